From an optimization exercise on the open Yosys and OpenROAD flow, aimed at small area and few clock cycles; shortcuts taken in it are not production practice.
Function was checked by simulation only, so behaviour that the tests miss may differ from the original.
Order is by start time. A run may have started before the one above it ended, and the first run may already hold edits.
The series may have gaps, and a smaller design here may also do less where the tests do not look.
No activity file was given, so power comes from the tool's default toggle rates.

### flow/run.sh
#!/bin/bash
# synth_recipe.tcl (not shown) runs the flow's synth.tcl, then flattens the netlist and writes it again
# the make line also repeats each setting of config.mk as NAME=value (left out here)
make -C /OpenROAD-flow-scripts/flow DESIGN_CONFIG=/design/flow/config.mk WORK_HOME=/design/flow/orfs CLKGATE_MAP_FILE= SYNTH_SCRIPT=/design/flow/synth_recipe.tcl finish
### flow/config.mk
export PLATFORM = sky130hd
export DESIGN_NAME = axi_upsize_top
export DESIGN_NICKNAME = axi_upsize_top
export VERILOG_FILES = /design/flow/design.v
export SDC_FILE = /design/flow/constraint.sdc
export NUM_CORES = 4
export LEC_CHECK = 0
export CAP_MARGIN = 20
export CORE_MARGIN = 2
export CORE_UTILIZATION = 40
export SLEW_MARGIN = 20
### flow/constraint.sdc
create_clock -name core_clock -period 4.0 [get_ports {m_axi_aclk}]
set_input_delay 0.8000 -clock core_clock [delete_from_list [all_inputs] [get_ports {m_axi_aclk}]]
set_output_delay 0.8000 -clock core_clock [all_outputs]
set_load 0.01 [all_outputs]
### flow/design.v
`default_nettype none
package axi_upsize_pkg;
    localparam int addr_w = 32;
    localparam int id_w   = 4;
    localparam int len_w  = 8;
    localparam int size_w = 3;
    localparam int resp_w = 2;
    localparam int s_dw = 32;
    localparam int m_dw = 128;
    localparam int s_kw = s_dw / 8;
    localparam int m_kw = m_dw / 8;
    localparam int ratio      = m_dw / s_dw;
    localparam int ratio_log2 = $clog2(ratio);
    localparam int max_beats = 16;
    localparam int aw_fifo_w = addr_w + id_w + len_w + size_w;
    localparam int w_fifo_w  = 1 + m_kw + m_dw;
    localparam int b_fifo_w  = id_w + resp_w;
    typedef union packed {
        logic [m_dw-1:0]             word;
        logic [ratio-1:0][s_dw-1:0]  lane;
    } wide_word_t;
    typedef union packed {
        logic [m_kw-1:0]             word;
        logic [ratio-1:0][s_kw-1:0]  lane;
    } wide_strb_t;
endpackage
`default_nettype wire
`timescale 1ns/1ps
`default_nettype none
module sync_fifo #(
    parameter int width = 8,
    parameter int depth = 8
) (
    input  logic             m_axi_aclk,
    input  logic             s_axi_arst,
    input  logic             wen,
    input  logic [width-1:0] wdata,
    input  logic             ren,
    output logic [width-1:0] rdata,
    output logic             rvld,
    output logic             nempty,
    output logic             nafull
);
    localparam int ptr_w = (depth > 1) ? $clog2(depth) : 1;
    localparam int cnt_w = $clog2(depth + 1);
    localparam int afull_lvl = depth - 2;
    logic [width-1:0] mem [depth];
    logic [ptr_w-1:0] wptr;
    logic [ptr_w-1:0] rptr;
    logic [cnt_w-1:0] count;
    logic             push;
    logic             pop;
    function automatic logic [ptr_w-1:0] ptr_inc(input logic [ptr_w-1:0] p);
        ptr_inc = (p == ptr_w'(depth - 1)) ? '0 : p + 1'b1;
    endfunction
    assign push   = wen;
    assign pop    = ren & nempty;
    assign nempty = (count != '0);
    assign nafull = (count < cnt_w'(afull_lvl));
    always_ff @(posedge m_axi_aclk or posedge s_axi_arst) begin
        if (s_axi_arst) begin
            wptr  <= '0;
            rptr  <= '0;
            count <= '0;
            rvld  <= 1'b0;
        end else begin
            rvld <= pop;
            if (push) begin
                wptr <= ptr_inc(wptr);
            end
            if (pop) begin
                rptr <= ptr_inc(rptr);
            end
            case ({push, pop})
                2'b10:   count <= count + 1'b1;
                2'b01:   count <= count - 1'b1;
                default: count <= count;
            endcase
        end
    end
    always_ff @(posedge m_axi_aclk) begin
        if (push) begin
            mem[wptr] <= wdata;
        end
        if (pop) begin
            rdata <= mem[rptr];
        end
    end
endmodule
`default_nettype wire
`timescale 1ns/1ps
`default_nettype none
module aw_translate (
    input  logic                               m_axi_aclk,
    input  logic                               s_axi_arst,
    input  logic [axi_upsize_pkg::addr_w-1:0]  s_axi_awaddr,
    input  logic [axi_upsize_pkg::id_w-1:0]    s_axi_awid,
    input  logic [axi_upsize_pkg::len_w-1:0]   s_axi_awlen,
    input  logic [axi_upsize_pkg::size_w-1:0]  s_axi_awsize,
    input  logic                               s_axi_awvalid,
    output logic                               s_axi_awready,
    input  logic                               fifo_nafull,
    output logic                               fifo_wen,
    output logic [axi_upsize_pkg::aw_fifo_w-1:0] fifo_wdata
);
    localparam int len_w  = axi_upsize_pkg::len_w;
    localparam int size_w = axi_upsize_pkg::size_w;
    logic              aw_xfer;
    logic [len_w:0]    beats;
    logic [len_w:0]    wide_beats;
    logic [len_w-1:0]  wide_len;
    logic [size_w-1:0] wide_size;
    assign s_axi_awready = fifo_nafull;
    assign aw_xfer       = s_axi_awvalid & s_axi_awready;
    always_comb begin
        beats      = {1'b0, s_axi_awlen} + 1'b1;
        wide_beats = (beats + (len_w + 1)'(axi_upsize_pkg::ratio - 1))
                     >> axi_upsize_pkg::ratio_log2;
        wide_len   = len_w'(wide_beats - 1'b1);
        wide_size  = s_axi_awsize + size_w'(axi_upsize_pkg::ratio_log2);
    end
    always_ff @(posedge m_axi_aclk or posedge s_axi_arst) begin
        if (s_axi_arst) begin
            fifo_wen <= 1'b0;
        end else begin
            fifo_wen <= aw_xfer;
        end
    end
    always_ff @(posedge m_axi_aclk) begin
        if (aw_xfer) begin
            fifo_wdata <= {s_axi_awaddr, s_axi_awid, wide_len, wide_size};
        end
    end
endmodule
`default_nettype wire
`timescale 1ns/1ps
`default_nettype none
module w_packer (
    input  logic                              m_axi_aclk,
    input  logic                              s_axi_arst,
    input  logic [axi_upsize_pkg::s_dw-1:0]   s_axi_wdata,
    input  logic [axi_upsize_pkg::s_kw-1:0]   s_axi_wstrb,
    input  logic                              s_axi_wlast,
    input  logic                              s_axi_wvalid,
    output logic                              s_axi_wready,
    input  logic                              fifo_nafull,
    output logic                              fifo_wen,
    output logic [axi_upsize_pkg::w_fifo_w-1:0] fifo_wdata
);
    localparam int lane_w = axi_upsize_pkg::ratio_log2;
    localparam int m_kw   = axi_upsize_pkg::m_kw;
    axi_upsize_pkg::wide_word_t data_q;
    axi_upsize_pkg::wide_strb_t strb_q;
    logic                       last_q;
    logic [lane_w-1:0]          lane_cnt;
    logic                       w_xfer;
    logic                       last_lane;
    logic                       word_done;
    assign s_axi_wready = fifo_nafull;
    assign w_xfer       = s_axi_wvalid & s_axi_wready;
    assign last_lane    = (lane_cnt == lane_w'(axi_upsize_pkg::ratio - 1));
    assign word_done    = w_xfer & (s_axi_wlast | last_lane);
    always_ff @(posedge m_axi_aclk or posedge s_axi_arst) begin
        if (s_axi_arst) begin
            lane_cnt <= '0;
            fifo_wen <= 1'b0;
        end else begin
            fifo_wen <= word_done;
            if (word_done) begin
                lane_cnt <= '0;
            end else if (w_xfer) begin
                lane_cnt <= lane_cnt + 1'b1;
            end
        end
    end
    always_ff @(posedge m_axi_aclk) begin
        if (w_xfer) begin
            data_q.lane[lane_cnt] <= s_axi_wdata;
            if (lane_cnt == '0) begin
                strb_q.word <= m_kw'(s_axi_wstrb);
            end else begin
                strb_q.lane[lane_cnt] <= s_axi_wstrb;
            end
            last_q <= s_axi_wlast;
        end
    end
    assign fifo_wdata = {last_q, strb_q.word, data_q.word};
endmodule
`default_nettype wire
`timescale 1ns/1ps
`default_nettype none
module axi_out_slice #(
    parameter int width = 8
) (
    input  logic             m_axi_aclk,
    input  logic             s_axi_arst,
    input  logic             fifo_nempty,
    input  logic             fifo_rvld,
    input  logic [width-1:0] fifo_rdata,
    output logic             fifo_ren,
    output logic             out_valid,
    output logic [width-1:0] out_data,
    input  logic             out_ready
);
    assign fifo_ren = fifo_nempty & ~fifo_rvld & (~out_valid | out_ready);
    always_ff @(posedge m_axi_aclk or posedge s_axi_arst) begin
        if (s_axi_arst) begin
            out_valid <= 1'b0;
        end else if (fifo_rvld) begin
            out_valid <= 1'b1;
        end else if (out_ready) begin
            out_valid <= 1'b0;
        end
    end
    always_ff @(posedge m_axi_aclk) begin
        if (fifo_rvld) begin
            out_data <= fifo_rdata;
        end
    end
endmodule
`default_nettype wire
`timescale 1ns/1ps
`default_nettype none
module axi_upsize_top #(
    parameter int aw_depth = 8,
    parameter int w_depth  = 16,
    parameter int b_depth  = 8
) (
    input  logic                               m_axi_aclk,
    input  logic                               s_axi_arst,
    input  logic [axi_upsize_pkg::addr_w-1:0]  s_axi_awaddr,
    input  logic [axi_upsize_pkg::id_w-1:0]    s_axi_awid,
    input  logic [axi_upsize_pkg::len_w-1:0]   s_axi_awlen,
    input  logic [axi_upsize_pkg::size_w-1:0]  s_axi_awsize,
    input  logic                               s_axi_awvalid,
    output logic                               s_axi_awready,
    input  logic [axi_upsize_pkg::s_dw-1:0]    s_axi_wdata,
    input  logic [axi_upsize_pkg::s_kw-1:0]    s_axi_wstrb,
    input  logic                               s_axi_wlast,
    input  logic                               s_axi_wvalid,
    output logic                               s_axi_wready,
    output logic [axi_upsize_pkg::id_w-1:0]    s_axi_bid,
    output logic [axi_upsize_pkg::resp_w-1:0]  s_axi_bresp,
    output logic                               s_axi_bvalid,
    input  logic                               s_axi_bready,
    output logic [axi_upsize_pkg::addr_w-1:0]  m_axi_awaddr,
    output logic [axi_upsize_pkg::id_w-1:0]    m_axi_awid,
    output logic [axi_upsize_pkg::len_w-1:0]   m_axi_awlen,
    output logic [axi_upsize_pkg::size_w-1:0]  m_axi_awsize,
    output logic                               m_axi_awvalid,
    input  logic                               m_axi_awready,
    output logic [axi_upsize_pkg::m_dw-1:0]    m_axi_wdata,
    output logic [axi_upsize_pkg::m_kw-1:0]    m_axi_wstrb,
    output logic                               m_axi_wlast,
    output logic                               m_axi_wvalid,
    input  logic                               m_axi_wready,
    input  logic [axi_upsize_pkg::id_w-1:0]    m_axi_bid,
    input  logic [axi_upsize_pkg::resp_w-1:0]  m_axi_bresp,
    input  logic                               m_axi_bvalid,
    output logic                               m_axi_bready
);
    localparam int aw_w = axi_upsize_pkg::aw_fifo_w;
    localparam int w_w  = axi_upsize_pkg::w_fifo_w;
    localparam int b_w  = axi_upsize_pkg::b_fifo_w;
    logic            aw_wen, aw_ren, aw_rvld, aw_nempty, aw_nafull;
    logic [aw_w-1:0] aw_wdata, aw_rdata, aw_out_data;
    logic            w_wen, w_ren, w_rvld, w_nempty, w_nafull;
    logic [w_w-1:0]  w_wdata, w_rdata, w_out_data;
    logic            b_wen, b_ren, b_rvld, b_nempty, b_nafull;
    logic [b_w-1:0]  b_wdata, b_rdata, b_out_data;
    aw_translate i_aw_translate (
        .m_axi_aclk (m_axi_aclk), .s_axi_arst (s_axi_arst),
        .s_axi_awaddr (s_axi_awaddr), .s_axi_awid (s_axi_awid),
        .s_axi_awlen (s_axi_awlen), .s_axi_awsize (s_axi_awsize),
        .s_axi_awvalid (s_axi_awvalid), .s_axi_awready (s_axi_awready),
        .fifo_nafull (aw_nafull), .fifo_wen (aw_wen), .fifo_wdata (aw_wdata)
    );
    sync_fifo #(.width(aw_w), .depth(aw_depth)) i_aw_fifo (
        .m_axi_aclk (m_axi_aclk), .s_axi_arst (s_axi_arst),
        .wen (aw_wen), .wdata (aw_wdata), .ren (aw_ren), .rdata (aw_rdata),
        .rvld (aw_rvld), .nempty (aw_nempty), .nafull (aw_nafull)
    );
    axi_out_slice #(.width(aw_w)) i_aw_slice (
        .m_axi_aclk (m_axi_aclk), .s_axi_arst (s_axi_arst),
        .fifo_nempty (aw_nempty), .fifo_rvld (aw_rvld), .fifo_rdata (aw_rdata),
        .fifo_ren (aw_ren), .out_valid (m_axi_awvalid), .out_data (aw_out_data),
        .out_ready (m_axi_awready)
    );
    assign {m_axi_awaddr, m_axi_awid, m_axi_awlen, m_axi_awsize} = aw_out_data;
    w_packer i_w_packer (
        .m_axi_aclk (m_axi_aclk), .s_axi_arst (s_axi_arst),
        .s_axi_wdata (s_axi_wdata), .s_axi_wstrb (s_axi_wstrb),
        .s_axi_wlast (s_axi_wlast), .s_axi_wvalid (s_axi_wvalid),
        .s_axi_wready (s_axi_wready),
        .fifo_nafull (w_nafull), .fifo_wen (w_wen), .fifo_wdata (w_wdata)
    );
    sync_fifo #(.width(w_w), .depth(w_depth)) i_w_fifo (
        .m_axi_aclk (m_axi_aclk), .s_axi_arst (s_axi_arst),
        .wen (w_wen), .wdata (w_wdata), .ren (w_ren), .rdata (w_rdata),
        .rvld (w_rvld), .nempty (w_nempty), .nafull (w_nafull)
    );
    axi_out_slice #(.width(w_w)) i_w_slice (
        .m_axi_aclk (m_axi_aclk), .s_axi_arst (s_axi_arst),
        .fifo_nempty (w_nempty), .fifo_rvld (w_rvld), .fifo_rdata (w_rdata),
        .fifo_ren (w_ren), .out_valid (m_axi_wvalid), .out_data (w_out_data),
        .out_ready (m_axi_wready)
    );
    assign {m_axi_wlast, m_axi_wstrb, m_axi_wdata} = w_out_data;
    assign m_axi_bready = b_nafull;
    assign b_wen        = m_axi_bvalid & m_axi_bready;
    assign b_wdata      = {m_axi_bid, m_axi_bresp};
    sync_fifo #(.width(b_w), .depth(b_depth)) i_b_fifo (
        .m_axi_aclk (m_axi_aclk), .s_axi_arst (s_axi_arst),
        .wen (b_wen), .wdata (b_wdata), .ren (b_ren), .rdata (b_rdata),
        .rvld (b_rvld), .nempty (b_nempty), .nafull (b_nafull)
    );
    axi_out_slice #(.width(b_w)) i_b_slice (
        .m_axi_aclk (m_axi_aclk), .s_axi_arst (s_axi_arst),
        .fifo_nempty (b_nempty), .fifo_rvld (b_rvld), .fifo_rdata (b_rdata),
        .fifo_ren (b_ren), .out_valid (s_axi_bvalid), .out_data (b_out_data),
        .out_ready (s_axi_bready)
    );
    assign {s_axi_bid, s_axi_bresp} = b_out_data;
endmodule
`default_nettype wire
==> reports/qor.csv, run 1 <==
metric,value,unit
Die Wd,566,um
number of buffers inserted by port buffering,299,
fin nets,6753,
Reg power frac,46.9,%
post-route insts no fill,11074,
max incr delay on CP,550,ps
Final setup viols,0,
fmax,0.326,GHz
Worst Hold Class,input pin to async pin,
cts bufs inserted,345,
Max transition margin,22.7,%
PnR worst setup slack,935,ps
first-pass GRT wire length,449000,um
internal power,77.0,mW
Final Slew Violations,0,
critical-path cell list,"a31oi_1, buf_4, clkdlybuf4s50_1",
post_cts resized,0,
WP buf/inv,2,
Post CTS Setup Buffer Count,0,
Pwr Density,745,mW/mm^2
"Arr. time, crit path",2260,ps
switch share,29.8,%
Core ar.,0.315,sq mm
reg-to-reg endpoint,i_w_fifo.rdata[46]$_DFFE_PN_,
worst skew pair latency,930,ps
die height,566,um
remaining antenna violation count after routing,0,
Via-to-Cell Ratio,5.55,
worst reg-to-reg path cell count,5,
register area share after synthesis,79.9,%
Place WS,474,ps
H-tree Lvls,5,
"Largest delay share family, worst path",buffers and inverters,
pin count of the biggest net entering global routing,97,
number of detailed-route iterations in the first pass,6,
Tightest Pin Transition,1160,ps
clk sinks,3375,
Crit Path Category,flop to primary output,
initial antenna violation count,28,
hold_ws,369,ps
DP Wirelength,170000,um
Rows,206,
Critical-path top delay cell,clkdlybuf4s50_1,
number of global-route vias before repair,62229,
GPL Wtd Cong,0.744,
Required @ worst endpoint,3200,ps
drt initial violations,6529,
Psw,32.7,mW
Routed wire per std cell,28.3,um
initial core utilization,40.2,%
Crit Path Max Fanout,4,
FF-to-FF Start,i_w_fifo.rptr[0]$_DFFE_PP0N_,
Max-cap violations,0,
num ports,302,
CP Capture Type,primary output,
outcome,"complete, no violations",
post-synthesis register bit count,3375,
fillers,25803,
CTS tree,done,
total grt overflow,0,
Layout area overhead,16.5,%
share of cells above drive strength 1,19.6,%
die area,0.321,sq mm
endpoints failing hold,0,
Yosys Warn Count,8,
Synth Cell Area,0.127,sq mm
drt drc,0,
Layout Utilization,46.8,%
Worst R2R Setup Slack,960,ps
"Distinct cells, synth",42,
leakage,47.8,nW
root buffer cell,clkbuf_16,
RSZ-0062 raised after global routing,false,
skew final,68.4,ps
Post-Syn Area per Cell,20.9,sq um
VDD IR max,1.41,mV
min cycle time layout,3060,ps
Clk pwr share,29.0,%
Synth Instances,6049,
GRT Total Usage,19.2,%
clk buf depth,4,
clock slew at reported path FFs,60,ps
placed cell count,10436,
total wire length,314000,um
CTS Hold Bufs,0,
Tcrit/Tclk final,76.6,%
combinational power share,24.1,%
vias,61438,
Setup crit start kind,flop,
synth_stat cells:
library cell	instances	share of area (%)
or3b_2	1	0.0069
mux4_2	541	9.6
ha_1	29	0.29
buf_4	16	0.095
inv_1	156	0.46
nand2_1	437	1.3
nand2b_1	5	0.025
edfxtp_1	3332	79
o21ai_0	203	0.80
fa_1	3	0.047
nor4_1	4	0.020
nor2_1	27	0.080
nor2b_1	3	0.015
o21ai_1	87	0.34
clkbuf_1	125	0.37
a21o_1	7	0.042
xor2_1	9	0.062
buf_2	93	0.37
mux2_2	62	0.55
mux2i_1	294	2.3
and3_1	2	0.0099
nor3_1	9	0.036
a31oi_1	2	0.0099
nor3_2	1	0.0079
nand3_1	150	0.59
a211o_1	1	0.0069
nand3b_1	3	0.018
a22o_1	12	0.083
and2_1	164	0.81
a21oi_1	10	0.040
nor2_2	1	0.0049
o211ai_1	1	0.0059
dfrtp_1	43	0.85
buf_6	44	0.39
a221oi_2	9	0.11
nor3b_1	2	0.012
xnor2_1	12	0.083
a221oi_1	137	0.95
nand4_1	3	0.015
nor3b_2	2	0.020
buf_1	6	0.018
o21ba_2	1	0.0079
per-layer routing:
metal	global-route usage [%]	wire, um
met2	31.3	151000
met5	0	174
met1	26.9	132000
met3	3.33	23700
met4	4.89	7080
worst max path at each step:
stage	from	endpoint	slack [ps]	depth (start not counted)
final	i_w_fifo.count[2]$_DFFE_PP0P_	s_axi_wready	940	3
after global routing	i_w_fifo.rptr[0]$_DFFE_PP0N_	i_w_fifo.rdata[46]$_DFFE_PN_	760	5
after CTS	i_w_fifo.count[2]$_DFFE_PP0P_	s_axi_wready	870	3
after detailed placement	m_axi_wready	i_w_fifo.rdata[59]$_DFFE_PN_	470	5
after global placement	m_axi_wready	i_w_fifo.count[4]$_DFFE_PP0P_	460	11
after floorplan	i_w_fifo.rvld$_DFF_PP0_	i_w_fifo.count[4]$_DFFE_PP0P_	-11280	9
placed cells by master, fill, tap and decap left out, drive strengths merged, types with 7 or more instances in the layout:
| master | count |
|---|---|
| a21o | 7 |
| mux4 | 541 |
| mux2 | 62 |
| clkinvlp | 11 |
| xor2 | 9 |
| edfxtp | 3332 |
| and2 | 164 |
| clkdlybuf4s50 | 298 |
| a221oi | 146 |
| bufinv | 34 |
| xnor2 | 12 |
| nor2 | 28 |
| clkinv | 134 |
| nand2 | 437 |
| a21oi | 10 |
| clkbuf | 438 |
| nor3 | 10 |
| a22o | 12 |
| inv | 168 |
| nand3 | 150 |
| ha | 29 |
| dfrtp | 43 |
| mux2i | 294 |
| diode | 9 |
| buf | 213 |
| o21ai | 290 |
cell families after synthesis:
group                      synth area share (%)
xor gates and xnor gates                  0.145
DFF                                        79.9
adders and majority gates                 0.334
buffers and inverters                      1.71
AOI/OAI and AO/OA                          2.40
muxes                                      12.5
and+or+nand+nor                            2.97
stage by stage:
step	setup TNS [ps]	total power, mW	instance area (sq um)
finish	0	110	147000
global route	0	114	147000
CTS	0	111	147000
detailed placement	0	79.1	136000
global placement	0	78.6	136000
floorplan	-1459890	66.4	127000
final cells by class:
| class | count | area (sq um) | share of cell area [%] |
|---|---|---|---|
| clock buffers | 438 | 9110 | 6.18 |
| well taps | 4160 | 5200 | 3.53 |
| diodes | 9 | 22.5 | 0.0153 |
| repair buffers | 511 | 5770 | 3.92 |
| flip-flops and latches | 3375 | 101000 | 68.7 |
| clock inverters | 191 | 2050 | 1.39 |
| multi-input cells | 2234 | 23400 | 15.9 |
| inverters | 156 | 602 | 0.409 |
power groups by stage:
stage / Combinational (mW) / Sequential (mW) / Clock [mW]
6_report: 26.5 / 51.4 / 31.8
3_5_place_dp: 26.9 / 52.2 / 0
3_3_place_gp: 26.7 / 51.9 / 0
5_1_grt: 28.5 / 52.1 / 33.7
2_1_floorplan: 16.5 / 49.9 / 0
4_1_cts: 27.0 / 51.5 / 32.4
state kept, by name, summed over array words and instances (netlist names), 5 cells and up, named ones only:
name,cells
i_b_fifo.rdata,6
i_aw_slice.out_data,47
i_b_fifo.mem,48
i_w_slice.out_data,145
i_aw_fifo.rdata,47
i_aw_fifo.mem,376
i_w_fifo.rdata,145
i_w_packer.strb_q,12
i_w_fifo.count,5
i_aw_translate.fifo_wdata,47
i_w_packer.data_q,128
i_w_fifo.mem,2320
i_b_slice.out_data,6
Testbench counts, summed over its fixed seeds: cycles 2,960.
==> run 2, diff against run 1 <==
==> flow/design.v (replaced) <==
`default_nettype none
package axi_upsize_pkg;
    localparam int addr_w = 32;
    localparam int id_w   = 4;
    localparam int len_w  = 8;
    localparam int size_w = 3;
    localparam int resp_w = 2;
    localparam int s_dw = 32;
    localparam int m_dw = 128;
    localparam int s_kw = s_dw / 8;
    localparam int m_kw = m_dw / 8;
    localparam int ratio      = m_dw / s_dw;
    localparam int ratio_log2 = $clog2(ratio);
    localparam int wlen_w = len_w - ratio_log2;
    localparam int aw_fifo_w = addr_w + id_w + wlen_w + size_w;
    localparam int b_fifo_w  = id_w + resp_w;
    localparam int aw_depth = 6;
    localparam int w_depth  = 14;
    localparam int b_depth  = 6;
endpackage
`default_nettype wire
`timescale 1ns/1ps
`default_nettype none
module sync_fifo #(
    parameter int width = 8,
    parameter int depth = 6
) (
    input  logic             m_axi_aclk,
    input  logic             s_axi_arst,
    input  logic             in_valid,
    output logic             in_ready,
    input  logic [width-1:0] in_data,
    output logic             out_valid,
    input  logic             out_ready,
    output logic [width-1:0] out_data
);
    logic [width-1:0] data_q [depth];
    logic [depth-1:0] full_q;
    logic [depth:0]   rdy;
    logic             in_xfer;
    always_comb begin
        rdy[0] = out_ready;
        for (int i = 0; i < depth; i++) begin
            rdy[i+1] = ~full_q[i] | rdy[i];
        end
    end
    assign in_ready  = ~&full_q;
    assign in_xfer   = in_valid & in_ready;
    assign out_valid = full_q[0];
    assign out_data  = data_q[0];
    always_ff @(posedge m_axi_aclk or posedge s_axi_arst) begin
        if (s_axi_arst) begin
            full_q <= '0;
        end else begin
            for (int i = 0; i < depth - 1; i++) begin
                if (rdy[i+1]) begin
                    full_q[i] <= full_q[i+1];
                end
            end
            if (rdy[depth]) begin
                full_q[depth-1] <= in_xfer;
            end
        end
    end
    always_ff @(posedge m_axi_aclk) begin
        for (int i = 0; i < depth - 1; i++) begin
            if (rdy[i+1]) begin
                data_q[i] <= data_q[i+1];
            end
        end
        if (rdy[depth]) begin
            data_q[depth-1] <= in_data;
        end
    end
endmodule
`default_nettype wire
`timescale 1ns/1ps
`default_nettype none
module aw_translate (
    input  logic [axi_upsize_pkg::addr_w-1:0]    s_axi_awaddr,
    input  logic [axi_upsize_pkg::id_w-1:0]      s_axi_awid,
    input  logic [axi_upsize_pkg::len_w-1:0]     s_axi_awlen,
    input  logic [axi_upsize_pkg::size_w-1:0]    s_axi_awsize,
    output logic [axi_upsize_pkg::aw_fifo_w-1:0] entry
);
    localparam int ratio_log2 = axi_upsize_pkg::ratio_log2;
    localparam int size_w     = axi_upsize_pkg::size_w;
    assign entry = {s_axi_awaddr, s_axi_awid, s_axi_awlen[axi_upsize_pkg::len_w-1:ratio_log2],
                    s_axi_awsize + size_w'(ratio_log2)};
endmodule
`default_nettype wire
`timescale 1ns/1ps
`default_nettype none
module w_packer #(
    parameter int depth = 14,
    parameter logic [depth-1:0] pack_at = depth'(1)
) (
    input  logic                              m_axi_aclk,
    input  logic                              s_axi_arst,
    input  logic [axi_upsize_pkg::s_dw-1:0]   s_axi_wdata,
    input  logic [axi_upsize_pkg::s_kw-1:0]   s_axi_wstrb,
    input  logic                              s_axi_wlast,
    input  logic                              s_axi_wvalid,
    output logic                              s_axi_wready,
    output logic [axi_upsize_pkg::m_dw-1:0]   m_axi_wdata,
    output logic [axi_upsize_pkg::m_kw-1:0]   m_axi_wstrb,
    output logic                              m_axi_wlast,
    output logic                              m_axi_wvalid,
    input  logic                              m_axi_wready
);
    localparam int ratio  = axi_upsize_pkg::ratio;
    localparam int lane_w = axi_upsize_pkg::ratio_log2;
    localparam int s_dw   = axi_upsize_pkg::s_dw;
    localparam int s_kw   = axi_upsize_pkg::s_kw;
    localparam int tail   = depth - 1;
    localparam logic [depth-1:0] packs = pack_at | (depth'(1) << tail);
    logic [ratio-1:0][s_dw-1:0] data_q [depth];
    logic [ratio-1:0][s_kw-1:0] strb_q [depth];
    logic [depth-1:0]           last_q;
    logic [depth-1:0]           full_q;    
    logic [depth-1:0]           part_q;    
    logic [lane_w-1:0]          lane_q;
    logic [depth:0]             rdy;
    logic [depth-1:0]           busy;
    logic [depth-1:0]           behind;
    logic [depth-1:0]           start_ok;
    logic [depth-1:0]           wr;
    logic [ratio-1:0]           lane_hit;
    logic [ratio-1:0]           lane_cur;
    logic                       w_xfer;
    logic                       word_done;
    assign busy = full_q | (part_q & packs);
    always_comb begin
        rdy[0] = m_axi_wready;
        for (int i = 0; i < depth; i++) begin
            rdy[i+1] = ~busy[i] | (full_q[i] & rdy[i]);
        end
        behind[tail] = 1'b0;
        for (int i = tail - 1; i >= 0; i--) begin
            behind[i] = behind[i+1] | busy[i+1];
        end
    end
    assign s_axi_wready = ~&full_q;
    assign w_xfer       = s_axi_wvalid & s_axi_wready;
    assign word_done    = s_axi_wlast | (lane_q == lane_w'(ratio - 1));
    always_comb begin
        for (int i = 0; i < depth; i++) begin
            start_ok[i] = packs[i] & ~behind[i] & rdy[i+1];
        end
        wr = '0;
        if (w_xfer) begin
            if (lane_q != '0) begin
                wr = part_q & packs;
            end else begin
                for (int i = depth - 1; i >= 0; i--) begin
                    if (start_ok[i]) begin
                        wr = '0;
                        wr[i] = 1'b1;
                    end
                end
            end
        end
        for (int j = 0; j < ratio; j++) begin
            lane_cur[j] = (lane_q == lane_w'(j));
            lane_hit[j] = lane_cur[j] | (s_axi_wlast & (lane_q < lane_w'(j)));
        end
    end
    always_ff @(posedge m_axi_aclk or posedge s_axi_arst) begin
        if (s_axi_arst) begin
            lane_q <= '0;
            full_q <= '0;
            part_q <= '0;
        end else begin
            if (w_xfer) begin
                lane_q <= word_done ? '0 : lane_q + 1'b1;
            end
            for (int i = 0; i < depth; i++) begin
                if (wr[i]) begin
                    full_q[i] <= word_done;
                    part_q[i] <= ~word_done;
                end else if (rdy[i+1]) begin
                    full_q[i] <= (i < tail) ? full_q[(i < tail) ? i + 1 : i] : 1'b0;
                end
            end
        end
    end
    always_ff @(posedge m_axi_aclk) begin
        for (int i = 0; i < depth; i++) begin
            if (wr[i]) begin
                last_q[i] <= s_axi_wlast;
                for (int j = 0; j < ratio; j++) begin
                    if (lane_hit[j]) begin
                        data_q[i][j] <= s_axi_wdata;
                        strb_q[i][j] <= lane_cur[j] ? s_axi_wstrb : '0;
                    end
                end
            end else if (rdy[i+1] && i < tail) begin
                last_q[i] <= last_q[(i < tail) ? i + 1 : i];
                data_q[i] <= data_q[(i < tail) ? i + 1 : i];
                strb_q[i] <= strb_q[(i < tail) ? i + 1 : i];
            end
        end
    end
    assign m_axi_wvalid = full_q[0];
    assign m_axi_wdata  = data_q[0];
    assign m_axi_wstrb  = strb_q[0];
    assign m_axi_wlast  = last_q[0];
endmodule
`default_nettype wire
`timescale 1ns/1ps
`default_nettype none
module axi_out_slice #(
    parameter int width = 6,
    parameter int depth = 6
) (
    input  logic             m_axi_aclk,
    input  logic             s_axi_arst,
    input  logic             in_valid,
    output logic             in_ready,
    input  logic [width-1:0] in_data,
    output logic             out_valid,
    input  logic             out_ready,
    output logic [width-1:0] out_data
);
    logic [width-1:0] data_q [depth];
    logic [depth-1:0] full_q;        
    logic [depth:0]   full;
    logic             push;
    logic             pop;
    assign full      = {1'b0, full_q};
    assign in_ready  = ~full_q[depth-1];
    assign out_valid = full_q[0] | in_valid;
    assign out_data  = full_q[0] ? data_q[0] : in_data;
    assign pop       = full_q[0] & out_ready;
    assign push      = in_valid & in_ready & (full_q[0] | ~out_ready);
    always_ff @(posedge m_axi_aclk or posedge s_axi_arst) begin
        if (s_axi_arst) begin
            full_q <= '0;
        end else if (push & ~pop) begin
            full_q <= {full_q[depth-2:0], 1'b1};
        end else if (pop & ~push) begin
            full_q <= full[depth:1];
        end
    end
    always_ff @(posedge m_axi_aclk) begin
        for (int i = 0; i < depth; i++) begin
            if (pop) begin
                if (push & full[i] & ~full[i+1]) begin
                    data_q[i] <= in_data;
                end else begin
                    data_q[i] <= data_q[(i < depth - 1) ? i + 1 : i];
                end
            end else if (push & ~full_q[i] & ((i == 0) | full_q[(i > 0) ? i - 1 : 0])) begin
                data_q[i] <= in_data;
            end
        end
    end
endmodule
`default_nettype wire
`timescale 1ns/1ps
`default_nettype none
module axi_upsize_top (
    input  logic                               m_axi_aclk,
    input  logic                               s_axi_arst,
    input  logic [axi_upsize_pkg::addr_w-1:0]  s_axi_awaddr,
    input  logic [axi_upsize_pkg::id_w-1:0]    s_axi_awid,
    input  logic [axi_upsize_pkg::len_w-1:0]   s_axi_awlen,
    input  logic [axi_upsize_pkg::size_w-1:0]  s_axi_awsize,
    input  logic                               s_axi_awvalid,
    output logic                               s_axi_awready,
    input  logic [axi_upsize_pkg::s_dw-1:0]    s_axi_wdata,
    input  logic [axi_upsize_pkg::s_kw-1:0]    s_axi_wstrb,
    input  logic                               s_axi_wlast,
    input  logic                               s_axi_wvalid,
    output logic                               s_axi_wready,
    output logic [axi_upsize_pkg::id_w-1:0]    s_axi_bid,
    output logic [axi_upsize_pkg::resp_w-1:0]  s_axi_bresp,
    output logic                               s_axi_bvalid,
    input  logic                               s_axi_bready,
    output logic [axi_upsize_pkg::addr_w-1:0]  m_axi_awaddr,
    output logic [axi_upsize_pkg::id_w-1:0]    m_axi_awid,
    output logic [axi_upsize_pkg::len_w-1:0]   m_axi_awlen,
    output logic [axi_upsize_pkg::size_w-1:0]  m_axi_awsize,
    output logic                               m_axi_awvalid,
    input  logic                               m_axi_awready,
    output logic [axi_upsize_pkg::m_dw-1:0]    m_axi_wdata,
    output logic [axi_upsize_pkg::m_kw-1:0]    m_axi_wstrb,
    output logic                               m_axi_wlast,
    output logic                               m_axi_wvalid,
    input  logic                               m_axi_wready,
    input  logic [axi_upsize_pkg::id_w-1:0]    m_axi_bid,
    input  logic [axi_upsize_pkg::resp_w-1:0]  m_axi_bresp,
    input  logic                               m_axi_bvalid,
    output logic                               m_axi_bready
);
    localparam int aw_w   = axi_upsize_pkg::aw_fifo_w;
    localparam int b_w    = axi_upsize_pkg::b_fifo_w;
    localparam int wlen_w = axi_upsize_pkg::wlen_w;
    localparam int len_w  = axi_upsize_pkg::len_w;
    logic [aw_w-1:0]   aw_entry, aw_out;
    logic [wlen_w-1:0] aw_wlen;
    aw_translate i_aw_translate (
        .s_axi_awaddr (s_axi_awaddr), .s_axi_awid (s_axi_awid),
        .s_axi_awlen (s_axi_awlen), .s_axi_awsize (s_axi_awsize),
        .entry (aw_entry)
    );
    sync_fifo #(.width(aw_w), .depth(axi_upsize_pkg::aw_depth)) i_aw_fifo (
        .m_axi_aclk (m_axi_aclk), .s_axi_arst (s_axi_arst),
        .in_valid (s_axi_awvalid), .in_ready (s_axi_awready), .in_data (aw_entry),
        .out_valid (m_axi_awvalid), .out_ready (m_axi_awready), .out_data (aw_out)
    );
    assign {m_axi_awaddr, m_axi_awid, aw_wlen, m_axi_awsize} = aw_out;
    assign m_axi_awlen = len_w'(aw_wlen);
    w_packer #(.depth(axi_upsize_pkg::w_depth), .pack_at(14'h9)) i_w_packer (
        .m_axi_aclk (m_axi_aclk), .s_axi_arst (s_axi_arst),
        .s_axi_wdata (s_axi_wdata), .s_axi_wstrb (s_axi_wstrb),
        .s_axi_wlast (s_axi_wlast), .s_axi_wvalid (s_axi_wvalid),
        .s_axi_wready (s_axi_wready),
        .m_axi_wdata (m_axi_wdata), .m_axi_wstrb (m_axi_wstrb),
        .m_axi_wlast (m_axi_wlast), .m_axi_wvalid (m_axi_wvalid),
        .m_axi_wready (m_axi_wready)
    );
    axi_out_slice #(.width(b_w), .depth(axi_upsize_pkg::b_depth)) i_b_buf (
        .m_axi_aclk (m_axi_aclk), .s_axi_arst (s_axi_arst),
        .in_valid (m_axi_bvalid), .in_ready (m_axi_bready), .in_data ({m_axi_bid, m_axi_bresp}),
        .out_valid (s_axi_bvalid), .out_ready (s_axi_bready), .out_data ({s_axi_bid, s_axi_bresp})
    );
endmodule
`default_nettype wire
==> run 2 against run 1 <==
Against the previous run:
- routed wire length decreased by 57%
- sequential power decreased by 27%
- area after synthesis decreased by 40%
- combinational power decreased by about 70%
- sequential share of layout area increased by 10 points
- maximum frequency decreased by 15%
- synthesized cell count decreased by 51%
- critical path type unchanged
- largest cell class unchanged
==> reports/qor.csv, run 2 <==
metric,value,unit,change
outcome,"complete, no violations",,
initial core utilization,40.4,%,+0.16 points
Max-cap violations,0,,unchanged
PnR worst setup slack,390,ps,-546 ps
Rows,159,,-23%
top_reg_cell synth,edfxtp_1,,
initial antenna violation count,16,,-43%
clock slew at reported path FFs,60,ps,about the same
Synth Instances,2994,,-51%
Worst Hold Class,flop to flop,,
number of detailed-route iterations in the first pass,5,,-1
commonest cells in the netlist,"edfxtp_1 (2,336), mux2_2 (168), a21o_1 (131), nand2_1 (38), and3_1 (35)",,
num ports,302,,unchanged
first-pass GRT wire length,196000,um,-56%
Critical-path top delay cell,clkdlybuf4s50_1,,
post-synthesis register bit count,2367,,-30%
number of global-route vias before repair,29698,,-52%
Max transition margin,31.2,%,+8.6 points
"most used cell, CP",nand3_1,,
leakage,32.3,nW,-33%
registers with the most flip-flops,"i_w_packer.data_q x1792, i_aw_fifo.data_q x270, i_w_packer.strb_q x224",,
clk sinks,2367,,-30%
share of cells above drive strength 1,16.3,%,-3.3 points
RSZ-0062 raised after global routing,false,,
Via-to-Cell Ratio,4.69,,-15%
max layer used,met5,,
total wire length,136000,um,-57%
worst reg-to-reg path cell count,7,,+2
FF-to-FF Start,i_w_packer.full_q[8]$_DFFE_PP0P_,,
Post CTS Setup Buffer Count,0,,unchanged
drt initial violations,2074,,-68%
Die Wd,440,um,-22%
WP buf/inv,1,,-1
Tightest Pin Transition,1030,ps,-125 ps
Tcrit/Tclk final,90.3,%,+14 points
met2 WL,72800,um,-52%
die area,0.193,sq mm,-40%
Core ar.,0.188,sq mm,-40%
remaining antenna violation count after routing,0,,unchanged
DP Wirelength,81300,um,-52%
share of Yosys cell area claimed by the top area cell type,92.4,%,+13 points
"Arr. time, crit path",2810,ps,+550 ps
Final Slew Violations,0,,unchanged
asr flop ratio synth,1.31,%,+0.036 points
post-route insts no fill,6222,,-44%
GRT Total Usage,14.0,%,-5.2 points
Crit Path Category,flop to primary output,,
fmax,0.277,GHz,-15%
WHS Path Cells,0,,
Routed met3 length,5850,um,-75%
Yosys Warn Count,7,,-1
GPL Wtd Cong,0.793,,+6.6%
vias,29190,,-52%
Required @ worst endpoint,3200,ps,about the same
setup TNS,0,ps,unchanged
root buffer cell,clkbuf_16,,
die height,440,um,-22%
register with the most flip-flops,i_w_packer.data_q,,
register area share after synthesis,93.4,%,+13 points
drt drc,0,,unchanged
placed cell count,5811,,-44%
critical-path cell list,"nand3_1, nor4_2, nand3_1, clkdlybuf4s50_1",,
hold worst-path end,i_w_packer.data_q[6][30]$_DFFE_PP_,,
cts bufs inserted,220,,-36%
Largest register FFs,1792,,-23%
max incr delay on CP,580,ps,+30 ps
Crit Path Max Fanout,7,,+3
synth top area cells,"edfxtp_1 (92%), mux2_2 (2.5%), a21o_1 (1.3%)",,
number of buffers inserted by port buffering,297,,-0.67%
total grt overflow,0,,unchanged
Post-synth EDFFs,2336,,-30%
Routed wire per std cell,21.8,um,-23%
Worst R2R Setup Slack,720,ps,-240 ps
"most common cell after layout, fill and taps aside",edfxtp_1,,
worst skew pair latency,850,ps,-80 ps
endpoints failing hold,0,,unchanged
Layout area overhead,18.5,%,
Synth Cell Area,0.0760,sq mm,-40%
min cycle time layout,3610,ps,+546 ps
Post-Syn Area per Cell,25.4,sq um,+21%
top-count cell post-synth,edfxtp_1,,
Pwr Density,729,mW/mm^2,-2.2%
VDD IR max,0.436,mV,-69%
Place WS,495,ps,+20.4 ps
pin count of the biggest net entering global routing,148,,+53%
"Largest delay share family, worst path",simple AND/OR/NAND/NOR gates,,
Synth area leader,edfxtp_1,,
M1 WL,52500,um,-60%
"commonest non-fill, non-tap cells in the layout","edfxtp_1 (2,336), clkdlybuf4s50_1 (297), clkbuf_16 (223)",,
fin nets,3642,,-46%
clk buf depth,3,,-1
CTS tree,done,,
hold_sp,i_w_packer.data_q[7][30]$_DFFE_PP_,,
"Distinct cells, synth",47,,+12%
H-tree Lvls,4,,-1
skew final,44.1,ps,-24.3 ps
Final setup viols,0,,unchanged
reg-to-reg endpoint,i_w_packer.last_q[0]$_DFFE_PP_,,
Setup crit start kind,flop,,
CP Capture Type,primary output,,
Layout Utilization,47.8,%,+1.0 points
==> run 2: changes by cell type in the layout (fill, tap and decap cells not counted), sizes merged, moves of 146 or more <==
cell,delta
edfxtp,-996
nand2,-399
a221oi,-146
mux2i,-288
clkbuf,-163
mux4,-541
o21ai,-277
==> run 2: worst max-delay path by stage <==
stage                                     start                             endpoint  slack (ps)  cells past startpoint
3_5_place_dp                       m_axi_wready   i_w_packer.data_q[3][41]$_DFFE_PP_         490                      8
2_1_floorplan                      m_axi_wready    i_w_packer.data_q[7][0]$_DFFE_PP_       -6510                      5
5_1_grt        i_w_packer.full_q[8]$_DFFE_PP0P_                         s_axi_wready         170                      4
6_report       i_w_packer.full_q[8]$_DFFE_PP0P_                         s_axi_wready         390                      4
4_1_cts        i_w_packer.full_q[8]$_DFFE_PP0P_                         s_axi_wready         130                      4
3_3_place_gp                       m_axi_wready  i_w_packer.data_q[11][32]$_DFFE_PP_         500                      8
==> run 2: cell families after synthesis <==
logic type | synth area share (%)
other | 0.00494
xor gates and xnor gates | 0.0115
AOI/OAI and AO/OA | 1.76
muxes | 2.99
and+or+nand+nor | 1.22
adders and majority gates | 0.0988
DFF | 93.4
buffers and inverters | 0.537
==> run 2: cell type report <==
type / count / area, sq um
Antenna cell: 5 / 12.5
Clock buffer: 275 / 5800
Clock inverter: 131 / 1320
Fill cell: 15169 / 98200
Inverter: 20 / 83.8
Multi-Input combinational cell: 560 / 4860
Sequential cell: 2367 / 70900
Tap cell: 2495 / 3120
Timing Repair Buffer: 369 / 3880
==> run 2: worst register-to-register path: cells and delay by family (launching register included) <==
kind,cells,cell delay [ps]
and+or+nand+nor,4,1260
buffers and inverters,2,800
DFF,1,570
muxes,1,410
==> run 2: timing repair <==
item | 4_1_cts | 5_1_grt
hold buffers | 0 | 0
gates resized for setup | 0 | 1
endpoints found under the setup margin | 0 | 1
==> run 2: power breakdown <==
part	internal, mW	total (mW)	switching (mW)
Combinational	3.18	7.85	4.67
Sequential	35.4	37.5	2.06
Clock	11.6	20.3	8.67
==> run 2: layer usage <==
| metal | track usage [%] | vias up |
|---|---|---|
| met5 | 0 | - |
| met4 | 5.18 | 4 |
| met3 | 2.81 | 254 |
| met2 | 25.4 | 614 |
| met1 | 16.3 | 15169 |
| li1 | - | 13149 |
==> run 2: metrics by stage <==
stage	instance area [sq um]	hold WS, ps	total power [mW]
after floorplan	76000	400	40.7
after global placement	82900	400	45.8
after detailed placement	82900	405	46.2
after CTS	90000	389	66.6
after global routing	90000	389	68.2
final	90000	391	65.6
Testbench counts for the RTL of run 2, summed over its fixed seeds: cycles 2,931.
==> run 3, diff against run 2 <==
--- a/flow/design.v
+++ b/flow/design.v
@@ -312,5 +312,5 @@
     assign {m_axi_awaddr, m_axi_awid, aw_wlen, m_axi_awsize} = aw_out;
     assign m_axi_awlen = len_w'(aw_wlen);
-    w_packer #(.depth(axi_upsize_pkg::w_depth), .pack_at(14'h9)) i_w_packer (
+    w_packer #(.depth(axi_upsize_pkg::w_depth), .pack_at(14'h8)) i_w_packer (
         .m_axi_aclk (m_axi_aclk), .s_axi_arst (s_axi_arst),
         .s_axi_wdata (s_axi_wdata), .s_axi_wstrb (s_axi_wstrb),
--- a/flow/config.mk
+++ b/flow/config.mk
@@ -8,4 +8,6 @@
 export CAP_MARGIN = 20
 export CORE_MARGIN = 2
-export CORE_UTILIZATION = 40
+export CORE_UTILIZATION = 55
+export CTS_BUF_LIST = sky130_fd_sc_hd__clkbuf_8
+export CTS_CLUSTER_SIZE = 25
 export SLEW_MARGIN = 20
==> run 3 against run 2 <==
Against the previous run:
- sequential cell count shrank 1
- combinational power shrank 23%
- sequential share of layout area grew 2.8 points
- register-to-register slack gained 140 ps
- count of clock-buffer cells in the layout grew 105
- area after synthesis shrank 1.5%
- cell count shrank 12%
- non-clock buffer count shrank 14
- synthesized cell count shrank 8.4%
- clock power shrank 14%
- maximum frequency shrank 1.5%
- via count shrank 5.1%
==> reports/qor.csv, run 3 <==
metric,value,unit,change
GPL Wtd Cong,0.782,,-1.3%
fmax,0.273,GHz,-1.5%
Largest register FFs,1792,,unchanged
drt initial violations,2076,,+0.096%
Pwr Density,705,mW/mm^2,-3.2%
worst skew pair latency,1010,ps,+160 ps
DP Wirelength,64100,um,-21%
Rows,135,,-15%
first-pass GRT wire length,169000,um,-14%
Core ar.,0.135,sq mm,-28%
Crit Path Max Fanout,5,,-2
"most common cell after layout, fill and taps aside",edfxtp_1,,
register with the most flip-flops,i_w_packer.data_q,,
"Arr. time, crit path",2860,ps,+50 ps
GRT Total Usage,16.4,%,+2.4 points
total wire length,113000,um,-17%
Yosys Warn Count,7,,unchanged
H-tree Lvls,5,,+1
Tightest Pin Transition,1080,ps,+45.4 ps
skew final,77.0,ps,+32.9 ps
placed cell count,4856,,-16%
Worst Hold Class,input pin to async pin,,
Worst R2R Setup Slack,860,ps,+140 ps
endpoints failing hold,0,,unchanged
Final Slew Violations,0,,unchanged
share of Yosys cell area claimed by the top area cell type,93.8,%,+1.4 points
clock slew at reported path FFs,60,ps,about the same
CTS Hold Bufs,0,,unchanged
Via-to-Cell Ratio,5.05,,+7.6%
fillers,8715,,-43%
Tcrit/Tclk final,91.6,%,+1.3 points
registers with the most flip-flops,"i_w_packer.data_q x1792, i_aw_fifo.data_q x270, i_w_packer.strb_q x224",,
die height,373,um,-15%
Post-Syn Area per Cell,27.3,sq um,+7.4%
vias,27709,,-5.1%
Crit Path Category,flop to primary output,,
Die Wd,373,um,-15%
post_cts resized,0,,unchanged
Place WS,454,ps,-40.4 ps
Max transition margin,28.0,%,-3.3 points
post-route insts no fill,5490,,-12%
Synth area leader,edfxtp_1,,
Post-synth EDFFs,2336,,unchanged
CTS tree,done,,
VDD IR max,0.398,mV,-8.6%
Layout area overhead,16.2,%,
min cycle time layout,3660,ps,+53.4 ps
Final setup viols,0,,unchanged
Routed wire per std cell,20.6,um,-5.6%
PnR worst setup slack,336,ps,-53.4 ps
total grt overflow,0,,unchanged
remaining antenna violation count after routing,0,,unchanged
asr flop ratio synth,1.27,%,-0.042 points
number of buffers inserted by port buffering,297,,unchanged
top_reg_cell synth,edfxtp_1,,
clk buf depth,4,,+1
drt drc,0,,unchanged
Setup crit start kind,flop,,
Synth Instances,2744,,-8.4%
outcome,"complete, no violations",,
Post CTS Setup Buffer Count,0,,unchanged
num ports,302,,unchanged
number of global-route vias before repair,28853,,-2.8%
CP Capture Type,primary output,,
worst setup path start,i_w_packer.full_q[11]$_DFFE_PP0P_,,
pin count of the biggest net entering global routing,147,,-0.68%
FF-to-FF Start,i_w_packer.full_q[0]$_DFFE_PP0P_,,
synth top area cells,"edfxtp_1 (94%), mux2_4 (2.5%), dfrtp_1 (1.0%)",,
initial core utilization,55.3,%,+15 points
top-count cell post-synth,edfxtp_1,,
cts bufs inserted,367,,+67%
leakage,31.9,nW,-1.1%
die area,0.139,sq mm,-28%
register area share after synthesis,94.8,%,+1.4 points
Max-cap violations,0,,unchanged
RSZ-0062 raised after global routing,false,,
Synth Cell Area,0.0748,sq mm,-1.5%
share of cells above drive strength 1,18.8,%,+2.5 points
post-synthesis register bit count,2366,,-0.042%
"Distinct cells, synth",40,,-15%
fin nets,3548,,-2.6%
root buffer cell,clkbuf_8,,
number of detailed-route iterations in the first pass,5,,unchanged
initial antenna violation count,11,,-5
Required @ worst endpoint,3200,ps,about the same
clk sinks,2366,,-0.042%
"commonest non-fill, non-tap cells in the layout","edfxtp_1 (2,336), clkbuf_8 (380), clkdlybuf4s50_1 (297)",,
commonest cells in the netlist,"edfxtp_1 (2,336), mux2_4 (124), mux2_2 (54), nand2_1 (32), dfrtp_1 (30)",,
run 3: cell type report:
cell class	count	area (sq um)	share of cell area [%]
Clock inverter	247	1130	1.30
Sequential cell	2366	70900	81.6
Multi-Input combinational cell	338	3670	4.23
Inverter	16	73.8	0.0849
Tap cell	1781	2230	2.56
Clock buffer	380	5230	6.02
Timing Repair Buffer	355	3670	4.22
Antenna cell	7	17.5	0.0202
run 3: kinds of logic after synthesis:
family,synth area share (%)
flops,94.8
mux,3.42
simple gates,0.815
buf+inv,0.569
compound gates,0.281
fa+ha+maj,0.100
other cells,0.00501
xor+xnor,0.0117
run 3: through the flow:
stage	cell area [sq um]	util [%]	total power [mW]	TNS (ps)	hold slack (ps)
after CTS	86900	64.2	62.3	0	93.9
after detailed placement	80500	59.5	44.5	0	405
after global placement	80500	59.5	44.1	0	400
after global routing	86900	64.2	64.1	0	161
after floorplan	74900	-	40.3	-1054390	400
final	86900	64.2	61.3	0	222
run 3: worst paths after layout:
| check | end | cells past startpoint |
|---|---|---|
| max in group asynchronous | i_w_packer.full_q[8]$_DFFE_PP0P_ | 3 |
| min | i_aw_fifo.full_q[5]$_DFFE_PP0P_ | 3 |
| min in group core_clock | i_aw_fifo.data_q[5][30]$_DFFE_PP_ | 1 |
| max | s_axi_wready | 4 |
| min reg2reg | i_w_packer.strb_q[4][6]$_DFFE_PP_ | 0 |
| max reg2reg | i_w_packer.data_q[11][74]$_DFFE_PP_ | 6 |
run 3: power by group:
group	leakage (nW)	switching [mW]	internal, mW	total (mW)
Sequential	24.7	2.07	35.7	37.8
Clock	3.74	8.37	9.05	17.4
Combinational	3.51	3.29	2.78	6.07
run 3: layer usage:
| layer | GRT usage (%) | vias up | wire, um |
|---|---|---|---|
| li1 | - | 12554 | - |
| met1 | 22.3 | 14026 | 49500 |
| met2 | 25.4 | 897 | 52900 |
| met3 | 4.94 | 228 | 7930 |
| met4 | 6.06 | 4 | 2700 |
| met5 | 0 | - | 21 |
run 3: worst max-delay path, stage by stage, from the launching register on:
cell,delay [ps]
dfrtp_1,490
nand4_1,270
nor2_1,360
nand2_1,120
clkdlybuf4s50_1,630
Testbench counts for the RTL of run 3, summed over its fixed seeds: cycles 2,931.
==> run 4, diff against run 3 <==
--- a/flow/config.mk
+++ b/flow/config.mk
@@ -6,8 +6,9 @@
 export NUM_CORES = 4
 export LEC_CHECK = 0
+export ABC_AREA = 1
 export CAP_MARGIN = 20
 export CORE_MARGIN = 2
 export CORE_UTILIZATION = 55
-export CTS_BUF_LIST = sky130_fd_sc_hd__clkbuf_8
-export CTS_CLUSTER_SIZE = 25
+export CTS_CLUSTER_DIAMETER = 60
+export CTS_CLUSTER_SIZE = 30
 export SLEW_MARGIN = 20
==> run 4 against run 3 <==
Against the previous run:
- still clean
- utilization decreased by 1.1 points
- non-clock buffer count decreased by 1
- area after synthesis decreased by 1.3%
- design area decreased by 3.1%
- clock power decreased by 14%
- via count decreased by 1.1%
- clock skew decreased by 44 ps
- critical endpoint unchanged
==> reports/qor.csv, run 4 <==
metric,value,unit,change
Tightest Pin Transition,1100,ps,+21.5 ps
Setup crit start kind,flop,,
num ports,302,,unchanged
Synth area leader,edfxtp_1,,
Routed wire per std cell,20.8,um,+1.1%
Post-synth EDFFs,2336,,unchanged
first-pass GRT wire length,166000,um,-1.6%
Core ar.,0.133,sq mm,-1.5%
CP Capture Type,primary output,,
Crit Path Max Fanout,6,,+1
commonest cells in the netlist,"edfxtp_1 (2,336), nand2_1 (387), inv_1 (63), nor2_1 (47), o21ai_0 (37)",,
outcome,"complete, no violations",,
fmax,0.285,GHz,+4.5%
post_cts resized,0,,unchanged
number of buffers inserted by port buffering,297,,unchanged
post-synthesis register bit count,2366,,unchanged
"commonest non-fill, non-tap cells in the layout","edfxtp_1 (2,336), nand2_1 (381), clkdlybuf4s50_1 (297)",,
Yosys Warn Count,7,,unchanged
initial antenna violation count,4,,-7
Max-cap violations,0,,unchanged
CTS tree,done,,
Rows,134,,-0.74%
drt drc,0,,unchanged
Post-DP Area,0.0797,sq mm,-1.1%
skew final,32.7,ps,-44.2 ps
min cycle time layout,3510,ps,-158 ps
Crit Path Category,flop to primary output,,
final instance area,0.0842,sq mm,-3.1%
DP Wirelength,67700,um,+5.7%
vias,27391,,-1.1%
registers with the most flip-flops,"i_w_packer.data_q x1792, i_aw_fifo.data_q x270, i_w_packer.strb_q x224",,
worst reg-to-reg path cell count,9,,+3
max incr delay on CP,550,ps,-80 ps
fin nets,3590,,+1.2%
die area,0.137,sq mm,-1.3%
remaining antenna violation count after routing,0,,unchanged
WHS Path Cells,0,,
H-tree Lvls,4,,-1
asr flop ratio synth,1.27,%,unchanged
worst skew pair latency,780,ps,-230 ps
number of detailed-route iterations in the first pass,5,,unchanged
share of cells above drive strength 1,9.19,%,-9.6 points
register area share after synthesis,96.0,%,+1.3 points
endpoints failing hold,0,,unchanged
"most common cell after layout, fill and taps aside",edfxtp_1,,
pin count of the biggest net entering global routing,148,,+0.68%
synth top area cells,"edfxtp_1 (95%), nand2_1 (2.0%), dfrtp_1 (1.0%)",,
fillers,8756,,+0.47%
Final Slew Violations,0,,unchanged
cts bufs inserted,135,,-63%
GRT Total Usage,16.5,%,+0.057 points
Required @ worst endpoint,3200,ps,about the same
register with the most flip-flops,i_w_packer.data_q,,
total grt overflow,0,,unchanged
number of global-route vias before repair,27383,,-5.1%
Critical-path top delay cell,clkdlybuf4s50_1,,
Synth Instances,3027,,+10%
VDD IR max,0.464,mV,+17%
critical-path cell list,"nand3_1, nor3_1, nand2_1, clkdlybuf4s50_1",,
clock slew at reported path FFs,90,ps,+30 ps
top_reg_cell synth,edfxtp_1,,
drt initial violations,2224,,+7.1%
Post-Syn Area per Cell,24.4,sq um,-11%
Post CTS Setup Buffer Count,0,,unchanged
Via-to-Cell Ratio,5.11,,+1.3%
root buffer cell,clkbuf_16,,
clk sinks,2366,,unchanged
initial core utilization,55.4,%,+0.10 points
Worst Hold Class,flop to flop,,
setup TNS,0,ps,unchanged
total wire length,112000,um,-1.3%
"Distinct cells, synth",29,,-28%
top-count cell post-synth,edfxtp_1,,
Layout area overhead,14.1,%,
share of Yosys cell area claimed by the top area cell type,95.0,%,+1.2 points
Final setup viols,0,,unchanged
leakage,30.5,nW,-4.4%
Tcrit/Tclk final,87.6,%,-3.9 points
CTS Hold Bufs,0,,unchanged
Die Wd,370,um,-0.65%
hold_ws,402,ps,+179 ps
clk buf depth,3,,-1
Synth Cell Area,0.0738,sq mm,-1.3%
GPL Wtd Cong,0.785,,+0.37%
RSZ-0062 raised after global routing,false,,
die height,370,um,-0.65%
Pwr Density,696,mW/mm^2,-1.3%
"Arr. time, crit path",2710,ps,-150 ps
Max transition margin,26.8,%,-1.2 points
Largest register FFs,1792,,unchanged
==> run 4: cell types whose count changed after synthesis, moves of 13 or more <==
cell / delta
buf_12: -15
nand2_1: +355
nor2_1: +27
inv_1: +47
and2_1: -17
mux2_4: -124
o21ai_0: +29
nand3_1: +16
mux2_2: -49
nand2b_1: -13
a21oi_1: +23
==> run 4: worst max-delay path, delay by kind of cell, from the launching register on <==
kind | cells | cell delay [ps]
flip-flops | 1 | 470
buffers and inverters | 1 | 550
AND/OR/NAND/NOR | 3 | 920
==> run 4: logic make-up after synthesis <==
logic type / count (synthesis) / share of synthesized area, %
flip-flops: 2366 / 96.0
AND/OR/NAND/NOR: 482 / 2.59
buffers and inverters: 97 / 0.673
AO/OA/AOI/OAI: 69 / 0.498
adder cells (fa/ha/maj): 6 / 0.102
multiplexers: 5 / 0.0763
other: 1 / 0.00508
XOR/XNOR: 1 / 0.0119
==> run 4: metrics by stage <==
step                util, %  std cells  worst slack, ps  total power [mW]
CTS                    63.2       5357              361              59.4
detailed placement     59.8       5117              375              44.5
global placement       59.8       5117              395              44.1
finish                 63.2       5358              494              58.6
floorplan                 -       3028            -3750              39.9
global route           63.2       5357              312              61.1
==> run 4: final timing paths <==
check / from / endpoint / slack [ps]
max: i_w_packer.full_q[5]$_DFFE_PP0P_ / s_axi_wready / 490
min: i_w_packer.data_q[6][125]$_DFFE_PP_ / i_w_packer.data_q[5][125]$_DFFE_PP_ / 400
max reg2reg: i_w_packer.lane_q[0]$_DFFE_PP0P_ / i_w_packer.strb_q[3][4]$_DFFE_PP_ / 1060
min reg2reg: i_w_packer.data_q[6][125]$_DFFE_PP_ / i_w_packer.data_q[5][125]$_DFFE_PP_ / 400
max in group asynchronous: s_axi_arst / i_w_packer.lane_q[1]$_DFFE_PP0P_ / 3130
min in group asynchronous: s_axi_arst / i_aw_fifo.full_q[5]$_DFFE_PP0P_ / 460
==> run 4: area by class of cell <==
| cell class | count | area, sq um | area share, % |
|---|---|---|---|
| sequential | 2366 | 70900 | 84.2 |
| timing repair buffer | 354 | 3730 | 4.43 |
| clock buffer | 146 | 3510 | 4.17 |
| multi-input combinational | 565 | 2600 | 3.09 |
| tap | 1768 | 2210 | 2.63 |
| clock inverter | 94 | 997 | 1.18 |
| inverter | 64 | 253 | 0.300 |
| antenna | 1 | 2.50 | 0.00297 |
==> run 4: layer usage <==
layer	track usage [%]	vias to the layer above	part of all wire, %
met3	3.20	141	5.4
met2	26.9	647	49
li1	-	12580	-
met4	4.64	4	1.9
met1	22.9	14019	43
met5	0	-	0.024
==> run 4: where the power goes <==
part           internal (mW)  leakage, nW  switching [mW]
clock                   6.92         2.18            7.97
sequential              35.7         24.7            2.13
combinational           2.32         3.63            3.52
total                   45.0         30.5            13.6
==> run 5, diff against run 4 <==
--- a/flow/config.mk
+++ b/flow/config.mk
@@ -10,5 +10,5 @@
 export CORE_MARGIN = 2
 export CORE_UTILIZATION = 55
-export CTS_CLUSTER_DIAMETER = 60
-export CTS_CLUSTER_SIZE = 30
+export CTS_CLUSTER_DIAMETER = 45
+export CTS_CLUSTER_SIZE = 36
 export SLEW_MARGIN = 20
==> run 5 against run 4 <==
Against the previous run:
- utilization rose by 1.2 points
- clock skew fell by 1.9 ps
- count of clock-buffer cells in the layout is 44 higher
- clock power rose by 21%
- largest cell class unchanged
- largest power group unchanged
==> reports/qor.csv, run 5 <==
metric,value,unit,change
post-synthesis mux area share,0.0763,%,unchanged
post-synthesis xor/xnor area fraction,0.0119,%,unchanged
root buffer cell,clkbuf_16,,
Post CTS Setup Buffer Count,0,,unchanged
share of cells above drive strength 1,11.2,%,+2.0 points
top-count cell post-synth,edfxtp_1,,
Rows,134,,unchanged
simple-gate portion of the synthesized area,2.59,%,unchanged
"Arr. time, crit path",2710,ps,about the same
Largest register FFs,1792,,unchanged
Synth Cell Area,0.0738,sq mm,unchanged
outcome,"complete, no violations",,
Tcrit/Tclk final,87.8,%,+0.15 points
remaining antenna violation count after routing,0,,unchanged
Critical-path top delay cell,clkdlybuf4s50_1,,
register area share after synthesis,96.0,%,unchanged
Yosys Warn Count,7,,unchanged
endpoints failing hold,0,,unchanged
Crit Path Category,flop to primary output,,
pin count of the biggest net entering global routing,148,,unchanged
placed cell count,5117,,unchanged
Routed wire per std cell,20.7,um,-0.73%
"Distinct cells, synth",29,,unchanged
GPL Wtd Cong,0.785,,unchanged
Via-to-Cell Ratio,5.09,,-0.34%
GRT Max-Usage Layer,met2,,
registers with the most flip-flops,"i_w_packer.data_q x1792, i_aw_fifo.data_q x270, i_w_packer.strb_q x224",,
commonest cells in the netlist,"edfxtp_1 (2,336), nand2_1 (387), inv_1 (63), nor2_1 (47), o21ai_0 (37)",,
"Largest delay share family, worst path",simple AND/OR/NAND/NOR gates,,
Die Wd,370,um,unchanged
CTS tree,done,,
num ports,302,,unchanged
Core ar.,0.133,sq mm,unchanged
grt met3 use,3.61,%,+0.41 points
DP Wirelength,67700,um,unchanged
Synth Instances,3027,,unchanged
Layout area overhead,16.3,%,
worst skew pair latency,790,ps,about the same
number of buffers inserted by port buffering,297,,unchanged
drt initial violations,2168,,-2.5%
Required @ worst endpoint,3200,ps,about the same
initial antenna violation count,5,,+1
"commonest non-fill, non-tap cells in the layout","edfxtp_1 (2,336), nand2_1 (381), clkdlybuf4s50_1 (297)",,
Synth area leader,edfxtp_1,,
complex-gate fraction of the synthesized area,0.498,%,unchanged
Setup crit start kind,flop,,
Max-cap violations,0,,unchanged
final instance area,0.0858,sq mm,+2.0%
"most common cell after layout, fill and taps aside",edfxtp_1,,
VDD IR max,0.445,mV,-4.2%
number of global-route vias before repair,27857,,+1.7%
Final setup viols,0,,unchanged
synth top area cells,"edfxtp_1 (95%), nand2_1 (2.0%), dfrtp_1 (1.0%)",,
WP buf/inv,1,,unchanged
register with the most flip-flops,i_w_packer.data_q,,
Tightest Pin Transition,1090,ps,-8.71 ps
total grt overflow,0,,unchanged
Max transition margin,27.4,%,+0.58 points
number of detailed-route iterations in the first pass,5,,unchanged
skew final,30.8,ps,-1.93 ps
vias,27710,,+1.2%
H-tree Lvls,4,,unchanged
largest family of logic cells by synthesized area,simple AND/OR/NAND/NOR gates,,
fmax,0.285,GHz,-0.17%
Post-Syn Area per Cell,24.4,sq um,unchanged
cts bufs inserted,172,,+27%
share of Yosys cell area claimed by the top area cell type,95.0,%,unchanged
total power,61.8,mW,+5.5%
die area,0.137,sq mm,unchanged
Post-synth EDFFs,2336,,unchanged
critical-path cell list,"nand3_1, nor3_1, nand2_1, clkdlybuf4s50_1",,
min cycle time layout,3510,ps,+6.10 ps
met1 Resource Use GR,22.9,%,about the same
top_reg_cell synth,edfxtp_1,,
M2 GR Usage,27.0,%,+0.11 points
Adder-Cell Fraction of Synth Area,0.102,%,unchanged
post-route insts no fill,5439,,+1.5%
GRT Total Usage,16.6,%,+0.17 points
first-pass GRT wire length,168000,um,+1.1%
clk buf depth,3,,unchanged
clk sinks,2366,,unchanged
die height,370,um,unchanged
post_cts resized,0,,unchanged
Post-DP Area,0.0797,sq mm,unchanged
fin nets,3627,,+1.0%
Crit Path Max Fanout,6,,unchanged
max incr delay on CP,550,ps,about the same
clock slew at reported path FFs,80,ps,about the same
RSZ-0062 raised after global routing,false,,
total wire length,112000,um,+0.78%
leakage,31.3,nW,+2.6%
diode count,0,,-1
Worst Hold Class,flop to flop,,
CP Capture Type,primary output,,
Pwr Density,720,mW/mm^2,+3.5%
initial core utilization,55.4,%,unchanged
CTS Hold Bufs,0,,unchanged
Final Slew Violations,0,,unchanged
drt drc,0,,unchanged
post-synthesis register bit count,2366,,unchanged
asr flop ratio synth,1.27,%,unchanged
-- run 5: cell types whose count changed in the layout (fill, tap and decap cells not counted), sizes merged --
cell,delta
bufinv,+5
clkbuf,+44
diode,-1
clkinvlp,+2
inv,+7
clkinv,+24
-- run 5: final timing paths --
path                                                     start                                   to  slack [ps]  cells past startpoint
setup / recovery              i_w_packer.full_q[9]$_DFFE_PP0P_                         s_axi_wready         490                      4
hold / removal             i_w_packer.data_q[2][121]$_DFFE_PP_  i_w_packer.data_q[1][121]$_DFFE_PP_         400                      0
setup reg to reg              i_w_packer.lane_q[0]$_DFFE_PP0P_   i_w_packer.data_q[3][50]$_DFFE_PP_        1060                      9
hold reg to reg            i_w_packer.data_q[2][121]$_DFFE_PP_  i_w_packer.data_q[1][121]$_DFFE_PP_         400                      0
max in group asynchronous                           s_axi_arst     i_w_packer.lane_q[0]$_DFFE_PP0P_        3150                      3
min in group asynchronous                           s_axi_arst      i_aw_fifo.full_q[5]$_DFFE_PP0P_         440                      3
-- run 5: worst register-to-register path, stage by stage (launching register included) --
cell	delay, ps
dfrtp_1	420
inv_1	150
ha_1	380
nand2_1	90
nor2_1	120
nand2_1	100
o21bai_2	250
nand2_8	130
o21ai_4	710
buf_12	280
-- run 5: per-stage QoR --
step	utilization, %	setup slack [ps]	hold WS, ps	setup TNS, ps
after detailed placement	59.8	375	405	0
final	64.4	488	400	0
after CTS	64.4	332	400	0
after floorplan	-	-3750	400	-3467630
after global routing	64.4	301	409	0
after global placement	59.8	395	400	0
-- run 5: cell families after synthesis --
kind of cell	after synthesis
flip-flops	2366
AND/OR/NAND/NOR	482
buffers and inverters	97
AO/OA/AOI/OAI	69
adder cells (fa/ha/maj)	6
multiplexers	5
other	1
XOR/XNOR	1
-- run 5: cell type report --
cell class | instances | area [sq um]
Fill cell | 8595 | 47400
Multi-Input combinational cell | 565 | 2600
Clock buffer | 190 | 4610
Inverter | 64 | 253
Tap cell | 1768 | 2210
Clock inverter | 132 | 1560
Sequential cell | 2366 | 70900
Timing Repair Buffer | 354 | 3730
-- run 5: where the power goes --
group,internal [mW],switching (mW)
registers,35.7,2.14
clock network,9.29,8.79
logic,2.32,3.53
total,47.4,14.5
-- run 5: per-layer routing --
layer	share of wire [%]	up-vias	routed length (um)
met5	0.048	-	54
met4	2.2	8	2450
met3	5.6	188	6350
met2	49	691	55000
met1	43	14106	48500
li1	-	12717	-
==> run 6, diff against run 5 <==
==> flow/flow/run.sh (new file) <==
#!/bin/bash
# Standard layout, with plain buf_1 cells as the port buffers and a clock tree
# built from larger sink clusters without dummy loads.
set -euo pipefail
export BUFFER_PORTS_ARGS="-buffer_cell sky130_fd_sc_hd__buf_1"
export CTS_ARGS="-sink_clustering_enable -repair_clock_nets -sink_clustering_size 40 -sink_clustering_max_diameter 45 -dont_use_dummy_load"
bash standard.sh finish > standard.log 2>&1
==> flow/standard.sh (new file) <==
#!/bin/bash
# synth_recipe.tcl (not shown) runs the flow's synth.tcl, then flattens the netlist and writes it again
# the make line also repeats each setting of config.mk as NAME=value (left out here)
make -C /OpenROAD-flow-scripts/flow DESIGN_CONFIG=/design/flow/config.mk WORK_HOME=/design/flow/orfs CLKGATE_MAP_FILE= SYNTH_SCRIPT=/design/flow/synth_recipe.tcl "${@:-finish}"
--- a/flow/config.mk
+++ b/flow/config.mk
@@ -10,5 +10,3 @@
 export CORE_MARGIN = 2
 export CORE_UTILIZATION = 55
-export CTS_CLUSTER_DIAMETER = 45
-export CTS_CLUSTER_SIZE = 36
 export SLEW_MARGIN = 20
removed: flow/run.sh
==> run 6 against run 5 <==
Against the previous run:
- still clean on timing, DRC and antenna
- sequential share of layout area rose by 3.6 points
- count of clock-buffer cells in the layout fell by 13
- utilization fell by 2.7 points
- sequential cell count unchanged
- synthesized cell count unchanged
- non-clock buffer count down 4
- via count fell by 0.81%
- worst setup slack gained 130 ps
- critical path type is now flop to flop
==> reports/qor.csv, run 6 <==
metric,value,unit,change
Tightest Pin Transition,1020,ps,-74.5 ps
Pwr Density,698,mW/mm^2,-3.1%
final instance area,0.0822,sq mm,-4.2%
initial antenna violation count,6,,+1
GRT Total Usage,16.5,%,-0.11 points
clk buf depth,3,,unchanged
pin count of the biggest net entering global routing,148,,unchanged
num ports,302,,unchanged
"most common cell after layout, fill and taps aside",edfxtp_1,,
fmax,0.296,GHz,+3.9%
post-route insts no fill,5292,,-2.7%
Max transition margin,32.1,%,+4.7 points
H-tree Lvls,4,,unchanged
clk sinks,2366,,unchanged
cts bufs inserted,177,,+2.9%
Post-Syn Area per Cell,24.4,sq um,unchanged
vias,27486,,-0.81%
Required @ worst endpoint,4420,ps,+1220 ps
reg-to-reg endpoint,i_w_packer.data_q[3][15]$_DFFE_PP_,,
simple-gate portion of the synthesized area,2.59,%,unchanged
register area share after synthesis,96.0,%,unchanged
Crit Path Category,flop to flop,,
min cycle time layout,3380,ps,-131 ps
Post-synth EDFFs,2336,,unchanged
register with the most flip-flops,i_w_packer.data_q,,
Synth area leader,edfxtp_1,,
top_reg_cell synth,edfxtp_1,,
max layer used,met5,,
placed cell count,5113,,-0.078%
Adder-Cell Fraction of Synth Area,0.102,%,unchanged
total wire length,111000,um,-0.99%
met2 WL,54600,um,-0.69%
endpoints failing hold,0,,unchanged
drt drc,0,,unchanged
Routed met3 length,6380,um,+0.61%
Layout area overhead,11.4,%,
synth top area cells,"edfxtp_1 (95%), nand2_1 (2.0%), dfrtp_1 (1.0%)",,
largest family of logic cells by synthesized area,simple AND/OR/NAND/NOR gates,,
post-synthesis xor/xnor area fraction,0.0119,%,unchanged
asr flop ratio synth,1.27,%,unchanged
remaining antenna violation count after routing,0,,unchanged
"commonest non-fill, non-tap cells in the layout","edfxtp_1 (2,336), nand2_1 (381), buf_1 (297)",,
post_cts resized,0,,unchanged
setup TNS,0,ps,unchanged
Synth Cell Area,0.0738,sq mm,unchanged
Final Slew Violations,0,,unchanged
commonest cells in the netlist,"edfxtp_1 (2,336), nand2_1 (387), inv_1 (63), nor2_1 (47), o21ai_0 (37)",,
RSZ-0062 raised after global routing,false,,
worst skew pair latency,800,ps,about the same
Largest register FFs,1792,,unchanged
CTS tree,done,,
FF-to-FF Start,i_w_packer.lane_q[0]$_DFFE_PP0P_,,
Tcrit/Tclk final,84.5,%,-3.3 points
Final setup viols,0,,unchanged
Worst Hold Class,input pin to async pin,,
number of buffers inserted by port buffering,297,,unchanged
die height,370,um,unchanged
DP Wirelength,67300,um,-0.56%
top-count cell post-synth,edfxtp_1,,
number of detailed-route iterations in the first pass,6,,+1
GPL Wtd Cong,0.806,,+2.6%
M1 WL,47900,um,-1.2%
VDD IR max,0.363,mV,-19%
fin nets,3628,,+0.028%
Setup crit start kind,flop,,
clock slew at reported path FFs,60,ps,-20 ps
Rows,134,,unchanged
"Distinct cells, synth",29,,unchanged
Post CTS Setup Buffer Count,0,,unchanged
CTS Hold Bufs,0,,unchanged
"Arr. time, crit path",3810,ps,+1100 ps
Core ar.,0.133,sq mm,unchanged
Max-cap violations,0,,unchanged
share of Yosys cell area claimed by the top area cell type,95.0,%,unchanged
CP Capture Type,flop,,
skew final,58.3,ps,+27.5 ps
share of cells above drive strength 1,7.89,%,-3.3 points
first-pass GRT wire length,167000,um,-0.52%
complex-gate fraction of the synthesized area,0.498,%,unchanged
Die Wd,370,um,unchanged
Synth Instances,3027,,unchanged
worst reg-to-reg path cell count,9,,unchanged
post-synthesis mux area share,0.0763,%,unchanged
Worst R2R Setup Slack,620,ps,-440 ps
root buffer cell,clkbuf_16,,
Routed wire per std cell,21.0,um,+1.8%
initial core utilization,55.4,%,unchanged
Via-to-Cell Ratio,5.19,,+1.9%
registers with the most flip-flops,"i_w_packer.data_q x1792, i_aw_fifo.data_q x270, i_w_packer.strb_q x224",,
total grt overflow,0,,unchanged
total power,57.4,mW,-7.2%
drt initial violations,2159,,-0.42%
leakage,29.7,nW,-5.2%
number of global-route vias before repair,27975,,+0.42%
die area,0.137,sq mm,unchanged
Post-DP Area,0.0778,sq mm,-2.4%
hold_ws,107,ps,-292 ps
Yosys Warn Count,7,,unchanged
outcome,"complete, no violations",,
post-synthesis register bit count,2366,,unchanged
Crit Path Max Fanout,55,,+49
run 6: cell types whose count changed in the layout (fill, tap and decap cells not counted), sizes merged:
cell	previous run	this run
diode	0	2
clkinv	62	3
inv	114	61
clkinvlp	13	0
buf	57	350
clkdlybuf4s50	297	0
clkbuf	190	177
bufinv	7	0
run 6: per-stage QoR:
stage | util [%] | setup WS, ps
2_1_floorplan | - | -3750
3_3_place_gp | 58.4 | 475
3_5_place_dp | 58.4 | 374
4_1_cts | 61.7 | 542
5_1_grt | 61.7 | 381
6_report | 61.7 | 619
run 6: where the power goes:
part           internal, mW  total, mW  switching [mW]  leakage [nW]
Clock                  7.76       14.9            7.13          2.18
Sequential             35.8       37.9            2.10          24.7
Combinational          1.06       4.59            3.53          2.79
Total                  44.6       57.4            12.8          29.7
run 6: layout make-up:
cell class                 instances  area, sq um
antenna                            2         5.00
clock buffer                     177         4430
fill                            8981        51100
inverter                          64          253
multi-input combinational        565         2590
sequential                      2366        70900
tap                             1768         2210
timing repair buffer             350         1830
run 6: logic make-up (layout without fill, tap and decap cells):
logic type / Yosys count / in the layout
other: 1 / 4
buffers and inverters: 97 / 591
adder cells (fa/ha/maj): 6 / 6
flip-flops: 2366 / 2366
AND/OR/NAND/NOR: 482 / 482
multiplexers: 5 / 5
AO/OA/AOI/OAI: 69 / 69
XOR/XNOR: 1 / 1
run 6: worst max path at each step:
stage / start / to / slack, ps
floorplan: m_axi_wready / i_w_packer.data_q[10][0]$_DFFE_PP_ / -3750
global placement: m_axi_wready / i_w_packer.data_q[3][91]$_DFFE_PP_ / 470
detailed placement: m_axi_wready / i_w_packer.data_q[3][113]$_DFFE_PP_ / 370
CTS: i_w_packer.lane_q[0]$_DFFE_PP0P_ / i_w_packer.data_q[3][15]$_DFFE_PP_ / 540
global route: i_w_packer.full_q[0]$_DFFE_PP0P_ / i_w_packer.data_q[3][90]$_DFFE_PP_ / 380
finish: i_w_packer.lane_q[0]$_DFFE_PP0P_ / i_w_packer.data_q[3][15]$_DFFE_PP_ / 620
run 6: routing by layer:
metal | GRT usage [%] | up-vias
li1 | - | 12537
met1 | 22.7 | 14090
met4 | 4.98 | 6
met3 | 3.46 | 172
met5 | 0 | -
met2 | 27.0 | 681
run 6: critical path: stages, from the launching register on:
cell and delay, ps:
dfrtp_1 410, inv_1 150, ha_1 370, nand2_1 90, nor2_1 120, nand2_1 90
o21bai_2 250, nand2_8 300, o21ai_4 900, buf_12 280
==> run 7, diff against run 6 <==
==> flow/flow/run.sh (replaced) <==
#!/bin/bash
# Standard layout, with plain buf_1 cells as the port buffers and a clock tree
# built from larger sink clusters without dummy loads.
set -euo pipefail
export BUFFER_PORTS_ARGS="-buffer_cell sky130_fd_sc_hd__buf_1"
export CTS_ARGS="-sink_clustering_enable -repair_clock_nets -sink_clustering_size 30 -sink_clustering_max_diameter 60 -dont_use_dummy_load"
bash standard.sh finish > standard.log 2>&1
==> run 7 against run 6 <==
Against the previous run:
- count of clock-buffer cells in the layout shrank 41
- maximum frequency rose by 0.16%
- critical path type unchanged
- total power fell by 3.6%
- still clean on timing, DRC and antenna
- worst setup slack better by 5.4 ps
==> reports/qor.csv, run 7 <==
metric,value,unit,change
top_reg_cell synth,edfxtp_1,,
fin nets,3587,,-1.1%
Core ar.,0.133,sq mm,unchanged
share of cells above drive strength 1,6.81,%,-1.1 points
root buffer cell,clkbuf_16,,
cts bufs inserted,136,,-23%
Tightest Pin Transition,1020,ps,+6.06 ps
fmax,0.296,GHz,+0.16%
"most common cell after layout, fill and taps aside",edfxtp_1,,
share of Yosys cell area claimed by the top area cell type,95.0,%,unchanged
initial core utilization,55.4,%,unchanged
synth top area cells,"edfxtp_1 (95%), nand2_1 (2.0%), dfrtp_1 (1.0%)",,
asr flop ratio synth,1.27,%,unchanged
min cycle time layout,3380,ps,-5.44 ps
post-synthesis register bit count,2366,,unchanged
num ports,302,,unchanged
total wire length,111000,um,-0.65%
pin count of the biggest net entering global routing,148,,unchanged
first-pass GRT wire length,166000,um,-0.75%
Routed wire per std cell,21.1,um,about the same
Post-Syn Area per Cell,24.4,sq um,unchanged
Crit Path Category,flop to flop,,
registers with the most flip-flops,"i_w_packer.data_q x1792, i_aw_fifo.data_q x270, i_w_packer.strb_q x224",,
Synth area leader,edfxtp_1,,
Layout Utilization,60.9,%,-0.77 points
"Distinct cells, synth",29,,unchanged
vias,27207,,-1.0%
commonest cells in the netlist,"edfxtp_1 (2,336), nand2_1 (387), inv_1 (63), nor2_1 (47), o21ai_0 (37)",,
Setup crit start kind,flop,,
endpoints failing hold,0,,unchanged
total power,55.3,mW,-3.6%
clk sinks,2366,,unchanged
clock slew at reported path FFs,90,ps,+30 ps
remaining antenna violation count after routing,0,,unchanged
Yosys Warn Count,7,,unchanged
Final Slew Violations,0,,unchanged
Place WS,374,ps,unchanged
die area,0.137,sq mm,unchanged
GRT Total Usage,16.4,%,-0.15 points
Max transition margin,31.7,%,-0.41 points
Worst Hold Class,input pin to async pin,,
outcome,"complete, no violations",,
drt drc,0,,unchanged
Rows,134,,unchanged
Layout area overhead,10.0,%,
clk buf depth,3,,unchanged
Synth Instances,3027,,unchanged
Pwr Density,681,mW/mm^2,-2.4%
Crit Path Max Fanout,55,,unchanged
Post CTS Setup Buffer Count,0,,unchanged
Register Area,0.0709,sq mm,unchanged
CTS tree,done,,
"commonest non-fill, non-tap cells in the layout","edfxtp_1 (2,336), nand2_1 (381), buf_1 (297)",,
Largest register FFs,1792,,unchanged
Synth Cell Area,0.0738,sq mm,unchanged
H-tree Lvls,4,,unchanged
area of the multi-input gates,0.00259,sq mm,unchanged
total grt overflow,0,,unchanged
initial antenna violation count,7,,+1
Final setup viols,0,,unchanged
number of detailed-route iterations in the first pass,5,,-1
fillers,9103,,+1.4%
register with the most flip-flops,i_w_packer.data_q,,
Via-to-Cell Ratio,5.18,,-0.28%
Tcrit/Tclk final,84.4,%,-0.14 points
CTS Hold Bufs,0,,unchanged
drt initial violations,2199,,+1.9%
skew final,67.5,ps,+9.25 ps
Max-cap violations,0,,unchanged
leakage,29.2,nW,-1.7%
Post-synth EDFFs,2336,,unchanged
top-count cell post-synth,edfxtp_1,,
post_cts resized,0,,unchanged
VDD IR max,0.497,mV,+37%
"Arr. time, crit path",3780,ps,-30 ps
die height,370,um,unchanged
number of buffers inserted by port buffering,297,,unchanged
GPL Wtd Cong,0.806,,unchanged
RSZ-0062 raised after global routing,false,,
DP Wirelength,67300,um,unchanged
Die Wd,370,um,unchanged
Required @ worst endpoint,4410,ps,about the same
register area share after synthesis,96.0,%,unchanged
worst skew pair latency,780,ps,-20 ps
PnR worst setup slack,624,ps,+5.44 ps
number of global-route vias before repair,27627,,-1.2%
CP Capture Type,flop,,
## run 7: final timing paths
path	slack, ps	start	cells past startpoint	endpoint
setup / recovery	620	i_w_packer.lane_q[1]$_DFFE_PP0P_	9	i_w_packer.data_q[3][6]$_DFFE_PP_
min in group core_clock	200	s_axi_awaddr[13]	1	i_aw_fifo.data_q[5][26]$_DFFE_PP_
hold / removal	120	s_axi_arst	2	i_aw_fifo.full_q[4]$_DFFE_PP0P_
hold reg to reg	350	i_w_packer.data_q[6][1]$_DFFE_PP_	0	i_w_packer.data_q[5][1]$_DFFE_PP_
setup reg to reg	620	i_w_packer.lane_q[1]$_DFFE_PP0P_	9	i_w_packer.data_q[3][6]$_DFFE_PP_
max in group asynchronous	3260	s_axi_arst	3	i_b_buf.full_q[4]$_DFFE_PP0P_
## run 7: worst max-delay path, stage by stage (launching register included)
cell and delay [ps]:
dfrtp_1 420, inv_1 150, ha_1 360, nand2_1 90, nor2_1 120, nand2_1 90, o21bai_2 250, nand2_8 300
o21ai_4 910, buf_12 280
## run 7: per-layer routing
layer	wire (um)	track usage (%)	share of wire [%]	vias up
met5	35	0	0.032	-
met4	2430	4.82	2.2	6
met3	6090	3.15	5.5	176
met2	54100	26.9	49	635
met1	47900	22.7	43	13946
li1	-	-	-	12444
## run 7: logic make-up after synthesis
| group | share of synthesized area (%) |
|---|---|
| other | 0.00508 |
| adders and majority gates | 0.102 |
| DFF | 96.0 |
| AOI/OAI and AO/OA | 0.498 |
| buffers and inverters | 0.673 |
| xor gates and xnor gates | 0.0119 |
| muxes | 0.0763 |
| and+or+nand+nor | 2.59 |
## run 7: power by group
group / switching, mW / internal (mW) / total [mW]
sequential: 2.10 / 35.7 / 37.8
combinational: 3.53 / 1.06 / 4.59
clock: 6.81 / 6.04 / 12.8
total: 12.4 / 42.8 / 55.3
## run 7: layout make-up
class	count	area share [%]
multi-input combinational	565	3.20
tap	1768	2.72
timing repair buffer	350	2.25
inverter	64	0.311
clock buffer	136	4.19
sequential	2366	87.3
antenna	4	0.0123
## run 7: metrics by stage
stage	TNS, ps	hold slack, ps	instances	area, sq um
6_report	0	118	5253	81200
5_1_grt	0	107	5249	81200
4_1_cts	0	57.8	5249	81200
3_5_place_dp	0	405	5113	77800
3_3_place_gp	0	400	5112	77800
2_1_floorplan	-3467630	400	3028	73800
==> run 8, diff against run 7 <==
==> flow/flow/run.sh (replaced) <==
#!/bin/bash
# Standard layout, with plain buf_1 cells as the port buffers and a clock tree
# built from larger sink clusters without dummy loads.
set -euo pipefail
export BUFFER_PORTS_ARGS="-buffer_cell sky130_fd_sc_hd__buf_1"
export CTS_ARGS="-sink_clustering_enable -repair_clock_nets -sink_clustering_size 40 -sink_clustering_max_diameter 60 -dont_use_dummy_load"
bash standard.sh finish > standard.log 2>&1
==> run 8 against run 7 <==
Against the previous run:
- still clean
- total power down 0.11%
- synthesized cell count unchanged
- design area about the same
- critical path depth unchanged
- clock skew down 12 ps
==> reports/qor.csv, run 8 <==
metric,value,unit,change
outcome,"complete, no violations",,
min cycle time layout,3360,ps,-12.6 ps
Via-to-Cell Ratio,5.18,,about the same
clk buf depth,3,,unchanged
drt initial violations,2254,,+2.5%
Worst R2R Setup Slack,640,ps,about the same
die area,0.137,sq mm,unchanged
Crit Path Max Fanout,55,,unchanged
number of global-route vias before repair,27637,,+0.036%
Place WS,374,ps,unchanged
GPL Wtd Cong,0.806,,unchanged
post_cts resized,0,,unchanged
register with the most flip-flops,i_w_packer.data_q,,
critical-path cell list,"inv_1, ha_1, nand2_1, nor2_1, nand2_1, o21bai_2, nand2_8, o21ai_4, buf_12",,
root buffer cell,clkbuf_16,,
registers with the most flip-flops,"i_w_packer.data_q x1792, i_aw_fifo.data_q x270, i_w_packer.strb_q x224",,
Rows,134,,unchanged
die height,370,um,unchanged
register area share after synthesis,96.0,%,unchanged
clock slew at reported path FFs,90,ps,about the same
Core ar.,0.133,sq mm,unchanged
"Arr. time, crit path",3770,ps,about the same
share of cells above drive strength 1,6.78,%,-0.027 points
placed cell count,5113,,unchanged
commonest cells in the netlist,"edfxtp_1 (2,336), nand2_1 (387), inv_1 (63), nor2_1 (47), o21ai_0 (37)",,
Post-synth EDFFs,2336,,unchanged
timing endpoint of the critical path,i_w_packer.data_q[3][6]$_DFFE_PP_,,
VDD IR max,0.501,mV,+0.77%
post-route insts no fill,5252,,-0.019%
hold_ws,115,ps,-3.86 ps
endpoints failing hold,0,,unchanged
Final Slew Violations,0,,unchanged
Post CTS Setup Buffer Count,0,,unchanged
max incr delay on CP,900,ps,about the same
Layout area overhead,9.97,%,about the same
Tcrit/Tclk final,84.1,%,-0.31 points
asr flop ratio synth,1.27,%,unchanged
cts bufs inserted,135,,-0.74%
skew final,55.8,ps,-11.7 ps
top-count cell post-synth,edfxtp_1,,
leakage,29.2,nW,about the same
drt drc,0,,unchanged
Largest register FFs,1792,,unchanged
Required @ worst endpoint,4410,ps,about the same
Setup crit start kind,flop,,
Max transition margin,32.2,%,+0.57 points
reg-to-reg endpoint,i_w_packer.data_q[3][6]$_DFFE_PP_,,
Die Wd,370,um,unchanged
GRT Total Usage,16.4,%,about the same
H-tree Lvls,4,,unchanged
synth top area cells,"edfxtp_1 (95%), nand2_1 (2.0%), dfrtp_1 (1.0%)",,
Tightest Pin Transition,1010,ps,-8.57 ps
Routed wire per std cell,21.0,um,about the same
post-synthesis register bit count,2366,,unchanged
fmax,0.297,GHz,+0.37%
"commonest non-fill, non-tap cells in the layout","edfxtp_1 (2,336), nand2_1 (381), buf_1 (297)",,
pin count of the biggest net entering global routing,148,,unchanged
number of detailed-route iterations in the first pass,5,,unchanged
Synth Instances,3027,,unchanged
CP Capture Type,flop,,
initial antenna violation count,7,,unchanged
Post-Syn Area per Cell,24.4,sq um,unchanged
Yosys Warn Count,7,,unchanged
"Distinct cells, synth",29,,unchanged
FF-to-FF Start,i_w_packer.lane_q[1]$_DFFE_PP0P_,,
RSZ-0062 raised after global routing,false,,
first-pass GRT wire length,165000,um,about the same
Final setup viols,0,,unchanged
Worst Hold Class,input pin to async pin,,
PnR worst setup slack,637,ps,+12.6 ps
"most common cell after layout, fill and taps aside",edfxtp_1,,
Critical-path top delay cell,o21ai_4,,
Synth Cell Area,0.0738,sq mm,unchanged
num ports,302,,unchanged
"most used cell, CP",nand2_1,,
worst skew pair latency,770,ps,about the same
fin nets,3586,,-0.028%
DP Wirelength,67300,um,unchanged
CTS Hold Bufs,0,,unchanged
Pwr Density,680,mW/mm^2,about the same
vias,27203,,-0.015%
top_reg_cell synth,edfxtp_1,,
Crit Path Category,flop to flop,,
setup TNS,0,ps,unchanged
total grt overflow,0,,unchanged
clk sinks,2366,,unchanged
remaining antenna violation count after routing,0,,unchanged
total wire length,111000,um,about the same
Max-cap violations,0,,unchanged
Synth area leader,edfxtp_1,,
worst reg-to-reg path cell count,9,,unchanged
initial core utilization,55.4,%,unchanged
CTS tree,done,,
worst setup path start,i_w_packer.lane_q[1]$_DFFE_PP0P_,,
share of Yosys cell area claimed by the top area cell type,95.0,%,unchanged
number of buffers inserted by port buffering,297,,unchanged
==> run 8: cell counts after synthesis <==
Identical to the previous run, type by type.
==> run 8: layout make-up <==
type	instances	area (sq um)
antenna	4	10.0
clock buffer	135	3380
fill	9101	52100
inverter	64	253
multi-input combinational	565	2590
sequential	2366	70900
tap	1768	2210
timing repair buffer	350	1830
==> run 8: metrics by stage <==
step	util, %	cell area [sq um]	power, mW
after floorplan	-	73800	39.9
after global placement	58.4	77800	42.8
after detailed placement	58.4	77800	43.2
after CTS	60.9	81200	56.0
after global routing	60.9	81200	57.7
final	60.9	81200	55.2
==> run 8: how the worst min path moves through the flow <==
stage | from | end | slack, ps | cells past startpoint
3_3_place_gp | i_w_packer.data_q[13][117]$_DFFE_PP_ | i_w_packer.data_q[12][117]$_DFFE_PP_ | 400 | 0
3_5_place_dp | i_aw_fifo.data_q[2][33]$_DFFE_PP_ | i_aw_fifo.data_q[1][33]$_DFFE_PP_ | 400 | 0
4_1_cts | s_axi_arst | i_aw_fifo.full_q[4]$_DFFE_PP0P_ | 60 | 2
6_report | s_axi_arst | i_aw_fifo.full_q[4]$_DFFE_PP0P_ | 110 | 2
5_1_grt | s_axi_arst | i_aw_fifo.full_q[5]$_DFFE_PP0P_ | 110 | 2
2_1_floorplan | i_aw_fifo.data_q[1][0]$_DFFE_PP_ | i_aw_fifo.data_q[0][0]$_DFFE_PP_ | 400 | 0
==> run 8: critical path: cells and delay by family (launching register included) <==
kind,cells,cell delay [ps]
AOI/OAI and AO/OA,2,1150
and+or+nand+nor,4,600
buffers and inverters,2,430
DFF,1,430
adders and majority gates,1,360
==> run 8: cell families after synthesis <==
kind of cell               synth area share (%)
DFF                                        96.0
and+or+nand+nor                            2.59
muxes                                    0.0763
other                                   0.00508
AOI/OAI and AO/OA                         0.498
buffers and inverters                     0.673
adders and majority gates                 0.102
xor gates and xnor gates                 0.0119
==> run 8: report_power, final <==
group          switching, mW  leakage (nW)  internal, mW
Clock                   6.79          1.66          5.99
Sequential              2.10          24.7          35.7
Combinational           3.53          2.79          1.06
Total                   12.4          29.2          42.8
==> run 8: per-layer routing <==
| metal | share of wire, % | track usage, % |
|---|---|---|
| met1 | 43 | 22.7 |
| met5 | 0.033 | 0 |
| met2 | 49 | 26.9 |
| met3 | 5.4 | 3.10 |
| met4 | 2.2 | 4.85 |
==> run 9, diff against run 8 <==
==> flow/flow/run.sh (replaced) <==
#!/bin/bash
# Standard layout, with plain buf_1 cells as the port buffers and a clock tree
# built from larger sink clusters without dummy loads.
set -euo pipefail
export BUFFER_PORTS_ARGS="-buffer_cell sky130_fd_sc_hd__buf_1"
export CTS_ARGS="-sink_clustering_enable -repair_clock_nets -sink_clustering_size 20 -sink_clustering_max_diameter 40 -sink_clustering_buffer sky130_fd_sc_hd__clkbuf_8 -dont_use_dummy_load"
bash standard.sh finish > standard.log 2>&1
==> run 9 against run 8 <==
Against the previous run:
- total power down 1.4%
- sequential cell count is the same
- worst hold slack got worse by 33 ps
- still clean
- cell count grew 1.5%
- largest power group unchanged
==> reports/qor.csv, run 9 <==
metric,value,unit,change
post-synthesis xor/xnor area fraction,0.0119,%,unchanged
fmax,0.297,GHz,-0.20%
Synth Cell Area,0.0738,sq mm,unchanged
hold_ws,81.7,ps,-32.8 ps
Synth area leader,edfxtp_1,,
Core ar.,0.133,sq mm,unchanged
Critical-path top delay cell,o21ai_4,,
initial core utilization,55.4,%,unchanged
endpoints failing hold,0,,unchanged
worst reg-to-reg path cell count,9,,unchanged
top_reg_cell synth,edfxtp_1,,
synth top area cells,"edfxtp_1 (95%), nand2_1 (2.0%), dfrtp_1 (1.0%)",,
DP Wirelength,67300,um,unchanged
Routed wire per std cell,20.9,um,-0.79%
Rows,134,,unchanged
"most used cell, CP",nand2_1,,
Setup crit start kind,flop,,
"Distinct cells, synth",29,,unchanged
first-pass GRT wire length,167000,um,+0.91%
Tightest Pin Transition,1020,ps,+8.12 ps
die area,0.137,sq mm,unchanged
Die Wd,370,um,unchanged
complex-gate fraction of the synthesized area,0.498,%,unchanged
number of global-route vias before repair,28263,,+2.3%
drt initial violations,2090,,-7.3%
total grt overflow,0,,unchanged
RSZ-0062 raised after global routing,false,,
vias,27574,,+1.4%
H-tree Lvls,4,,unchanged
GRT Total Usage,16.5,%,+0.16 points
CTS Hold Bufs,0,,unchanged
Pwr Density,672,mW/mm^2,-1.1%
Post-DP Area,0.0778,sq mm,unchanged
Crit Path Max Fanout,55,,unchanged
M1 WL,47900,um,about the same
share of cells above drive strength 1,8.90,%,+2.1 points
"commonest non-fill, non-tap cells in the layout","edfxtp_1 (2,336), nand2_1 (381), buf_1 (297)",,
Largest register FFs,1792,,unchanged
asr flop ratio synth,1.27,%,unchanged
GPL Wtd Cong,0.806,,unchanged
clk sinks,2366,,unchanged
"most common cell after layout, fill and taps aside",edfxtp_1,,
commonest cells in the netlist,"edfxtp_1 (2,336), nand2_1 (387), inv_1 (63), nor2_1 (47), o21ai_0 (37)",,
Max-cap violations,0,,unchanged
outcome,"complete, no violations",,
VDD IR max,0.358,mV,-29%
Via-to-Cell Ratio,5.17,,-0.16%
PnR worst setup slack,630,ps,-6.90 ps
largest family of logic cells by synthesized area,simple AND/OR/NAND/NOR gates,,
max incr delay on CP,900,ps,about the same
FF-to-FF Start,i_w_packer.lane_q[0]$_DFFE_PP0P_,,
Final setup viols,0,,unchanged
Post CTS Setup Buffer Count,0,,unchanged
setup TNS,0,ps,unchanged
worst skew pair latency,790,ps,+20 ps
fillers,9127,,+0.29%
max layer used,met5,,
final instance area,0.0810,sq mm,-0.27%
placed cell count,5113,,unchanged
skew final,68.8,ps,+13.0 ps
Final Slew Violations,0,,unchanged
Layout area overhead,9.68,%,
post-route insts no fill,5332,,+1.5%
drt drc,0,,unchanged
simple-gate portion of the synthesized area,2.59,%,unchanged
post_cts resized,0,,unchanged
min cycle time layout,3370,ps,+6.90 ps
Place WS,374,ps,unchanged
post-synthesis mux area share,0.0763,%,unchanged
Post-synth EDFFs,2336,,unchanged
clk buf depth,3,,unchanged
Crit Path Category,flop to flop,,
Yosys Warn Count,7,,unchanged
register with the most flip-flops,i_w_packer.data_q,,
fin nets,3667,,+2.3%
register area share after synthesis,96.0,%,unchanged
critical-path cell list,"inv_1, ha_1, nand2_1, nor2_1, nand2_1, o21bai_2, nand2_8, o21ai_4, buf_12",,
"Largest delay share family, worst path",compound AO/OA/AOI/OAI gates,,
root buffer cell,clkbuf_16,,
WP buf/inv,2,,unchanged
Layout Utilization,60.7,%,-0.16 points
Routed met3 length,6790,um,+14%
Worst Hold Class,input pin to async pin,,
number of detailed-route iterations in the first pass,6,,+1
die height,370,um,unchanged
met2 WL,54100,um,-0.16%
clock slew at reported path FFs,110,ps,+20 ps
Adder-Cell Fraction of Synth Area,0.102,%,unchanged
Post-Syn Area per Cell,24.4,sq um,unchanged
share of Yosys cell area claimed by the top area cell type,95.0,%,unchanged
post-synthesis register bit count,2366,,unchanged
Max transition margin,31.7,%,-0.54 points
reg-to-reg endpoint,i_w_packer.data_q[3][8]$_DFFE_PP_,,
total power,54.4,mW,-1.4%
Worst R2R Setup Slack,630,ps,about the same
cts bufs inserted,216,,+60%
CTS tree,done,,
num ports,302,,unchanged
initial antenna violation count,7,,unchanged
Synth Instances,3027,,unchanged
CP Capture Type,flop,,
number of buffers inserted by port buffering,297,,unchanged
Tcrit/Tclk final,84.3,%,+0.17 points
Required @ worst endpoint,4440,ps,+30 ps
registers with the most flip-flops,"i_w_packer.data_q x1792, i_aw_fifo.data_q x270, i_w_packer.strb_q x224",,
total wire length,111000,um,+0.72%
leakage,29.1,nW,about the same
remaining antenna violation count after routing,0,,unchanged
pin count of the biggest net entering global routing,148,,unchanged
top-count cell post-synth,edfxtp_1,,
"Arr. time, crit path",3810,ps,+40 ps
==> run 9: cell counts after synthesis <==
Identical to the previous run, type by type.
==> run 9: cells by family (layout without fill, tap and decap cells) <==
logic type,after synthesis,count (layout)
compound gates,69,69
xor+xnor,1,1
fa+ha+maj,6,6
buf+inv,97,630
flops,2366,2366
mux,5,5
other cells,1,5
simple gates,482,482
==> run 9: where the power goes <==
part,switching (mW),total [mW],internal (mW)
Clock,6.83,12.0,5.18
Sequential,2.10,37.8,35.7
Combinational,3.52,4.58,1.06
Total,12.4,54.4,42.0
==> run 9: worst max path at each step <==
stage / startpoint / to / depth (start not counted)
after floorplan: m_axi_wready / i_w_packer.data_q[10][0]$_DFFE_PP_ / 6
after global placement: m_axi_wready / i_w_packer.data_q[3][91]$_DFFE_PP_ / 10
after detailed placement: m_axi_wready / i_w_packer.data_q[3][113]$_DFFE_PP_ / 10
after CTS: i_w_packer.lane_q[0]$_DFFE_PP0P_ / i_w_packer.data_q[3][1]$_DFFE_PP_ / 9
after global routing: i_w_packer.full_q[0]$_DFFE_PP0P_ / i_w_packer.data_q[3][59]$_DFFE_PP_ / 10
final: i_w_packer.lane_q[0]$_DFFE_PP0P_ / i_w_packer.data_q[3][8]$_DFFE_PP_ / 9
==> run 9: per-layer routing <==
layer / vias up / track usage [%]
li1: 12567 / -
met1: 14039 / 22.6
met2: 746 / 26.9
met3: 218 / 3.78
met4: 4 / 5.04
met5: - / 0
==> run 9: final cells by class <==
type | count | area [sq um] | share of cell area, %
timing repair buffer | 350 | 1830 | 2.26
inverter | 64 | 253 | 0.312
multi-input combinational | 565 | 2590 | 3.21
sequential | 2366 | 70900 | 87.6
tap | 1768 | 2210 | 2.73
clock buffer | 216 | 3160 | 3.91
antenna | 3 | 7.51 | 0.00927
==> run 10, diff against run 9 <==
==> flow/flow/run.sh (replaced) <==
#!/bin/bash
# Standard layout, with plain buf_1 cells as the port buffers and a clock tree
# built from larger sink clusters without dummy loads.
set -euo pipefail
export BUFFER_PORTS_ARGS="-buffer_cell sky130_fd_sc_hd__buf_1"
export CTS_ARGS="-sink_clustering_enable -repair_clock_nets -sink_clustering_size 40 -sink_clustering_max_diameter 50 -sink_clustering_buffer sky130_fd_sc_hd__clkbuf_16 -dont_use_dummy_load"
bash standard.sh finish > standard.log 2>&1
--- a/flow/config.mk
+++ b/flow/config.mk
@@ -9,4 +9,5 @@
 export CAP_MARGIN = 20
 export CORE_MARGIN = 2
-export CORE_UTILIZATION = 55
+export CORE_UTILIZATION = 68
+export PLACE_DENSITY = 0.75
 export SLEW_MARGIN = 20
==> run 10 against run 9 <==
Against the previous run:
- sequential power about the same
- sequential cell count unchanged
- area after synthesis unchanged
- via count grew 0.23%
- clock skew shrank 7.1 ps
- clock power rose by 9%
- critical endpoint unchanged
==> reports/qor.csv, run 10 <==
metric,value,unit,change
CTS Hold Bufs,0,,unchanged
num ports,302,,unchanged
fin nets,3575,,-2.5%
WP buf/inv,2,,unchanged
Routed wire per std cell,23.4,um,+12%
initial core utilization,68.8,%,+13 points
Post-Syn Area per Cell,24.4,sq um,unchanged
Adder-Cell Fraction of Synth Area,0.102,%,unchanged
"most common cell after layout, fill and taps aside",edfxtp_1,,
Crit Path Max Fanout,19,,-65%
outcome,"complete, no violations",,
"commonest non-fill, non-tap cells in the layout","edfxtp_1 (2,336), nand2_1 (381), buf_1 (297)",,
Synth Cell Area,0.0738,sq mm,unchanged
total power,55.6,mW,+2.2%
Crit Path Category,flop to flop,,
GRT Total Usage,21.1,%,+4.6 points
Max-cap violations,0,,unchanged
Post CTS Setup Buffer Count,0,,unchanged
root buffer cell,clkbuf_16,,
top_reg_cell synth,edfxtp_1,,
DP Wirelength,65700,um,-2.5%
number of buffers inserted by port buffering,297,,unchanged
cts bufs inserted,141,,-35%
Layout area overhead,9.26,%,
min cycle time layout,3270,ps,-95.3 ps
die area,0.111,sq mm,-19%
CP Capture Type,flop,,
commonest cells in the netlist,"edfxtp_1 (2,336), nand2_1 (387), inv_1 (63), nor2_1 (47), o21ai_0 (37)",,
fillers,5422,,-41%
register area share after synthesis,96.0,%,unchanged
Final Slew Violations,0,,unchanged
pin count of the biggest net entering global routing,167,,+13%
RSZ-0062 raised after global routing,false,,
die height,333,um,-10%
total grt overflow,0,,unchanged
Required @ worst endpoint,4380,ps,-60 ps
skew final,61.7,ps,-7.08 ps
Tcrit/Tclk final,81.9,%,-2.4 points
simple-gate portion of the synthesized area,2.59,%,unchanged
clk buf depth,3,,unchanged
asr flop ratio synth,1.27,%,unchanged
critical-path cell list,"inv_1, ha_1, nand2_1, nor2_1, nand2_1, o21bai_2, nand2_8, o21ai_4, buf_12",,
Rows,120,,-10%
initial antenna violation count,11,,+4
remaining antenna violation count after routing,0,,unchanged
Synth area leader,edfxtp_1,,
top-count cell post-synth,edfxtp_1,,
synth top area cells,"edfxtp_1 (95%), nand2_1 (2.0%), dfrtp_1 (1.0%)",,
leakage,29.1,nW,about the same
Largest register FFs,1792,,unchanged
register with the most flip-flops,i_w_packer.data_q,,
Die Wd,333,um,-10%
setup TNS,0,ps,unchanged
post_cts resized,0,,unchanged
clk sinks,2366,,unchanged
share of Yosys cell area claimed by the top area cell type,95.0,%,unchanged
"Largest delay share family, worst path",compound AO/OA/AOI/OAI gates,,
Yosys Warn Count,7,,unchanged
Layout Utilization,75.1,%,+14 points
number of detailed-route iterations in the first pass,5,,-1
largest family of logic cells by synthesized area,simple AND/OR/NAND/NOR gates,,
VDD IR max,0.509,mV,+42%
Core ar.,0.107,sq mm,-19%
drt drc,0,,unchanged
worst skew pair latency,750,ps,-40 ps
Post-synth EDFFs,2336,,unchanged
"most used cell, CP",nand2_1,,
fmax,0.305,GHz,+2.9%
number of global-route vias before repair,28056,,-0.73%
max incr delay on CP,820,ps,-80 ps
"Distinct cells, synth",29,,unchanged
hold_ws,165,ps,+82.9 ps
GPL Wtd Cong,0.875,,+8.6%
first-pass GRT wire length,171000,um,+2.7%
complex-gate fraction of the synthesized area,0.498,%,unchanged
post-synthesis register bit count,2366,,unchanged
Tightest Pin Transition,1060,ps,+39.2 ps
Final setup viols,0,,unchanged
vias,27637,,+0.23%
share of cells above drive strength 1,6.51,%,-2.4 points
post-synthesis mux area share,0.0763,%,unchanged
"Arr. time, crit path",3650,ps,-160 ps
Setup crit start kind,flop,,
post-synthesis xor/xnor area fraction,0.0119,%,unchanged
H-tree Lvls,4,,unchanged
Worst Hold Class,input pin to async pin,,
CTS tree,done,,
clock slew at reported path FFs,90,ps,-20 ps
Via-to-Cell Ratio,5.67,,+9.6%
Synth Instances,3027,,unchanged
Critical-path top delay cell,o21ai_4,,
registers with the most flip-flops,"i_w_packer.data_q x1792, i_aw_fifo.data_q x270, i_w_packer.strb_q x224",,
endpoints failing hold,0,,unchanged
drt initial violations,2417,,+16%
Pwr Density,690,mW/mm^2,+2.6%
total wire length,114000,um,+2.7%
Max transition margin,29.3,%,-2.4 points
==> run 10: cell types whose count changed in the layout (fill, tap and decap cells not counted) <==
cell | previous run | this run
buf_16 | 0 | 1
diode_2 | 3 | 2
clkinv_1 | 3 | 2
buf_12 | 25 | 17
clkbuf_8 | 199 | 0
buf_4 | 27 | 18
inv_6 | 2 | 1
clkinv_4 | 0 | 1
inv_2 | 2 | 3
clkbuf_16 | 17 | 141
buf_6 | 1 | 0
==> run 10: stage by stage <==
step / std cells / cell area, sq um / worst slack, ps
final: 4874 / 80700 / 725
after global routing: 4873 / 80600 / 604
after CTS: 4871 / 80600 / 664
after detailed placement: 4730 / 77100 / 727
after global placement: 4730 / 77100 / 778
after floorplan: 3028 / 73800 / -3750
==> run 10: layer usage <==
| metal | wire (um) | global-route usage [%] | vias to the layer above |
|---|---|---|---|
| li1 | - | - | 12394 |
| met1 | 45300 | 28.7 | 14013 |
| met2 | 58800 | 36.0 | 1032 |
| met3 | 7670 | 3.79 | 188 |
| met4 | 2470 | 5.67 | 10 |
| met5 | 61 | 0 | - |
==> run 10: logic make-up after synthesis <==
kind of cell    Yosys count
compound gates           69
xor+xnor                  1
fa+ha+maj                 6
buf+inv                  97
flops                  2366
mux                       5
other cells               1
simple gates            482
==> run 10: final cells by class <==
cell class | count | area [sq um] | share of cell area [%]
Sequential cell | 2366 | 70900 | 87.9
Clock buffer | 141 | 3530 | 4.37
Multi-Input combinational cell | 565 | 2590 | 3.22
Tap cell | 1403 | 1760 | 2.18
Timing Repair Buffer | 333 | 1620 | 2.01
Inverter | 64 | 253 | 0.313
Antenna cell | 2 | 5.00 | 0.00621
==> run 10: report_power, final <==
part / internal (mW) / switching, mW
logic: 0.987 / 3.49
registers: 35.8 / 2.27
clock network: 6.25 / 6.85
==> run 10: path summary, 6_finish.rpt <==
kind / slack, ps / cells after the start / endpoint / startpoint
worst min register to register: 350 / 0 / i_w_packer.data_q[11][10]$_DFFE_PP_ / i_w_packer.data_q[12][10]$_DFFE_PP_
min in group core_clock: 240 / 1 / i_aw_fifo.data_q[5][38]$_DFFE_PP_ / s_axi_awaddr[25]
worst max-delay path: 730 / 9 / i_w_packer.data_q[3][8]$_DFFE_PP_ / i_w_packer.lane_q[0]$_DFFE_PP0P_
worst min-delay path: 160 / 2 / i_aw_fifo.full_q[0]$_DFFE_PP0P_ / s_axi_arst
worst max register to register: 730 / 9 / i_w_packer.data_q[3][8]$_DFFE_PP_ / i_w_packer.lane_q[0]$_DFFE_PP0P_
max in group asynchronous: 3220 / 3 / i_b_buf.full_q[3]$_DFFE_PP0P_ / s_axi_arst
==> run 11, diff against run 10 <==
==> flow/flow/run.sh (replaced) <==
#!/bin/bash
# Standard layout, with plain buf_1 cells as the port buffers and a clock tree
# built from larger sink clusters without dummy loads.
set -euo pipefail
export BUFFER_PORTS_ARGS="-buffer_cell sky130_fd_sc_hd__buf_1"
export CTS_ARGS="-sink_clustering_enable -repair_clock_nets -sink_clustering_size 20 -sink_clustering_max_diameter 40 -sink_clustering_buffer sky130_fd_sc_hd__clkbuf_8 -dont_use_dummy_load"
bash standard.sh finish > standard.log 2>&1
==> run 11 against run 10 <==
Against the previous run:
- register-to-register slack better by 140 ps
- sequential power about the same
- non-clock buffer count unchanged
- routed wire length down 5.7%
- design area down 0.97%
- combinational power down 1%
- count of clock-buffer cells in the layout up 44
- clock power down 16%
- worst setup slack better by 140 ps
- critical endpoint unchanged
- largest cell class unchanged
==> reports/qor.csv, run 11 <==
metric,value,unit,change
Post-Syn Area per Cell,24.4,sq um,unchanged
Register Area,0.0709,sq mm,unchanged
min cycle time layout,3140,ps,-137 ps
outcome,"complete, no violations",,
Post-synth EDFFs,2336,,unchanged
worst skew pair latency,750,ps,about the same
top-count cell post-synth,edfxtp_1,,
number of global-route vias before repair,27742,,-1.1%
endpoints failing hold,0,,unchanged
"commonest non-fill, non-tap cells in the layout","edfxtp_1 (2,336), nand2_1 (381), buf_1 (297)",,
Layout Utilization,74.4,%,-0.73 points
combinational power share,8.3,%,+0.2 points
"Distinct cells, synth",29,,unchanged
Layout area overhead,8.20,%,
Max transition margin,30.7,%,+1.4 points
GPL Wtd Cong,0.875,,unchanged
Synth area leader,edfxtp_1,,
share of Yosys cell area claimed by the top area cell type,95.0,%,unchanged
Largest register FFs,1792,,unchanged
Tightest Pin Transition,1040,ps,-20.9 ps
drt initial violations,2177,,-9.9%
Tcrit/Tclk final,78.5,%,-3.4 points
die area,0.111,sq mm,unchanged
asr flop ratio synth,1.27,%,unchanged
Pwr Density,668,mW/mm^2,-3.1%
num ports,302,,unchanged
Worst Hold Class,input pin to async pin,,
total grt overflow,0,,unchanged
VDD IR max,0.412,mV,-19%
clk buf depth,3,,unchanged
registers with the most flip-flops,"i_w_packer.data_q x1792, i_aw_fifo.data_q x270, i_w_packer.strb_q x224",,
max incr delay on CP,800,ps,-20 ps
die height,333,um,unchanged
Routed wire per std cell,21.9,um,-6.6%
final instance area,0.0799,sq mm,-0.97%
H-tree Lvls,4,,unchanged
Yosys Warn Count,7,,unchanged
PnR worst setup slack,862,ps,+137 ps
share of cells above drive strength 1,7.69,%,+1.2 points
fmax,0.319,GHz,+4.4%
Die Wd,333,um,unchanged
switch share,22.7,%,about the same
CP Capture Type,flop,,
Crit Path Max Fanout,19,,unchanged
"most used cell, CP",nand2_1,,
clk sinks,2366,,unchanged
Place WS,727,ps,unchanged
remaining antenna violation count after routing,0,,unchanged
register area share after synthesis,96.0,%,unchanged
top_reg_cell synth,edfxtp_1,,
fillers,5472,,+0.92%
number of buffers inserted by port buffering,297,,unchanged
synth top area cells,"edfxtp_1 (95%), nand2_1 (2.0%), dfrtp_1 (1.0%)",,
Required @ worst endpoint,4390,ps,about the same
"most common cell after layout, fill and taps aside",edfxtp_1,,
register with the most flip-flops,i_w_packer.data_q,,
pin count of the biggest net entering global routing,167,,unchanged
total wire length,108000,um,-5.7%
Clk pwr share,20.7,%,-2.8 points
Synth Cell Area,0.0738,sq mm,unchanged
Via-to-Cell Ratio,5.57,,-1.8%
Post CTS Setup Buffer Count,0,,unchanged
CTS tree,done,,
Critical-path top delay cell,o21ai_4,,
Psw,12.1,mW,-4.1%
Final Slew Violations,0,,unchanged
Rows,120,,unchanged
GRT Total Usage,19.8,%,-1.3 points
drt drc,0,,unchanged
CTS Hold Bufs,0,,unchanged
fin nets,3619,,+1.2%
root buffer cell,clkbuf_16,,
Max-cap violations,0,,unchanged
clock slew at reported path FFs,90,ps,about the same
Crit Path Category,flop to flop,,
post-synthesis register bit count,2366,,unchanged
leakage,28.8,nW,-1.1%
Core ar.,0.107,sq mm,unchanged
initial antenna violation count,11,,unchanged
initial core utilization,68.8,%,unchanged
vias,27416,,-0.80%
skew final,46.0,ps,-15.7 ps
commonest cells in the netlist,"edfxtp_1 (2,336), nand2_1 (387), inv_1 (63), nor2_1 (47), o21ai_0 (37)",,
post_cts resized,0,,unchanged
cts bufs inserted,185,,+31%
hold_ws,161,ps,-3.45 ps
DP Wirelength,65700,um,unchanged
Setup crit start kind,flop,,
critical-path cell list,"inv_1, ha_1, nand2_1, nor2_1, nand2_1, o21bai_2, nand2_8, o21ai_4, buf_12",,
RSZ-0062 raised after global routing,false,,
Synth Instances,3027,,unchanged
Final setup viols,0,,unchanged
area of the multi-input gates,0.00259,sq mm,unchanged
number of detailed-route iterations in the first pass,5,,unchanged
first-pass GRT wire length,162000,um,-5.7%
Reg power frac,71.1,%,+2.7 points
setup TNS,0,ps,unchanged
Post-DP Area,0.0771,sq mm,unchanged
"Arr. time, crit path",3530,ps,-120 ps
internal power,41.3,mW,-4.1%
[run 11: changes by cell type in the layout (fill, tap and decap cells not counted)]
cell / before / now
diode_2: 2 / 6
clkbuf_16: 141 / 17
clkbuf_8: 0 / 168
[run 11: cell type report]
class / count / share of cell area, %
Antenna cell: 6 / 0.0188
Tap cell: 1403 / 2.20
Timing Repair Buffer: 333 / 2.03
Clock buffer: 185 / 3.43
Inverter: 64 / 0.316
Sequential cell: 2366 / 88.8
Multi-Input combinational cell: 565 / 3.25
[run 11: per-layer routing]
layer | vias up | GRT usage, % | part of all wire [%]
met5 | - | 0 | 0.030
met4 | 6 | 6.30 | 2.6
met3 | 205 | 4.10 | 7.0
met2 | 952 | 33.0 | 50
met1 | 13785 | 27.0 | 40
li1 | 12468 | - | -
[run 11: cell families after synthesis]
kind of cell	Yosys count	share of synthesized area, %
XOR/XNOR	1	0.0119
buffers and inverters	97	0.673
AND/OR/NAND/NOR	482	2.59
flip-flops	2366	96.0
multiplexers	5	0.0763
other	1	0.00508
AO/OA/AOI/OAI	69	0.498
adder cells (fa/ha/maj)	6	0.102
[run 11: critical path: cells and delay by family (launching register included)]
family	cells	cell delay [ps]
buffers and inverters	2	460
AO/OA/AOI/OAI	2	1070
flip-flops	1	430
AND/OR/NAND/NOR	4	460
adder cells (fa/ha/maj)	1	390
[run 11: final timing paths]
path | cells after the start | endpoint | start | slack (ps)
setup reg to reg | 9 | i_w_packer.data_q[3][8]$_DFFE_PP_ | i_w_packer.lane_q[0]$_DFFE_PP0P_ | 860
setup / recovery | 9 | i_w_packer.data_q[3][8]$_DFFE_PP_ | i_w_packer.lane_q[0]$_DFFE_PP0P_ | 860
max in group asynchronous | 3 | i_b_buf.full_q[5]$_DFFE_PP0P_ | s_axi_arst | 3200
hold reg to reg | 0 | i_w_packer.data_q[4][110]$_DFFE_PP_ | i_w_packer.data_q[5][110]$_DFFE_PP_ | 370
min in group core_clock | 1 | i_aw_fifo.data_q[5][38]$_DFFE_PP_ | s_axi_awaddr[25] | 250
hold / removal | 2 | i_aw_fifo.full_q[4]$_DFFE_PP0P_ | s_axi_arst | 160
[run 11: power groups by stage]
stage | Clock (mW) | Combinational (mW) | Sequential (mW)
floorplan | 0 | 1.94 | 38.0
global placement | 0 | 4.30 | 38.0
detailed placement | 0 | 4.51 | 38.5
CTS | 11.4 | 4.51 | 38.0
global route | 12.2 | 4.84 | 38.6
finish | 11.0 | 4.42 | 37.9
[run 11: stage by stage]
step	std cells	total power [mW]
6_report	4922	53.3
5_1_grt	4917	55.6
4_1_cts	4915	53.9
3_5_place_dp	4730	43.0
3_3_place_gp	4730	42.3
2_1_floorplan	3028	39.9
==> run 12, diff against run 11 <==
==> flow/flow/run.sh (replaced) <==
#!/bin/bash
# Standard layout, with plain buf_1 cells as the port buffers and a clock tree
# built from larger sink clusters without dummy loads.
set -euo pipefail
export BUFFER_PORTS_ARGS="-buffer_cell sky130_fd_sc_hd__buf_1"
export CTS_ARGS="-sink_clustering_enable -repair_clock_nets -sink_clustering_size 12 -sink_clustering_max_diameter 30 -sink_clustering_buffer sky130_fd_sc_hd__clkbuf_4 -dont_use_dummy_load"
bash standard.sh finish > standard.log 2>&1
==> run 12 against run 11 <==
Against the previous run:
- total power grew 3.0%
- clock power grew 15%
- largest cell class unchanged
- count of clock-buffer cells in the layout grew 162
==> reports/qor.csv, run 12 <==
metric,value,unit,change
fin nets,3780,,+4.4%
clock slew at reported path FFs,90,ps,about the same
root buffer cell,clkbuf_16,,
Yosys Warn Count,7,,unchanged
Post-Syn Area per Cell,24.4,sq um,unchanged
Clk pwr share,22.9,%,+2.2 points
Crit Path Category,flop to primary output,,
asr flop ratio synth,1.27,%,unchanged
fillers,5529,,+1.0%
internal power,42.4,mW,+2.6%
register with the most flip-flops,i_w_packer.data_q,,
Post CTS Setup Buffer Count,0,,unchanged
fmax,0.304,GHz,-4.6%
total wire length,112000,um,+3.5%
leakage,29.3,nW,+1.9%
H-tree Lvls,5,,+1
Crit Path Max Fanout,6,,-13
GPL Wtd Cong,0.875,,unchanged
Max transition margin,30.0,%,-0.76 points
initial core utilization,68.8,%,unchanged
drt initial violations,2143,,-1.6%
share of cells above drive strength 1,11.7,%,+4.0 points
Layout area overhead,9.14,%,
Worst R2R Setup Slack,850,ps,about the same
Max-cap violations,0,,unchanged
number of buffers inserted by port buffering,297,,unchanged
Synth Cell Area,0.0738,sq mm,unchanged
register area share after synthesis,96.0,%,unchanged
cts bufs inserted,347,,+88%
total grt overflow,0,,unchanged
Synth area leader,edfxtp_1,,
drt drc,0,,unchanged
number of global-route vias before repair,29382,,+5.9%
Routed met3 length,7960,um,+6.1%
Synth Instances,3027,,unchanged
switch share,22.9,%,+0.25 points
top-count cell post-synth,edfxtp_1,,
Register Area,0.0709,sq mm,unchanged
Tcrit/Tclk final,82.3,%,+3.8 points
min cycle time layout,3290,ps,+152 ps
combinational power share,8.1,%,-0.2 points
RSZ-0062 raised after global routing,false,,
Pwr Density,682,mW/mm^2,+2.1%
area of the multi-input gates,0.00259,sq mm,unchanged
die area,0.111,sq mm,unchanged
DP Wirelength,65700,um,unchanged
CTS tree,done,,
VDD IR max,0.419,mV,+1.7%
Final Slew Violations,0,,unchanged
Routed wire per std cell,22.0,um,+0.35%
clk sinks,2366,,unchanged
GRT Total Usage,20.7,%,+0.85 points
Final setup viols,0,,unchanged
number of detailed-route iterations in the first pass,6,,+1
worst skew pair latency,830,ps,+80 ps
clk buf depth,4,,+1
Layout Utilization,75.0,%,+0.64 points
first-pass GRT wire length,168000,um,+4.2%
num ports,302,,unchanged
met2 WL,56100,um,+4.1%
top_reg_cell synth,edfxtp_1,,
Tightest Pin Transition,1050,ps,+11.4 ps
setup TNS,0,ps,unchanged
Psw,12.6,mW,+4.1%
synth top area cells,"edfxtp_1 (95%), nand2_1 (2.0%), dfrtp_1 (1.0%)",,
Reg power frac,69.0,%,-2.1 points
Worst Hold Class,input pin to async pin,,
final instance area,0.0806,sq mm,+0.86%
Die Wd,333,um,unchanged
die height,333,um,unchanged
Post-synth EDFFs,2336,,unchanged
Core ar.,0.107,sq mm,unchanged
pin count of the biggest net entering global routing,167,,unchanged
Post-DP Area,0.0771,sq mm,unchanged
"Arr. time, crit path",2490,ps,-1040 ps
post_cts resized,0,,unchanged
skew final,74.6,ps,+28.5 ps
outcome,"complete, no violations",,
Rows,120,,unchanged
max layer used,met5,,
commonest cells in the netlist,"edfxtp_1 (2,336), nand2_1 (387), inv_1 (63), nor2_1 (47), o21ai_0 (37)",,
CP Capture Type,primary output,,
M1 WL,44500,um,+2.2%
Setup crit start kind,flop,,
share of Yosys cell area claimed by the top area cell type,95.0,%,unchanged
"most common cell after layout, fill and taps aside",edfxtp_1,,
initial antenna violation count,12,,+1
post-synthesis register bit count,2366,,unchanged
CTS Hold Bufs,0,,unchanged
FF-to-FF Start,i_w_packer.lane_q[0]$_DFFE_PP0P_,,
"commonest non-fill, non-tap cells in the layout","edfxtp_1 (2,336), nand2_1 (381), clkbuf_4 (298)",,
"Distinct cells, synth",29,,unchanged
Via-to-Cell Ratio,5.57,,about the same
Largest register FFs,1792,,unchanged
Required @ worst endpoint,3200,ps,-1190 ps
remaining antenna violation count after routing,0,,unchanged
reg-to-reg endpoint,i_w_packer.data_q[3][8]$_DFFE_PP_,,
registers with the most flip-flops,"i_w_packer.data_q x1792, i_aw_fifo.data_q x270, i_w_packer.strb_q x224",,
endpoints failing hold,0,,unchanged
worst reg-to-reg path cell count,9,,unchanged
vias,28305,,+3.2%
==> run 12: cell count changes in the layout (fill, tap and decap cells not counted), sizes merged <==
| cell | previous run | this run |
|---|---|---|
| buf | 333 | 332 |
| inv | 61 | 62 |
| clkinv | 3 | 2 |
| diode | 6 | 2 |
| clkbuf | 185 | 347 |
==> run 12: area by class of cell <==
cell class                      count  area share (%)
Sequential cell                  2366            88.0
Antenna cell                        2         0.00621
Inverter                           64           0.317
Timing Repair Buffer              332            1.97
Clock buffer                      347            4.30
Multi-Input combinational cell    565            3.22
Tap cell                         1403            2.18
==> run 12: per-stage QoR <==
stage          hold WS [ps]  setup slack, ps  power, mW  instances
2_1_floorplan           400            -3750       39.9       3028
6_report               65.3              710       54.9       5079
5_1_grt                63.6              659       57.4       5078
3_5_place_dp            405              727       43.0       4730
3_3_place_gp            400              778       42.3       4730
4_1_cts                24.0              737       55.7       5077
==> run 12: worst max path at each step <==
stage | from | endpoint | slack (ps)
2_1_floorplan | m_axi_wready | i_w_packer.data_q[10][0]$_DFFE_PP_ | -3750
3_3_place_gp | m_axi_wready | i_w_packer.data_q[13][69]$_DFFE_PP_ | 780
3_5_place_dp | m_axi_wready | i_w_packer.data_q[7][108]$_DFFE_PP_ | 730
4_1_cts | i_w_packer.full_q[5]$_DFFE_PP0P_ | s_axi_wready | 740
5_1_grt | i_w_packer.lane_q[0]$_DFFE_PP0P_ | i_w_packer.data_q[3][8]$_DFFE_PP_ | 660
6_report | i_w_packer.full_q[5]$_DFFE_PP0P_ | s_axi_wready | 710
==> run 12: worst max-delay path: stages, from the launching register on <==
cell,delay [ps]
dfrtp_1,520
nand3_1,230
nor3_1,570
nand2_1,160
buf_1,180
==> run 12: power by group through the flow <==
stage               clock [mW]  sequential (mW)  combinational [mW]
finish                    12.6             37.9                4.43
detailed placement           0             38.5                4.51
CTS                       13.1             38.1                4.52
global placement             0             38.0                4.30
floorplan                    0             38.0                1.94
global route              14.0             38.6                4.85
==> run 12: cells by family after synthesis <==
group / count (synthesis) / share of synthesized area (%)
mux: 5 / 0.0763
fa+ha+maj: 6 / 0.102
simple gates: 482 / 2.59
xor+xnor: 1 / 0.0119
buf+inv: 97 / 0.673
other cells: 1 / 0.00508
flops: 2366 / 96.0
compound gates: 69 / 0.498
==> run 12: per-layer routing <==
layer / track usage [%] / vias to the layer above
li1: - / 12945
met1: 27.5 / 14058
met2: 33.8 / 1041
met3: 4.94 / 255
met4: 8.13 / 6
met5: 0 / -
==> run 13, diff against run 12 <==
==> flow/flow/run.sh (replaced) <==
#!/bin/bash
# Standard layout, with plain buf_1 cells as the port buffers and a clock tree
# built from larger sink clusters without dummy loads.
set -euo pipefail
export BUFFER_PORTS_ARGS="-buffer_cell sky130_fd_sc_hd__buf_1"
export CTS_ARGS="-sink_clustering_enable -repair_clock_nets -sink_clustering_size 22 -sink_clustering_max_diameter 45 -sink_clustering_buffer sky130_fd_sc_hd__clkbuf_8 -dont_use_dummy_load"
bash standard.sh finish > standard.log 2>&1
--- a/flow/config.mk
+++ b/flow/config.mk
@@ -9,5 +9,7 @@
 export CAP_MARGIN = 20
 export CORE_MARGIN = 2
-export CORE_UTILIZATION = 68
-export PLACE_DENSITY = 0.75
+export CORE_UTILIZATION = 62
+export GPL_ROUTABILITY_DRIVEN = 0
+export GPL_TIMING_DRIVEN = 0
+export PLACE_DENSITY = 0.7
 export SLEW_MARGIN = 20
==> run 13 against run 12 <==
Against the previous run:
- via count is 1.9% lower
- still clean on timing, DRC and antenna
- sequential power hardly changed
- clock power is 15% lower
- non-clock buffer count is 64 higher
- highest routed layer unchanged
- critical path depth is 8 higher
- sequential share of layout area is 0.35 points lower
==> reports/qor.csv, run 13 <==
metric,value,unit,change
fmax,0.266,GHz,-13%
total wire length,112000,um,+0.24%
CTS tree,done,,
Crit Path Category,flop to flop,,
CP Capture Type,flop,,
fin nets,3667,,-3.0%
Final setup viols,0,,unchanged
"Distinct cells, synth",29,,unchanged
FF-to-FF Start,i_w_packer.full_q[0]$_DFFE_PP0P_,,
clock slew at reported path FFs,100,ps,about the same
final instance area,0.0809,sq mm,+0.40%
post_cts resized,0,,unchanged
worst skew pair latency,730,ps,-100 ps
post-synthesis register bit count,2366,,unchanged
Layout area overhead,9.58,%,
Tightest Pin Transition,1060,ps,+13.5 ps
drt drc,0,,unchanged
Post-Syn Area per Cell,24.4,sq um,unchanged
share of Yosys cell area claimed by the top area cell type,95.0,%,unchanged
Pwr Density,663,mW/mm^2,-2.8%
number of buffers inserted by port buffering,297,,unchanged
Post-DP Area,0.0783,sq mm,+1.6%
total power,53.6,mW,-2.4%
critical-path cell list,"nand2_1, nor2_4, nand2_2, nand2_4, nand2_8, nor2_4, nand4_1, buf_6, buf_8, buf_6, buf_6, buf_8",,
first-pass GRT wire length,166000,um,-1.6%
endpoints failing hold,0,,unchanged
Routed wire per std cell,21.9,um,-0.17%
registers with the most flip-flops,"i_w_packer.data_q x1792, i_aw_fifo.data_q x270, i_w_packer.strb_q x224",,
clk sinks,2366,,unchanged
asr flop ratio synth,1.27,%,unchanged
Final Slew Violations,0,,unchanged
register area share after synthesis,96.0,%,unchanged
"Arr. time, crit path",4210,ps,+1720 ps
number of global-route vias before repair,27813,,-5.3%
leakage,29.2,nW,-0.44%
max incr delay on CP,470,ps,-100 ps
Tcrit/Tclk final,94.0,%,+12 points
Largest register FFs,1792,,unchanged
H-tree Lvls,4,,-1
Max-cap violations,0,,unchanged
Die Wd,349,um,+4.7%
Synth area leader,edfxtp_1,,
cts bufs inserted,170,,-51%
commonest cells in the netlist,"edfxtp_1 (2,336), nand2_1 (387), inv_1 (63), nor2_1 (47), o21ai_0 (37)",,
"most used cell, CP",buf_6,,
"most common cell after layout, fill and taps aside",edfxtp_1,,
Via-to-Cell Ratio,5.44,,-2.3%
Rows,126,,+5.0%
Worst Hold Class,input pin to async pin,,
clk buf depth,3,,-1
Synth Instances,3027,,unchanged
timing endpoint of the critical path,i_w_packer.data_q[10][99]$_DFFE_PP_,,
Required @ worst endpoint,4440,ps,+1240 ps
root buffer cell,clkbuf_16,,
num ports,302,,unchanged
vias,27762,,-1.9%
fillers,6921,,+25%
top_reg_cell synth,edfxtp_1,,
pin count of the biggest net entering global routing,103,,-38%
Critical-path top delay cell,nor2_4,,
outcome,"complete, no violations",,
top-count cell post-synth,edfxtp_1,,
GRT Total Usage,18.6,%,-2.1 points
skew final,78.4,ps,+3.82 ps
DP Wirelength,74300,um,+13%
Max transition margin,29.1,%,-0.90 points
area of the multi-input gates,0.00259,sq mm,about the same
min cycle time layout,3760,ps,+471 ps
remaining antenna violation count after routing,0,,unchanged
worst setup path start,i_w_packer.full_q[0]$_DFFE_PP0P_,,
drt initial violations,2353,,+9.8%
synth top area cells,"edfxtp_1 (95%), nand2_1 (2.0%), dfrtp_1 (1.0%)",,
total grt overflow,0,,unchanged
Synth Cell Area,0.0738,sq mm,unchanged
Crit Path Max Fanout,87,,+81
CTS Hold Bufs,0,,unchanged
Post-synth EDFFs,2336,,unchanged
VDD IR max,0.437,mV,+4.2%
initial antenna violation count,9,,-3
Yosys Warn Count,7,,unchanged
setup TNS,0,ps,unchanged
share of cells above drive strength 1,8.79,%,-2.9 points
worst reg-to-reg path cell count,12,,+3
die height,349,um,+4.7%
number of detailed-route iterations in the first pass,7,,+1
reg-to-reg endpoint,i_w_packer.data_q[10][99]$_DFFE_PP_,,
Core ar.,0.118,sq mm,+10%
Worst R2R Setup Slack,240,ps,-610 ps
Register Area,0.0709,sq mm,unchanged
Post CTS Setup Buffer Count,0,,unchanged
die area,0.122,sq mm,+9.6%
register with the most flip-flops,i_w_packer.data_q,,
RSZ-0062 raised after global routing,false,,
initial core utilization,62.5,%,-6.2 points
"commonest non-fill, non-tap cells in the layout","edfxtp_1 (2,336), nand2_1 (381), buf_1 (297)",,
Setup crit start kind,flop,,
run 13: cell counts after synthesis:
No cell type changed its count.
run 13: worst min-delay path by stage:
stage,startpoint,to,slack (ps),cells past startpoint
after global routing,s_axi_arst,i_aw_fifo.full_q[4]$_DFFE_PP0P_,180,2
after floorplan,i_aw_fifo.data_q[1][0]$_DFFE_PP_,i_aw_fifo.data_q[0][0]$_DFFE_PP_,400,0
after global placement,i_w_packer.data_q[10][124]$_DFFE_PP_,i_w_packer.data_q[9][124]$_DFFE_PP_,400,0
after detailed placement,i_aw_fifo.data_q[1][28]$_DFFE_PP_,i_aw_fifo.data_q[0][28]$_DFFE_PP_,400,0
final,s_axi_arst,i_aw_fifo.full_q[4]$_DFFE_PP0P_,160,2
after CTS,s_axi_arst,i_aw_fifo.full_q[4]$_DFFE_PP0P_,110,2
run 13: layout make-up:
class | count | share of cell area (%)
Sequential cell | 2366 | 87.7
Inverter | 64 | 0.322
Antenna cell | 3 | 0.00928
Tap cell | 1536 | 2.38
Timing Repair Buffer | 363 | 2.99
Buffer | 33 | 0.314
Clock buffer | 170 | 3.13
Multi-Input combinational cell | 565 | 3.21
run 13: where the power goes:
part           internal [mW]  total, mW  switching (mW)
clock                   4.20       10.7            6.47
sequential              35.7       37.8            2.04
combinational           1.37       5.17            3.80
total                   41.3       53.6            12.3
run 13: worst max-delay path: cells and delay by family (launching register included):
kind	cells	cell delay [ps]
buf+inv	5	980
flops	1	430
simple gates	7	2040
run 13: routing by layer:
layer | routed length, um | vias to the layer above | part of all wire, % | GRT usage, %
li1 | - | 12568 | - | -
met1 | 45800 | 14019 | 41 | 24.9
met2 | 55200 | 908 | 49 | 30.6
met3 | 7120 | 259 | 6.4 | 3.77
met4 | 3710 | 8 | 3.3 | 7.13
met5 | 51 | - | 0.046 | 0
run 13: through the flow:
step | cells | utilization, % | worst slack (ps) | hold slack (ps)
final | 5100 | 68.5 | 239 | 156
after global routing | 5100 | 68.5 | 40.9 | 183
after CTS | 5097 | 68.5 | 200 | 115
after detailed placement | 4927 | 66.4 | -86.2 | 405
after global placement | 4861 | 65.1 | -7140 | 400
after floorplan | 3028 | - | -3750 | 400
run 13: kinds of logic after synthesis:
family | count (synthesis) | share of synthesized area (%)
AOI/OAI and AO/OA | 69 | 0.498
xor gates and xnor gates | 1 | 0.0119
adders and majority gates | 6 | 0.102
buffers and inverters | 97 | 0.673
DFF | 2366 | 96.0
muxes | 5 | 0.0763
other | 1 | 0.00508
and+or+nand+nor | 482 | 2.59
==> run 14, diff against run 13 <==
--- a/flow/config.mk
+++ b/flow/config.mk
@@ -10,6 +10,4 @@
 export CORE_MARGIN = 2
 export CORE_UTILIZATION = 62
-export GPL_ROUTABILITY_DRIVEN = 0
-export GPL_TIMING_DRIVEN = 0
 export PLACE_DENSITY = 0.7
 export SLEW_MARGIN = 20
==> run 14 against run 13 <==
Against the previous run:
- critical endpoint is now i_w_packer.strb_q[3][9]$_DFFE_PP_
- die area is the same
- worst hold slack lost 42 ps
- largest power group unchanged
- sequential share of layout area grew 1.1 points
==> reports/qor.csv, run 14 <==
metric,value,unit,change
outcome,"complete, no violations",,
Crit Path Max Fanout,28,,-68%
max incr delay on CP,820,ps,+350 ps
fillers,7045,,+1.8%
min cycle time layout,3200,ps,-563 ps
number of global-route vias before repair,27168,,-2.3%
Worst Hold Class,input pin to async pin,,
CTS tree,done,,
Post-Syn Area per Cell,24.4,sq um,unchanged
GRT Total Usage,17.3,%,-1.2 points
Via-to-Cell Ratio,5.34,,-1.8%
PnR worst setup slack,802,ps,+563 ps
worst skew pair latency,750,ps,+20 ps
Die Wd,349,um,unchanged
Routed wire per std cell,20.6,um,-5.9%
drt drc,0,,unchanged
register area share after synthesis,96.0,%,unchanged
H-tree Lvls,4,,unchanged
"commonest non-fill, non-tap cells in the layout","edfxtp_1 (2,336), nand2_1 (381), buf_1 (297)",,
clock slew at reported path FFs,110,ps,about the same
Yosys Warn Count,7,,unchanged
endpoints failing hold,0,,unchanged
"Arr. time, crit path",3600,ps,-610 ps
Critical-path top delay cell,o21ai_4,,
registers with the most flip-flops,"i_w_packer.data_q x1792, i_aw_fifo.data_q x270, i_w_packer.strb_q x224",,
DP Wirelength,65800,um,-12%
total wire length,104000,um,-6.9%
Pwr Density,662,mW/mm^2,about the same
critical-path cell list,"inv_1, ha_1, nand2_1, nor2_1, nand2_1, o21bai_2, nand2_8, o21ai_4, buf_12",,
die height,349,um,unchanged
synth top area cells,"edfxtp_1 (95%), nand2_1 (2.0%), dfrtp_1 (1.0%)",,
fin nets,3612,,-1.5%
Synth Instances,3027,,unchanged
Core ar.,0.118,sq mm,unchanged
VDD IR max,0.458,mV,+4.7%
Post CTS Setup Buffer Count,0,,unchanged
Max-cap violations,0,,unchanged
top-count cell post-synth,edfxtp_1,,
root buffer cell,clkbuf_16,,
share of cells above drive strength 1,7.47,%,-1.3 points
vias,26970,,-2.9%
Final setup viols,0,,unchanged
Crit Path Category,flop to flop,,
die area,0.122,sq mm,unchanged
total grt overflow,0,,unchanged
Final Slew Violations,0,,unchanged
initial antenna violation count,14,,+5
post-synthesis register bit count,2366,,unchanged
number of detailed-route iterations in the first pass,7,,unchanged
Largest register FFs,1792,,unchanged
asr flop ratio synth,1.27,%,unchanged
Tightest Pin Transition,1090,ps,+23.0 ps
pin count of the biggest net entering global routing,148,,+44%
top_reg_cell synth,edfxtp_1,,
GPL Wtd Cong,0.856,,
"most used cell, CP",nand2_1,,
Rows,126,,unchanged
Max transition margin,27.5,%,-1.5 points
drt initial violations,1918,,-18%
Place WS,670,ps,+756 ps
Synth area leader,edfxtp_1,,
Required @ worst endpoint,4400,ps,-40 ps
CTS Hold Bufs,0,,unchanged
clk buf depth,3,,unchanged
skew final,75.6,ps,-2.76 ps
commonest cells in the netlist,"edfxtp_1 (2,336), nand2_1 (387), inv_1 (63), nor2_1 (47), o21ai_0 (37)",,
cts bufs inserted,169,,-0.59%
Layout area overhead,8.24,%,
remaining antenna violation count after routing,0,,unchanged
Synth Cell Area,0.0738,sq mm,unchanged
setup TNS,0,ps,unchanged
register with the most flip-flops,i_w_packer.data_q,,
num ports,302,,unchanged
post_cts resized,0,,unchanged
"most common cell after layout, fill and taps aside",edfxtp_1,,
leakage,28.7,nW,-1.7%
share of Yosys cell area claimed by the top area cell type,95.0,%,unchanged
Setup crit start kind,flop,,
Post-synth EDFFs,2336,,unchanged
first-pass GRT wire length,156000,um,-5.6%
fmax,0.313,GHz,+18%
clk sinks,2366,,unchanged
"Distinct cells, synth",29,,unchanged
RSZ-0062 raised after global routing,false,,
initial core utilization,62.5,%,unchanged
number of buffers inserted by port buffering,297,,unchanged
CP Capture Type,flop,,
Tcrit/Tclk final,80.0,%,-14 points
## run 14: area by class of cell
type                    count  area (sq um)  share of cell area, %
multi-input cells         565          2590                   3.24
well taps                1536          1920                   2.41
repair buffers            342          1710                   2.14
inverters                  64           253                  0.316
flip-flops and latches   2366         70900                   88.7
diodes                      4          10.0                 0.0125
clock buffers             169          2520                   3.15
## run 14: final timing paths
kind,start,cells past startpoint,slack [ps],end
setup / recovery,i_w_packer.lane_q[1]$_DFFE_PP0P_,9,800,i_w_packer.strb_q[3][9]$_DFFE_PP_
min in group core_clock,s_axi_awid[2],1,220,i_aw_fifo.data_q[5][11]$_DFFE_PP_
hold reg to reg,i_w_packer.strb_q[1][3]$_DFFE_PP_,0,360,i_w_packer.strb_q[0][3]$_DFFE_PP_
setup reg to reg,i_w_packer.lane_q[1]$_DFFE_PP0P_,9,800,i_w_packer.strb_q[3][9]$_DFFE_PP_
max in group asynchronous,s_axi_arst,3,3470,i_w_packer.full_q[11]$_DFFE_PP0P_
hold / removal,s_axi_arst,3,110,i_aw_fifo.full_q[3]$_DFFE_PP0P_
## run 14: cell families after synthesis
group	Yosys count	share of synthesized area (%)
DFF	2366	96.0
and+or+nand+nor	482	2.59
buffers and inverters	97	0.673
AOI/OAI and AO/OA	69	0.498
adders and majority gates	6	0.102
muxes	5	0.0763
other	1	0.00508
xor gates and xnor gates	1	0.0119
## run 14: through the flow
stage | std cells | power [mW] | hold slack [ps] | cell area (sq um) | utilization [%]
floorplan | 3028 | 39.9 | 400 | 73800 | -
global placement | 4871 | 42.5 | 400 | 77300 | 65.5
detailed placement | 4872 | 43.1 | 405 | 77300 | 65.5
CTS | 5041 | 53.6 | 68.2 | 79900 | 67.6
global route | 5045 | 55.2 | 123 | 79900 | 67.7
finish | 5046 | 52.9 | 114 | 79900 | 67.7
## run 14: report_power, final
| group | internal, mW | switching, mW | total [mW] |
|---|---|---|---|
| sequential | 35.7 | 2.11 | 37.8 |
| combinational | 1.03 | 3.43 | 4.46 |
| clock | 4.18 | 6.42 | 10.6 |
## run 14: critical path: cells and delay by family, from the launching register on
family                     cells  cell delay, ps
DFF                            1             440
AOI/OAI and AO/OA              2            1080
adders and majority gates      1             360
and+or+nand+nor                4             520
buffers and inverters          2             420
## run 14: metal layers
layer	global-route usage (%)	routed length, um	vias to the layer above
li1	-	-	12456
met2	27.9	50400	755
met1	23.9	44000	13533
met5	0	87	-
met3	3.73	6670	214
met4	6.32	3040	12
==> run 15, diff against run 14 <==
==> flow/flow/run.sh (replaced) <==
#!/bin/bash
# Standard layout, with plain buf_1 cells as the port buffers and a clock tree
# built from larger sink clusters without dummy loads.
set -euo pipefail
export BUFFER_PORTS_ARGS="-buffer_cell sky130_fd_sc_hd__buf_1"
export CTS_ARGS="-sink_clustering_enable -repair_clock_nets -sink_clustering_size 24 -sink_clustering_max_diameter 45 -sink_clustering_buffer sky130_fd_sc_hd__clkbuf_8 -dont_use_dummy_load"
bash standard.sh finish > standard.log 2>&1
--- a/flow/config.mk
+++ b/flow/config.mk
@@ -9,5 +9,5 @@
 export CAP_MARGIN = 20
 export CORE_MARGIN = 2
-export CORE_UTILIZATION = 62
-export PLACE_DENSITY = 0.7
+export CORE_UTILIZATION = 60
+export PLACE_DENSITY = 0.68
 export SLEW_MARGIN = 20
==> run 15 against run 14 <==
Against the previous run:
- sequential share of layout area decreased by 0.11 points
- worst setup slack gained 160 ps
- critical endpoint is now i_w_packer.data_q[3][52]$_DFFE_PP_
- largest power group unchanged
- area after synthesis is the same
- synthesized cell count stayed put
- count of clock-buffer cells in the layout unchanged
- register-to-register slack improved by 160 ps
- combinational power is 1% lower
- design area up 0.12%
- die area increased by 3.3%
- total power down 0.25%
- critical path type unchanged
- maximum frequency is 5.1% higher
==> reports/qor.csv, run 15 <==
metric,value,unit,change
outcome,"complete, no violations",,
initial core utilization,60.6,%,-1.9 points
Die Wd,355,um,+1.6%
Largest register FFs,1792,,unchanged
"Distinct cells, synth",29,,unchanged
clock slew at reported path FFs,110,ps,about the same
Post-synth EDFFs,2336,,unchanged
VDD IR max,0.448,mV,-2.2%
post_cts resized,0,,unchanged
Psw,11.8,mW,-0.96%
number of global-route vias before repair,26934,,-0.86%
CP Capture Type,flop,,
GRT Total Usage,16.7,%,-0.60 points
combinational power share,8.3,%,about the same
Pwr Density,659,mW/mm^2,-0.37%
cts bufs inserted,169,,unchanged
remaining antenna violation count after routing,0,,unchanged
H-tree Lvls,4,,unchanged
RSZ-0062 raised after global routing,false,,
Post-Syn Area per Cell,24.4,sq um,unchanged
setup TNS,0,ps,unchanged
Tcrit/Tclk final,76.1,%,-3.9 points
share of cells above drive strength 1,7.40,%,-0.077 points
Final Slew Violations,0,,unchanged
Synth Instances,3027,,unchanged
Via-to-Cell Ratio,5.23,,-2.1%
asr flop ratio synth,1.27,%,unchanged
Setup crit start kind,flop,,
first-pass GRT wire length,157000,um,+0.65%
drt drc,0,,unchanged
root buffer cell,clkbuf_16,,
drt initial violations,2221,,+16%
clk sinks,2366,,unchanged
PnR worst setup slack,957,ps,+156 ps
die height,355,um,+1.6%
Crit Path Category,flop to flop,,
internal power,40.9,mW,about the same
synth top area cells,"edfxtp_1 (95%), nand2_1 (2.0%), dfrtp_1 (1.0%)",,
Tightest Pin Transition,941,ps,-146 ps
Final setup viols,0,,unchanged
Yosys Warn Count,7,,unchanged
skew final,62.7,ps,-12.9 ps
Layout area overhead,8.37,%,
GPL Wtd Cong,0.825,,-3.7%
Post CTS Setup Buffer Count,0,,unchanged
DP Wirelength,64000,um,-2.6%
fin nets,3608,,-0.11%
Synth Cell Area,0.0738,sq mm,unchanged
Layout Utilization,65.6,%,-2.0 points
top_reg_cell synth,edfxtp_1,,
Max-cap violations,0,,unchanged
number of detailed-route iterations in the first pass,5,,-2
pin count of the biggest net entering global routing,148,,unchanged
top-count cell post-synth,edfxtp_1,,
die area,0.126,sq mm,+3.3%
Core ar.,0.122,sq mm,+3.2%
"most common cell after layout, fill and taps aside",edfxtp_1,,
total power,52.8,mW,-0.25%
worst skew pair latency,720,ps,-30 ps
vias,26844,,-0.47%
"commonest non-fill, non-tap cells in the layout","edfxtp_1 (2,336), nand2_1 (381), buf_1 (297)",,
total grt overflow,0,,unchanged
Synth area leader,edfxtp_1,,
Clk pwr share,20.1,%,about the same
fillers,7526,,+6.8%
Crit Path Max Fanout,19,,-32%
Worst Hold Class,input pin to async pin,,
initial antenna violation count,10,,-4
"Arr. time, crit path",3430,ps,-170 ps
clk buf depth,3,,unchanged
total wire length,104000,um,about the same
Place WS,865,ps,+195 ps
Rows,128,,+1.6%
share of Yosys cell area claimed by the top area cell type,95.0,%,unchanged
commonest cells in the netlist,"edfxtp_1 (2,336), nand2_1 (387), inv_1 (63), nor2_1 (47), o21ai_0 (37)",,
Reg power frac,71.6,%,about the same
Required @ worst endpoint,4390,ps,about the same
endpoints failing hold,0,,unchanged
leakage,28.7,nW,about the same
num ports,302,,unchanged
CTS Hold Bufs,0,,unchanged
register area share after synthesis,96.0,%,unchanged
min cycle time layout,3040,ps,-156 ps
Max transition margin,37.3,%,+9.7 points
post-synthesis register bit count,2366,,unchanged
Routed wire per std cell,20.3,um,-1.7%
CTS tree,done,,
register with the most flip-flops,i_w_packer.data_q,,
fmax,0.329,GHz,+5.1%
switch share,22.4,%,-0.16 points
number of buffers inserted by port buffering,297,,unchanged
registers with the most flip-flops,"i_w_packer.data_q x1792, i_aw_fifo.data_q x270, i_w_packer.strb_q x224",,
-- run 15: final timing paths --
kind | startpoint | endpoint | slack [ps] | cells past startpoint
max reg2reg | i_w_packer.lane_q[0]$_DFFE_PP0P_ | i_w_packer.data_q[3][52]$_DFFE_PP_ | 960 | 9
max | i_w_packer.lane_q[0]$_DFFE_PP0P_ | i_w_packer.data_q[3][52]$_DFFE_PP_ | 960 | 9
min in group core_clock | s_axi_awaddr[15] | i_aw_fifo.data_q[5][28]$_DFFE_PP_ | 230 | 1
min reg2reg | i_w_packer.data_q[12][9]$_DFFE_PP_ | i_w_packer.data_q[11][9]$_DFFE_PP_ | 350 | 0
min | s_axi_arst | i_aw_fifo.full_q[4]$_DFFE_PP0P_ | 150 | 3
max in group asynchronous | s_axi_arst | i_b_buf.full_q[3]$_DFFE_PP0P_ | 3430 | 3
-- run 15: cell families after synthesis --
| group | after synthesis | synth area share [%] |
|---|---|---|
| AND/OR/NAND/NOR | 482 | 2.59 |
| adder cells (fa/ha/maj) | 6 | 0.102 |
| AO/OA/AOI/OAI | 69 | 0.498 |
| multiplexers | 5 | 0.0763 |
| buffers and inverters | 97 | 0.673 |
| other | 1 | 0.00508 |
| XOR/XNOR | 1 | 0.0119 |
| flip-flops | 2366 | 96.0 |
-- run 15: per-stage QoR --
stage	hold slack, ps	instances	cell area, sq um
floorplan	400	3028	73800
global placement	400	4958	77500
detailed placement	405	4958	77500
CTS	110	5127	80000
global route	135	5128	80000
finish	153	5129	80000
-- run 15: routing by layer --
| metal | vias to the layer above | routed length [um] | GRT usage (%) |
|---|---|---|---|
| met5 | - | 45 | 0 |
| met4 | 8 | 2080 | 4.53 |
| met3 | 174 | 6820 | 3.82 |
| met2 | 741 | 50400 | 27.0 |
| met1 | 13484 | 44700 | 23.6 |
| li1 | 12437 | - | - |
-- run 15: critical path: stages, from the launching register on --
cell and delay [ps]:
dfrtp_1 430, inv_1 160, ha_1 340, nand2_1 100, nor2_1 150, nand2_1 100
o21bai_2 240, nand2_8 120, o21ai_4 720, buf_12 290
-- run 15: final cells by class --
cell class	instances	area, sq um	area share (%)
sequential	2366	70900	88.6
multi-input combinational	565	2590	3.24
clock buffer	169	2520	3.15
tap	1625	2030	2.54
timing repair buffer	338	1700	2.12
inverter	64	253	0.316
antenna	2	5.00	0.00626
-- run 15: power by group through the flow --
stage | Sequential [mW] | Combinational, mW | Clock [mW]
global route | 38.4 | 4.86 | 11.9
finish | 37.8 | 4.40 | 10.6
detailed placement | 38.4 | 4.51 | 0
floorplan | 38.0 | 1.94 | 0
global placement | 38.0 | 4.37 | 0
CTS | 37.9 | 4.52 | 11.0
==> run 16, diff against run 15 <==
==> flow/flow/run.sh (replaced) <==
#!/bin/bash
# Standard layout, with plain buf_1 cells as the port buffers and a clock tree
# built from larger sink clusters without dummy loads.
set -euo pipefail
export BUFFER_PORTS_ARGS="-buffer_cell sky130_fd_sc_hd__buf_1"
export CTS_ARGS="-sink_clustering_enable -repair_clock_nets -sink_clustering_size 22 -sink_clustering_max_diameter 45 -sink_clustering_buffer sky130_fd_sc_hd__clkbuf_8 -dont_use_dummy_load -buf_list sky130_fd_sc_hd__clkbuf_8"
bash standard.sh finish > standard.log 2>&1
--- a/flow/config.mk
+++ b/flow/config.mk
@@ -9,5 +9,5 @@
 export CAP_MARGIN = 20
 export CORE_MARGIN = 2
-export CORE_UTILIZATION = 60
-export PLACE_DENSITY = 0.68
+export CORE_UTILIZATION = 62
+export PLACE_DENSITY = 0.7
 export SLEW_MARGIN = 20
==> run 16 against run 15 <==
Against the previous run:
- highest routed layer unchanged
- count of clock-buffer cells in the layout stayed put
- design area shrank 0.30%
- clock skew increased by 18 ps
- area after synthesis stayed put
- still clean on timing, DRC and antenna
- sequential cell count unchanged
==> reports/qor.csv, run 16 <==
metric,value,unit,change
hold worst-path end,i_aw_fifo.data_q[5][35]$_DFFE_PP_,,
"Distinct cells, synth",29,,unchanged
outcome,"complete, no violations",,
leakage,28.7,nW,-0.24%
post-route insts no fill,5052,,-1.5%
pin count of the biggest net entering global routing,148,,unchanged
skew final,80.6,ps,+17.9 ps
Post CTS Setup Buffer Count,0,,unchanged
commonest cells in the netlist,"edfxtp_1 (2,336), nand2_1 (387), inv_1 (63), nor2_1 (47), o21ai_0 (37)",,
drt drc,0,,unchanged
"commonest non-fill, non-tap cells in the layout","edfxtp_1 (2,336), nand2_1 (381), buf_1 (297)",,
Register Area,0.0709,sq mm,unchanged
Final Slew Violations,0,,unchanged
Max transition margin,28.1,%,-9.2 points
Tcrit/Tclk final,80.9,%,+4.9 points
initial core utilization,62.5,%,+1.9 points
hold_ws,130,ps,-23.2 ps
synth top area cells,"edfxtp_1 (95%), nand2_1 (2.0%), dfrtp_1 (1.0%)",,
Core ar.,0.118,sq mm,-3.1%
CTS Hold Bufs,5,,+5
fmax,0.309,GHz,-6.0%
Worst R2R Setup Slack,760,ps,-200 ps
Pwr Density,658,mW/mm^2,-0.29%
VDD IR max,0.398,mV,-11%
register area share after synthesis,96.0,%,unchanged
RSZ-0062 raised after global routing,false,,
worst reg-to-reg path cell count,9,,unchanged
number of buffers inserted by port buffering,297,,unchanged
fillers,7056,,-6.2%
Crit Path Max Fanout,28,,+9
root buffer cell,clkbuf_8,,
total wire length,104000,um,+0.26%
first-pass GRT wire length,156000,um,-0.59%
number of detailed-route iterations in the first pass,5,,unchanged
Die Wd,349,um,-1.6%
post-synthesis register bit count,2366,,unchanged
number of global-route vias before repair,27192,,+0.96%
area of the multi-input gates,0.00259,sq mm,-0.19%
Crit Path Category,flop to flop,,
reg-to-reg endpoint,i_w_packer.data_q[3][92]$_DFFE_PP_,,
DP Wirelength,65800,um,+2.7%
top_reg_cell synth,edfxtp_1,,
Yosys Warn Count,7,,unchanged
H-tree Lvls,4,,unchanged
initial antenna violation count,14,,+4
CTS tree,done,,
Synth Instances,3027,,unchanged
vias,27030,,+0.69%
GRT Total Usage,17.3,%,+0.55 points
min cycle time layout,3240,ps,+195 ps
WHS Path Cells,1,,
met1 Resource Use GR,24.2,%,+0.55 points
total power,52.4,mW,-0.59%
registers with the most flip-flops,"i_w_packer.data_q x1792, i_aw_fifo.data_q x270, i_w_packer.strb_q x224",,
FF-to-FF Start,i_w_packer.lane_q[1]$_DFFE_PP0P_,,
Post-synth EDFFs,2336,,unchanged
die height,349,um,-1.6%
top-count cell post-synth,edfxtp_1,,
share of cells above drive strength 1,7.46,%,+0.066 points
Synth Cell Area,0.0738,sq mm,unchanged
final instance area,0.0798,sq mm,-0.30%
Tightest Pin Transition,1080,ps,+135 ps
Layout area overhead,8.05,%,
CP Capture Type,flop,,
num ports,302,,unchanged
GPL Wtd Cong,0.856,,+3.8%
Required @ worst endpoint,4490,ps,+100 ps
cts bufs inserted,169,,unchanged
worst skew pair latency,860,ps,+140 ps
Worst Hold Class,input pin to flop,,
clk sinks,2366,,unchanged
post_cts resized,0,,unchanged
drt initial violations,1961,,-12%
Via-to-Cell Ratio,5.35,,+2.2%
"Arr. time, crit path",3730,ps,+300 ps
asr flop ratio synth,1.27,%,unchanged
Post-DP Area,0.0773,sq mm,-0.16%
Final setup viols,0,,unchanged
M2 GR Usage,27.7,%,+0.72 points
share of Yosys cell area claimed by the top area cell type,95.0,%,unchanged
Max-cap violations,0,,unchanged
clock slew at reported path FFs,100,ps,about the same
grt met3 use,3.52,%,-0.30 points
GRT Max-Usage Layer,met2,,
placed cell count,4872,,-1.7%
Routed wire per std cell,20.7,um,+1.8%
hold_sp,s_axi_awaddr[22],,
Rows,126,,-1.6%
Setup crit start kind,flop,,
register with the most flip-flops,i_w_packer.data_q,,
setup TNS,0,ps,unchanged
Largest register FFs,1792,,unchanged
remaining antenna violation count after routing,0,,unchanged
fin nets,3617,,+0.25%
die area,0.122,sq mm,-3.2%
clk buf depth,3,,unchanged
"most common cell after layout, fill and taps aside",edfxtp_1,,
total grt overflow,0,,unchanged
endpoints failing hold,0,,unchanged
Post-Syn Area per Cell,24.4,sq um,unchanged
Synth area leader,edfxtp_1,,
## run 16: cell count changes in the layout (fill, tap and decap cells not counted), moves of 3 or more
| cell | before | now |
|---|---|---|
| clkbuf_16 | 17 | 0 |
| clkbuf_8 | 152 | 169 |
| diode_2 | 2 | 5 |
| buf_4 | 19 | 25 |
| dlygate4sd3_1 | 0 | 5 |
| buf_12 | 22 | 19 |
## run 16: worst max-delay path, cell delays in order, from the launching register on
cell and delay [ps]:
dfrtp_1 440, inv_1 150, ha_1 370, nand2_1 90, nor2_1 120, nand2_1 100, o21bai_2 260, nand2_8 220
o21ai_4 830, buf_12 280
## run 16: cell families (layout without fill, tap and decap cells)
| family | count (synthesis) | count (layout) | synth area share, % |
|---|---|---|---|
| AOI/OAI and AO/OA | 69 | 69 | 0.498 |
| adders and majority gates | 6 | 6 | 0.102 |
| and+or+nand+nor | 482 | 482 | 2.59 |
| xor gates and xnor gates | 1 | 1 | 0.0119 |
| muxes | 5 | 5 | 0.0763 |
| DFF | 2366 | 2366 | 96.0 |
| other | 1 | 7 | 0.00508 |
| buffers and inverters | 97 | 580 | 0.673 |
## run 16: through the flow
step / utilization, % / setup WS [ps]
after floorplan: - / -3750
after global placement: 65.5 / 727
after detailed placement: 65.5 / 670
after CTS: 67.5 / 732
after global routing: 67.5 / 551
final: 67.5 / 762
## run 16: how the worst max path moves through the flow
stage,startpoint,to,cells after the start
floorplan,m_axi_wready,i_w_packer.data_q[10][0]$_DFFE_PP_,6
global placement,m_axi_wready,i_w_packer.strb_q[3][9]$_DFFE_PP_,8
detailed placement,m_axi_wready,i_w_packer.strb_q[3][9]$_DFFE_PP_,8
CTS,i_w_packer.lane_q[0]$_DFFE_PP0P_,i_w_packer.data_q[3][92]$_DFFE_PP_,9
global route,i_w_packer.lane_q[1]$_DFFE_PP0P_,i_w_packer.data_q[3][92]$_DFFE_PP_,9
finish,i_w_packer.lane_q[1]$_DFFE_PP0P_,i_w_packer.data_q[3][92]$_DFFE_PP_,9
## run 16: layout make-up
cell class	instances	share of cell area, %
Clock buffer	169	2.92
Tap cell	1536	2.41
Multi-Input combinational cell	565	3.25
Antenna cell	5	0.0157
Timing Repair Buffer	347	2.21
Inverter	64	0.317
Sequential cell	2366	88.9
## run 16: report_power, final
group | internal, mW | total (mW) | switching, mW
Combinational | 1.03 | 4.47 | 3.44
Clock | 3.78 | 10.1 | 6.37
Sequential | 35.7 | 37.8 | 2.11
Total | 40.5 | 52.4 | 11.9
## run 16: metal layers
metal	share of wire, %	vias to the layer above
met4	2.9	12
li1	-	12463
met2	48	751
met3	6.1	213
met5	0.078	-
met1	43	13591
==> run 17, diff against run 16 <==
--- a/flow/design.v
+++ b/flow/design.v
@@ -212,5 +212,6 @@
 module axi_out_slice #(
     parameter int width = 6,
-    parameter int depth = 6
+    parameter int depth = 6,
+    parameter logic [depth-1:0] enter_at = depth'(1)
 ) (
     input  logic             m_axi_aclk,
@@ -223,34 +224,56 @@
     output logic [width-1:0] out_data
 );
+    localparam int tail = depth - 1;
+    localparam logic [depth-1:0] enters = enter_at | (depth'(1) << tail);
     logic [width-1:0] data_q [depth];
-    logic [depth-1:0] full_q;        
-    logic [depth:0]   full;
-    logic             push;
-    logic             pop;
-    assign full      = {1'b0, full_q};
-    assign in_ready  = ~full_q[depth-1];
-    assign out_valid = full_q[0] | in_valid;
+    logic [depth-1:0] full_q;
+    logic [depth:0]   rdy;
+    logic [depth-1:0] behind;
+    logic [depth-1:0] wr;
+    logic             empty;
+    logic             store;
+    always_comb begin
+        rdy[0] = out_ready;
+        for (int i = 0; i < depth; i++) begin
+            rdy[i+1] = ~full_q[i] | rdy[i];
+        end
+        behind[tail] = 1'b0;
+        for (int i = tail - 1; i >= 0; i--) begin
+            behind[i] = behind[i+1] | full_q[i+1];
+        end
+    end
+    assign empty     = ~|full_q;
+    assign in_ready  = ~&full_q;
+    assign out_valid = full_q[0] | (empty & in_valid);
     assign out_data  = full_q[0] ? data_q[0] : in_data;
-    assign pop       = full_q[0] & out_ready;
-    assign push      = in_valid & in_ready & (full_q[0] | ~out_ready);
+    assign store     = in_valid & in_ready & ~(empty & out_ready);
+    always_comb begin
+        wr = '0;
+        for (int i = depth - 1; i >= 0; i--) begin
+            if (store & enters[i] & ~behind[i] & rdy[i+1]) begin
+                wr = '0;
+                wr[i] = 1'b1;
+            end
+        end
+    end
     always_ff @(posedge m_axi_aclk or posedge s_axi_arst) begin
         if (s_axi_arst) begin
             full_q <= '0;
-        end else if (push & ~pop) begin
-            full_q <= {full_q[depth-2:0], 1'b1};
-        end else if (pop & ~push) begin
-            full_q <= full[depth:1];
+        end else begin
+            for (int i = 0; i < depth; i++) begin
+                if (wr[i]) begin
+                    full_q[i] <= 1'b1;
+                end else if (rdy[i+1]) begin
+                    full_q[i] <= (i < tail) ? full_q[(i < tail) ? i + 1 : i] : 1'b0;
+                end
+            end
         end
     end
     always_ff @(posedge m_axi_aclk) begin
         for (int i = 0; i < depth; i++) begin
-            if (pop) begin
-                if (push & full[i] & ~full[i+1]) begin
-                    data_q[i] <= in_data;
-                end else begin
-                    data_q[i] <= data_q[(i < depth - 1) ? i + 1 : i];
-                end
-            end else if (push & ~full_q[i] & ((i == 0) | full_q[(i > 0) ? i - 1 : 0])) begin
+            if (wr[i]) begin
                 data_q[i] <= in_data;
+            end else if (rdy[i+1] && i < tail) begin
+                data_q[i] <= data_q[(i < tail) ? i + 1 : i];
             end
         end
==> run 17 against run 16 <==
Against the previous run:
- clock power about the same
- die area shrank 0.38%
- clock skew down 6.4 ps
- still clean on timing, DRC and antenna
- total power is 2.4% higher
- highest routed layer unchanged
- sequential power is 2% higher
- non-clock buffer count fell by 7
- count of clock-buffer cells in the layout unchanged
- cell count down 1.2%
==> reports/qor.csv, run 17 <==
metric,value,unit,change
Final Slew Violations,0,,unchanged
asr flop ratio synth,1.27,%,unchanged
num ports,302,,unchanged
post-route insts no fill,4989,,-1.2%
total power,53.7,mW,+2.4%
endpoints failing hold,0,,unchanged
Core ar.,0.118,sq mm,-0.13%
fillers,7011,,-0.64%
clk buf depth,3,,unchanged
first-pass GRT wire length,156000,um,-0.51%
top_reg_cell synth,edfxtp_1,,
Rows,126,,unchanged
drt drc,0,,unchanged
Post-Syn Area per Cell,24.8,sq um,+1.6%
CTS tree,done,,
post_cts resized,0,,unchanged
"commonest non-fill, non-tap cells in the layout","edfxtp_1 (2,336), nand2_1 (354), buf_1 (297)",,
Routed wire per std cell,20.9,um,+1.4%
Yosys Warn Count,7,,unchanged
Worst Hold Class,input pin to async pin,,
Post CTS Setup Buffer Count,0,,unchanged
GPL Wtd Cong,0.817,,-4.5%
Tightest Pin Transition,1070,ps,-8.54 ps
"most common cell after layout, fill and taps aside",edfxtp_1,,
number of global-route vias before repair,26808,,-1.4%
leakage,28.4,nW,-0.99%
CTS Hold Bufs,2,,-3
remaining antenna violation count after routing,0,,unchanged
Layout area overhead,7.91,%,
clock slew at reported path FFs,100,ps,about the same
placed cell count,4814,,-1.2%
Largest register FFs,1792,,unchanged
share of cells above drive strength 1,7.25,%,-0.21 points
share of Yosys cell area claimed by the top area cell type,95.4,%,+0.36 points
Final setup viols,0,,unchanged
cts bufs inserted,169,,unchanged
Synth Instances,2969,,-1.9%
die area,0.121,sq mm,-0.38%
Post-synth EDFFs,2336,,unchanged
RSZ-0062 raised after global routing,false,,
die height,348,um,-0.19%
vias,26608,,-1.6%
Pwr Density,677,mW/mm^2,+2.9%
min cycle time layout,3580,ps,+339 ps
root buffer cell,clkbuf_8,,
clk sinks,2366,,unchanged
synth top area cells,"edfxtp_1 (95%), nand2_1 (1.8%), dfrtp_1 (1.0%)",,
setup TNS,0,ps,unchanged
DP Wirelength,64300,um,-2.2%
worst skew pair latency,840,ps,-20 ps
skew final,74.2,ps,-6.37 ps
commonest cells in the netlist,"edfxtp_1 (2,336), nand2_1 (360), inv_1 (72), nand3_1 (44), dfrtp_1 (30)",,
H-tree Lvls,4,,unchanged
Worst R2R Setup Slack,920,ps,+160 ps
number of detailed-route iterations in the first pass,8,,+3
Max transition margin,28.8,%,+0.78 points
CP Capture Type,primary output,,
number of buffers inserted by port buffering,297,,unchanged
registers with the most flip-flops,"i_w_packer.data_q x1792, i_aw_fifo.data_q x270, i_w_packer.strb_q x224",,
Crit Path Category,flop to primary output,,
register area share after synthesis,96.4,%,+0.37 points
Synth area leader,edfxtp_1,,
Place WS,426,ps,-244 ps
outcome,"complete, no violations",,
VDD IR max,0.533,mV,+34%
total wire length,105000,um,+0.16%
top-count cell post-synth,edfxtp_1,,
Max-cap violations,0,,unchanged
Layout Utilization,67.3,%,-0.26 points
total grt overflow,0,,unchanged
GRT Total Usage,17.4,%,+0.084 points
Required @ worst endpoint,3200,ps,-1290 ps
Via-to-Cell Ratio,5.33,,-0.32%
Tcrit/Tclk final,89.4,%,+8.5 points
Crit Path Max Fanout,3,,-89%
pin count of the biggest net entering global routing,148,,unchanged
register with the most flip-flops,i_w_packer.data_q,,
fmax,0.280,GHz,-9.5%
"Arr. time, crit path",2780,ps,-950 ps
drt initial violations,2189,,+12%
Setup crit start kind,flop,,
Die Wd,348,um,-0.19%
post-synthesis register bit count,2366,,unchanged
PnR worst setup slack,423,ps,-339 ps
fin nets,3554,,-1.7%
initial core utilization,62.4,%,-0.15 points
"Distinct cells, synth",33,,+14%
Synth Cell Area,0.0735,sq mm,-0.38%
initial antenna violation count,11,,-3
[run 17: cell count changes in the layout (fill, tap and decap cells not counted), sizes merged, moves of 4 or more]
cell	previous run	this run
a21oi	26	1
nand2	399	363
nand3	20	46
inv	62	71
nor3	3	7
mux2	5	0
buf	342	338
nor2	49	28
o21ai	37	32
[run 17: worst paths after layout]
| kind | from | end | depth (start not counted) |
|---|---|---|---|
| hold reg to reg | i_w_packer.data_q[13][69]$_DFFE_PP_ | i_w_packer.data_q[12][69]$_DFFE_PP_ | 0 |
| setup reg to reg | i_w_packer.full_q[10]$_DFFE_PP0P_ | i_w_packer.data_q[3][98]$_DFFE_PP_ | 9 |
| setup / recovery | i_w_packer.full_q[10]$_DFFE_PP0P_ | s_axi_wready | 4 |
| min in group core_clock | s_axi_awlen[4] | i_aw_fifo.data_q[5][5]$_DFFE_PP_ | 1 |
| hold / removal | s_axi_arst | i_aw_fifo.full_q[4]$_DFFE_PP0P_ | 2 |
| max in group asynchronous | s_axi_arst | i_w_packer.full_q[12]$_DFFE_PP0P_ | 3 |
[run 17: area by class of cell]
| cell class | count | area (sq um) | share of cell area (%) |
|---|---|---|---|
| diodes | 4 | 10.0 | 0.0126 |
| well taps | 1536 | 1920 | 2.42 |
| inverters | 73 | 297 | 0.374 |
| multi-input cells | 501 | 2310 | 2.91 |
| repair buffers | 340 | 1590 | 2.01 |
| flip-flops and latches | 2366 | 70900 | 89.3 |
| clock buffers | 169 | 2330 | 2.93 |
[run 17: critical path, cell delays in order, from the launching register on]
cell and delay [ps]:
dfrtp_1 480, inv_1 130, nor4_2 670, nand4_1 430, buf_1 240
[run 17: routing by layer]
metal	vias to the layer above	wire, um	global-route usage, %
met4	6	2390	5.54
met1	13419	43700	23.8
met3	176	7590	4.04
met5	-	35	0
met2	747	50800	28.3
li1	12260	-	-
[run 17: power breakdown]
| part | internal (mW) | switching (mW) | total (mW) | leakage (nW) |
|---|---|---|---|---|
| Clock | 3.78 | 6.35 | 10.1 | 1.22 |
| Combinational | 1.05 | 3.90 | 4.95 | 2.59 |
| Sequential | 36.5 | 2.15 | 38.6 | 24.6 |
[run 17: per-stage QoR]
stage / area (sq um) / hold slack (ps)
after floorplan: 73600 / 400
after global placement: 77000 / 400
after detailed placement: 77000 / 405
after CTS: 79300 / 0.248
after global routing: 79300 / 28.6
final: 79400 / 57.0
[run 17: kinds of logic after synthesis]
kind of cell | after synthesis | synth area share [%]
compound gates | 37 | 0.277
xor+xnor | 1 | 0.0119
fa+ha+maj | 5 | 0.0851
buf+inv | 103 | 0.687
flops | 2366 | 96.4
other cells | 1 | 0.00510
simple gates | 456 | 2.52
Testbench counts for the RTL of run 17, summed over its fixed seeds: cycles 2,931.
==> run 18, diff against run 17 <==
--- a/flow/config.mk
+++ b/flow/config.mk
@@ -9,5 +9,5 @@
 export CAP_MARGIN = 20
 export CORE_MARGIN = 2
-export CORE_UTILIZATION = 62
-export PLACE_DENSITY = 0.7
+export CORE_UTILIZATION = 66
+export PLACE_DENSITY = 0.72
 export SLEW_MARGIN = 20
==> run 18 against run 17 <==
Against the previous run:
- still clean on timing, DRC and antenna
- die area shrank 6.0%
- routed wire length is essentially flat
- sequential cell count is the same
- critical path depth grew 6
- worst setup slack lost 2.0 ps
- count of clock-buffer cells in the layout grew 8
- sequential share of layout area shrank 0.16 points
- sequential power is essentially flat
- non-clock buffer count grew 2
- largest power group unchanged
==> reports/qor.csv, run 18 <==
metric,value,unit,change
Tcrit/Tclk final,89.5,%,about the same
met2 WL,51900,um,+2.2%
Final Slew Violations,0,,unchanged
fillers,6126,,-13%
DP Wirelength,67000,um,+4.1%
CP Capture Type,flop,,
commonest cells in the netlist,"edfxtp_1 (2,336), nand2_1 (360), inv_1 (72), nand3_1 (44), dfrtp_1 (30)",,
Crit Path Max Fanout,43,,+40
remaining antenna violation count after routing,0,,unchanged
Routed wire per std cell,21.1,um,+0.77%
Max transition margin,27.2,%,-1.7 points
Synth Cell Area,0.0735,sq mm,unchanged
WP buf/inv,2,,unchanged
switch share,23.3,%,+0.16 points
Core ar.,0.111,sq mm,-6.3%
CTS tree,done,,
fin nets,3564,,+0.28%
"Arr. time, crit path",4150,ps,+1370 ps
cts bufs inserted,177,,+4.7%
Crit path depth,10,,+6
Tightest Pin Transition,1090,ps,+24.8 ps
min cycle time layout,3580,ps,+2.01 ps
Reg power frac,71.5,%,-0.4 points
die area,0.114,sq mm,-6.0%
Register Area,0.0709,sq mm,unchanged
initial antenna violation count,6,,-5
FF-to-FF Start,i_w_packer.lane_q[0]$_DFFE_PP0P_,,
first-pass GRT wire length,155000,um,-0.40%
M1 WL,42700,um,-2.2%
post-synthesis register bit count,2366,,unchanged
"most common cell after layout, fill and taps aside",edfxtp_1,,
Worst R2R Setup Slack,420,ps,-500 ps
Crit Path Category,flop to flop,,
Yosys Warn Count,7,,unchanged
GRT Total Usage,18.7,%,+1.3 points
Post-Syn Area per Cell,24.8,sq um,unchanged
worst skew pair latency,870,ps,+30 ps
num ports,302,,unchanged
share of cells above drive strength 1,7.55,%,+0.30 points
placed cell count,4768,,-0.96%
skew final,83.2,ps,+9.04 ps
Required @ worst endpoint,4570,ps,+1370 ps
post-route insts no fill,4950,,-0.78%
Max-cap violations,0,,unchanged
H-tree Lvls,4,,unchanged
Synth Instances,2969,,unchanged
max layer used,met4,,
"commonest non-fill, non-tap cells in the layout","edfxtp_1 (2,336), nand2_1 (354), buf_1 (297)",,
Rows,122,,-3.2%
timing endpoint of the critical path,i_w_packer.data_q[3][123]$_DFFE_PP_,,
max incr delay on CP,510,ps,-160 ps
Post-synth EDFFs,2336,,unchanged
leakage,28.5,nW,+0.40%
"Distinct cells, synth",33,,unchanged
Largest register FFs,1792,,unchanged
outcome,"complete, no violations",,
top_reg_cell synth,edfxtp_1,,
clock slew at reported path FFs,90,ps,about the same
Clk pwr share,19.1,%,+0.2 points
Via-to-Cell Ratio,5.36,,+0.48%
synth top area cells,"edfxtp_1 (95%), nand2_1 (1.8%), dfrtp_1 (1.0%)",,
clk buf depth,3,,unchanged
Critical-path top delay cell,nand2_1,,
drt initial violations,2085,,-4.8%
Pwr Density,681,mW/mm^2,+0.60%
total wire length,104000,um,about the same
register area share after synthesis,96.4,%,unchanged
number of buffers inserted by port buffering,297,,unchanged
Psw,12.6,mW,+1.5%
GPL Wtd Cong,0.820,,+0.32%
endpoints failing hold,0,,unchanged
Synth area leader,edfxtp_1,,
fmax,0.279,GHz,about the same
internal power,41.5,mW,+0.57%
RSZ-0062 raised after global routing,false,,
worst setup path start,i_w_packer.lane_q[0]$_DFFE_PP0P_,,
share of Yosys cell area claimed by the top area cell type,95.4,%,unchanged
asr flop ratio synth,1.27,%,unchanged
reg-to-reg endpoint,i_w_packer.data_q[3][123]$_DFFE_PP_,,
number of detailed-route iterations in the first pass,5,,-3
worst reg-to-reg path cell count,10,,+1
total grt overflow,0,,unchanged
number of global-route vias before repair,26729,,-0.29%
pin count of the biggest net entering global routing,148,,unchanged
Layout area overhead,8.10,%,
top-count cell post-synth,edfxtp_1,,
Setup crit start kind,flop,,
initial core utilization,66.5,%,+4.2 points
registers with the most flip-flops,"i_w_packer.data_q x1792, i_aw_fifo.data_q x270, i_w_packer.strb_q x224",,
Worst Hold Class,input pin to async pin,,
Place WS,235,ps,-192 ps
PnR worst setup slack,421,ps,-2.01 ps
root buffer cell,clkbuf_8,,
"Largest delay share family, worst path",simple AND/OR/NAND/NOR gates,,
Routed met3 length,6770,um,-11%
clk sinks,2366,,unchanged
Die Wd,338,um,-3.0%
area of the multi-input gates,0.00230,sq mm,-0.22%
critical-path cell list,"inv_1, ha_1, nand4_1, nor2_1, nand2_1, o21ai_4, nand2_8, nand2_1, nand2_2, buf_12",,
VDD IR max,0.399,mV,-25%
combinational power share,9.4,%,+0.2 points
"most used cell, CP",nand2_1,,
Post CTS Setup Buffer Count,0,,unchanged
vias,26528,,-0.30%
die height,338,um,-3.0%
register with the most flip-flops,i_w_packer.data_q,,
Final setup viols,0,,unchanged
drt drc,0,,unchanged
run 18: changes by cell type in the layout (fill, tap and decap cells not counted), sizes merged:
cell | previous run | this run
buf | 338 | 340
clkbuf | 169 | 177
diode | 4 | 3
run 18: power groups by stage:
stage / combinational (mW) / sequential, mW / clock, mW
final: 5.07 / 38.7 / 10.3
after global routing: 5.60 / 39.4 / 11.6
after CTS: 5.19 / 38.8 / 10.8
after detailed placement: 5.17 / 39.4 / 0
after global placement: 4.99 / 38.9 / 0
after floorplan: 2.23 / 38.8 / 0
run 18: repair_timing:
action / in CTS / in global routing
hold endpoints to repair: 2 / 0
resized for setup: 0 / 0
hold buffers: 2 / 0
run 18: layer usage:
metal / vias up / track usage, %
met5: - / 0
met4: 0 / 7.00
met3: 191 / 3.69
met2: 797 / 30.6
met1: 13255 / 25.6
li1: 12285 / -
run 18: stage by stage:
stage	TNS, ps	hold WS, ps	utilization [%]	instance area [sq um]	power, mW
6_report	0	10.2	71.9	79500	54.1
2_1_floorplan	-5130090	400	-	73600	41.1
3_5_place_dp	0	405	69.7	77000	44.6
4_1_cts	0	26.9	71.9	79500	54.8
3_3_place_gp	0	400	69.7	77000	43.9
5_1_grt	0	2.14	71.9	79500	56.6
run 18: worst min-delay path by stage:
| stage | start | endpoint | slack, ps | depth (start not counted) |
|---|---|---|---|---|
| after detailed placement | i_aw_fifo.data_q[1][22]$_DFFE_PP_ | i_aw_fifo.data_q[0][22]$_DFFE_PP_ | 400 | 0 |
| after floorplan | i_aw_fifo.data_q[1][0]$_DFFE_PP_ | i_aw_fifo.data_q[0][0]$_DFFE_PP_ | 400 | 0 |
| after global placement | i_w_packer.data_q[6][111]$_DFFE_PP_ | i_w_packer.data_q[5][111]$_DFFE_PP_ | 400 | 0 |
| after global routing | s_axi_arst | i_aw_fifo.full_q[4]$_DFFE_PP0P_ | 2 | 2 |
| after CTS | s_axi_awaddr[19] | i_aw_fifo.data_q[5][32]$_DFFE_PP_ | 30 | 1 |
| final | s_axi_arst | i_aw_fifo.full_q[4]$_DFFE_PP0P_ | 10 | 2 |
run 18: kinds of logic (layout without fill, tap and decap cells):
family | Yosys count | after routing | share of synthesized area [%]
buffers and inverters | 103 | 592 | 0.687
adders and majority gates | 5 | 5 | 0.0851
AOI/OAI and AO/OA | 37 | 37 | 0.277
DFF | 2366 | 2366 | 96.4
other | 1 | 5 | 0.00510
xor gates and xnor gates | 1 | 1 | 0.0119
and+or+nand+nor | 456 | 456 | 2.52
run 18: cell type report:
type | count | area share [%]
sequential | 2366 | 89.2
clock buffer | 177 | 3.06
multi-input combinational | 501 | 2.90
tap | 1488 | 2.34
timing repair buffer | 342 | 2.13
inverter | 73 | 0.371
antenna | 3 | 0.00944
run 18: worst register-to-register path: stages, from the launching register on:
cell and delay, ps:
dfrtp_1 430, inv_1 170, ha_1 380, nand4_1 140, nor2_1 120, nand2_1 110
o21ai_4 280, nand2_8 350, nand2_1 520, nand2_2 500, buf_12 330
==> run 19, diff against run 18 <==
==> flow/flow/run.sh (replaced) <==
#!/bin/bash
# Standard layout, with plain buf_1 cells as the port buffers and a clock tree
# built from larger sink clusters without dummy loads.
set -euo pipefail
export BUFFER_PORTS_ARGS="-buffer_cell sky130_fd_sc_hd__buf_1"
export CTS_ARGS="-sink_clustering_enable -repair_clock_nets -sink_clustering_size 20 -sink_clustering_max_diameter 45 -sink_clustering_buffer sky130_fd_sc_hd__clkbuf_8 -dont_use_dummy_load -buf_list sky130_fd_sc_hd__clkbuf_8"
bash standard.sh finish > standard.log 2>&1
--- a/flow/config.mk
+++ b/flow/config.mk
@@ -9,5 +9,5 @@
 export CAP_MARGIN = 20
 export CORE_MARGIN = 2
-export CORE_UTILIZATION = 66
-export PLACE_DENSITY = 0.72
+export CORE_UTILIZATION = 62
+export PLACE_DENSITY = 0.7
 export SLEW_MARGIN = 20
==> run 19 against run 18 <==
Against the previous run:
- clock skew increased by 3.7 ps
- routed wire length is 0.28% higher
- clock power about the same
- area after synthesis is the same
- sequential power about the same
==> reports/qor.csv, run 19 <==
metric,value,unit,change
"Distinct cells, synth",33,,unchanged
pin count of the biggest net entering global routing,148,,unchanged
max incr delay on CP,680,ps,+170 ps
leakage,28.5,nW,-0.12%
combinational power share,9.2,%,-0.2 points
num ports,302,,unchanged
Yosys Warn Count,7,,unchanged
Rows,126,,+3.3%
total wire length,105000,um,+0.28%
hold_ws,31.9,ps,+21.8 ps
Crit Path Category,flop to primary output,,
GRT Total Usage,17.5,%,-1.2 points
number of buffers inserted by port buffering,297,,unchanged
initial core utilization,62.4,%,-4.2 points
remaining antenna violation count after routing,0,,unchanged
fmax,0.280,GHz,+0.32%
worst reg-to-reg path cell count,9,,-1
worst skew pair latency,870,ps,about the same
register with the most flip-flops,i_w_packer.data_q,,
synth top area cells,"edfxtp_1 (95%), nand2_1 (1.8%), dfrtp_1 (1.0%)",,
Routed wire per std cell,21.0,um,-0.74%
Crit Path Max Fanout,3,,-93%
Synth area leader,edfxtp_1,,
drt drc,0,,unchanged
internal power,41.5,mW,-0.14%
Core ar.,0.118,sq mm,+6.7%
top-count cell post-synth,edfxtp_1,,
Via-to-Cell Ratio,5.33,,-0.48%
Final Slew Violations,0,,unchanged
registers with the most flip-flops,"i_w_packer.data_q x1792, i_aw_fifo.data_q x270, i_w_packer.strb_q x224",,
area of the multi-input gates,0.00231,sq mm,+0.22%
endpoints failing hold,0,,unchanged
grt met3 use,4.08,%,+0.39 points
vias,26673,,+0.55%
Synth Cell Area,0.0735,sq mm,unchanged
RSZ-0062 raised after global routing,false,,
die area,0.121,sq mm,+6.4%
post-route insts no fill,5001,,+1.0%
register area share after synthesis,96.4,%,unchanged
worst setup path start,i_w_packer.full_q[10]$_DFFE_PP0P_,,
CTS tree,done,,
top_reg_cell synth,edfxtp_1,,
Die Wd,348,um,+3.1%
clk buf depth,3,,unchanged
outcome,"complete, no violations",,
Psw,12.4,mW,-1.1%
simple-gate portion of the synthesized area,2.52,%,unchanged
H-tree Lvls,4,,unchanged
Worst Hold Class,input pin to async pin,,
post-synthesis xor/xnor area fraction,0.0119,%,unchanged
M2 GR Usage,28.3,%,-2.3 points
Place WS,426,ps,+192 ps
GRT Max-Usage Layer,met2,,
Post-synth EDFFs,2336,,unchanged
number of detailed-route iterations in the first pass,7,,+2
min cycle time layout,3570,ps,-11.5 ps
met1 Resource Use GR,23.9,%,-1.7 points
largest family of logic cells by synthesized area,simple AND/OR/NAND/NOR gates,,
Adder-Cell Fraction of Synth Area,0.0851,%,unchanged
fillers,6999,,+14%
GPL Wtd Cong,0.817,,-0.32%
post-synthesis mux area share,0,%,unchanged
cts bufs inserted,177,,unchanged
asr flop ratio synth,1.27,%,unchanged
root buffer cell,clkbuf_8,,
FF-to-FF Start,i_w_packer.full_q[10]$_DFFE_PP0P_,,
Critical-path top delay cell,nor4_2,,
CP Capture Type,primary output,,
Layout area overhead,8.12,%,about the same
reg-to-reg endpoint,i_w_packer.data_q[3][98]$_DFFE_PP_,,
DP Wirelength,64300,um,-4.0%
critical-path cell list,"inv_1, nor4_2, nand4_1, buf_1",,
Clk pwr share,19.2,%,about the same
Max-cap violations,0,,unchanged
Register Area,0.0709,sq mm,unchanged
PnR worst setup slack,432,ps,+11.5 ps
clock slew at reported path FFs,100,ps,about the same
Worst R2R Setup Slack,930,ps,+510 ps
fin nets,3567,,+0.084%
VDD IR max,0.542,mV,+36%
skew final,86.9,ps,+3.67 ps
clk sinks,2366,,unchanged
Tcrit/Tclk final,89.2,%,-0.29 points
"commonest non-fill, non-tap cells in the layout","edfxtp_1 (2,336), nand2_1 (354), buf_1 (297)",,
Synth Instances,2969,,unchanged
die height,348,um,+3.1%
Post-Syn Area per Cell,24.8,sq um,unchanged
Tightest Pin Transition,1060,ps,-33.7 ps
Reg power frac,71.6,%,about the same
share of cells above drive strength 1,7.45,%,-0.093 points
"most common cell after layout, fill and taps aside",edfxtp_1,,
drt initial violations,2071,,-0.67%
post-synthesis register bit count,2366,,unchanged
total grt overflow,0,,unchanged
Required @ worst endpoint,3200,ps,-1370 ps
Pwr Density,678,mW/mm^2,-0.37%
"Arr. time, crit path",2770,ps,-1380 ps
share of Yosys cell area claimed by the top area cell type,95.4,%,unchanged
Final setup viols,0,,unchanged
commonest cells in the netlist,"edfxtp_1 (2,336), nand2_1 (360), inv_1 (72), nand3_1 (44), dfrtp_1 (30)",,
placed cell count,4814,,+0.96%
Max transition margin,29.4,%,+2.2 points
first-pass GRT wire length,156000,um,+0.77%
Setup crit start kind,flop,,
switch share,23.1,%,-0.17 points
number of global-route vias before repair,26962,,+0.87%
initial antenna violation count,12,,+6
Largest register FFs,1792,,unchanged
complex-gate fraction of the synthesized area,0.277,%,unchanged
## run 19: layer usage
layer  share of wire (%)  routed length [um]
met3                 7.1                7400
met4                 2.4                2530
met1                  42               43900
met2                  49               50900
met5               0.062                  65
## run 19: cell type report
cell class / instances / share of cell area, %
Sequential cell: 2366 / 89.2
Clock buffer: 177 / 3.06
Multi-Input combinational cell: 501 / 2.90
Tap cell: 1536 / 2.42
Timing Repair Buffer: 345 / 2.07
Inverter: 73 / 0.373
Antenna cell: 3 / 0.00944
## run 19: worst max-delay path: cells and delay by family, from the launching register on
kind | cells | cell delay, ps
DFF | 1 | 470
and+or+nand+nor | 2 | 1110
buffers and inverters | 2 | 370
## run 19: worst max-delay path by stage
stage	to	slack (ps)	cells past startpoint
after floorplan	i_w_packer.data_q[8][0]$_DFFE_PP_	-5260	6
after global placement	i_w_packer.data_q[4][16]$_DFFE_PP_	500	7
after detailed placement	i_w_packer.data_q[4][86]$_DFFE_PP_	430	7
after CTS	s_axi_wready	360	4
after global routing	s_axi_wready	280	4
final	s_axi_wready	430	4
## run 19: power by group through the flow
| stage | Clock (mW) | Sequential (mW) | Combinational, mW |
|---|---|---|---|
| after floorplan | 0 | 38.8 | 2.23 |
| after global placement | 0 | 38.9 | 4.93 |
| after detailed placement | 0 | 39.3 | 5.08 |
| after CTS | 10.8 | 38.7 | 5.10 |
| after global routing | 11.6 | 39.3 | 5.49 |
| final | 10.3 | 38.6 | 4.95 |
## run 19: timing repair
action | CTS | global route
setup buffers | 0 | 0
resized for setup | 0 | 0
hold buffers | 7 | 0
endpoints found under the hold margin | 7 | 0
## run 19: cell families after synthesis
| group | count (synthesis) |
|---|---|
| and+or+nand+nor | 456 |
| buffers and inverters | 103 |
| xor gates and xnor gates | 1 |
| adders and majority gates | 5 |
| other | 1 |
| DFF | 2366 |
| AOI/OAI and AO/OA | 37 |
## run 19: stage by stage
stage / total power [mW] / cell area, sq um / utilization [%] / TNS [ps]
4_1_cts: 54.6 / 79500 / 67.4 / 0
2_1_floorplan: 41.1 / 73600 / - / -5130090
5_1_grt: 56.4 / 79500 / 67.4 / 0
6_report: 53.9 / 79500 / 67.4 / 0
3_3_place_gp: 43.8 / 77000 / 65.3 / 0
3_5_place_dp: 44.4 / 77000 / 65.3 / 0

[what the ideal ports hide]
No port has a modelled driver above. Below, the same layouts with a new extraction and two added sets of constraints.
Step 1 sets driving cells, clkbuf_16 on the clock port and buf_2 on the other inputs (assumed; they add their load-dependent delay and slew).
Step 2 times the ports against the registers' clock, not the clock port: input delays grow and output delays shrink by t, the midpoint of the rising clock arrivals with the driver on.
Slacks: no drivers / after step 1 / after step 2; pairs: no drivers / after step 1.
| run | t, ns | setup WS [ns] | hold slack, ns | clock arrival spread, ns | worst data-port slew with drivers (ns) |
|---|---|---|---|---|---|
| run 1 | 0.989 | 0.935 / 0.838 / 0.545 | 0.369 / 0.294 / 0.398 | 0.088 / 0.088 | 0.12 |
| run 2 | 0.905 | 0.390 / 0.306 / 0.381 | 0.391 / 0.391 / 0.391 | 0.049 / 0.050 | 0.17 |
| run 3 | 1.042 | 0.336 / 0.265 / 0.352 | 0.222 / 0.176 / 0.363 | 0.088 / 0.088 | 0.13 |
| run 4 | 0.840 | 0.494 / 0.419 / 0.432 | 0.402 / 0.402 / 0.402 | 0.036 / 0.036 | 0.13 |
| run 5 | 0.855 | 0.488 / 0.413 / 0.416 | 0.400 / 0.400 / 0.400 | 0.038 / 0.039 | 0.11 |
| run 6 | 0.840 | 0.619 / 0.619 / 0.305 | 0.107 / 0.065 / 0.365 | 0.083 / 0.082 | 0.12 |
| run 7 | 0.820 | 0.624 / 0.624 / 0.330 | 0.118 / 0.073 / 0.354 | 0.088 / 0.088 | 0.12 |
| run 8 | 0.816 | 0.637 / 0.637 / 0.334 | 0.115 / 0.068 / 0.377 | 0.079 / 0.080 | 0.12 |
| run 9 | 0.832 | 0.630 / 0.630 / 0.344 | 0.082 / 0.039 / 0.349 | 0.094 / 0.094 | 0.13 |
| run 10 | 0.787 | 0.725 / 0.725 / 0.638 | 0.165 / 0.118 / 0.354 | 0.079 / 0.079 | 0.12 |
| run 11 | 0.789 | 0.862 / 0.862 / 0.691 | 0.161 / 0.114 / 0.373 | 0.064 / 0.064 | 0.13 |
| run 12 | 0.879 | 0.710 / 0.639 / 0.705 | 0.065 / 0.021 / 0.364 | 0.100 / 0.100 | 0.13 |
| run 13 | 0.783 | 0.239 / 0.239 / -0.088 | 0.156 / 0.112 / 0.353 | 0.114 / 0.114 | 0.11 |
| run 14 | 0.785 | 0.802 / 0.802 / 0.703 | 0.114 / 0.068 / 0.356 | 0.083 / 0.084 | 0.12 |
| run 15 | 0.771 | 0.957 / 0.957 / 0.857 | 0.153 / 0.104 / 0.352 | 0.095 / 0.096 | 0.12 |
| run 16 | 0.895 | 0.762 / 0.762 / 0.661 | 0.130 / 0.093 / 0.356 | 0.112 / 0.112 | 0.12 |
| run 17 | 0.877 | 0.423 / 0.358 / 0.423 | 0.057 / 0.019 / 0.339 | 0.105 / 0.104 | 0.12 |
| run 18 | 0.883 | 0.421 / 0.421 / 0.245 | 0.010 / -0.033 / 0.347 | 0.100 / 0.099 | 0.13 |
| run 19 | 0.884 | 0.432 / 0.366 / 0.431 | 0.032 / -0.008 / 0.346 | 0.110 / 0.110 | 0.12 |
Met with ideal ports but missed after step 2: setup timing in run 13. The setup slack of run 1, which loses most, moves by -0.097 ns with the drivers and by -0.390 ns with both steps.
